What follows belongs to an exercise in optimizing a design on an open flow for small area, a short achievable clock period and few clock cycles per item; a production flow would make more cautious choices.
At most, simulation tests tie the RTL to the original design; equivalence was not proved.
The runs stand in the order in which they began. Some may have run side by side, so a run need not build on the results above it, and the first need not be the original design.
Some runs may be left out. An edit can pass the tests and still lose a function that they never use.
For runs 5, 10, 14 to 16 and 21, only the layout was checked, not whether the RTL still works.

`design/flow/config.mk`:
```
export PLATFORM = sky130hd
export DESIGN_NAME = line_pixel_stepper
export DESIGN_NICKNAME = line_pixel_stepper
export VERILOG_FILES = /design/flow/design.v
export SDC_FILE = /design/flow/constraint.sdc
export NUM_CORES = 4
export LEC_CHECK = 0
export CAP_MARGIN = 20
export CORE_MARGIN = 2
export CORE_UTILIZATION = 40
export SLEW_MARGIN = 20
```
`design/flow/constraint.sdc`:
```
create_clock -name core_clock -period 7.0 [get_ports {clk}]
set_input_delay 1.4000 -clock core_clock [delete_from_list [all_inputs] [get_ports {clk}]]
set_output_delay 1.4000 -clock core_clock [all_outputs]
set_load 0.01 [all_outputs]
```
`design/flow/design.v`:
```
package lps_pkg;
    localparam int COORD_BITS_DEF = 12;
    localparam logic KIND_LOAD = 1'b0;
    localparam logic KIND_STEP = 1'b1;
    typedef enum logic [3:0] {
        PH_IDLE   = 4'b0001,
        PH_FIRST  = 4'b0010,
        PH_SECOND = 4'b0100,
        PH_WALK   = 4'b1000
    } phase_t;
    typedef enum logic [3:0] {
        MODE_Y       = 4'b0001,
        MODE_X       = 4'b0010,
        MODE_SHALLOW = 4'b0100,
        MODE_STEEP   = 4'b1000
    } walk_mode_t;
endpackage
module lps_step_core
#(
    parameter int W = lps_pkg::COORD_BITS_DEF
)
(
    input  logic                clk,
    input  logic                rst_n,
    input  logic                fire,
    input  logic                kind,
    input  logic signed [W-1:0] x_start,
    input  logic signed [W-1:0] y_start,
    input  logic signed [W-1:0] x_end,
    input  logic signed [W-1:0] y_end,
    output logic                res_pixel_valid,
    output logic signed [W-1:0] res_x,
    output logic signed [W-1:0] res_y,
    output logic                res_last
);
    localparam int DW = W + 1;
    localparam int TW = W + 2;
    localparam int EW = W + 3;
    localparam logic signed [W-1:0] C_ONE = W'(1);
    lps_pkg::phase_t               phase_reg, phase_next;
    lps_pkg::walk_mode_t           mode_reg, mode_next;
    logic signed [W-1:0]  cur_x_reg, cur_x_next;
    logic signed [W-1:0]  cur_y_reg, cur_y_next;
    logic signed [W-1:0]  far_x_reg, far_x_next;
    logic signed [W-1:0]  far_y_reg, far_y_next;
    logic signed [W-1:0]  stop_reg, stop_next;
    logic signed [EW-1:0] err_reg, err_next;
    logic signed [TW-1:0] run_reg, run_next;
    logic signed [TW-1:0] rise_reg, rise_next;
    logic signed [DW-1:0] dx, dy, dxa, dys, dya;
    logic signed [TW-1:0] rise_abs;
    logic                 rise_pos;
    logic signed [W-1:0]  step_y, nxt_x, nxt_y;
    logic signed [EW-1:0] err_a, err_b;
    always_comb
    begin
        dx       = DW'(far_x_reg) - DW'(cur_x_reg);
        dy       = DW'(far_y_reg) - DW'(cur_y_reg);
        dxa      = (dx < 0) ? -dx : dx;
        dys      = (dx < 0) ? -dy : dy;
        dya      = (dys < 0) ? -dys : dys;
        rise_pos = (rise_reg > 0);
        rise_abs = (rise_reg < 0) ? -rise_reg : rise_reg;
        step_y   = rise_pos ? C_ONE : -C_ONE;
        nxt_x    = cur_x_reg + C_ONE;
        nxt_y    = cur_y_reg + step_y;
        err_a    = err_reg - EW'(rise_abs);
        err_b    = rise_pos ? (err_reg - EW'(run_reg)) : (err_reg + EW'(run_reg));
        phase_next      = phase_reg;
        mode_next       = mode_reg;
        cur_x_next      = cur_x_reg;
        cur_y_next      = cur_y_reg;
        far_x_next      = far_x_reg;
        far_y_next      = far_y_reg;
        stop_next       = stop_reg;
        err_next        = err_reg;
        run_next        = run_reg;
        rise_next       = rise_reg;
        res_pixel_valid = 1'b0;
        res_x           = '0;
        res_y           = '0;
        res_last        = 1'b0;
        if (kind == lps_pkg::KIND_LOAD)
        begin
            cur_x_next = x_start;
            cur_y_next = y_start;
            far_x_next = x_end;
            far_y_next = y_end;
            phase_next = lps_pkg::PH_FIRST;
        end
        else
        begin
            case (phase_reg)
                lps_pkg::PH_IDLE:
                begin
                    phase_next = lps_pkg::PH_IDLE;
                end
                lps_pkg::PH_FIRST:
                begin
                    res_pixel_valid = 1'b1;
                    res_x           = cur_x_reg;
                    res_y           = cur_y_reg;
                    phase_next      = lps_pkg::PH_SECOND;
                end
                lps_pkg::PH_SECOND:
                begin
                    res_pixel_valid = 1'b1;
                    res_x           = far_x_reg;
                    res_y           = far_y_reg;
                    phase_next      = lps_pkg::PH_WALK;
                    if (dx == 0)
                    begin
                        mode_next  = lps_pkg::MODE_Y;
                        stop_next  = (cur_y_reg > far_y_reg) ? cur_y_reg : far_y_reg;
                        cur_y_next = (cur_y_reg < far_y_reg) ? cur_y_reg : far_y_reg;
                    end
                    else if (dy == 0)
                    begin
                        mode_next  = lps_pkg::MODE_X;
                        stop_next  = (cur_x_reg > far_x_reg) ? cur_x_reg : far_x_reg;
                        cur_x_next = (cur_x_reg < far_x_reg) ? cur_x_reg : far_x_reg;
                    end
                    else
                    begin
                        if (dx < 0)
                        begin
                            cur_x_next = far_x_reg;
                            cur_y_next = far_y_reg;
                            far_x_next = cur_x_reg;
                            far_y_next = cur_y_reg;
                        end
                        run_next  = TW'(dxa) + TW'(dxa);
                        rise_next = TW'(dys) + TW'(dys);
                        if (dxa >= dya)
                        begin
                            mode_next = lps_pkg::MODE_SHALLOW;
                            err_next  = EW'(dxa);
                        end
                        else
                        begin
                            mode_next = lps_pkg::MODE_STEEP;
                            err_next  = EW'(dys);
                        end
                    end
                end
                lps_pkg::PH_WALK:
                begin
                    res_pixel_valid = 1'b1;
                    res_x           = cur_x_reg;
                    res_y           = cur_y_reg;
                    case (mode_reg)
                        lps_pkg::MODE_Y:
                        begin
                            if (cur_y_reg >= stop_reg)
                                res_last = 1'b1;
                            else
                                cur_y_next = cur_y_reg + C_ONE;
                        end
                        lps_pkg::MODE_X:
                        begin
                            if (cur_x_reg >= stop_reg)
                                res_last = 1'b1;
                            else
                                cur_x_next = nxt_x;
                        end
                        lps_pkg::MODE_SHALLOW:
                        begin
                            cur_x_next = nxt_x;
                            if (nxt_x == far_x_reg)
                            begin
                                res_last = 1'b1;
                            end
                            else if (err_a < 0)
                            begin
                                cur_y_next = nxt_y;
                                err_next   = err_a + EW'(run_reg);
                            end
                            else
                            begin
                                err_next = err_a;
                            end
                        end
                        default:
                        begin
                            cur_y_next = nxt_y;
                            if (nxt_y == far_y_reg)
                            begin
                                res_last = 1'b1;
                            end
                            else if ((err_b < 0 && rise_pos) || (err_b > 0 && !rise_pos))
                            begin
                                cur_x_next = nxt_x;
                                err_next   = err_b + EW'(rise_reg);
                            end
                            else
                            begin
                                err_next = err_b;
                            end
                        end
                    endcase
                    if (res_last)
                        phase_next = lps_pkg::PH_IDLE;
                end
                default:
                begin
                    phase_next = lps_pkg::PH_IDLE;
                end
            endcase
        end
    end
    always_ff @(posedge clk or negedge rst_n)
    begin
        if (!rst_n)
        begin
            phase_reg <= lps_pkg::PH_IDLE;
            mode_reg  <= lps_pkg::MODE_Y;
            cur_x_reg <= '0;
            cur_y_reg <= '0;
            far_x_reg <= '0;
            far_y_reg <= '0;
            stop_reg  <= '0;
            err_reg   <= '0;
            run_reg   <= '0;
            rise_reg  <= '0;
        end
        else if (fire)
        begin
            phase_reg <= phase_next;
            mode_reg  <= mode_next;
            cur_x_reg <= cur_x_next;
            cur_y_reg <= cur_y_next;
            far_x_reg <= far_x_next;
            far_y_reg <= far_y_next;
            stop_reg  <= stop_next;
            err_reg   <= err_next;
            run_reg   <= run_next;
            rise_reg  <= rise_next;
        end
    end
endmodule
module lps_out_queue #(
    parameter int DATA_BITS = 26
)
(
    input  logic                 clk,
    input  logic                 rst_n,
    input  logic                 push,
    input  logic [DATA_BITS-1:0] push_data,
    input  logic                 pop_ready,
    output logic                 full,
    output logic                 out_valid,
    output logic [DATA_BITS-1:0] out_data
);
    logic [DATA_BITS-1:0] mem [2];
    logic                 wr_ptr_reg, wr_ptr_next;
    logic                 rd_ptr_reg, rd_ptr_next;
    logic [1:0]           count_reg, count_next;
    logic                 pop;
    assign full      = (count_reg == 2'd2);
    assign out_valid = (count_reg != 2'd0);
    assign out_data  = mem[rd_ptr_reg];
    assign pop       = out_valid && pop_ready;
    always_comb
    begin
        wr_ptr_next = push ? ~wr_ptr_reg : wr_ptr_reg;
        rd_ptr_next = pop ? ~rd_ptr_reg : rd_ptr_reg;
        count_next  = count_reg + 2'(push) - 2'(pop);
    end
    always_ff @(posedge clk)
    begin
        if (push)
            mem[wr_ptr_reg] <= push_data;
    end
    always_ff @(posedge clk or negedge rst_n)
    begin
        if (!rst_n)
        begin
            wr_ptr_reg <= 1'b0;
            rd_ptr_reg <= 1'b0;
            count_reg  <= 2'd0;
        end
        else
        begin
            wr_ptr_reg <= wr_ptr_next;
            rd_ptr_reg <= rd_ptr_next;
            count_reg  <= count_next;
        end
    end
endmodule
module line_pixel_stepper
#(
    parameter int COORD_BITS = lps_pkg::COORD_BITS_DEF
)
(
    input  logic                         clk,
    input  logic                         rst_n,
    input  logic                         req_valid,
    output logic                         req_ready,
    input  logic                         req_kind,
    input  logic signed [COORD_BITS-1:0] req_x_start,
    input  logic signed [COORD_BITS-1:0] req_y_start,
    input  logic signed [COORD_BITS-1:0] req_x_end,
    input  logic signed [COORD_BITS-1:0] req_y_end,
    output logic                         rsp_valid,
    input  logic                         rsp_ready,
    output logic                         rsp_pixel_valid,
    output logic signed [COORD_BITS-1:0] rsp_pixel_x,
    output logic signed [COORD_BITS-1:0] rsp_pixel_y,
    output logic                         rsp_last
);
    localparam int W  = COORD_BITS;
    localparam int QW = 2 * W + 2;
    logic                s1_valid_reg;
    logic                s1_kind_reg;
    logic signed [W-1:0] s1_xs_reg, s1_ys_reg, s1_xe_reg, s1_ye_reg;
    logic                q_full;
    logic                fire;
    logic                req_take;
    logic                res_pixel_valid, res_last;
    logic signed [W-1:0] res_x, res_y;
    logic [QW-1:0]       q_out;
    assign fire      = s1_valid_reg && !q_full;
    assign req_ready = !s1_valid_reg || !q_full;
    assign req_take  = req_valid && req_ready;
    always_ff @(posedge clk or negedge rst_n)
    begin
        if (!rst_n)
            s1_valid_reg <= 1'b0;
        else if (req_ready)
            s1_valid_reg <= req_valid;
    end
    always_ff @(posedge clk)
    begin
        if (req_take)
        begin
            s1_kind_reg <= req_kind;
            s1_xs_reg   <= req_x_start;
            s1_ys_reg   <= req_y_start;
            s1_xe_reg   <= req_x_end;
            s1_ye_reg   <= req_y_end;
        end
    end
    lps_step_core #(
        .W (W)
    ) u_core (
        .clk             (clk),
        .rst_n           (rst_n),
        .fire            (fire),
        .kind            (s1_kind_reg),
        .x_start         (s1_xs_reg),
        .y_start         (s1_ys_reg),
        .x_end           (s1_xe_reg),
        .y_end           (s1_ye_reg),
        .res_pixel_valid (res_pixel_valid),
        .res_x           (res_x),
        .res_y           (res_y),
        .res_last        (res_last)
    );
    lps_out_queue #(
        .DATA_BITS (QW)
    ) u_queue (
        .clk       (clk),
        .rst_n     (rst_n),
        .push      (fire),
        .push_data ({res_pixel_valid, res_last, res_x, res_y}),
        .pop_ready (rsp_ready),
        .full      (q_full),
        .out_valid (rsp_valid),
        .out_data  (q_out)
    );
    assign rsp_pixel_valid = q_out[QW-1];
    assign rsp_last        = q_out[QW-2];
    assign rsp_pixel_x     = q_out[2*W-1:W];
    assign rsp_pixel_y     = q_out[W-1:0];
endmodule
```
`design/flow/run.sh`:
```
#!/bin/bash
# synth_recipe.tcl (not shown) runs the flow's synth.tcl, then flattens the netlist and writes it again
# the make line also repeats each setting of config.mk as NAME=value (left out here)
make -C /OpenROAD-flow-scripts/flow DESIGN_CONFIG=/design/flow/config.mk WORK_HOME=/design/flow/orfs CLKGATE_MAP_FILE= SYNTH_SCRIPT=/design/flow/synth_recipe.tcl finish
```
==> summary.txt, run 1 <==
status no timing/DRC/antenna violations; die area 46300 um2; vias in the first global route 14900; Post-synth EDFFs 101; Worst-Skew Late Latency 0.56 ns; count of final hold-check violations 0; CP Class reg2reg; final worst path period need 6.19 ns; largest cells by area after synthesis edfxtp_1, dfrtp_1, ha_1; Ys Warns 3; Synth cell types 94; Die Y 215 um; sequential area share after synthesis 33.0%; post_cts resized 0; Clock Root Buffer clkbuf_16; Starting Density 40.4%; routed len/inst 21.7 um; startpoint types flop; Buffers on Ports 80; CTS Buf Count 25; global-route usage over all layers 23.9%; Crit. Startpoint u_core.cur_y_reg[0]; FF/Latch Area 5890 um2; global route overflow 0; Vias/cell 5.98; Final period util 88.4%; Placed Cells 2548; Max Clock Freq 162 MHz; Worst Setup End Kind flop; combined area of the multi-input logic cells 11200 um2; RSZ-0062 raised after global routing no; # rows 77; die extent in x 215 um; max reg flops 52; Max-cap violations 0; post-synthesis net count 2125; final WL 56400 um; CP required 7.43 ns; drc violations 0; initial antenna violation count 0; RR Startpoint u_core.cur_y_reg[0]; core area 44100 um2; RePlAce Congestion 0.896; Mapped Cells 1931; cell taking the most area after synthesis edfxtp_1; # hold bufs at CTS 0; TritonRoute pass-1 iters 5; largest net degree at the start of global routing 60; share of layout cells above drive strength 1 11.1%; clock-pin slew on the worst setup and hold paths 0.06 ns; Hold WC Path Type reg2reg; Syn Std Cell Area 17800 um2; CTS tree built; Final nets 2177; Slew @ Worst Pin 1.17 ns; Slew HR 21.4%; worst-path fanout max 14; post-route ant nets 0; Yosys top cell area share 17.0%; critical path arrival 6.62 ns; CTS Buffer Depth 3; 1st-iter DRT viols 1333; Avg Inst Size Synth 9.23 um2; share of flip-flops with an asynchronous set or reset 53.0%; predominant post-synthesis flop cell dfrtp_1; clk sinks 215; Worst path max stage delay 0.55 ns; Final Non-Filler Cells 2594; number of synthesized register bits 215; DP HPWL 42900 um; Slew Limit Fails 0; first-pass GRT wire length 87400 um; post-CTS setup buffers 0; # IOs 81; synthesis-to-layout area growth 12.8%; Fillers 4270; Hold Crit Start u_core.stop_reg[1]; CP cell instances ha_1 -> inv_1 -> fa_1 -> a211oi_1 -> nor3_1 -> or4_1 -> o311ai_1 -> nor3_1 -> a31oi_1 -> xnor2_1 -> buf_4 -> mux2_2 -> ha_1 -> a21o_1 -> a21oi_1 -> o21ai_0 -> o2111ai_1 -> and2_1 -> nor4_1 -> a31oi_1 -> o221a_2 -> o21ai_1; final clock skew 0.0118 ns; post-route setup TNS 0 ns; H-tree depth 1; diode count 0; CP max stage cell dfrtp_1; final setup fails 0; vias 15500
## cell usage in the layout, fill, tap and decap left out, types with 28 or more instances in the layout
| cell | Yosys | routed |
|---|---|---|
| nor2_1 | 139 | 138 |
| buf_4 | 1 | 32 |
| edfxtp_1 | 101 | 101 |
| o21ai_0 | 121 | 121 |
| a21oi_1 | 91 | 91 |
| clkdlybuf4s50_1 | 0 | 79 |
| xor2_1 | 50 | 50 |
| o211ai_1 | 49 | 49 |
| nor3_1 | 42 | 41 |
| a21o_1 | 28 | 28 |
| dfrtp_1 | 112 | 111 |
| xnor2_1 | 100 | 100 |
| nand3_1 | 51 | 51 |
| nand2_1 | 155 | 155 |
| mux2i_1 | 43 | 43 |
| ha_1 | 135 | 135 |
| inv_1 | 92 | 92 |
| o21a_1 | 28 | 28 |
| mux2_2 | 102 | 102 |
| a31oi_1 | 39 | 39 |
| a211oi_1 | 34 | 34 |
## cell usage after synthesis, types with 12 or more instances
| library cell | instances |
|---|---|
| nor4_1 | 16 |
| edfxtp_1 | 101 |
| or3_1 | 19 |
| inv_1 | 92 |
| mux2i_1 | 43 |
| a31oi_1 | 39 |
| nor2_1 | 139 |
| o21a_1 | 28 |
| xnor2_1 | 100 |
| mux2_2 | 102 |
| nand4_1 | 16 |
| and3_1 | 14 |
| nor3_1 | 42 |
| o21ai_0 | 121 |
| xor2_1 | 50 |
| nor2b_1 | 12 |
| a211oi_1 | 34 |
| dfrtp_1 | 112 |
| nand2_1 | 155 |
| a21oi_1 | 91 |
| nand2b_1 | 20 |
| o211ai_1 | 49 |
| nand3_1 | 51 |
| o31ai_1 | 20 |
| or2_2 | 12 |
| ha_1 | 135 |
| a22oi_1 | 26 |
| clkbuf_1 | 68 |
| a21o_1 | 28 |
## final timing paths
path	end	slack (ns)	cells past startpoint
max	u_core.err_reg[12]	0.81	22
min	u_core.stop_reg[1]	0.48	2
max reg2reg	u_core.err_reg[12]	0.81	22
min reg2reg	u_core.stop_reg[1]	0.48	2
max in group asynchronous	u_core.err_reg[13]	4.72	2
min in group asynchronous	u_queue.rd_ptr_reg	0.93	1
## cells by family (layout without fill, tap and decap cells)
family	Yosys count	count (layout)	share of synthesized area, %
AOI/OAI and AO/OA	538	538	20.4
buffers and inverters	182	253	4.02
adders and majority gates	141	141	10.2
muxes	146	146	8.95
xor gates and xnor gates	155	155	8.00
DFF	215	215	33.0
and+or+nand+nor	554	554	15.4
## worst max-delay path, delay by kind of cell (launching register included)
family                     cells  cell delay [ns]
AOI/OAI and AO/OA             10             2.26
and+or+nand+nor                5             1.51
adders and majority gates      3             0.97
DFF                            1             0.55
muxes                          1             0.35
buffers and inverters          2             0.28
xor gates and xnor gates       1             0.14
## metrics by stage
stage / utilization, % / cell area, um2 / hold slack, ns / setup slack (ns)
after CTS: 45.6 / 20100 / 0.484 / 0.870
after global routing: 45.6 / 20100 / 0.507 / 0.355
after detailed placement: 43.7 / 19300 / 0.471 / 0.945
after global placement: 43.7 / 19300 / 0.462 / 1.09
after floorplan: - / 17800 / 0.450 / 1.61
final: 45.6 / 20100 / 0.484 / 0.810
## per-layer routing
metal | routed length (um) | vias up | GRT usage (%) | share of wire (%)
li1 | - | 7331 | - | -
met5 | 0 | - | 0 | 0
met1 | 25700 | 7603 | 33.5 | 46
met3 | 3410 | 92 | 4.09 | 6.1
met4 | 1560 | 0 | 6.94 | 2.8
met2 | 25700 | 478 | 37.9 | 46
## final cells by class
cell class | instances | share of cell area [%]
Clock inverter | 13 | 0.921
Multi-Input combinational cell | 1534 | 55.9
Sequential cell | 215 | 29.3
Tap cell | 592 | 3.68
Inverter | 96 | 1.79
Clock buffer | 33 | 3.26
Timing Repair Buffer | 111 | 5.13
Testbench counts, summed over its fixed seeds: cycles 32,016, items 32,000.
Power of run 1 is not shown: default switching activity piles up to over one toggle a cycle in this logic, so the estimate is an artifact.
==> run 2: changes to the inputs <==
==> design/flow/design.v (replaced) <==
package lps_pkg;
    localparam int COORD_BITS_DEF = 12;
    localparam logic KIND_LOAD = 1'b0;
    localparam logic KIND_STEP = 1'b1;
    localparam logic [1:0] PH_IDLE   = 2'd0;
    localparam logic [1:0] PH_FIRST  = 2'd1;
    localparam logic [1:0] PH_SECOND = 2'd2;
    localparam logic [1:0] PH_WALK   = 2'd3;
endpackage
module lps_step_core
#(
    parameter int W = lps_pkg::COORD_BITS_DEF
)
(
    input  logic                clk,
    input  logic                rst_n,
    input  logic                fire,
    input  logic                kind,
    input  logic signed [W-1:0] x_start,
    input  logic signed [W-1:0] y_start,
    input  logic signed [W-1:0] x_end,
    input  logic signed [W-1:0] y_end,
    output logic                res_pixel_valid,
    output logic signed [W-1:0] res_x,
    output logic signed [W-1:0] res_y,
    output logic                res_last
);
    logic [1:0]   phase_reg, phase_next;
    logic [W-1:0] cur_x_reg, cur_x_next;
    logic [W-1:0] cur_y_reg, cur_y_next;
    logic [W-1:0] far_x_reg, far_x_next;    
    logic [W-1:0] far_y_reg, far_y_next;    
    logic [W-1:0] u_reg, u_next;            
    logic [W-1:0] v_reg, v_next;            
    logic         neg_x_reg, neg_x_next;
    logic         neg_y_reg, neg_y_next;
    logic         maj_y_reg, maj_y_next;
    logic [W:0]   dx, dy;
    logic [W-1:0] adx, ady;
    logic         u_zero, diag, maj_y, swap_y, y_dec, at_end, minor;
    logic [W-1:0] greater, lesser;
    logic [W:0]   t;
    always_comb
    begin
        dx     = {far_x_reg[W-1], far_x_reg} - {cur_x_reg[W-1], cur_x_reg};
        dy     = {far_y_reg[W-1], far_y_reg} - {cur_y_reg[W-1], cur_y_reg};
        adx    = dx[W] ? W'(cur_x_reg - far_x_reg) : dx[W-1:0];
        ady    = dy[W] ? W'(cur_y_reg - far_y_reg) : dy[W-1:0];
        u_zero = (u_reg == '0);
        maj_y  = (v_reg > u_reg);
        greater    = maj_y ? v_reg : u_reg;
        lesser  = maj_y ? u_reg : v_reg;
        swap_y = u_zero ? neg_y_reg : neg_x_reg;
        diag   = (v_reg != '0);
        y_dec  = diag && (neg_x_reg ^ neg_y_reg);
        at_end = (far_y_reg == {{(W-1){1'b0}}, diag});
        t      = {1'b0, u_reg} - {1'b0, v_reg};
        minor  = t[W];
        phase_next = phase_reg;
        cur_x_next = cur_x_reg;
        cur_y_next = cur_y_reg;
        far_x_next = far_x_reg;
        far_y_next = far_y_reg;
        u_next     = u_reg;
        v_next     = v_reg;
        neg_x_next = neg_x_reg;
        neg_y_next = neg_y_reg;
        maj_y_next = maj_y_reg;
        res_pixel_valid = 1'b0;
        res_x           = '0;
        res_y           = '0;
        res_last        = 1'b0;
        if (kind == lps_pkg::KIND_LOAD)
        begin
            cur_x_next = x_start;
            cur_y_next = y_start;
            far_x_next = x_end;
            far_y_next = y_end;
            phase_next = lps_pkg::PH_FIRST;
        end
        else
        begin
            case (phase_reg)
                lps_pkg::PH_FIRST:
                begin
                    res_pixel_valid = 1'b1;
                    res_x           = cur_x_reg;
                    res_y           = cur_y_reg;
                    u_next          = adx;
                    v_next          = ady;
                    neg_x_next      = dx[W];
                    neg_y_next      = dy[W];
                    phase_next      = lps_pkg::PH_SECOND;
                end
                lps_pkg::PH_SECOND:
                begin
                    res_pixel_valid = 1'b1;
                    res_x           = far_x_reg;
                    res_y           = far_y_reg;
                    if (neg_x_reg)
                        cur_x_next = far_x_reg;
                    if (swap_y)
                        cur_y_next = far_y_reg;
                    far_x_next = greater;
                    far_y_next = greater;
                    u_next     = greater >> 1;
                    v_next     = lesser;
                    maj_y_next = maj_y;
                    phase_next = lps_pkg::PH_WALK;
                end
                lps_pkg::PH_WALK:
                begin
                    res_pixel_valid = 1'b1;
                    res_x           = cur_x_reg;
                    res_y           = cur_y_reg;
                    res_last        = at_end;
                    if (at_end)
                        phase_next = lps_pkg::PH_IDLE;
                    else
                    begin
                        far_y_next = far_y_reg - 1'b1;
                        u_next     = minor ? W'(t[W-1:0] + far_x_reg) : t[W-1:0];
                        if (!maj_y_reg || minor)
                            cur_x_next = cur_x_reg + 1'b1;
                        if (maj_y_reg || minor)
                            cur_y_next = y_dec ? cur_y_reg - 1'b1 : cur_y_reg + 1'b1;
                    end
                end
                default:
                begin
                end
            endcase
        end
    end
    always_ff @(posedge clk or negedge rst_n)
    begin
        if (!rst_n)
            phase_reg <= lps_pkg::PH_IDLE;
        else if (fire)
            phase_reg <= phase_next;
    end
    always_ff @(posedge clk)
    begin
        if (fire)
        begin
            cur_x_reg <= cur_x_next;
            cur_y_reg <= cur_y_next;
            far_x_reg <= far_x_next;
            far_y_reg <= far_y_next;
            u_reg     <= u_next;
            v_reg     <= v_next;
            neg_x_reg <= neg_x_next;
            neg_y_reg <= neg_y_next;
            maj_y_reg <= maj_y_next;
        end
    end
endmodule
module line_pixel_stepper
#(
    parameter int COORD_BITS = lps_pkg::COORD_BITS_DEF
)
(
    input  logic                         clk,
    input  logic                         rst_n,
    input  logic                         req_valid,
    output logic                         req_ready,
    input  logic                         req_kind,
    input  logic signed [COORD_BITS-1:0] req_x_start,
    input  logic signed [COORD_BITS-1:0] req_y_start,
    input  logic signed [COORD_BITS-1:0] req_x_end,
    input  logic signed [COORD_BITS-1:0] req_y_end,
    output logic                         rsp_valid,
    input  logic                         rsp_ready,
    output logic                         rsp_pixel_valid,
    output logic signed [COORD_BITS-1:0] rsp_pixel_x,
    output logic signed [COORD_BITS-1:0] rsp_pixel_y,
    output logic                         rsp_last
);
    logic fire;
    assign req_ready = rsp_ready;
    assign rsp_valid = req_valid && rsp_ready;
    assign fire      = req_valid && rsp_ready;
    lps_step_core #(
        .W (COORD_BITS)
    ) u_core (
        .clk             (clk),
        .rst_n           (rst_n),
        .fire            (fire),
        .kind            (req_kind),
        .x_start         (req_x_start),
        .y_start         (req_y_start),
        .x_end           (req_x_end),
        .y_end           (req_y_end),
        .res_pixel_valid (rsp_pixel_valid),
        .res_x           (rsp_pixel_x),
        .res_y           (rsp_pixel_y),
        .res_last        (rsp_last)
    );
endmodule
==> run 2 against run 1 <==
  * Still clean on timing, DRC and antenna
  * First-iteration DRC count shrank 42%
  * Setup slack improved by 1.3 ns
  * Core utilization is 1.6 points higher
  * Critical path type is now in2out
  * Critical endpoint is now rsp_last
  * Largest cell class unchanged
==> summary.txt, run 2 <==
status no timing/DRC/antenna violations; Yosys top cell area share 26.3% (+9.3 points); routed len/inst 19.0 um (-13%); die area 22600 um2 (-51%); CP required 5.60 ns (-1.83 ns); global-route usage over all layers 23.4% (-0.53 points); largest net degree at the start of global routing 76 (+27%); vias in the first global route 7146 (-52%); Syn Std Cell Area 8570 um2 (-52%); final clock skew 0.0175 ns (+0.00568 ns); Buffers on Ports 80 (unchanged); Die Y 150 um (-30%); share of layout cells above drive strength 1 9.06% (-2.0 points); Hold Crit Start u_core.u_reg[2]; largest cells by area after synthesis edfxtp_1, ha_1, a21oi_1; RSZ-0062 raised after global routing no; worst-path fanout max 75 (+61); final worst path period need 4.89 ns (-1.30 ns); Fillers 2071 (-51%); Worst Setup End Kind output port; reg2reg setup slack 2.93 ns (+2.12 ns); Max-cap violations 0 (unchanged); most common cell after layout, fill and taps aside a21oi_1; H-tree depth 3 (+2); CP Class in2out; # hold bufs at CTS 0 (unchanged); vias 7806 (-50%); end of the worst register-to-register path u_core.u_reg[10]; clk sinks 77 (-64%); number of synthesized register bits 77 (-64%); Mapped Cells 1026 (-47%); die extent in x 150 um (-30%); Top Metal Used met4; post-synthesis net count 1167 (-45%); Worst-Skew Late Latency 0.35 ns (-0.21 ns); RR Startpoint u_core.u_reg[0]; met3 wire len 1620 um (-52%); 1st-iter DRT viols 774 (-42%); top cells by count, synth a21oi_1, ha_1, inv_1, nand2_1, nor2_1; # rows 53 (-31%); CTS tree built; global route overflow 0 (unchanged); post-route setup TNS 0 ns (unchanged); startpoint types input port; post-CTS setup buffers 0 (unchanged); Clock Root Buffer clkbuf_16; Final nets 1229 (-44%); end point of the critical path rsp_last; DP HPWL 20300 um (-53%); sequential area share after synthesis 26.9% (-6.2 points); wire length on met2 11200 um (-57%); Avg Inst Size Synth 8.35 um2 (-9.5%); cell count of the worst reg-to-reg path 17 (-23%); Starting Density 40.8% (+0.39 points); critical path arrival 3.49 ns (-3.13 ns); final setup fails 0 (unchanged); Post-synth EDFFs 75 (-26%); most frequent cells in the layout a21oi_1, inv_1, ha_1, nor2_1, nand2_1; drc violations 0 (unchanged); Slew @ Worst Pin 0.993 ns (-0.177 ns); Vias/cell 5.71 (-4.5%); final WL 26000 um (-54%); M1 WL 12800 um (-50%); count of final hold-check violations 0 (unchanged); Max Clock Freq 205 MHz (+27%); first-pass GRT wire length 40500 um (-54%); clock-pin slew on the worst setup and hold paths 0.06 ns (about the same); TritonRoute pass-1 iters 5 (unchanged); Ys Warns 1 (-2); Hold WC Path Type reg2reg; combined area of the multi-input logic cells 5770 um2 (-49%); predominant post-synthesis flop cell edfxtp_1; count leader, synth a21oi_1; share of flip-flops with an asynchronous set or reset 2.60% (-50 points); post-route ant nets 0 (unchanged); initial antenna violation count 0 (unchanged); post_cts resized 0 (unchanged); Slew Limit Fails 0 (unchanged); FF/Latch Area 2300 um2 (-61%); core area 21000 um2 (-52%); Synth cell types 74 (-21%); CTS Buf Count 9 (-64%); cell taking the most area after synthesis edfxtp_1; RePlAce Congestion 0.915 (+2.1%); synthesis-to-layout area growth 15.6%; Final period util 69.8% (-19 points); # IOs 81 (unchanged); Slew HR 33.8% (+12 points); CTS Buffer Depth 2 (-1); Crit. Startpoint req_kind; diode count 0 (unchanged)
-- run 2: metal layers --
layer	vias up	track usage, %
met5	-	0
met4	0	5.71
li1	3824	-
met1	3723	36.0
met3	22	3.18
met2	237	34.3
-- run 2: layout make-up --
| cell class | count | share of cell area (%) |
|---|---|---|
| timing repair buffer | 91 | 8.86 |
| clock inverter | 7 | 0.783 |
| multi-input combinational | 825 | 58.2 |
| clock buffer | 9 | 2.27 |
| tap | 275 | 3.47 |
| sequential | 77 | 23.2 |
| inverter | 84 | 3.18 |
-- run 2: per-stage QoR --
step	util [%]	setup slack (ns)	std cells	instance area, um2	hold slack, ns
after global routing	47.1	1.97	1368	9910	0.735
after CTS	47.1	2.09	1368	9910	0.722
final	47.1	2.11	1368	9910	0.721
after global placement	45.7	2.13	1351	9600	0.703
after detailed placement	45.7	2.11	1352	9610	0.709
after floorplan	-	2.81	1026	8570	0.598
-- run 2: logic make-up after synthesis --
group                    after synthesis  synth area share, %
buffers and inverters                124                 5.94
adder cells (fa/ha/maj)               88                 13.5
multiplexers                          68                 8.85
AO/OA/AOI/OAI                        277                 20.4
XOR/XNOR                              52                 5.31
AND/OR/NAND/NOR                      340                 19.2
flip-flops                            77                 26.9
-- run 2: how the worst min path moves through the flow --
stage	slack, ns	endpoint	depth (start not counted)
6_report	0.72	u_core.v_reg[2]	1
4_1_cts	0.72	u_core.v_reg[2]	1
3_3_place_gp	0.70	u_core.v_reg[2]	1
3_5_place_dp	0.71	u_core.v_reg[2]	1
2_1_floorplan	0.60	u_core.cur_y_reg[10]	2
5_1_grt	0.73	u_core.v_reg[2]	1
-- run 2: critical path, stage by stage --
cell and delay (ns):
buf_2 0.15, buf_4 0.65, nand3_1 0.39, nor2_1 0.30, clkdlybuf4s50_1 0.58
Testbench counts for the RTL of run 2, summed over its fixed seeds: cycles 32,000, items 32,000.
Power of run 2 is not shown: the default activity estimate is doubtful for this run.
==> run 3: changes to the inputs <==
--- a/design/flow/config.mk
+++ b/design/flow/config.mk
@@ -5,6 +5,7 @@
 export SDC_FILE = /design/flow/constraint.sdc
 export NUM_CORES = 4
 export LEC_CHECK = 0
+export ABC_AREA = 1
 export CAP_MARGIN = 20
 export CORE_MARGIN = 2
 export CORE_UTILIZATION = 40
==> run 3 against run 2 <==
  * Still clean on timing, DRC and antenna
  * Count of clock-buffer cells in the layout grew 1
  * Worst hold slack got worse by 0.15 ns
  * First-iteration DRC count is 12% higher
  * Non-clock buffer count fell by 6
  * Synthesized area up 9.7%
  * Critical path depth is 1 lower
  * Global-route usage grew 3.2 points
  * Setup slack got worse by 0.19 ns
  * Maximum frequency shrank 3.7%
  * Largest cell class unchanged
  * Highest routed layer unchanged
==> summary.txt, run 3 <==
status no timing/DRC/antenna violations; initial antenna violation count 0 (unchanged); Hold WC Path Type reg2reg; clock-pin slew on the worst setup and hold paths 0.06 ns (about the same); CTS tree built; cell count of the worst reg-to-reg path 21 (+4); post-synthesis xor/xnor area fraction 3.91% (-1.4 points); most common cell after layout, fill and taps aside nand2_1; top cells by count, synth nand2_1, inv_1, nand3_1, nor2_1, ha_1; global-route usage over all layers 26.6% (+3.2 points); critical path arrival 3.67 ns (+0.18 ns); most frequent cells in the layout nand2_1, inv_1, nand3_1, nor2_1, ha_1; Ys Warns 1 (unchanged); CP Buf/Inv Count 2 (-1); Slew Limit Fails 0 (unchanged); reg2reg setup slack 3.55 ns (+0.62 ns); DP HPWL 25800 um (+27%); post-route setup TNS 0 ns (unchanged); final clock skew 0.0107 ns (-0.00681 ns); Crit. Startpoint req_kind; worst-path fanout max 24 (-68%); Vias/cell 5.25 (-8.1%); Mapped Cells 1433 (+40%); Final period util 72.4% (+2.6 points); # IOs 81 (unchanged); CP max stage cell nand2_1; Max Clock Freq 197 MHz (-3.7%); most frequent CP cell clkdlybuf4s50_1; share of layout cells above drive strength 1 4.68% (-4.4 points); routed len/inst 17.8 um (-6.5%); share of flip-flops with an asynchronous set or reset 2.60% (unchanged); die area 24700 um2 (+9.4%); Worst-Skew Late Latency 0.35 ns (about the same); Clock Root Buffer clkbuf_16; CP Class in2out; RR Startpoint u_core.u_reg[0]; number of synthesized register bits 77 (unchanged); mux contribution to synthesized area 0% (-8.8 points); global route overflow 0 (unchanged); Adder-Cell Fraction of Synth Area 12.3% (-1.2 points); 1st-iter DRT viols 866 (+12%); CP cell instances clkdlybuf4s50_1 -> nand2_1 -> o22ai_1 -> clkdlybuf4s50_1; H-tree depth 3 (unchanged); Slew @ Worst Pin 1.06 ns (+0.0638 ns); count of final hold-check violations 0 (unchanged); CTS Buffer Depth 2 (unchanged); startpoint types input port; end of the worst register-to-register path u_core.u_reg[10]; Fillers 2512 (+21%); Slew HR 29.4% (-4.4 points); Avg Inst Size Synth 6.56 um2 (-21%); final WL 32200 um (+24%); post-CTS setup buffers 0 (unchanged); vias 9515 (+22%); diode count 0 (unchanged); Starting Density 40.4% (-0.36 points); final worst path period need 5.07 ns (+0.185 ns); post_cts resized 0 (unchanged); first-pass GRT wire length 50000 um (+24%); end point of the critical path rsp_pixel_x[4]; count leader, synth nand2_1; Post-synth EDFFs 75 (unchanged); RePlAce Congestion 0.985 (+7.7%); Max-cap violations 0 (unchanged); largest net degree at the start of global routing 64 (-16%); CTS Buf Count 9 (unchanged); Worst Setup End Kind output port; Final nets 1631 (+33%); Worst Slack Setup Final 1.93 ns (-0.185 ns); sequential area share after synthesis 24.5% (-2.4 points); Synth cell types 46 (-38%); die extent in x 157 um (+4.6%); largest family of logic cells by synthesized area simple AND/OR/NAND/NOR gates; delay-heaviest family, CP buffers and inverters; Simple-Gate Fraction of Synth Area 35.2% (+16 points); Post-Place Setup Slack 1.97 ns (-0.140 ns); clk sinks 77 (unchanged); Crit. path cell count 4 (-1); Yosys top cell area share 24.0% (-2.3 points); vias in the first global route 9048 (+27%); post-synthesis net count 1574 (+35%); core area 23300 um2 (+11%); largest cells by area after synthesis edfxtp_1, nand2_1, ha_1; RSZ-0062 raised after global routing no; TritonRoute pass-1 iters 5 (unchanged); post-route ant nets 0 (unchanged); final setup fails 0 (unchanged); Compound-Gate Fraction of Synth Area 12.8% (-7.5 points); Buffers on Ports 80 (unchanged); Syn Std Cell Area 9400 um2 (+9.7%); CP required 5.60 ns (about the same); drc violations 0 (unchanged); # rows 56 (+5.7%); predominant post-synthesis flop cell edfxtp_1; # hold bufs at CTS 0 (unchanged); cell taking the most area after synthesis edfxtp_1; Worst path max stage delay 0.64 ns (about the same); synthesis-to-layout area growth 13.8%; Die Y 157 um (+4.6%)
==> run 3: cell types whose count changed after synthesis, moves of 33 or more <==
cell,before,now
nand3_1,29,125
inv_1,81,208
mux2_2,33,0
nor3_1,47,7
a21oi_1,100,60
nand2_1,81,466
==> run 3: kinds of logic (layout without fill, tap and decap cells) <==
| family | count (synthesis) | in the layout |
|---|---|---|
| xor+xnor | 42 | 42 |
| buf+inv | 256 | 318 |
| simple gates | 769 | 769 |
| flops | 77 | 77 |
| compound gates | 201 | 201 |
| fa+ha+maj | 88 | 88 |
==> run 3: metrics by stage <==
| stage | cells | cell area (um2) | hold WS [ns] | utilization (%) |
|---|---|---|---|---|
| 2_1_floorplan | 1433 | 9400 | 0.525 | - |
| 3_3_place_gp | 1798 | 10400 | 0.555 | 44.7 |
| 3_5_place_dp | 1798 | 10400 | 0.577 | 44.7 |
| 4_1_cts | 1814 | 10700 | 0.572 | 46.0 |
| 5_1_grt | 1814 | 10700 | 0.601 | 46.0 |
| 6_report | 1814 | 10700 | 0.570 | 46.0 |
==> run 3: tightest hold or removal path: stages (launching register included) <==
cell and delay [ns]:
edfxtp_1 0.35, nand2_1 0.06, o21ai_0 0.06
==> run 3: worst min path at each step <==
stage | startpoint | to | depth (start not counted)
after detailed placement | u_core.u_reg[0] | u_core.v_reg[0] | 2
final | u_core.u_reg[0] | u_core.v_reg[0] | 2
after CTS | u_core.u_reg[0] | u_core.v_reg[0] | 2
after global placement | u_core.u_reg[0] | u_core.v_reg[0] | 2
after floorplan | u_core.u_reg[0] | u_core.v_reg[0] | 2
after global routing | u_core.u_reg[0] | u_core.v_reg[0] | 2
==> run 3: per-layer routing <==
| metal | GRT usage, % | vias to the layer above | routed length (um) |
|---|---|---|---|
| li1 | - | 4813 | - |
| met1 | 34.6 | 4331 | 14100 |
| met2 | 44.2 | 307 | 15000 |
| met3 | 3.74 | 64 | 1740 |
| met4 | 11.2 | 0 | 1360 |
| met5 | 0 | - | 0 |
==> run 3: cell type report <==
cell class	count	area, um2	share of cell area [%]
flip-flops and latches	77	2300	21.5
multi-input cells	1100	6050	56.5
clock buffers	10	229	2.14
repair buffers	85	838	7.83
inverters	217	815	7.61
clock inverters	6	71.3	0.667
well taps	319	399	3.73
Power of run 3 is not shown: the default activity estimate is doubtful for this run.
==> run 4: changes to the inputs <==
--- a/design/flow/config.mk
+++ b/design/flow/config.mk
@@ -6,7 +6,9 @@
 export NUM_CORES = 4
 export LEC_CHECK = 0
 export ABC_AREA = 1
+export ABC_CLOCK_PERIOD_IN_PS = 3400
 export CAP_MARGIN = 20
 export CORE_MARGIN = 2
-export CORE_UTILIZATION = 40
+export CORE_UTILIZATION = 60
+export SETUP_SLACK_MARGIN = 3.6
 export SLEW_MARGIN = 20
==> run 4 against run 3 <==
  * Still clean on timing, DRC and antenna
  * Final cell count decreased by 5.0%
  * Synthesized area is the same
  * Sequential share of layout area down 1.0 points
  * Critical path type unchanged
==> summary.txt, run 4 <==
delay-heaviest family, CP buffers and inverters; drc violations 0 (unchanged); share of flip-flops with an asynchronous set or reset 2.60% (unchanged); Post-Place Setup Slack 1.58 ns (-0.386 ns); Final nets 1649 (+1.1%); diode count 0 (unchanged); die extent in x 129 um (-18%); global route overflow 0 (unchanged); combined area of the multi-input logic cells 6490 um2 (+7.3%); die area 16700 um2 (-33%); Vias/cell 6.03 (+15%); layer with the highest usage met2; Post-synth EDFFs 75 (unchanged); FF/Latch Area 2300 um2 (about the same); largest cells by area after synthesis edfxtp_1, nand2_1, ha_1; Final period util 51.0% (-21 points); count of final hold-check violations 0 (unchanged); initial antenna violation count 0 (unchanged); post-route ant nets 0 (unchanged); Syn Std Cell Area 9400 um2 (unchanged); DP HPWL 25500 um (-1.4%); TritonRoute pass-1 iters 6 (+1); top cells by count, synth nand2_1, inv_1, nand3_1, nor2_1, ha_1; met3 usage 7.89% (+4.1 points); share of layout cells above drive strength 1 10.2% (+5.5 points); Worst Slack Setup Final 3.43 ns (+1.50 ns); Slew Limit Fails 0 (unchanged); CP required 5.60 ns (about the same); reg2reg setup slack 3.78 ns (+0.23 ns); status no timing/DRC/antenna violations; cell taking the most area after synthesis edfxtp_1; Buffers on Ports 80 (unchanged); Fillers 1265 (-50%); CP Buf/Inv Count 3 (+1); sequential area share after synthesis 24.5% (unchanged); core area 15300 um2 (-34%); # hold bufs at CTS 0 (unchanged); Mapped Cells 1433 (unchanged); post-synthesis net count 1574 (unchanged); post-route setup TNS 0 ns (unchanged); Worst-Skew Late Latency 0.36 ns (about the same); synthesis-to-layout area growth 19.4%; met1 usage 51.1% (+17 points); Crit. Startpoint req_kind; vias in the first global route 9303 (+2.8%); CTS tree built; clock-pin slew on the worst setup and hold paths 0.07 ns (about the same); Max-cap violations 0 (unchanged); end of the worst register-to-register path u_core.cur_y_reg[8]; final core occ 73.6% (+28 points); final setup fails 0 (unchanged); CP max stage cell o22ai_4; CP cell instances buf_16 -> buf_12 -> nand2_8 -> o22ai_4 -> buf_6; most frequent cells in the layout nand2_1, inv_1, nand3_1, nor2_1, ha_1; count leader, synth nand2_1; Yosys top cell area share 24.0% (unchanged); CTS Buffer Depth 2 (unchanged); Synth cell types 46 (unchanged); # rows 45 (-20%); startpoint types input port; final WL 33700 um (+4.8%); Slew @ Worst Pin 1.00 ns (-0.0533 ns); global-route usage over all layers 40.1% (+13 points); CTS Buf Count 9 (unchanged); end point of the critical path rsp_pixel_x[11]; final clock skew 0.0124 ns (+0.00176 ns); predominant post-synthesis flop cell edfxtp_1; first-pass GRT wire length 50600 um (+1.1%); vias 10400 (+9.2%); Starting Density 61.6% (+21 points); Clock Root Buffer clkbuf_16; Worst path max stage delay 0.24 ns (-0.40 ns); 1st-iter DRT viols 1347 (+56%); Ys Warns 1 (unchanged); M2 GR Usage 64.4% (+20 points); clk sinks 77 (unchanged); Crit. path cell count 5 (+1); critical path arrival 2.17 ns (-1.50 ns); CP Class in2out; final worst path period need 3.57 ns (-1.50 ns); worst-path fanout max 12 (-50%); cell count of the worst reg-to-reg path 13 (-38%); RR Startpoint u_core.v_reg[2]; RSZ-0062 raised after global routing yes; H-tree depth 3 (unchanged); Avg Inst Size Synth 6.56 um2 (unchanged); RePlAce Congestion 1.01 (+2.6%); Worst Setup End Kind output port; Slew HR 32.9% (+3.5 points); most common cell after layout, fill and taps aside nand2_1; Die Y 129 um (-18%); largest net degree at the start of global routing 33 (-48%); number of synthesized register bits 77 (unchanged); routed len/inst 19.6 um (+10%); # IOs 81 (unchanged); Max Clock Freq 280 MHz (+42%); Hold WC Path Type reg2reg
-- run 4: cell counts after synthesis --
Identical to the previous run, type by type.
-- run 4: stage by stage --
stage	area, um2	hold slack (ns)	instances
finish	11200	0.611	1724
CTS	11100	0.581	1723
global placement	10600	0.539	1689
floorplan	9760	0.525	1433
detailed placement	10600	0.565	1689
global route	11200	0.636	1724
-- run 4: repair_timing --
action,4_1_cts,5_1_grt
gates cloned,7,0
pin swaps,8,1
gates resized for setup,152,25
setup buffers,11,1
setup endpoints to repair,69,43
-- run 4: cell families after synthesis --
group | Yosys count | synth area share (%)
adder cells (fa/ha/maj) | 88 | 12.3
AO/OA/AOI/OAI | 201 | 12.8
buffers and inverters | 256 | 11.3
AND/OR/NAND/NOR | 769 | 35.2
XOR/XNOR | 42 | 3.91
flip-flops | 77 | 24.5
-- run 4: how the worst min path moves through the flow --
stage | start | endpoint | slack [ns] | depth (start not counted)
6_report | u_core.u_reg[0] | u_core.v_reg[0] | 0.61 | 2
5_1_grt | u_core.u_reg[0] | u_core.v_reg[0] | 0.64 | 2
4_1_cts | u_core.u_reg[0] | u_core.v_reg[0] | 0.58 | 2
3_5_place_dp | u_core.u_reg[0] | u_core.v_reg[0] | 0.56 | 2
3_3_place_gp | u_core.u_reg[0] | u_core.v_reg[0] | 0.54 | 2
2_1_floorplan | u_core.u_reg[0] | u_core.v_reg[0] | 0.53 | 2
-- run 4: final cells by class --
type | count | area share [%]
Clock buffer | 9 | 2.01
Clock inverter | 7 | 0.579
Inverter | 217 | 7.58
Multi-Input combinational cell | 1103 | 57.8
Sequential cell | 77 | 20.5
Tap cell | 211 | 2.35
Timing Repair Buffer | 97 | 8.90
Timing Repair inverter | 3 | 0.301
-- run 4: layer usage --
layer / wire [um] / up-vias
met3: 3430 / 168
met4: 2220 / 0
met2: 15100 / 705
li1: - / 4857
met1: 13000 / 4665
met5: 0 / -
-- run 4: worst min-delay path, delay by kind of cell (launching register included) --
| family | cells | cell delay, ns |
|---|---|---|
| flops | 1 | 0.37 |
| compound gates | 1 | 0.06 |
| simple gates | 1 | 0.07 |
Power of run 4 is not shown: the default activity estimate is doubtful for this run.
==> run 5: changes to the inputs <==
==> design/flow/design.v (replaced) <==
package lps_pkg;
    localparam int COORD_BITS_DEF = 12;
    localparam logic KIND_LOAD = 1'b0;
    localparam logic KIND_STEP = 1'b1;
    localparam logic [2:0] PH_IDLE   = 3'd0;
    localparam logic [2:0] PH_FIRST  = 3'd1;
    localparam logic [2:0] PH_SECOND = 3'd2;
    localparam logic [2:0] PH_WALK0  = 3'd3;
    localparam logic [2:0] PH_WALK   = 3'd4;
endpackage
module lps_step_core
#(
    parameter int W = lps_pkg::COORD_BITS_DEF
)
(
    input  logic                clk,
    input  logic                rst_n,
    input  logic                proc,
    input  logic                kind,
    input  logic                load_wr,
    input  logic signed [W-1:0] x_start,
    input  logic signed [W-1:0] y_start,
    input  logic signed [W-1:0] x_end,
    input  logic signed [W-1:0] y_end,
    output logic                res_pixel_valid,
    output logic signed [W-1:0] res_x,
    output logic signed [W-1:0] res_y,
    output logic                res_last
);
    logic [2:0]   phase_reg, phase_next;
    logic [W-1:0] cur_x_reg, cur_x_next;
    logic [W-1:0] cur_y_reg, cur_y_next;
    logic [W-1:0] far_x_reg, far_x_next;    
    logic [W-1:0] far_y_reg, far_y_next;    
    logic [W-1:0] u_reg, u_next;            
    logic [W-1:0] v_reg, v_next;            
    logic         neg_x_reg, neg_x_next;
    logic         neg_y_reg, neg_y_next;
    logic         maj_y_reg, maj_y_next;
    logic         c_reg, c_next;
    logic         pv_reg, pv_next;
    logic         last_reg, last_next;
    logic [W:0]   dx, dy, t;
    logic [W-1:0] q_wrap;
    logic         s_maj, s_min, dflag, diag, y_dec, p_far, u_ext, t_cin, minor, is_last;
    assign res_pixel_valid = pv_reg;
    assign res_x           = pv_reg ? cur_x_reg : '0;
    assign res_y           = pv_reg ? cur_y_reg : '0;
    assign res_last        = last_reg;
    always_comb
    begin
        dx     = {far_x_reg[W-1], far_x_reg} - {u_reg[W-1], u_reg};
        dy     = {far_y_reg[W-1], far_y_reg} - {v_reg[W-1], v_reg};
        s_maj  = maj_y_reg ? neg_y_reg : neg_x_reg;
        s_min  = maj_y_reg ? neg_x_reg : neg_y_reg;
        dflag  = s_maj && !s_min;
        diag   = (v_reg != '0) || s_min;
        y_dec  = diag && (neg_x_reg ^ neg_y_reg);
        p_far  = (maj_y_reg && !diag) ? neg_y_reg : neg_x_reg;
        case (phase_reg)
            lps_pkg::PH_SECOND: t_cin = neg_x_reg || !neg_y_reg;
            lps_pkg::PH_WALK0:  t_cin = s_maj || !s_min;
            default:            t_cin = !s_min;
        endcase
        u_ext  = (phase_reg == lps_pkg::PH_WALK) && (&u_reg);
        t      = {u_ext, u_reg} + {1'b1, ~v_reg} + (W+1)'(t_cin);
        minor  = t[W] && !(c_reg && (&t));
        q_wrap = u_reg + far_x_reg + W'(dflag);
        phase_next = phase_reg;
        cur_x_next = cur_x_reg;
        cur_y_next = cur_y_reg;
        far_x_next = far_x_reg;
        far_y_next = far_y_reg;
        u_next     = u_reg;
        v_next     = v_reg;
        neg_x_next = neg_x_reg;
        neg_y_next = neg_y_reg;
        maj_y_next = maj_y_reg;
        c_next     = c_reg;
        pv_next    = pv_reg;
        last_next  = last_reg;
        is_last    = 1'b0;
        if (proc)
        begin
            pv_next   = 1'b0;
            last_next = 1'b0;
            if (kind == lps_pkg::KIND_LOAD)
                phase_next = lps_pkg::PH_FIRST;
            else
            begin
                case (phase_reg)
                    lps_pkg::PH_FIRST:
                    begin
                        pv_next    = 1'b1;
                        cur_x_next = u_reg;
                        cur_y_next = v_reg;
                        u_next     = dx[W-1:0] ^ {W{dx[W]}};
                        v_next     = dy[W-1:0] ^ {W{dy[W]}};
                        neg_x_next = dx[W];
                        neg_y_next = dy[W];
                        phase_next = lps_pkg::PH_SECOND;
                    end
                    lps_pkg::PH_SECOND:
                    begin
                        pv_next    = 1'b1;
                        cur_x_next = far_x_reg;
                        cur_y_next = far_y_reg;
                        far_x_next = cur_x_reg;
                        far_y_next = cur_y_reg;
                        maj_y_next = t[W];
                        u_next     = t[W] ? v_reg : u_reg;
                        v_next     = t[W] ? u_reg : v_reg;
                        phase_next = lps_pkg::PH_WALK0;
                    end
                    lps_pkg::PH_WALK0:
                    begin
                        pv_next    = 1'b1;
                        if (!p_far)
                        begin
                            cur_x_next = far_x_reg;
                            cur_y_next = far_y_reg;
                        end
                        u_next     = u_reg >> 1;
                        c_next     = s_maj && u_reg[0];
                        far_x_next = t[W-1:0];
                        far_y_next = u_reg;
                        is_last    = (u_reg[W-1:1] == '0)
                                  && (s_maj ? (diag && !u_reg[0]) : (u_reg[0] == diag));
                        last_next  = is_last;
                        phase_next = is_last ? lps_pkg::PH_IDLE : lps_pkg::PH_WALK;
                    end
                    lps_pkg::PH_WALK:
                    begin
                        pv_next    = 1'b1;
                        far_y_next = far_y_reg - 1'b1;
                        u_next     = minor ? q_wrap : t[W-1:0];
                        if (!maj_y_reg || minor)
                            cur_x_next = cur_x_reg + 1'b1;
                        if (maj_y_reg || minor)
                            cur_y_next = cur_y_reg + {{(W-1){y_dec}}, 1'b1};
                        is_last    = (far_y_reg[W-1:2] == '0)
                                  && (far_y_reg[1:0] == {diag && !s_maj, diag == s_maj});
                        last_next  = is_last;
                        phase_next = is_last ? lps_pkg::PH_IDLE : lps_pkg::PH_WALK;
                    end
                    default:
                    begin
                        phase_next = lps_pkg::PH_IDLE;
                    end
                endcase
            end
        end
        if (load_wr)
        begin
            far_x_next = x_end;
            far_y_next = y_end;
            u_next     = x_start;
            v_next     = y_start;
        end
    end
    always_ff @(posedge clk or negedge rst_n)
    begin
        if (!rst_n)
            phase_reg <= lps_pkg::PH_IDLE;
        else
            phase_reg <= phase_next;
    end
    always_ff @(posedge clk)
    begin
        cur_x_reg <= cur_x_next;
        cur_y_reg <= cur_y_next;
        far_x_reg <= far_x_next;
        far_y_reg <= far_y_next;
        u_reg     <= u_next;
        v_reg     <= v_next;
        neg_x_reg <= neg_x_next;
        neg_y_reg <= neg_y_next;
        maj_y_reg <= maj_y_next;
        c_reg     <= c_next;
        pv_reg    <= pv_next;
        last_reg  <= last_next;
    end
endmodule
module line_pixel_stepper
#(
    parameter int COORD_BITS = lps_pkg::COORD_BITS_DEF
)
(
    input  logic                         clk,
    input  logic                         rst_n,
    input  logic                         req_valid,
    output logic                         req_ready,
    input  logic                         req_kind,
    input  logic signed [COORD_BITS-1:0] req_x_start,
    input  logic signed [COORD_BITS-1:0] req_y_start,
    input  logic signed [COORD_BITS-1:0] req_x_end,
    input  logic signed [COORD_BITS-1:0] req_y_end,
    output logic                         rsp_valid,
    input  logic                         rsp_ready,
    output logic                         rsp_pixel_valid,
    output logic signed [COORD_BITS-1:0] rsp_pixel_x,
    output logic signed [COORD_BITS-1:0] rsp_pixel_y,
    output logic                         rsp_last
);
    logic pend_reg, pend_kind_reg, out_valid_reg;
    logic o_free, have, proc, kind_e, load_wr;
    assign req_ready = !pend_reg;
    assign rsp_valid = out_valid_reg;
    assign o_free    = !out_valid_reg || rsp_ready;
    assign have      = pend_reg || req_valid;
    assign proc      = have && o_free;
    assign kind_e    = pend_reg ? pend_kind_reg : req_kind;
    assign load_wr   = req_valid && !pend_reg && (req_kind == lps_pkg::KIND_LOAD);
    always_ff @(posedge clk or negedge rst_n)
    begin
        if (!rst_n)
        begin
            pend_reg      <= 1'b0;
            out_valid_reg <= 1'b0;
        end
        else
        begin
            pend_reg      <= have && !o_free;
            out_valid_reg <= proc || (out_valid_reg && !rsp_ready);
        end
    end
    always_ff @(posedge clk)
    begin
        if (!pend_reg)
            pend_kind_reg <= req_kind;
    end
    lps_step_core #(
        .W (COORD_BITS)
    ) u_core (
        .clk             (clk),
        .rst_n           (rst_n),
        .proc            (proc),
        .kind            (kind_e),
        .load_wr         (load_wr),
        .x_start         (req_x_start),
        .y_start         (req_y_start),
        .x_end           (req_x_end),
        .y_end           (req_y_end),
        .res_pixel_valid (rsp_pixel_valid),
        .res_x           (rsp_pixel_x),
        .res_y           (rsp_pixel_y),
        .res_last        (rsp_last)
    );
endmodule
==> design/flow/config.mk (replaced) <==
export PLATFORM = sky130hd
export DESIGN_NAME = line_pixel_stepper
export DESIGN_NICKNAME = line_pixel_stepper
export VERILOG_FILES = /design/flow/design.v
export SDC_FILE = /design/flow/constraint.sdc
export NUM_CORES = 4
export LEC_CHECK = 0
export CAP_MARGIN = 20
export CORE_MARGIN = 2
export CORE_UTILIZATION = 55
export SETUP_SLACK_MARGIN = 4.0
export SLEW_MARGIN = 20
==> run 5 against run 4 <==
  * Still clean on timing, DRC and antenna
  * Count of clock-buffer cells in the layout grew 1
  * Via count shrank 20%
  * Synthesized cell count shrank 36%
==> summary.txt, run 5 <==
CP max stage cell edfxtp_1; H-tree depth 3 (unchanged); CP cell instances ha_4 -> a32o_1 -> a31oi_2 -> fa_2 -> fa_2 -> buf_4 -> xnor2_2 -> or4_1 -> or4_4 -> o41a_4 -> buf_4 -> o311ai_1 -> o32a_1; Fillers 993 (-22%); Mapped Cells 921 (-36%); status no timing/DRC/antenna violations; clock-pin slew on the worst setup and hold paths 0.07 ns (about the same); DP HPWL 20300 um (-20%); diode count 0 (unchanged); RSZ-0062 raised after global routing yes; Post-synth EDFFs 78 (+4.0%); Starting Density 56.6% (-5.0 points); Synth cell types 71 (+54%); 1st-iter DRT viols 1409 (+4.6%); cell taking the most area after synthesis edfxtp_1; Avg Inst Size Synth 8.60 um2 (+31%); Clock Root Buffer clkbuf_16; Worst path max stage delay 0.60 ns (+0.36 ns); met1 usage 52.4% (+1.3 points); Hold WC Path Type reg2reg; count of final hold-check violations 0 (unchanged); startpoint types flop; Vias/cell 6.67 (+11%); met3 usage 9.80% (+1.9 points); predominant post-synthesis flop cell edfxtp_1; layer with the highest usage met2; first-pass GRT wire length 43800 um (-14%); vias 8318 (-20%); Worst Setup End Kind flop; Final period util 64.0% (+13 points); post-route setup TNS 0 ns (unchanged); synthesis-to-layout area growth 31.1%; RePlAce Congestion 1.01 (-0.29%); Die Y 124 um (-4.0%); CP Class reg2reg; die area 15400 um2 (-7.8%); global-route usage over all layers 38.8% (-1.2 points); largest cells by area after synthesis edfxtp_1, ha_1, xnor2_1; CTS tree built; Buffers on Ports 80 (unchanged); final worst path period need 4.48 ns (+0.914 ns); routed len/inst 24.2 um (+23%); reg2reg setup slack 2.52 ns (-1.26 ns); CTS Buffer Depth 2 (unchanged); Ys Warns 2 (+1); CP required 7.22 ns (+1.62 ns); final clock skew 0.00882 ns (-0.00362 ns); core area 14000 um2 (-8.3%); final setup fails 0 (unchanged); die extent in x 124 um (-4.0%); Worst-Skew Late Latency 0.36 ns (about the same); Yosys top cell area share 29.6% (+5.6 points); initial antenna violation count 0 (unchanged); post-synthesis net count 1041 (-34%); worst-path fanout max 6 (-6); CTS Buf Count 9 (unchanged); top cells by count, synth nor2_1, edfxtp_1, nand2_1, a21oi_1, o21ai_0; Final nets 1183 (-28%); vias in the first global route 7641 (-18%); Syn Std Cell Area 7920 um2 (-16%); critical path arrival 4.70 ns (+2.53 ns); largest net degree at the start of global routing 57 (+73%); M2 GR Usage 55.9% (-8.5 points); # rows 43 (-4.4%); Hold WS 0.574 ns (-0.0370 ns); sequential area share after synthesis 31.4% (+6.9 points); Slew @ Worst Pin 0.848 ns (-0.156 ns); share of layout cells above drive strength 1 18.4% (+8.2 points); final core occ 74.2% (+0.65 points); clk sinks 84 (+9.1%); global route overflow 0 (unchanged); Slew Limit Fails 0 (unchanged); most frequent cells in the layout nor2_1, edfxtp_1, nand2_1, buf_4, a21oi_1; Max Clock Freq 223 MHz (-20%); final WL 30200 um (-11%); most common cell after layout, fill and taps aside nor2_1; # IOs 81 (unchanged); Slew HR 43.3% (+10 points); TritonRoute pass-1 iters 6 (unchanged); count leader, synth nor2_1; drc violations 0 (unchanged); post-route ant nets 0 (unchanged); share of flip-flops with an asynchronous set or reset 5.95% (+3.4 points); Max-cap violations 0 (unchanged); number of synthesized register bits 84 (+9.1%)
-- run 5: changes by cell type in the layout (fill, tap and decap cells not counted), moves of 24 or more --
cell	delta
ha_1	-24
xnor2_1	+36
and2_1	+25
nand2_1	-390
inv_1	-152
nand4_1	-29
nand3_1	-111
buf_4	+61
dlymetal6s2s_1	+24
-- run 5: cell type report --
class                   count  area (um2)  area share, %
clock inverters             6        41.3          0.398
multi-input cells         742        5460           52.5
well taps                 180         225           2.17
flip-flops and latches     84        2490           24.0
inverters                  53         199           1.92
repair buffers            173        1740           16.8
clock buffers              10         229           2.20
-- run 5: logic make-up after synthesis --
| family | count (synthesis) | synth area share [%] |
|---|---|---|
| flops | 84 | 31.4 |
| xor+xnor | 79 | 8.73 |
| compound gates | 282 | 23.9 |
| buf+inv | 96 | 4.72 |
| fa+ha+maj | 67 | 11.2 |
| simple gates | 297 | 18.0 |
| mux | 16 | 2.02 |
-- run 5: worst max-delay path, delay by kind of cell (launching register included) --
kind	cells	cell delay, ns
compound gates	5	1.19
xor+xnor	1	0.15
fa+ha+maj	3	1.03
buf+inv	2	0.33
flops	1	0.60
simple gates	2	1.03
-- run 5: metrics by stage --
stage	worst slack, ns	cell area (um2)	instances
finish	2.52	10400	1248
CTS	2.74	10000	1222
floorplan	2.78	8050	921
global placement	2.02	8970	1148
global route	2.46	10400	1248
detailed placement	1.90	8970	1148
-- run 5: final timing paths --
kind	depth (start not counted)	end	startpoint
hold / removal	2	out_valid_reg	out_valid_reg
hold reg to reg	2	out_valid_reg	out_valid_reg
setup reg to reg	13	u_core.u_reg[5]	u_core.neg_y_reg
setup / recovery	13	u_core.u_reg[5]	u_core.neg_y_reg
min in group asynchronous	1	u_core.phase_reg[0]	rst_n
max in group asynchronous	1	u_core.phase_reg[0]	rst_n
-- run 5: timing repair --
action,4_1_cts,5_1_grt
gates resized for setup,51,50
pin swaps,29,21
setup buffers,55,25
setup endpoints to repair,142,118
hold endpoints to repair,0,0
gates cloned,3,1
hold buffers,0,0
-- run 5: routing by layer --
metal | vias up | share of wire, %
li1 | 3671 | -
met1 | 3853 | 39
met2 | 651 | 42
met3 | 143 | 12
met4 | 0 | 6.7
met5 | - | 0
Power of run 5 is not shown: the default activity estimate is doubtful for this run.
==> run 6: changes to the inputs <==
--- a/design/flow/design.v
+++ b/design/flow/design.v
@@ -2,11 +2,10 @@
     localparam int COORD_BITS_DEF = 12;
     localparam logic KIND_LOAD = 1'b0;
     localparam logic KIND_STEP = 1'b1;
-    localparam logic [2:0] PH_IDLE   = 3'd0;
-    localparam logic [2:0] PH_FIRST  = 3'd1;
-    localparam logic [2:0] PH_SECOND = 3'd2;
-    localparam logic [2:0] PH_WALK0  = 3'd3;
-    localparam logic [2:0] PH_WALK   = 3'd4;
+    localparam int PH_FIRST  = 0;
+    localparam int PH_SECOND = 1;
+    localparam int PH_WALK0  = 2;
+    localparam int PH_WALK   = 3;
 endpackage
 module lps_step_core
 #(
@@ -27,7 +26,7 @@
     output logic signed [W-1:0] res_y,
     output logic                res_last
 );
-    logic [2:0]   phase_reg, phase_next;
+    logic [3:0]   phase_reg, phase_next;    
     logic [W-1:0] cur_x_reg, cur_x_next;
     logic [W-1:0] cur_y_reg, cur_y_next;
     logic [W-1:0] far_x_reg, far_x_next;    
@@ -37,35 +36,32 @@
     logic         neg_x_reg, neg_x_next;
     logic         neg_y_reg, neg_y_next;
     logic         maj_y_reg, maj_y_next;
-    logic         c_reg, c_next;
+    logic         cin_reg, cin_next;        
+    logic         qcin_reg, qcin_next;      
     logic         pv_reg, pv_next;
     logic         last_reg, last_next;
-    logic [W:0]   dx, dy, t;
-    logic [W-1:0] q_wrap;
-    logic         s_maj, s_min, dflag, diag, y_dec, p_far, u_ext, t_cin, minor, is_last;
+    logic [W:0]   dx, dy, t, q_wrap;
+    logic         walking, s_maj, s_min, diag, y_dec, p_far, minor, is_last;
+    logic         s_maj_n, s_min_n;
+    logic [W-1:0] m_big;
     assign res_pixel_valid = pv_reg;
     assign res_x           = pv_reg ? cur_x_reg : '0;
     assign res_y           = pv_reg ? cur_y_reg : '0;
     assign res_last        = last_reg;
     always_comb
     begin
-        dx     = {far_x_reg[W-1], far_x_reg} - {u_reg[W-1], u_reg};
-        dy     = {far_y_reg[W-1], far_y_reg} - {v_reg[W-1], v_reg};
-        s_maj  = maj_y_reg ? neg_y_reg : neg_x_reg;
-        s_min  = maj_y_reg ? neg_x_reg : neg_y_reg;
-        dflag  = s_maj && !s_min;
-        diag   = (v_reg != '0) || s_min;
-        y_dec  = diag && (neg_x_reg ^ neg_y_reg);
-        p_far  = (maj_y_reg && !diag) ? neg_y_reg : neg_x_reg;
-        case (phase_reg)
-            lps_pkg::PH_SECOND: t_cin = neg_x_reg || !neg_y_reg;
-            lps_pkg::PH_WALK0:  t_cin = s_maj || !s_min;
-            default:            t_cin = !s_min;
-        endcase
-        u_ext  = (phase_reg == lps_pkg::PH_WALK) && (&u_reg);
-        t      = {u_ext, u_reg} + {1'b1, ~v_reg} + (W+1)'(t_cin);
-        minor  = t[W] && !(c_reg && (&t));
-        q_wrap = u_reg + far_x_reg + W'(dflag);
+        dx      = {far_x_reg[W-1], far_x_reg} - {u_reg[W-1], u_reg};
+        dy      = {far_y_reg[W-1], far_y_reg} - {v_reg[W-1], v_reg};
+        walking = phase_reg[lps_pkg::PH_WALK];
+        s_maj   = maj_y_reg ? neg_y_reg : neg_x_reg;
+        s_min   = maj_y_reg ? neg_x_reg : neg_y_reg;
+        diag    = (v_reg != '0) || s_min;
+        y_dec   = diag && (neg_x_reg ^ neg_y_reg);
+        p_far   = (maj_y_reg && !diag) ? neg_y_reg : neg_x_reg;
+        t       = {1'b0, u_reg} + {1'b1, ~v_reg} + (W+1)'(cin_reg);
+        minor   = t[W];
+        q_wrap  = {1'b0, u_reg} + {1'b0, walking ? far_x_reg : '0} + (W+1)'(qcin_reg);
+        m_big   = u_reg;
         phase_next = phase_reg;
         cur_x_next = cur_x_reg;
         cur_y_next = cur_y_reg;
@@ -76,7 +72,6 @@
         neg_x_next = neg_x_reg;
         neg_y_next = neg_y_reg;
         maj_y_next = maj_y_reg;
-        c_next     = c_reg;
         pv_next    = pv_reg;
         last_next  = last_reg;
         is_last    = 1'b0;
@@ -85,11 +80,12 @@
             pv_next   = 1'b0;
             last_next = 1'b0;
             if (kind == lps_pkg::KIND_LOAD)
-                phase_next = lps_pkg::PH_FIRST;
+                phase_next = 4'b0001 << lps_pkg::PH_FIRST;
             else
             begin
-                case (phase_reg)
-                    lps_pkg::PH_FIRST:
+                phase_next = '0;
+                case (1'b1)
+                    phase_reg[lps_pkg::PH_FIRST]:
                     begin
                         pv_next    = 1'b1;
                         cur_x_next = u_reg;
@@ -98,9 +94,9 @@
                         v_next     = dy[W-1:0] ^ {W{dy[W]}};
                         neg_x_next = dx[W];
                         neg_y_next = dy[W];
-                        phase_next = lps_pkg::PH_SECOND;
-                    end
-                    lps_pkg::PH_SECOND:
+                        phase_next[lps_pkg::PH_SECOND] = 1'b1;
+                    end
+                    phase_reg[lps_pkg::PH_SECOND]:
                     begin
                         pv_next    = 1'b1;
                         cur_x_next = far_x_reg;
@@ -110,9 +106,9 @@
                         maj_y_next = t[W];
                         u_next     = t[W] ? v_reg : u_reg;
                         v_next     = t[W] ? u_reg : v_reg;
-                        phase_next = lps_pkg::PH_WALK0;
-                    end
-                    lps_pkg::PH_WALK0:
+                        phase_next[lps_pkg::PH_WALK0] = 1'b1;
+                    end
+                    phase_reg[lps_pkg::PH_WALK0]:
                     begin
                         pv_next    = 1'b1;
                         if (!p_far)
@@ -120,32 +116,29 @@
                             cur_x_next = far_x_reg;
                             cur_y_next = far_y_reg;
                         end
-                        u_next     = u_reg >> 1;
-                        c_next     = s_maj && u_reg[0];
+                        u_next     = q_wrap[W:1];
                         far_x_next = t[W-1:0];
-                        far_y_next = u_reg;
-                        is_last    = (u_reg[W-1:1] == '0)
-                                  && (s_maj ? (diag && !u_reg[0]) : (u_reg[0] == diag));
+                        far_y_next = q_wrap[W-1:0];
+                        is_last    = (m_big[W-1:1] == '0)
+                                  && (s_maj ? (diag && !m_big[0]) : (m_big[0] == diag));
                         last_next  = is_last;
-                        phase_next = is_last ? lps_pkg::PH_IDLE : lps_pkg::PH_WALK;
-                    end
-                    lps_pkg::PH_WALK:
+                        phase_next[lps_pkg::PH_WALK] = !is_last;
+                    end
+                    phase_reg[lps_pkg::PH_WALK]:
                     begin
                         pv_next    = 1'b1;
                         far_y_next = far_y_reg - 1'b1;
-                        u_next     = minor ? q_wrap : t[W-1:0];
+                        u_next     = minor ? q_wrap[W-1:0] : t[W-1:0];
                         if (!maj_y_reg || minor)
                             cur_x_next = cur_x_reg + 1'b1;
                         if (maj_y_reg || minor)
                             cur_y_next = cur_y_reg + {{(W-1){y_dec}}, 1'b1};
-                        is_last    = (far_y_reg[W-1:2] == '0)
-                                  && (far_y_reg[1:0] == {diag && !s_maj, diag == s_maj});
+                        is_last    = (far_y_reg == {{(W-2){1'b0}}, diag, !diag});
                         last_next  = is_last;
-                        phase_next = is_last ? lps_pkg::PH_IDLE : lps_pkg::PH_WALK;
+                        phase_next[lps_pkg::PH_WALK] = !is_last;
                     end
                     default:
                     begin
-                        phase_next = lps_pkg::PH_IDLE;
                     end
                 endcase
             end
@@ -157,11 +150,20 @@
             u_next     = x_start;
             v_next     = y_start;
         end
+        s_maj_n = maj_y_next ? neg_y_next : neg_x_next;
+        s_min_n = maj_y_next ? neg_x_next : neg_y_next;
+        if (phase_next[lps_pkg::PH_SECOND])
+            cin_next = neg_x_next || !neg_y_next;
+        else if (phase_next[lps_pkg::PH_WALK0])
+            cin_next = s_maj_n || !s_min_n;
+        else
+            cin_next = !s_min_n;
+        qcin_next = s_maj_n && !(phase_next[lps_pkg::PH_WALK] && s_min_n);
     end
     always_ff @(posedge clk or negedge rst_n)
     begin
         if (!rst_n)
-            phase_reg <= lps_pkg::PH_IDLE;
+            phase_reg <= '0;
         else
             phase_reg <= phase_next;
     end
@@ -176,7 +178,8 @@
         neg_x_reg <= neg_x_next;
         neg_y_reg <= neg_y_next;
         maj_y_reg <= maj_y_next;
-        c_reg     <= c_next;
+        cin_reg   <= cin_next;
+        qcin_reg  <= qcin_next;
         pv_reg    <= pv_next;
         last_reg  <= last_next;
     end
--- a/design/flow/config.mk
+++ b/design/flow/config.mk
@@ -8,5 +8,5 @@
 export CAP_MARGIN = 20
 export CORE_MARGIN = 2
 export CORE_UTILIZATION = 55
-export SETUP_SLACK_MARGIN = 4.0
+export SETUP_SLACK_MARGIN = 4.2
 export SLEW_MARGIN = 20
==> run 6 against run 5 <==
  * Sequential share of layout area shrank 1.8 points
  * Final area grew 8.2%
  * Register-to-register slack gained 1.3 ns
  * Clock skew shrank 0.0022 ns
  * Routed wire length grew 9.6%
==> summary.txt, run 6 <==
status no timing/DRC/antenna violations; Synth cell types 77 (+8.5%); post-route setup TNS 0 ns (unchanged); first-pass GRT wire length 46900 um (+7.3%); Slew HR 45.4% (+2.1 points); final worst path period need 3.15 ns (-1.33 ns); Slew @ Worst Pin 0.819 ns (-0.0285 ns); clock-pin slew on the worst setup and hold paths 0.06 ns (about the same); largest net degree at the start of global routing 88 (+54%); Slew Limit Fails 0 (unchanged); Syn Std Cell Area 8160 um2 (+3.0%); post-synthesis net count 1079 (+3.7%); initial antenna violation count 0 (unchanged); sequential area share after synthesis 30.6% (-0.84 points); Post-synth EDFFs 74 (-5.1%); # rows 44 (+2.3%); CTS Buf Count 9 (unchanged); RePlAce Congestion 0.947 (-6.1%); CP max stage cell edfxtp_1; core area 14500 um2 (+3.9%); drc violations 0 (unchanged); Buffers on Ports 80 (unchanged); Ys Warns 2 (unchanged); TritonRoute pass-1 iters 6 (unchanged); Max Clock Freq 317 MHz (+42%); H-tree depth 3 (unchanged); Avg Inst Size Synth 8.41 um2 (-2.2%); vias in the first global route 8200 (+7.3%); share of flip-flops with an asynchronous set or reset 6.98% (+1.0 points); Vias/cell 6.78 (+1.7%); Fillers 976 (-1.7%); Worst path max stage delay 0.42 ns (-0.18 ns); Max-cap violations 0 (unchanged); most frequent CP cell fa_2; clk sinks 86 (+2.4%); 1st-iter DRT viols 1361 (-3.4%); critical path arrival 3.30 ns (-1.40 ns); Final period util 45.1% (-19 points); share of layout cells above drive strength 1 25.3% (+7.0 points); startpoint types flop; RSZ-0062 raised after global routing yes; die extent in x 126 um (+1.4%); count of final hold-check violations 0 (unchanged); combined area of the multi-input logic cells 6140 um2 (+12%); CTS Buffer Depth 2 (unchanged); Worst Setup End Kind flop; final WL 33100 um (+9.6%); FF/Latch Area 2500 um2 (+0.15%); # IOs 81 (unchanged); vias 9000 (+8.2%); Yosys top cell area share 27.2% (-2.3 points); routed len/inst 24.9 um (+3.0%); Hold WC Path Type reg2reg; final clock skew 0.00659 ns (-0.00223 ns); CP cell instances buf_6 -> inv_4 -> fa_2 -> inv_2 -> fa_2 -> nor2b_2 -> o211a_1 -> o2bb2ai_4 -> buf_4 -> o31ai_4 -> o41ai_4 -> o221ai_1 -> o211ai_1 -> a31oi_1; cell taking the most area after synthesis edfxtp_1; synthesis-to-layout area growth 37.8%; Starting Density 56.1% (-0.51 points); Worst-Skew Late Latency 0.36 ns (about the same); number of synthesized register bits 86 (+2.4%); CP required 7.15 ns (-0.07 ns); predominant post-synthesis flop cell edfxtp_1; most common cell after layout, fill and taps aside buf_4; global-route usage over all layers 38.5% (-0.33 points); CTS tree built; Clock Root Buffer clkbuf_16; worst-path fanout max 3 (-3); Mapped Cells 970 (+5.3%); Final nets 1248 (+5.5%); DP HPWL 21000 um (+3.3%); global route overflow 0 (unchanged); CP Class reg2reg; largest cells by area after synthesis edfxtp_1, ha_1, xnor2_1; die area 15800 um2 (+2.9%); top cells by count, synth a21oi_1, nor2_1, nand2_1, edfxtp_1, o21ai_0; post-route ant nets 0 (unchanged); most frequent cells in the layout buf_4, a21oi_1, nor2_1, nand2_1, edfxtp_1; Die Y 126 um (+1.4%); final setup fails 0 (unchanged); count leader, synth a21oi_1; diode count 0 (unchanged)
-- run 6: changes by cell type after synthesis, moves of 10 or more --
cell      change
a22oi_1      -17
ha_1         -10
and2_1       +14
a21oi_1      +27
a221oi_1     -15
nor3_1       +20
xnor2_1      +13
-- run 6: cell families after synthesis --
kind of cell,after synthesis,synth area share [%]
flops,86,30.6
simple gates,325,19.2
compound gates,291,23.1
mux,28,3.50
fa+ha+maj,56,9.14
buf+inv,94,4.60
xor+xnor,90,9.83
-- run 6: cell type report --
class | count | share of cell area (%)
Multi-Input combinational cell | 793 | 54.6
Sequential cell | 86 | 22.2
Timing Repair Buffer | 204 | 16.6
Clock buffer | 16 | 2.98
Tap cell | 184 | 2.05
Inverter | 45 | 1.53
-- run 6: worst max-delay path: cells and delay by family (launching register included) --
family                     cells  cell delay, ns
AOI/OAI and AO/OA              7            1.33
adders and majority gates      2            0.59
buffers and inverters          4            0.45
DFF                            1            0.42
and+or+nand+nor                1            0.16
-- run 6: final timing paths --
check / startpoint / end / slack, ns / cells past startpoint
worst min register to register: pend_kind_reg / pend_kind_reg / 0.53 / 1
worst max register to register: u_core.v_reg[0] / u_core.u_reg[10] / 3.85 / 14
max in group asynchronous: rst_n / u_core.phase_reg[1] / 5.44 / 1
worst max-delay path: u_core.v_reg[0] / u_core.u_reg[10] / 3.85 / 14
min in group asynchronous: rst_n / u_core.phase_reg[3] / 1.30 / 1
worst min-delay path: pend_kind_reg / pend_kind_reg / 0.53 / 1
-- run 6: repair_timing --
action                                  CTS  global route
pin swaps                                35            56
gates cloned                              4             1
endpoints found under the setup margin  162           107
endpoints found under the hold margin     0             0
gates resized for setup                 107           132
hold buffers                              0             0
setup buffers                            78            39
-- run 6: metrics by stage --
| stage | utilization [%] | std cells | area, um2 | hold slack, ns | worst slack, ns |
|---|---|---|---|---|---|
| 3_3_place_gp | 62.8 | 1190 | 9130 | 0.507 | 3.21 |
| 3_5_place_dp | 62.8 | 1190 | 9130 | 0.519 | 3.16 |
| 5_1_grt | 77.3 | 1328 | 11200 | 0.546 | 3.82 |
| 4_1_cts | 72.2 | 1288 | 10500 | 0.522 | 4.03 |
| 6_report | 77.3 | 1328 | 11200 | 0.529 | 3.85 |
| 2_1_floorplan | - | 970 | 8260 | 0.481 | 4.17 |
-- run 6: routing by layer --
layer  vias to the layer above  wire length (um)  GRT usage [%]
met4                         0              1950           16.1
met5                         -                 0              0
met3                       162              4550           7.09
met2                       753             14200           58.9
met1                      4213             12300           54.0
li1                       3872                 -              -
Testbench counts for the RTL of run 6, summed over its fixed seeds: cycles 32,008, items 32,000.
Power of run 6 is not shown: the default activity estimate is doubtful for this run.
==> run 7: changes to the inputs <==
--- a/design/flow/config.mk
+++ b/design/flow/config.mk
@@ -8,5 +8,5 @@
 export CAP_MARGIN = 20
 export CORE_MARGIN = 2
 export CORE_UTILIZATION = 55
-export SETUP_SLACK_MARGIN = 4.2
+export SETUP_SLACK_MARGIN = 3.7
 export SLEW_MARGIN = 20
==> run 7 against run 6 <==
  * Critical endpoint is now u_core.u_reg[4]
  * First-iteration DRC count shrank 37%
  * Maximum frequency decreased by 3.9%
  * Critical path depth is 2 lower
  * Die area did not move
  * Flip-flop and latch count unchanged
  * Largest cell class unchanged
  * Sequential share of layout area rose by 4.0 points
==> summary.txt, run 7 <==
routed len/inst 22.5 um (-9.7%); Ys Warns 2 (unchanged); Mapped Cells 970 (unchanged); global-route usage over all layers 34.3% (-4.2 points); cell taking the most area after synthesis edfxtp_1; Yosys top cell area share 27.2% (unchanged); share of layout cells above drive strength 1 7.63% (-18 points); core area 14500 um2 (unchanged); diode count 0 (unchanged); Slew @ Worst Pin 0.926 ns (+0.106 ns); count leader, synth a21oi_1; Worst-Skew Late Latency 0.35 ns (about the same); # rows 44 (unchanged); Buffers on Ports 80 (unchanged); die area 15800 um2 (unchanged); global route overflow 0 (unchanged); Starting Density 56.1% (unchanged); Synth cell types 77 (unchanged); CP Class reg2reg; top cells by count, synth a21oi_1, nor2_1, nand2_1, edfxtp_1, o21ai_0; final clock skew 0.00750 ns (+0.000909 ns); Slew Limit Fails 0 (unchanged); status no timing/DRC/antenna violations; final setup fails 0 (unchanged); initial antenna violation count 0 (unchanged); RSZ-0062 raised after global routing yes; startpoint types flop; drc violations 0 (unchanged); Max Clock Freq 305 MHz (-3.9%); final WL 27400 um (-17%); most frequent cells in the layout a21oi_1, nor2_1, nand2_1, clkdlybuf4s50_1, edfxtp_1; share of flip-flops with an asynchronous set or reset 6.98% (unchanged); synthesis-to-layout area growth 16.7%; most common cell after layout, fill and taps aside a21oi_1; TritonRoute pass-1 iters 7 (+1); DP HPWL 20100 um (-4.3%); vias in the first global route 7231 (-12%); CTS Buffer Depth 2 (unchanged); Clock Root Buffer clkbuf_16; final worst path period need 3.28 ns (+0.127 ns); number of synthesized register bits 86 (unchanged); vias 7790 (-13%); first-pass GRT wire length 41500 um (-12%); die extent in x 126 um (unchanged); Final nets 1139 (-8.7%); worst-path fanout max 8 (+5); Slew HR 38.3% (-7.1 points); Final period util 46.9% (+1.8 points); Avg Inst Size Synth 8.41 um2 (unchanged); CTS Buf Count 9 (unchanged); critical path arrival 3.39 ns (+0.09 ns); post-route setup TNS 0 ns (unchanged); post-route ant nets 0 (unchanged); Worst Setup End Kind flop; RePlAce Congestion 0.971 (+2.5%); # IOs 81 (unchanged); post-synthesis net count 1079 (unchanged); Hold WC Path Type reg2reg; Die Y 126 um (unchanged); count of final hold-check violations 0 (unchanged); Post-synth EDFFs 74 (unchanged); 1st-iter DRT viols 859 (-37%); clk sinks 86 (unchanged); predominant post-synthesis flop cell edfxtp_1; largest net degree at the start of global routing 87 (-1.1%); Vias/cell 6.39 (-5.7%); largest cells by area after synthesis edfxtp_1, ha_1, xnor2_1; clock-pin slew on the worst setup and hold paths 0.06 ns (about the same); CP required 7.10 ns (-0.05 ns); Syn Std Cell Area 8160 um2 (unchanged); H-tree depth 3 (unchanged); Max-cap violations 0 (unchanged); CTS tree built; sequential area share after synthesis 30.6% (unchanged)
run 7: what timing repair did:
action	4_1_cts	5_1_grt
gates resized for setup	11	15
setup endpoints to repair	88	46
setup buffers	9	1
hold buffers	0	0
pin swaps	3	4
run 7: path summary, 6_finish.rpt:
kind                                   from                  end  slack (ns)  depth (start not counted)
max                         u_core.v_reg[0]      u_core.u_reg[4]        3.72                         12
min                        u_core.neg_x_reg       u_core.cin_reg        0.57                          1
max reg2reg                 u_core.v_reg[0]      u_core.u_reg[4]        3.72                         12
min reg2reg                u_core.neg_x_reg       u_core.cin_reg        0.57                          1
max in group asynchronous             rst_n  u_core.phase_reg[0]        5.46                          1
min in group asynchronous             rst_n  u_core.phase_reg[3]        1.29                          1
run 7: area by class of cell:
class,count,area [um2]
flip-flops and latches,86,2500
multi-input cells,790,5420
fillers,1276,5020
clock inverters,6,37.5
clock buffers,10,229
well taps,184,230
repair buffers,98,936
inverters,45,169
run 7: cells by family after synthesis:
logic type	synth area share (%)
buffers and inverters	4.60
flip-flops	30.6
adder cells (fa/ha/maj)	9.14
XOR/XNOR	9.83
multiplexers	3.50
AO/OA/AOI/OAI	23.1
AND/OR/NAND/NOR	19.2
run 7: stage by stage:
stage | util [%] | hold slack (ns) | instances | worst slack, ns | instance area [um2]
global placement | 62.3 | 0.536 | 1193 | 3.11 | 9050
detailed placement | 62.3 | 0.554 | 1193 | 3.04 | 9050
CTS | 64.9 | 0.568 | 1218 | 3.71 | 9440
finish | 65.5 | 0.566 | 1219 | 3.72 | 9520
global route | 65.5 | 0.591 | 1219 | 3.67 | 9520
floorplan | - | 0.481 | 970 | 3.84 | 8170
run 7: critical path: stages, from the launching register on:
cell	delay, ns
edfxtp_1	0.50
inv_1	0.16
fa_1	0.25
inv_1	0.07
fa_1	0.40
nor2b_1	0.17
o211a_1	0.23
o2bb2ai_4	0.12
o21ai_4	0.31
mux2i_1	0.12
o21ai_0	0.32
nand3_1	0.19
o221a_2	0.18
run 7: metal layers:
| metal | share of wire, % | track usage (%) | vias up | routed length (um) |
|---|---|---|---|---|
| met2 | 42 | 49.1 | 466 | 11400 |
| met4 | 4.6 | 16.0 | 0 | 1250 |
| li1 | - | - | 3645 | - |
| met1 | 42 | 47.7 | 3596 | 11500 |
| met5 | 0 | 0 | - | 0 |
| met3 | 12 | 10.1 | 83 | 3270 |
Power of run 7 is not shown: the default activity estimate is doubtful for this run.
==> run 8: changes to the inputs <==
--- a/design/flow/config.mk
+++ b/design/flow/config.mk
@@ -8,5 +8,5 @@
 export CAP_MARGIN = 20
 export CORE_MARGIN = 2
 export CORE_UTILIZATION = 55
-export SETUP_SLACK_MARGIN = 3.7
+export SETUP_SLACK_MARGIN = 3.4
 export SLEW_MARGIN = 20
==> run 8 against run 7 <==
  * Count of clock-buffer cells in the layout fell by 1
  * Maximum frequency fell by 5.2%
  * Synthesized area did not move
  * Sequential share of layout area rose by 0.19 points
  * Die area did not move
  * Flip-flop and latch count did not move
  * Critical path depth fell by 1
  * Register-to-register slack got worse by 0.18 ns
  * First-iteration DRC count rose by 14%
  * Global-route usage rose by 0.35 points
  * Critical endpoint is now u_core.u_reg[10]
==> summary.txt, run 8 <==
Starting Density 56.1% (unchanged); delay-heaviest family, CP compound AO/OA/AOI/OAI gates; Final period util 49.4% (+2.6 points); clock-pin slew on the worst setup and hold paths 0.07 ns (about the same); Worst path max stage delay 0.52 ns (+0.02 ns); CP max stage cell dfrtp_2; worst-path fanout max 17 (+9); Fillers 1279 (+0.24%); critical path arrival 3.55 ns (+0.16 ns); post-synthesis net count 1079 (unchanged); most frequent cells in the layout a21oi_1, nor2_1, nand2_1, clkdlybuf4s50_1, edfxtp_1; vias in the first global route 7171 (-0.83%); global route overflow 0 (unchanged); most common cell after layout, fill and taps aside a21oi_1; 1st-iter DRT viols 977 (+14%); Vias/cell 6.42 (+0.48%); Worst Setup End Kind flop; Final nets 1134 (-0.44%); CTS tree built; CP Buf/Inv Count 0 (-2); Slew Limit Fails 0 (unchanged); RSZ-0062 raised after global routing no; cell taking the most area after synthesis edfxtp_1; predominant post-synthesis flop cell edfxtp_1; die area 15800 um2 (unchanged); post-route ant nets 0 (unchanged); Syn Std Cell Area 8160 um2 (unchanged); Hold WC Path Type reg2reg; Max-cap violations 0 (unchanged); sequential area share after synthesis 30.6% (unchanged); core area 14500 um2 (unchanged); drc violations 0 (unchanged); H-tree depth 3 (unchanged); final worst path period need 3.46 ns (+0.180 ns); Max Clock Freq 289 MHz (-5.2%); CTS Buffer Depth 2 (unchanged); Avg Inst Size Synth 8.41 um2 (unchanged); final core occ 65.0% (-0.48 points); TritonRoute pass-1 iters 6 (-1); clk sinks 86 (unchanged); Slew HR 42.0% (+3.7 points); CP required 7.09 ns (about the same); startpoint types flop; DP HPWL 20600 um (+2.5%); Clock Root Buffer clkbuf_16; Ys Warns 2 (unchanged); synthesis-to-layout area growth 15.8%; # rows 44 (unchanged); global-route usage over all layers 34.6% (+0.35 points); final setup fails 0 (unchanged); largest cells by area after synthesis edfxtp_1, ha_1, xnor2_1; CP cell instances and2_1 -> fa_1 -> fa_1 -> a21o_1 -> a41oi_1 -> nand3_1 -> a41oi_1 -> xor2_2 -> o221ai_1 -> o211ai_1 -> a31oi_1; Mapped Cells 970 (unchanged); vias 7789 (-0.013%); CP Class reg2reg; count of final hold-check violations 0 (unchanged); CTS Buf Count 9 (unchanged); Yosys top cell area share 27.2% (unchanged); post-route setup TNS 0 ns (unchanged); final WL 27400 um (about the same); routed len/inst 22.6 um (+0.53%); diode count 0 (unchanged); largest net degree at the start of global routing 86 (-1.1%); RePlAce Congestion 1.01 (+4.4%); Worst-Skew Late Latency 0.36 ns (about the same); Slew @ Worst Pin 0.870 ns (-0.0560 ns); top cells by count, synth a21oi_1, nor2_1, nand2_1, edfxtp_1, o21ai_0; Post-synth EDFFs 74 (unchanged); Synth cell types 77 (unchanged); initial antenna violation count 0 (unchanged); # IOs 81 (unchanged); final clock skew 0.0123 ns (+0.00483 ns); share of layout cells above drive strength 1 6.12% (-1.5 points); number of synthesized register bits 86 (unchanged); Buffers on Ports 80 (unchanged); first-pass GRT wire length 41900 um (+0.93%); die extent in x 126 um (unchanged); status no timing/DRC/antenna violations; Die Y 126 um (unchanged); count leader, synth a21oi_1; share of flip-flops with an asynchronous set or reset 6.98% (unchanged)
## run 8: cell counts after synthesis
Identical to the previous run, type by type.
## run 8: worst reg2reg max path, delay by kind of cell (launching register included)
family | cells | cell delay (ns)
AND/OR/NAND/NOR | 2 | 0.37
AO/OA/AOI/OAI | 6 | 1.17
flip-flops | 1 | 0.52
adder cells (fa/ha/maj) | 2 | 0.85
XOR/XNOR | 1 | 0.29
## run 8: final cells by class
type	instances	area (um2)	area share, %
clock buffers	9	225	2.38
well taps	184	230	2.44
clock inverters	6	86.3	0.914
repair buffers	93	898	9.51
flip-flops and latches	86	2500	26.4
multi-input cells	790	5340	56.5
inverters	45	169	1.79
## run 8: through the flow
| stage | cell area (um2) | setup WS (ns) | hold WS [ns] | instances |
|---|---|---|---|---|
| finish | 9450 | 3.54 | 0.562 | 1213 |
| global route | 9450 | 3.48 | 0.586 | 1213 |
| CTS | 9380 | 3.41 | 0.545 | 1209 |
| detailed placement | 9060 | 3.03 | 0.530 | 1194 |
| global placement | 9060 | 3.07 | 0.527 | 1194 |
| floorplan | 8160 | 3.59 | 0.481 | 970 |
## run 8: final timing paths
path	start	endpoint	slack (ns)	cells past startpoint
worst max-delay path	u_core.phase_reg[3]	u_core.u_reg[10]	3.54	11
worst min-delay path	out_valid_reg	out_valid_reg	0.56	2
worst max register to register	u_core.phase_reg[3]	u_core.u_reg[10]	3.54	11
worst min register to register	out_valid_reg	out_valid_reg	0.56	2
max in group asynchronous	rst_n	u_core.phase_reg[0]	5.48	1
min in group asynchronous	rst_n	u_core.phase_reg[3]	1.28	1
## run 8: cell families (layout without fill, tap and decap cells)
group / after synthesis / in the layout / share of synthesized area (%)
flops: 86 / 86 / 30.6
mux: 28 / 28 / 3.50
buf+inv: 94 / 153 / 4.60
compound gates: 291 / 291 / 23.1
fa+ha+maj: 56 / 56 / 9.14
simple gates: 325 / 325 / 19.2
xor+xnor: 90 / 90 / 9.83
## run 8: what timing repair did
action                     in CTS  in global routing
gates resized for setup         1                  7
setup endpoints to repair       2                 31
hold buffers                    0                  0
pin swaps                       0                  1
gates cloned                    0                  0
setup buffers                   0                  4
## run 8: per-layer routing
| layer | track usage, % | vias to the layer above | wire length [um] |
|---|---|---|---|
| met5 | 0 | - | 0 |
| li1 | - | 3622 | - |
| met1 | 50.8 | 3633 | 11700 |
| met2 | 49.5 | 465 | 11500 |
| met4 | 14.0 | 0 | 1070 |
| met3 | 7.69 | 69 | 3160 |
Power of run 8 is not shown: the default activity estimate is doubtful for this run.
==> run 9: changes to the inputs <==
==> design/flow/flow/run.sh (new file) <==
#!/bin/bash
# The standard layout (standard.sh: ORFS synthesis to finish, unchanged), except
# that the buffer on each input and output port is sky130_fd_sc_hd__buf_1 instead of the
# cell buffer_ports picks by itself (a slow clkdlybuf4s50_1 delay cell).
# ORFS writes each step's full log under orfs/logs/; make's own output goes to
# flow_make.log here.
set -euo pipefail
cd "$(dirname "$0")/.."
export BUFFER_PORTS_ARGS="-buffer_cell sky130_fd_sc_hd__buf_1"
bash standard.sh finish > flow_make.log 2>&1
==> design/flow/standard.sh (new file) <==
#!/bin/bash
# synth_recipe.tcl (not shown) runs the flow's synth.tcl, then flattens the netlist and writes it again
# the make line also repeats each setting of config.mk as NAME=value (left out here)
make -C /OpenROAD-flow-scripts/flow DESIGN_CONFIG=/design/flow/config.mk WORK_HOME=/design/flow/orfs CLKGATE_MAP_FILE= SYNTH_SCRIPT=/design/flow/synth_recipe.tcl "${@:-finish}"
--- a/design/flow/config.mk
+++ b/design/flow/config.mk
@@ -8,5 +8,5 @@
 export CAP_MARGIN = 20
 export CORE_MARGIN = 2
 export CORE_UTILIZATION = 55
-export SETUP_SLACK_MARGIN = 3.4
+export SETUP_SLACK_MARGIN = 3.7
 export SLEW_MARGIN = 20
removed: design/flow/run.sh
==> run 9 against run 8 <==
  * Critical path depth unchanged
  * First-iteration DRC count down 12%
  * Synthesized area unchanged
  * Worst hold slack worse by 0.016 ns
  * Critical path type unchanged
  * Flip-flop and latch count unchanged
  * Clock skew down 0.0015 ns
  * Non-clock buffer count up 12
  * Routed wire length down 1.1%
  * Final area down 3.6%
  * Setup slack better by 0.18 ns
==> summary.txt, run 9 <==
H-tree depth 3 (unchanged); Slew Limit Fails 0 (unchanged); first-pass GRT wire length 41400 um (-1.1%); Fillers 1355 (+5.9%); predominant post-synthesis flop cell edfxtp_1; DP HPWL 20300 um (-1.4%); count leader, synth a21oi_1; sequential area share after synthesis 30.6% (unchanged); diode count 0 (unchanged); Max Clock Freq 305 MHz (+5.6%); Simple-Gate Fraction of Synth Area 19.2% (unchanged); Compound-Gate Fraction of Synth Area 23.1% (unchanged); routed len/inst 22.1 um (-2.2%); TritonRoute pass-1 iters 5 (-1); number of synthesized register bits 86 (unchanged); Syn Std Cell Area 8160 um2 (unchanged); startpoint types flop; Final Non-Filler Cells 1226 (+1.1%); largest family of logic cells by synthesized area compound AO/OA/AOI/OAI gates; CP Class reg2reg; Hold WC Path Type reg2reg; Buffers on Ports 80 (unchanged); initial antenna violation count 1 (+1); mux contribution to synthesized area 3.50% (unchanged); Post-synth EDFFs 74 (unchanged); # hold bufs at CTS 0 (unchanged); largest net degree at the start of global routing 87 (+1.2%); global-route usage over all layers 34.3% (-0.30 points); Placed Cells 1195 (+0.084%); Final period util 46.8% (-2.6 points); die extent in x 126 um (unchanged); post-synthesis net count 1079 (unchanged); clock-pin slew on the worst setup and hold paths 0.07 ns (about the same); CTS tree built; Worst-Skew Late Latency 0.36 ns (about the same); Die Y 126 um (unchanged); Max-cap violations 0 (unchanged); final worst path period need 3.28 ns (-0.183 ns); Ys Warns 2 (unchanged); CTS Buf Count 9 (unchanged); worst-path fanout max 15 (-2); largest cells by area after synthesis edfxtp_1, ha_1, xnor2_1; Adder-Cell Fraction of Synth Area 9.14% (unchanged); CTS Buffer Depth 2 (unchanged); 1st-iter DRT viols 857 (-12%); Clock Root Buffer clkbuf_16; synthesis-to-layout area growth 11.7%; Slew HR 41.2% (-0.87 points); status no timing/DRC/antenna violations; die area 15800 um2 (unchanged); Synth cell types 77 (unchanged); critical path arrival 3.36 ns (-0.19 ns); CP required 7.08 ns (about the same); Mapped Cells 970 (unchanged); most common cell after layout, fill and taps aside a21oi_1; cell taking the most area after synthesis edfxtp_1; RSZ-0062 raised after global routing yes; Starting Density 56.1% (unchanged); final WL 27100 um (-1.1%); clk sinks 86 (unchanged); drc violations 0 (unchanged); final setup fails 0 (unchanged); most frequent cells in the layout a21oi_1, nor2_1, nand2_1, buf_1, edfxtp_1; Avg Inst Size Synth 8.41 um2 (unchanged); Worst Setup End Kind flop; Final nets 1146 (+1.1%); count of final hold-check violations 0 (unchanged); core area 14500 um2 (unchanged); Yosys top cell area share 27.2% (unchanged); global route overflow 0 (unchanged); final clock skew 0.0108 ns (-0.00149 ns); vias in the first global route 7000 (-2.4%); # IOs 81 (unchanged); vias 7727 (-0.80%); post-route setup TNS 0 ns (unchanged); post-synthesis xor/xnor area fraction 9.83% (unchanged); # rows 44 (unchanged); RePlAce Congestion 1.00 (-1.2%); post-route ant nets 0 (unchanged); share of layout cells above drive strength 1 7.97% (+1.8 points); Vias/cell 6.30 (-1.8%); top cells by count, synth a21oi_1, nor2_1, nand2_1, edfxtp_1, o21ai_0; share of flip-flops with an asynchronous set or reset 6.98% (unchanged); Slew @ Worst Pin 0.883 ns (+0.0131 ns)
[run 9: cell counts after synthesis]
Identical to the previous run, type by type.
[run 9: layout make-up]
class / count / area, um2 / share of cell area (%)
inverter: 45 / 169 / 1.85
sequential: 86 / 2500 / 27.4
timing repair buffer: 105 / 512 / 5.62
clock buffer: 11 / 233 / 2.56
multi-input combinational: 790 / 5410 / 59.4
tap: 184 / 230 / 2.53
clock inverter: 5 / 60.1 / 0.659
[run 9: per-layer routing]
metal | global-route usage (%) | up-vias | wire length, um
met2 | 48.3 | 406 | 11200
met1 | 51.0 | 3615 | 12100
met5 | 0 | - | 0
li1 | - | 3661 | -
met4 | 12.2 | 0 | 828
met3 | 8.79 | 45 | 2970
[run 9: stage by stage]
step / hold slack, ns / instance area (um2) / setup slack [ns] / utilization [%]
2_1_floorplan: 0.481 / 8170 / 3.84 / -
4_1_cts: 0.547 / 8910 / 3.71 / 61.3
5_1_grt: 0.594 / 9110 / 3.61 / 62.7
3_3_place_gp: 0.542 / 8570 / 3.49 / 59.0
6_report: 0.545 / 9110 / 3.72 / 62.7
3_5_place_dp: 0.531 / 8570 / 3.45 / 59.0
[run 9: final timing paths]
kind / start / end / slack [ns] / depth (start not counted)
hold / removal: out_valid_reg / out_valid_reg / 0.55 / 2
hold reg to reg: out_valid_reg / out_valid_reg / 0.55 / 2
max in group asynchronous: rst_n / u_core.phase_reg[3] / 5.84 / 1
setup / recovery: u_core.v_reg[0] / u_core.u_reg[7] / 3.72 / 11
min in group asynchronous: rst_n / out_valid_reg / 0.91 / 1
setup reg to reg: u_core.v_reg[0] / u_core.u_reg[7] / 3.72 / 11
[run 9: cells by family after synthesis]
logic type               after synthesis
adder cells (fa/ha/maj)               56
XOR/XNOR                              90
multiplexers                          28
buffers and inverters                 94
flip-flops                            86
AND/OR/NAND/NOR                      325
AO/OA/AOI/OAI                        291
[run 9: timing repair]
action / 4_1_cts / 5_1_grt
setup buffers: 5 / 9
setup endpoints to repair: 36 / 60
pin swaps: 2 / 7
resized for setup: 3 / 18
[run 9: worst max-delay path, cell delays in order, from the launching register on]
cell       delay [ns]
edfxtp_1         0.44
inv_1            0.12
fa_1             0.44
inv_1            0.09
fa_1             0.21
nor2b_1          0.07
o211a_1          0.25
o2bb2ai_4        0.22
o21a_2           0.36
nor2_1           0.10
o311ai_0         0.56
a21oi_1          0.14
Power of run 9 is not shown: the default activity estimate is doubtful for this run.
==> run 10: changes to the inputs <==
--- a/design/flow/design.v
+++ b/design/flow/design.v
@@ -44,6 +44,15 @@
     logic         walking, s_maj, s_min, diag, y_dec, p_far, minor, is_last;
     logic         s_maj_n, s_min_n;
     logic [W-1:0] m_big;
+    function automatic logic [W-1:0] step_one(input logic [W-1:0] a, input logic dec);
+        logic c;
+        c = 1'b1;
+        for (int i = 0; i < W; i++)
+        begin
+            step_one[i] = a[i] ^ c;
+            c           = c & (a[i] ^ dec);
+        end
+    endfunction
     assign res_pixel_valid = pv_reg;
     assign res_x           = pv_reg ? cur_x_reg : '0;
     assign res_y           = pv_reg ? cur_y_reg : '0;
@@ -127,12 +136,12 @@
                     phase_reg[lps_pkg::PH_WALK]:
                     begin
                         pv_next    = 1'b1;
-                        far_y_next = far_y_reg - 1'b1;
+                        far_y_next = step_one(far_y_reg, 1'b1);
                         u_next     = minor ? q_wrap[W-1:0] : t[W-1:0];
                         if (!maj_y_reg || minor)
-                            cur_x_next = cur_x_reg + 1'b1;
+                            cur_x_next = step_one(cur_x_reg, 1'b0);
                         if (maj_y_reg || minor)
-                            cur_y_next = cur_y_reg + {{(W-1){y_dec}}, 1'b1};
+                            cur_y_next = step_one(cur_y_reg, y_dec);
                         is_last    = (far_y_reg == {{(W-2){1'b0}}, diag, !diag});
                         last_next  = is_last;
                         phase_next[lps_pkg::PH_WALK] = !is_last;
==> run 10 against run 9 <==
  * Count of clock-buffer cells in the layout unchanged
  * Global-route usage rose by 3.5 points
  * Critical path depth increased by 2
  * Core utilization is 1.9 points higher
  * Synthesized cell count down 1.4%
  * Worst hold slack lost 0.015 ns
  * Non-clock buffer count is 12 higher
  * Setup slack got worse by 0.0071 ns
  * Routed wire length grew 10%
  * Via count increased by 4.0%
  * Flip-flop and latch count unchanged
  * Critical path type unchanged
  * Critical endpoint is now u_core.u_reg[10]
==> summary.txt, run 10 <==
final setup fails 0 (unchanged); predominant post-synthesis flop cell edfxtp_1; Slew Limit Fails 0 (unchanged); Worst Setup End Kind flop; RSZ-0062 raised after global routing yes; Adder-Cell Fraction of Synth Area 11.8% (+2.7 points); share of flip-flops with an asynchronous set or reset 6.98% (unchanged); sequential area share after synthesis 30.8% (+0.19 points); RePlAce Congestion 0.979 (-2.2%); # IOs 81 (unchanged); post-synthesis net count 1082 (+0.28%); core area 14500 um2 (-0.38%); Simple-Gate Fraction of Synth Area 17.2% (-2.0 points); most common cell after layout, fill and taps aside nand2_1; diode count 0 (unchanged); Hold Crit Start out_valid_reg; status no timing/DRC/antenna violations; count leader, synth nand2_1; CP Class reg2reg; Crit. Startpoint u_core.far_x_reg[0]; first-pass GRT wire length 44600 um (+7.7%); RR Startpoint u_core.far_x_reg[0]; synthesis-to-layout area growth 15.4%; final worst path period need 3.29 ns (+0.00706 ns); DP HPWL 22100 um (+8.6%); Synth cell types 72 (-6.5%); critical path arrival 3.39 ns (+0.03 ns); final clock skew 0.00854 ns (-0.00229 ns); Buffers on Ports 80 (unchanged); count of final hold-check violations 0 (unchanged); Clock Root Buffer clkbuf_16; Slew HR 35.6% (-5.5 points); cell count of the worst reg-to-reg path 13 (+2); CP max stage cell o41ai_2; largest family of logic cells by synthesized area compound AO/OA/AOI/OAI gates; Worst path max stage delay 0.48 ns (-0.08 ns); post-route ant nets 0 (unchanged); Worst-Skew Late Latency 0.36 ns (about the same); # hold bufs at CTS 0 (unchanged); final WL 29900 um (+10%); 1st-iter DRT viols 1060 (+24%); top cells by count, synth nand2_1, o21ai_0, nor2_1, edfxtp_1, a21oi_1; Avg Inst Size Synth 8.48 um2 (+0.83%); Hold WC Path Type reg2reg; number of synthesized register bits 86 (unchanged); drc violations 0 (unchanged); Die Y 125 um (-0.31%); die area 15700 um2 (-0.61%); TritonRoute pass-1 iters 5 (unchanged); most frequent cells in the layout nand2_1, o21ai_0, nor2_1, buf_1, edfxtp_1; Final period util 46.9% (+0.10 points); Vias/cell 6.53 (+3.6%); Max-cap violations 0 (unchanged); Yosys top cell area share 27.4% (+0.17 points); Starting Density 56.0% (-0.14 points); # rows 44 (unchanged); vias 8038 (+4.0%); CTS tree built; global-route usage over all layers 37.8% (+3.5 points); Final nets 1168 (+1.9%); vias in the first global route 7504 (+7.2%); design area 9350 um2 (+2.7%); Compound-Gate Fraction of Synth Area 22.6% (-0.53 points); Mapped Cells 956 (-1.4%); share of layout cells above drive strength 1 11.1% (+3.1 points); Max Clock Freq 304 MHz (-0.21%); largest net degree at the start of global routing 76 (-13%); Syn Std Cell Area 8110 um2 (-0.63%); post-route setup TNS 0 ns (unchanged); routed len/inst 24.3 um (+10%); startpoint types flop; global route overflow 0 (unchanged); Post-synth EDFFs 74 (unchanged); CP cell instances buf_4 -> nand2_1 -> fa_2 -> inv_1 -> fa_2 -> a21oi_2 -> o211ai_1 -> o41ai_2 -> o211a_1 -> xor2_2 -> mux2i_1 -> o211ai_1 -> a21oi_1; Fillers 1284 (-5.2%); Ys Warns 2 (unchanged); number of cells on the worst hold path 2 (unchanged); Slew @ Worst Pin 0.962 ns (+0.0794 ns); initial antenna violation count 1 (unchanged); clk sinks 86 (unchanged); cell taking the most area after synthesis edfxtp_1; worst-path fanout max 3 (-12); post-synthesis xor/xnor area fraction 6.81% (-3.0 points); final core occ 64.6% (+1.9 points); H-tree depth 3 (unchanged); largest cells by area after synthesis edfxtp_1, ha_1, o21ai_0; mux contribution to synthesized area 5.50% (+2.0 points); CTS Buf Count 9 (unchanged); Hold WS 0.531 ns (-0.0145 ns); CP required 7.10 ns (+0.02 ns); die extent in x 125 um (-0.31%); CTS Buffer Depth 2 (unchanged); clock-pin slew on the worst setup and hold paths 0.07 ns (about the same); Placed Area 8540 um2 (-0.39%)
-- run 10: changes by cell type after synthesis, sizes merged, moves of 15 or more --
| cell | change |
|---|---|
| ha | +17 |
| o21ai | +21 |
| inv | +20 |
| xnor2 | -15 |
| a21oi | -23 |
| mux2i | +16 |
-- run 10: kinds of logic (layout without fill, tap and decap cells) --
family | count (synthesis) | in the layout
AO/OA/AOI/OAI | 285 | 288
AND/OR/NAND/NOR | 294 | 294
XOR/XNOR | 63 | 63
buffers and inverters | 111 | 199
multiplexers | 44 | 44
adder cells (fa/ha/maj) | 73 | 73
flip-flops | 86 | 86
-- run 10: stage by stage --
| step | std cells | setup WS (ns) |
|---|---|---|
| after floorplan | 956 | 3.81 |
| after global placement | 1183 | 3.27 |
| after detailed placement | 1183 | 3.23 |
| after CTS | 1207 | 3.72 |
| after global routing | 1231 | 3.60 |
| final | 1231 | 3.71 |
-- run 10: timing repair --
item	4_1_cts	5_1_grt
pin swaps	3	30
hold endpoints to repair	0	0
resized for setup	16	31
endpoints found under the setup margin	77	69
cloned	2	1
setup buffers	6	23
-- run 10: cell type report --
class,count,area (um2),area share [%]
Clock buffer,11,253,2.70
Clock inverter,5,66.3,0.709
Inverter,66,248,2.65
Multi-Input combinational cell,762,5450,58.2
Sequential cell,86,2500,26.7
Tap cell,184,230,2.46
Timing Repair Buffer,117,616,6.58
-- run 10: worst max-delay path, delay by kind of cell, from the launching register on --
| kind | cells | cell delay, ns |
|---|---|---|
| XOR/XNOR | 1 | 0.19 |
| AND/OR/NAND/NOR | 1 | 0.07 |
| flip-flops | 1 | 0.46 |
| buffers and inverters | 2 | 0.25 |
| AO/OA/AOI/OAI | 6 | 1.37 |
| adder cells (fa/ha/maj) | 2 | 0.61 |
| multiplexers | 1 | 0.09 |
-- run 10: routing by layer --
metal / global-route usage, % / vias to the layer above / part of all wire [%]
met3: 9.07 / 71 / 11
met4: 15.4 / 2 / 3.7
met1: 55.3 / 3818 / 43
li1: - / 3651 / -
met2: 53.8 / 496 / 42
met5: 0 / - / 0.043
-- run 10: path summary, 6_finish.rpt --
kind | to | slack, ns
setup reg to reg | u_core.u_reg[10] | 3.71
min in group asynchronous | out_valid_reg | 0.92
hold / removal | out_valid_reg | 0.53
max in group asynchronous | u_core.phase_reg[3] | 5.79
setup / recovery | u_core.u_reg[10] | 3.71
hold reg to reg | out_valid_reg | 0.53
Power of run 10 is not shown: the default activity estimate is doubtful for this run.
==> run 11: changes to the inputs <==
--- a/design/flow/design.v
+++ b/design/flow/design.v
@@ -44,15 +44,6 @@
     logic         walking, s_maj, s_min, diag, y_dec, p_far, minor, is_last;
     logic         s_maj_n, s_min_n;
     logic [W-1:0] m_big;
-    function automatic logic [W-1:0] step_one(input logic [W-1:0] a, input logic dec);
-        logic c;
-        c = 1'b1;
-        for (int i = 0; i < W; i++)
-        begin
-            step_one[i] = a[i] ^ c;
-            c           = c & (a[i] ^ dec);
-        end
-    endfunction
     assign res_pixel_valid = pv_reg;
     assign res_x           = pv_reg ? cur_x_reg : '0;
     assign res_y           = pv_reg ? cur_y_reg : '0;
@@ -136,12 +127,12 @@
                     phase_reg[lps_pkg::PH_WALK]:
                     begin
                         pv_next    = 1'b1;
-                        far_y_next = step_one(far_y_reg, 1'b1);
+                        far_y_next = far_y_reg - 1'b1;
                         u_next     = minor ? q_wrap[W-1:0] : t[W-1:0];
                         if (!maj_y_reg || minor)
-                            cur_x_next = step_one(cur_x_reg, 1'b0);
+                            cur_x_next = cur_x_reg + 1'b1;
                         if (maj_y_reg || minor)
-                            cur_y_next = step_one(cur_y_reg, y_dec);
+                            cur_y_next = cur_y_reg + {{(W-1){y_dec}}, 1'b1};
                         is_last    = (far_y_reg == {{(W-2){1'b0}}, diag, !diag});
                         last_next  = is_last;
                         phase_next[lps_pkg::PH_WALK] = !is_last;
--- a/design/flow/config.mk
+++ b/design/flow/config.mk
@@ -8,5 +8,6 @@
 export CAP_MARGIN = 20
 export CORE_MARGIN = 2
 export CORE_UTILIZATION = 55
-export SETUP_SLACK_MARGIN = 3.7
+export SETUP_SLACK_MARGIN = 4.1
 export SLEW_MARGIN = 20
+export TNS_END_PERCENT = 5
==> run 11 against run 10 <==
  * Synthesized area is 0.63% higher
  * Synthesized cell count increased by 1.5%
  * Flip-flop and latch count unchanged
  * Maximum frequency up 6.2%
  * Routed wire length decreased by 10%
  * Worst hold slack improved by 0.011 ns
  * Final area grew 0.40%
==> summary.txt, run 11 <==
# rows 44 (unchanged); status no timing/DRC/antenna violations; Die Y 126 um (+0.31%); drc violations 0 (unchanged); # IOs 81 (unchanged); Clock Root Buffer clkbuf_16; Vias/cell 6.24 (-4.4%); Hold WS 0.542 ns (+0.0111 ns); post-synthesis net count 1079 (-0.28%); largest net degree at the start of global routing 87 (+14%); Slew Limit Fails 0 (unchanged); M2 GR Usage 49.7% (-4.1 points); synthesis-to-layout area growth 15.1%; TritonRoute pass-1 iters 5 (unchanged); most frequent cells in the layout a21oi_1, nor2_1, nand2_1, buf_1, edfxtp_1; Post-synth EDFFs 74 (unchanged); CP required 7.11 ns (about the same); H-tree depth 3 (unchanged); top cells by count, synth a21oi_1, nor2_1, nand2_1, edfxtp_1, o21ai_0; Final period util 44.2% (-2.7 points); RePlAce Congestion 0.964 (-1.6%); Post-Place Setup Slack 3.46 ns (+0.227 ns); Worst Setup End Kind flop; first-pass GRT wire length 41000 um (-8.1%); startpoint types flop; combined area of the multi-input logic cells 5570 um2 (+2.3%); DP HPWL 19900 um (-9.7%); clk sinks 86 (unchanged); diode count 0 (unchanged); global-route usage over all layers 33.9% (-4.0 points); largest cells by area after synthesis edfxtp_1, ha_1, xnor2_1; Max-cap violations 0 (unchanged); post-route setup TNS 0 ns (unchanged); vias 7731 (-3.8%); most common cell after layout, fill and taps aside a21oi_1; met3 usage 5.44% (-3.6 points); Final nets 1158 (-0.86%); Yosys top cell area share 27.2% (-0.17 points); Worst Slack Setup Final 3.91 ns (+0.191 ns); Max Clock Freq 323 MHz (+6.2%); CP Class reg2reg; initial antenna violation count 0 (-1); share of layout cells above drive strength 1 11.7% (+0.59 points); met1 usage 51.0% (-4.2 points); routed len/inst 21.8 um (-11%); layer with the highest usage met1; CTS Buffer Depth 2 (unchanged); clock-pin slew on the worst setup and hold paths 0.07 ns (about the same); die area 15800 um2 (+0.61%); die extent in x 126 um (+0.31%); Buffers on Ports 80 (unchanged); Worst-Skew Late Latency 0.36 ns (about the same); count leader, synth a21oi_1; Starting Density 56.1% (+0.14 points); worst-path fanout max 15 (+12); Synth cell types 77 (+6.9%); final WL 26900 um (-10%); post-route ant nets 0 (unchanged); Mapped Cells 970 (+1.5%); final clock skew 0.0123 ns (+0.00371 ns); 1st-iter DRT viols 832 (-22%); cell taking the most area after synthesis edfxtp_1; core area 14500 um2 (+0.38%); Avg Inst Size Synth 8.41 um2 (-0.82%); FF/Latch Area 2500 um2 (unchanged); RSZ-0062 raised after global routing yes; Ys Warns 2 (unchanged); Fillers 1314 (+2.3%); final worst path period need 3.09 ns (-0.191 ns); predominant post-synthesis flop cell edfxtp_1; CTS Buf Count 9 (unchanged); number of synthesized register bits 86 (unchanged); global route overflow 0 (unchanged); sequential area share after synthesis 30.6% (-0.19 points); share of flip-flops with an asynchronous set or reset 6.98% (unchanged); Syn Std Cell Area 8160 um2 (+0.63%); Slew HR 37.2% (+1.6 points); critical path arrival 3.20 ns (-0.19 ns); Slew @ Worst Pin 0.942 ns (-0.0200 ns); vias in the first global route 7021 (-6.4%); Hold WC Path Type reg2reg; final setup fails 0 (unchanged); CTS tree built; count of final hold-check violations 0 (unchanged)
-- run 11: kinds of logic after synthesis --
kind of cell	Yosys count	share of synthesized area [%]
fa+ha+maj	56	9.14
compound gates	291	23.1
mux	28	3.50
simple gates	325	19.2
buf+inv	94	4.60
flops	86	30.6
xor+xnor	90	9.83
-- run 11: area by class of cell --
| type | count | area share (%) |
|---|---|---|
| Clock buffer | 11 | 2.58 |
| Multi-Input combinational cell | 790 | 59.3 |
| Clock inverter | 5 | 0.613 |
| Timing Repair Buffer | 117 | 6.63 |
| Inverter | 45 | 1.80 |
| Sequential cell | 86 | 26.6 |
| Tap cell | 184 | 2.45 |
-- run 11: timing repair --
item,4_1_cts,5_1_grt
hold endpoints to repair,0,0
hold buffers,0,0
pin swaps,6,22
setup endpoints to repair,100,137
setup buffers,13,14
gates resized for setup,21,44
-- run 11: worst paths after layout --
path                                 start                   to  cells after the start  slack [ns]
min reg2reg                  out_valid_reg        out_valid_reg                      2        0.54
max                        u_core.v_reg[4]      u_core.u_reg[0]                     10        3.91
max in group asynchronous            rst_n  u_core.phase_reg[3]                      1        5.81
max reg2reg                u_core.v_reg[4]      u_core.u_reg[0]                     10        3.91
min                          out_valid_reg        out_valid_reg                      2        0.54
min in group asynchronous            rst_n             pend_reg                      1        0.92
-- run 11: stage by stage --
step,util (%),instance area (um2),cells
floorplan,-,8180,970
global placement,59.0,8580,1195
detailed placement,59.0,8580,1195
CTS,62.7,9110,1224
global route,64.6,9390,1238
finish,64.6,9390,1238
-- run 11: metal layers --
| layer | vias up | wire, um |
|---|---|---|
| met5 | - | 0 |
| met4 | 0 | 773 |
| met3 | 53 | 2560 |
| met2 | 415 | 11500 |
| met1 | 3585 | 12100 |
| li1 | 3678 | - |
-- run 11: critical path: stages (launching register included) --
cell	delay [ns]
edfxtp_1	0.48
inv_1	0.21
ha_1	0.35
a21o_1	0.22
or4_4	0.43
o2bb2ai_4	0.22
o21a_4	0.26
mux2i_1	0.20
o21a_1	0.18
o21ai_0	0.10
a22o_1	0.21
Testbench counts for the RTL of run 11, summed over its fixed seeds: cycles 32,008, items 32,000.
Power of run 11 is not shown: the default activity estimate is doubtful for this run.
==> run 12: changes to the inputs <==
--- a/design/flow/config.mk
+++ b/design/flow/config.mk
@@ -7,7 +7,8 @@
 export LEC_CHECK = 0
 export CAP_MARGIN = 20
 export CORE_MARGIN = 2
-export CORE_UTILIZATION = 55
-export SETUP_SLACK_MARGIN = 4.1
+export CORE_UTILIZATION = 65
+export CTS_BUF_LIST = sky130_fd_sc_hd__clkbuf_8
+export SETUP_SLACK_MARGIN = 3.9
 export SLEW_MARGIN = 20
-export TNS_END_PERCENT = 5
+export TNS_END_PERCENT = 10
==> run 12 against run 11 <==
  * Final area fell by 3.3%
  * First-iteration DRC count rose by 48%
  * Setup slack got worse by 0.13 ns
  * Clock skew rose by 0.0012 ns
  * Non-clock buffer count fell by 6
  * Global-route usage rose by 6.3 points
  * Register-to-register slack got worse by 0.13 ns
  * Count of clock-buffer cells in the layout fell by 2
  * Die area fell by 15%
  * Still clean on timing, DRC and antenna
  * Final cell count fell by 1.7%
==> summary.txt, run 12 <==
status no timing/DRC/antenna violations; Starting Density 67.3% (+11 points); top cells by count, synth a21oi_1, nor2_1, nand2_1, edfxtp_1, o21ai_0; Synth cell types 77 (unchanged); RePlAce Congestion 1.03 (+7.3%); clock-pin slew on the worst setup and hold paths 0.09 ns (+0.02 ns); routed len/inst 22.1 um (+1.4%); share of flip-flops with an asynchronous set or reset 6.98% (unchanged); TritonRoute pass-1 iters 6 (+1); synthesis-to-layout area growth 11.3%; CTS tree built; post-synthesis net count 1079 (unchanged); Final nets 1152 (-0.52%); Vias/cell 6.53 (+4.5%); sequential area share after synthesis 30.6% (unchanged); Yosys top cell area share 27.2% (unchanged); Hold WS 0.545 ns (+0.00333 ns); predominant post-synthesis flop cell edfxtp_1; Slew HR 23.5% (-14 points); clk sinks 86 (unchanged); Post-synth EDFFs 74 (unchanged); CP Class reg2reg; Mapped Cells 970 (unchanged); worst-path fanout max 15 (unchanged); startpoint types flop; post-route ant nets 0 (unchanged); final setup fails 0 (unchanged); DP HPWL 19400 um (-2.6%); initial antenna violation count 0 (unchanged); final WL 26900 um (-0.27%); critical path arrival 3.49 ns (+0.29 ns); cell taking the most area after synthesis edfxtp_1; # IOs 81 (unchanged); # rows 40 (-9.1%); final clock skew 0.0135 ns (+0.00123 ns); vias in the first global route 7116 (+1.4%); Worst Setup End Kind flop; global-route usage over all layers 40.1% (+6.3 points); # hold bufs at CTS 0 (unchanged); Slew Limit Fails 0 (unchanged); Ys Warns 2 (unchanged); Clock Root Buffer clkbuf_8; CTS Buffer Depth 2 (unchanged); Crit. Startpoint u_core.v_reg[0]; H-tree depth 3 (unchanged); RR Startpoint u_core.v_reg[0]; most frequent cells in the layout a21oi_1, nor2_1, nand2_1, buf_1, edfxtp_1; final worst path period need 3.22 ns (+0.129 ns); number of synthesized register bits 86 (unchanged); post-route setup TNS 0 ns (unchanged); RSZ-0062 raised after global routing yes; CP required 7.27 ns (+0.16 ns); largest net degree at the start of global routing 87 (unchanged); Avg Inst Size Synth 8.41 um2 (unchanged); global route overflow 0 (unchanged); core area 12100 um2 (-17%); Syn Std Cell Area 8160 um2 (unchanged); die extent in x 116 um (-7.8%); Final period util 46.1% (+1.8 points); Die Y 116 um (-7.8%); Worst-Skew Late Latency 0.40 ns (+0.04 ns); count of final hold-check violations 0 (unchanged); most common cell after layout, fill and taps aside a21oi_1; Slew @ Worst Pin 1.15 ns (+0.205 ns); 1st-iter DRT viols 1228 (+48%); CTS Buf Count 9 (unchanged); share of layout cells above drive strength 1 9.83% (-1.8 points); drc violations 0 (unchanged); Buffers on Ports 80 (unchanged); first-pass GRT wire length 39800 um (-3.0%); count leader, synth a21oi_1; Max-cap violations 0 (unchanged); die area 13500 um2 (-15%); vias 7942 (+2.7%); Hold WC Path Type reg2reg; largest cells by area after synthesis edfxtp_1, ha_1, xnor2_1; Max Clock Freq 310 MHz (-4.0%); Hold Crit Start out_valid_reg
run 12: cell counts after synthesis:
Identical to the previous run, type by type.
run 12: worst paths after layout:
| kind | cells past startpoint | to | slack (ns) |
|---|---|---|---|
| setup / recovery | 12 | u_core.u_reg[2] | 3.78 |
| hold / removal | 2 | out_valid_reg | 0.55 |
| setup reg to reg | 12 | u_core.u_reg[2] | 3.78 |
| hold reg to reg | 2 | out_valid_reg | 0.55 |
| max in group asynchronous | 1 | u_core.phase_reg[0] | 5.86 |
| min in group asynchronous | 1 | u_core.phase_reg[2] | 0.85 |
run 12: what timing repair did:
item,CTS,global route
setup buffers,10,13
setup endpoints to repair,76,75
hold endpoints to repair,0,0
pin swaps,3,10
resized for setup,12,24
run 12: kinds of logic after synthesis:
| group | Yosys count | synth area share [%] |
|---|---|---|
| AND/OR/NAND/NOR | 325 | 19.2 |
| AO/OA/AOI/OAI | 291 | 23.1 |
| buffers and inverters | 94 | 4.60 |
| XOR/XNOR | 90 | 9.83 |
| flip-flops | 86 | 30.6 |
| adder cells (fa/ha/maj) | 56 | 9.14 |
| multiplexers | 28 | 3.50 |
run 12: final cells by class:
cell class	count	area, um2
fill	982	3030
clock inverter	7	73.8
antenna	1	2.50
tap	168	210
clock buffer	9	124
multi-input combinational	790	5470
sequential	86	2500
timing repair buffer	111	533
inverter	45	169
run 12: layer usage:
metal	vias to the layer above	part of all wire [%]	GRT usage, %
met4	0	3.8	14.3
li1	3670	-	-
met5	-	0	0
met2	558	43	60.2
met3	84	13	7.74
met1	3630	41	58.1
run 12: stage by stage:
step / worst slack, ns / utilization (%) / instance area, um2 / std cells
6_report: 3.78 / 75.0 / 9080 / 1217
5_1_grt: 3.71 / 75.0 / 9080 / 1216
4_1_cts: 3.81 / 73.2 / 8870 / 1203
3_5_place_dp: 3.41 / 70.5 / 8530 / 1177
3_3_place_gp: 3.49 / 70.5 / 8530 / 1177
2_1_floorplan: 3.62 / - / 8160 / 970
run 12: critical path: stages (launching register included):
cell and delay [ns]:
edfxtp_1 0.48, inv_1 0.15, fa_2 0.25, inv_1 0.06, fa_1 0.40, nor2b_1 0.16, o211a_1 0.22, o2bb2ai_4 0.11
o21a_4 0.29, nor2_1 0.14, nor3_1 0.06, o31ai_1 0.55, a22o_1 0.21
Power of run 12 is not shown: the default activity estimate is doubtful for this run.
==> run 13: changes to the inputs <==
--- a/design/flow/config.mk
+++ b/design/flow/config.mk
@@ -7,8 +7,7 @@
 export LEC_CHECK = 0
 export CAP_MARGIN = 20
 export CORE_MARGIN = 2
-export CORE_UTILIZATION = 65
-export CTS_BUF_LIST = sky130_fd_sc_hd__clkbuf_8
-export SETUP_SLACK_MARGIN = 3.9
+export CORE_UTILIZATION = 55
+export SETUP_SLACK_MARGIN = 3.8
 export SLEW_MARGIN = 20
 export TNS_END_PERCENT = 10
==> run 13 against run 12 <==
  * Core utilization is 12 points lower
  * Critical path depth stayed put
  * Worst hold slack worse by 0.016 ns
  * Flip-flop and latch count stayed put
  * Count of clock-buffer cells in the layout is 5 higher
  * Routed wire length is 1.0% higher
  * Die area is 18% higher
==> summary.txt, run 13 <==
Die Y 126 um (+8.4%); share of layout cells above drive strength 1 8.33% (-1.5 points); Ys Warns 2 (unchanged); worst-path fanout max 3 (-12); predominant post-synthesis flop cell edfxtp_1; # rows 44 (+10%); # IOs 81 (unchanged); largest cells by area after synthesis edfxtp_1, ha_1, xnor2_1; Post-Place Setup Slack 3.47 ns (+0.0684 ns); first-pass GRT wire length 41000 um (+2.9%); 1st-iter DRT viols 766 (-38%); Simple-Gate Fraction of Synth Area 19.2% (unchanged); startpoint types flop; Slew Limit Fails 0 (unchanged); Hold EP out_valid_reg; H-tree depth 3 (unchanged); critical path arrival 3.26 ns (-0.23 ns); RSZ-0062 raised after global routing yes; CTS tree built; number of cells on the worst hold path 2 (unchanged); final WL 27100 um (+1.0%); Slew HR 36.4% (+13 points); Buffers on Ports 80 (unchanged); Max Clock Freq 314 MHz (+1.2%); initial antenna violation count 0 (unchanged); Fillers 1351 (+38%); post-route setup TNS 0 ns (unchanged); RR Startpoint u_core.far_x_reg[0]; core area 14500 um2 (+20%); mux contribution to synthesized area 3.50% (unchanged); die extent in x 126 um (+8.4%); count of final hold-check violations 0 (unchanged); largest net degree at the start of global routing 87 (unchanged); Post-synth EDFFs 74 (unchanged); Vias/cell 6.30 (-3.5%); Final period util 45.5% (-0.55 points); count leader, synth a21oi_1; # hold bufs at CTS 0 (unchanged); Synth cell types 77 (unchanged); Yosys top cell area share 27.2% (unchanged); CTS Buffer Depth 2 (unchanged); RePlAce Congestion 0.961 (-7.1%); CP required 7.07 ns (-0.20 ns); Adder-Cell Fraction of Synth Area 9.14% (unchanged); combined area of the multi-input logic cells 5430 um2 (-0.78%); most common cell after layout, fill and taps aside a21oi_1; TritonRoute pass-1 iters 6 (unchanged); FF/Latch Area 2500 um2 (unchanged); share of flip-flops with an asynchronous set or reset 6.98% (unchanged); Avg Inst Size Synth 8.41 um2 (unchanged); Worst Setup End Kind flop; synthesis-to-layout area growth 11.8%; CTS Buf Count 9 (unchanged); Slew @ Worst Pin 0.954 ns (-0.193 ns); top cells by count, synth a21oi_1, nor2_1, nand2_1, edfxtp_1, o21ai_0; diode count 0 (-1); Mapped Cells 970 (unchanged); number of synthesized register bits 86 (unchanged); post-route ant nets 0 (unchanged); end of the worst register-to-register path u_core.far_y_reg[10]; global route overflow 0 (unchanged); Hold WS 0.529 ns (-0.0162 ns); Final nets 1148 (-0.35%); Syn Std Cell Area 8160 um2 (unchanged); cell count of the worst reg-to-reg path 12 (unchanged); clock-pin slew on the worst setup and hold paths 0.06 ns (-0.03 ns); sequential area share after synthesis 30.6% (unchanged); Final Non-Filler Cells 1228 (+0.90%); vias in the first global route 7063 (-0.74%); Starting Density 56.1% (-11 points); Compound-Gate Fraction of Synth Area 23.1% (unchanged); routed len/inst 22.1 um (+0.11%); die area 15800 um2 (+18%); final clock skew 0.00949 ns (-0.00400 ns); post-synthesis xor/xnor area fraction 9.83% (unchanged); final setup fails 0 (unchanged); Placed Cells 1194 (+1.4%); Clock Root Buffer clkbuf_16; largest family of logic cells by synthesized area compound AO/OA/AOI/OAI gates; global-route usage over all layers 34.1% (-6.0 points); drc violations 0 (unchanged); Hold WC Path Type reg2reg; Hold Crit Start out_valid_reg; cell taking the most area after synthesis edfxtp_1; status no timing/DRC/antenna violations; Worst Slack Setup Final 3.81 ns (+0.0382 ns); reg2reg setup slack 3.81 ns (+0.04 ns); CP Class reg2reg; clk sinks 86 (unchanged); post-synthesis net count 1079 (unchanged); final worst path period need 3.19 ns (-0.0382 ns); most frequent cells in the layout a21oi_1, nor2_1, nand2_1, buf_1, edfxtp_1; Worst-Skew Late Latency 0.35 ns (-0.05 ns); DP HPWL 20200 um (+4.2%); Max-cap violations 0 (unchanged); vias 7733 (-2.6%)
-- run 13: changes by cell type in the layout (fill, tap and decap cells not counted), moves of 3 or more --
| cell | before | now |
|---|---|---|
| fa_1 | 1 | 5 |
| fa_2 | 5 | 1 |
| clkbuf_1 | 0 | 3 |
| buf_4 | 31 | 27 |
| clkbuf_16 | 0 | 10 |
| clkbuf_8 | 9 | 1 |
-- run 13: metal layers --
layer	track usage, %	vias to the layer above	wire, um	share of wire [%]
met5	0	-	0	0
met4	12.0	0	892	3.3
met2	48.8	386	11400	42
met1	51.0	3628	12000	44
met3	7.14	58	2900	11
li1	-	3661	-	-
-- run 13: repair_timing --
item | 4_1_cts | 5_1_grt
pin swaps | 4 | 9
setup buffers | 5 | 13
resized for setup | 6 | 18
setup endpoints to repair | 44 | 67
-- run 13: cell families after synthesis --
| kind of cell | after synthesis |
|---|---|
| xor+xnor | 90 |
| fa+ha+maj | 56 |
| compound gates | 291 |
| mux | 28 |
| flops | 86 |
| simple gates | 325 |
| buf+inv | 94 |
-- run 13: worst max path at each step --
| stage | from | depth (start not counted) | slack (ns) | endpoint |
|---|---|---|---|---|
| 5_1_grt | u_core.far_y_reg[0] | 12 | 3.70 | u_core.v_reg[9] |
| 6_report | u_core.far_x_reg[0] | 12 | 3.81 | u_core.far_y_reg[10] |
| 2_1_floorplan | rsp_ready | 4 | 3.62 | u_core.far_y_reg[0] |
| 3_3_place_gp | rsp_ready | 5 | 3.39 | u_core.far_y_reg[8] |
| 4_1_cts | u_core.v_reg[7] | 10 | 3.52 | u_core.cur_y_reg[10] |
| 3_5_place_dp | rsp_ready | 7 | 3.47 | u_core.cur_y_reg[5] |
-- run 13: per-stage QoR --
stage	cell area (um2)	utilization, %
after floorplan	8160	-
after global placement	8560	58.9
after detailed placement	8570	59.0
after CTS	8920	61.4
after global routing	9120	62.7
final	9120	62.7
-- run 13: cell type report --
cell class	count	area share (%)
flip-flops and latches	86	27.4
repair buffers	107	5.52
clock inverters	2	0.165
well taps	184	2.52
clock buffers	14	3.02
multi-input cells	790	59.5
inverters	45	1.85
-- run 13: worst max-delay path, cell delays in order (launching register included) --
cell and delay, ns:
edfxtp_1 0.45, and2_1 0.18, fa_1 0.41, fa_2 0.39, a21o_1 0.19, a41oi_2 0.21, nand3_1 0.15, a41oi_2 0.29
xor2_2 0.18, buf_4 0.15, a211oi_1 0.07, a21oi_1 0.15, a21oi_1 0.08
Power of run 13 is not shown: the default activity estimate is doubtful for this run.
==> run 14: changes to the inputs <==
--- a/design/flow/design.v
+++ b/design/flow/design.v
@@ -42,7 +42,8 @@
     logic         last_reg, last_next;
     logic [W:0]   dx, dy, t, q_wrap;
     logic         walking, s_maj, s_min, diag, y_dec, p_far, minor, is_last;
-    logic         s_maj_n, s_min_n;
+    logic         s_maj_n, s_min_n, walk_upd;
+    logic [W-1:0] u_d;
     logic [W-1:0] m_big;
     assign res_pixel_valid = pv_reg;
     assign res_x           = pv_reg ? cur_x_reg : '0;
@@ -75,6 +76,7 @@
         pv_next    = pv_reg;
         last_next  = last_reg;
         is_last    = 1'b0;
+        walk_upd   = 1'b0;
         if (proc)
         begin
             pv_next   = 1'b0;
@@ -128,7 +130,7 @@
                     begin
                         pv_next    = 1'b1;
                         far_y_next = far_y_reg - 1'b1;
-                        u_next     = minor ? q_wrap[W-1:0] : t[W-1:0];
+                        walk_upd   = 1'b1;
                         if (!maj_y_reg || minor)
                             cur_x_next = cur_x_reg + 1'b1;
                         if (maj_y_reg || minor)
@@ -160,6 +162,16 @@
             cin_next = !s_min_n;
         qcin_next = s_maj_n && !(phase_next[lps_pkg::PH_WALK] && s_min_n);
     end
+    lps_pick #(
+        .W (W)
+    ) u_pick (
+        .walk  (walk_upd),
+        .minor (minor),
+        .a     (q_wrap[W-1:0]),
+        .b     (t[W-1:0]),
+        .c     (u_next),
+        .y     (u_d)
+    );
     always_ff @(posedge clk or negedge rst_n)
     begin
         if (!rst_n)
@@ -173,7 +185,7 @@
         cur_y_reg <= cur_y_next;
         far_x_reg <= far_x_next;
         far_y_reg <= far_y_next;
-        u_reg     <= u_next;
+        u_reg     <= u_d;
         v_reg     <= v_next;
         neg_x_reg <= neg_x_next;
         neg_y_reg <= neg_y_next;
@@ -183,6 +195,20 @@
         pv_reg    <= pv_next;
         last_reg  <= last_next;
     end
+endmodule
+module lps_pick
+#(
+    parameter int W = lps_pkg::COORD_BITS_DEF
+)
+(
+    input  logic         walk,
+    input  logic         minor,
+    input  logic [W-1:0] a,
+    input  logic [W-1:0] b,
+    input  logic [W-1:0] c,
+    output logic [W-1:0] y
+);
+    assign y = walk ? (minor ? a : b) : c;
 endmodule
 module line_pixel_stepper
 #(
==> run 14 against run 13 <==
  * Critical endpoint is now u_core.u_reg[9]
  * Register-to-register slack got worse by 0.18 ns
  * Flip-flop and latch count is the same
  * First-iteration DRC count rose by 25%
  * Core utilization is 3.3 points higher
  * Non-clock buffer count increased by 22
  * Still clean
  * Clock skew about the same
  * Via count is 3.8% higher
  * Count of clock-buffer cells in the layout shrank 4
==> summary.txt, run 14 <==
Worst-Skew Late Latency 0.36 ns (about the same); CP Class reg2reg; Clock Root Buffer clkbuf_16; end of the worst register-to-register path u_core.u_reg[9]; cell count of the worst reg-to-reg path 13 (+1); Ys Warns 2 (unchanged); Syn Std Cell Area 8130 um2 (-0.32%); number of cells on the worst hold path 2 (unchanged); Worst Setup End Kind flop; predominant post-synthesis flop cell edfxtp_1; Simple-Gate Fraction of Synth Area 19.0% (-0.26 points); TritonRoute pass-1 iters 7 (+1); DP HPWL 21600 um (+6.6%); first-pass GRT wire length 42700 um (+4.2%); worst-path fanout max 7 (+4); CP Buf/Inv Count 3 (+2); Avg Inst Size Synth 8.33 um2 (-0.93%); CP cell instances fa_2 -> inv_2 -> fa_2 -> nor2b_2 -> o31a_1 -> o31ai_4 -> o21bai_2 -> o41ai_4 -> buf_6 -> a21oi_4 -> o21a_1 -> o21ai_4 -> buf_6; post-route setup TNS 0 ns (unchanged); clock-pin slew on the worst setup and hold paths 0.07 ns (about the same); RSZ-0062 raised after global routing yes; # hold bufs at CTS 0 (unchanged); core area 14500 um2 (-0.38%); Mapped Cells 976 (+0.62%); largest net degree at the start of global routing 76 (-13%); Final period util 48.0% (+2.5 points); die area 15800 um2 (-0.32%); RR Startpoint u_core.u_reg[0]; largest family of logic cells by synthesized area compound AO/OA/AOI/OAI gates; CP required 7.08 ns (about the same); vias 8030 (+3.8%); post-synthesis net count 1085 (+0.56%); count of final hold-check violations 0 (unchanged); sequential area share after synthesis 30.7% (+0.099 points); startpoint types flop; Max-cap violations 0 (unchanged); 1st-iter DRT viols 956 (+25%); Compound-Gate Fraction of Synth Area 23.3% (+0.15 points); H-tree depth 3 (unchanged); status no timing/DRC/antenna violations; number of synthesized register bits 86 (unchanged); most frequent cells in the layout a21oi_1, nor2_1, o21ai_0, buf_1, nand2_1; # rows 44 (unchanged); Synth cell types 69 (-10%); global route overflow 0 (unchanged); die extent in x 126 um (-0.16%); Slew HR 38.8% (+2.4 points); synthesis-to-layout area growth 17.6%; post-route ant nets 0 (unchanged); drc violations 0 (unchanged); initial antenna violation count 1 (+1); share of layout cells above drive strength 1 12.9% (+4.6 points); count leader, synth a21oi_1; vias in the first global route 7149 (+1.2%); Yosys top cell area share 27.3% (+0.088 points); Hold WC Path Type reg2reg; Die Y 126 um (-0.16%); delay-heaviest family, CP compound AO/OA/AOI/OAI gates; Final nets 1178 (+2.6%); final WL 29000 um (+6.8%); routed len/inst 23.0 um (+4.3%); final clock skew 0.00911 ns (-0.000372 ns); Adder-Cell Fraction of Synth Area 9.17% (+0.030 points); final worst path period need 3.36 ns (+0.177 ns); # IOs 81 (unchanged); share of flip-flops with an asynchronous set or reset 6.98% (unchanged); Hold Crit Start out_valid_reg; Buffers on Ports 80 (unchanged); diode count 0 (unchanged); final setup fails 0 (unchanged); CTS Buf Count 9 (unchanged); Worst path max stage delay 0.44 ns (about the same); cell taking the most area after synthesis edfxtp_1; Hold EP out_valid_reg; CP max stage cell edfxtp_1; most common cell after layout, fill and taps aside a21oi_1; Starting Density 56.2% (about the same); CTS tree built; Slew Limit Fails 0 (unchanged); CTS Buffer Depth 2 (unchanged); top cells by count, synth a21oi_1, nor2_1, o21ai_0, nand2_1, edfxtp_1; Max Clock Freq 297 MHz (-5.3%); largest cells by area after synthesis edfxtp_1, ha_1, a21oi_1; RePlAce Congestion 1.04 (+7.8%); mux contribution to synthesized area 4.25% (+0.75 points); Vias/cell 6.38 (+1.4%); post-synthesis xor/xnor area fraction 8.94% (-0.89 points); Post-synth EDFFs 74 (unchanged); clk sinks 86 (unchanged); Slew @ Worst Pin 0.918 ns (-0.0356 ns); global-route usage over all layers 35.6% (+1.5 points); critical path arrival 3.44 ns (+0.18 ns); reg2reg setup slack 3.64 ns (-0.18 ns)
[run 14: cell types whose count changed after synthesis, sizes merged, moves of 5 or more]
| cell | change |
|---|---|
| a211oi | +8 |
| a21o | -5 |
| a31oi | -5 |
| and3 | -5 |
| inv | +5 |
| mux2i | +6 |
| nor2b | +7 |
| nor3 | -6 |
| o21ai | +20 |
| or3 | +7 |
| xnor2 | -10 |
[run 14: layout make-up]
class                   instances  area, um2
clock buffers                  10        250
fillers                      1270       4920
multi-input cells             793       5600
flip-flops and latches         86       2500
inverters                      50        188
well taps                     184        230
repair buffers                129        739
clock inverters                 6       51.3
[run 14: worst max path at each step]
| stage | startpoint | to | slack [ns] | cells past startpoint |
|---|---|---|---|---|
| 6_report | u_core.u_reg[0] | u_core.u_reg[9] | 3.64 | 13 |
| 5_1_grt | u_core.far_x_reg[0] | u_core.far_y_reg[9] | 3.59 | 10 |
| 4_1_cts | u_core.phase_reg[3] | u_core.u_reg[5] | 3.58 | 12 |
| 3_5_place_dp | u_core.v_reg[0] | u_core.cur_y_reg[7] | 2.66 | 11 |
| 3_3_place_gp | u_core.v_reg[0] | u_core.cur_y_reg[7] | 2.76 | 11 |
| 2_1_floorplan | u_core.u_reg[0] | u_core.u_reg[0] | 3.69 | 12 |
[run 14: what timing repair did]
item / in CTS / in global routing
hold endpoints to repair: 0 / 0
setup buffers: 8 / 32
pin swaps: 4 / 30
resized for setup: 14 / 50
endpoints found under the setup margin: 89 / 97
gates cloned: 0 / 3
[run 14: cell families (layout without fill, tap and decap cells)]
kind of cell	count (synthesis)	after routing
and+or+nand+nor	318	318
AOI/OAI and AO/OA	302	302
buffers and inverters	97	195
DFF	86	86
xor gates and xnor gates	83	83
adders and majority gates	56	56
muxes	34	34
[run 14: routing by layer]
layer / share of wire (%) / global-route usage (%) / wire, um
met3: 11 / 7.70 / 3080
met2: 44 / 52.2 / 12700
met1: 43 / 52.8 / 12400
met4: 2.8 / 10.7 / 808
met5: 0 / 0 / 0
[run 14: worst register-to-register path, delay by kind of cell, from the launching register on]
family          cells  cell delay [ns]
simple gates        1             0.05
compound gates      7             1.54
flops               1             0.44
fa+ha+maj           2             0.62
buf+inv             3             0.44
[run 14: through the flow]
stage / hold slack [ns] / worst slack [ns] / cell area [um2] / utilization, % / cells
finish: 0.612 / 3.64 / 9560 / 66.0 / 1258
global route: 0.645 / 3.59 / 9560 / 66.0 / 1258
CTS: 0.616 / 3.58 / 9020 / 62.3 / 1223
detailed placement: 0.598 / 2.66 / 8570 / 59.2 / 1199
global placement: 0.591 / 2.76 / 8570 / 59.2 / 1199
floorplan: 0.476 / 3.69 / 8190 / - / 976
Power of run 14 is not shown: the default activity estimate is doubtful for this run.
==> run 15: changes to the inputs <==
--- a/design/flow/design.v
+++ b/design/flow/design.v
@@ -42,12 +42,11 @@
     logic         last_reg, last_next;
     logic [W:0]   dx, dy, t, q_wrap;
     logic         walking, s_maj, s_min, diag, y_dec, p_far, minor, is_last;
-    logic         s_maj_n, s_min_n, walk_upd;
-    logic [W-1:0] u_d;
+    logic         s_maj_n, s_min_n;
     logic [W-1:0] m_big;
     assign res_pixel_valid = pv_reg;
-    assign res_x           = pv_reg ? cur_x_reg : '0;
-    assign res_y           = pv_reg ? cur_y_reg : '0;
+    assign res_x           = cur_x_reg;    
+    assign res_y           = cur_y_reg;
     assign res_last        = last_reg;
     always_comb
     begin
@@ -76,13 +75,16 @@
         pv_next    = pv_reg;
         last_next  = last_reg;
         is_last    = 1'b0;
-        walk_upd   = 1'b0;
         if (proc)
         begin
             pv_next   = 1'b0;
             last_next = 1'b0;
             if (kind == lps_pkg::KIND_LOAD)
+            begin
+                cur_x_next = '0;
+                cur_y_next = '0;
                 phase_next = 4'b0001 << lps_pkg::PH_FIRST;
+            end
             else
             begin
                 phase_next = '0;
@@ -130,7 +132,7 @@
                     begin
                         pv_next    = 1'b1;
                         far_y_next = far_y_reg - 1'b1;
-                        walk_upd   = 1'b1;
+                        u_next     = minor ? q_wrap[W-1:0] : t[W-1:0];
                         if (!maj_y_reg || minor)
                             cur_x_next = cur_x_reg + 1'b1;
                         if (maj_y_reg || minor)
@@ -141,6 +143,8 @@
                     end
                     default:
                     begin
+                        cur_x_next = '0;
+                        cur_y_next = '0;
                     end
                 endcase
             end
@@ -162,16 +166,6 @@
             cin_next = !s_min_n;
         qcin_next = s_maj_n && !(phase_next[lps_pkg::PH_WALK] && s_min_n);
     end
-    lps_pick #(
-        .W (W)
-    ) u_pick (
-        .walk  (walk_upd),
-        .minor (minor),
-        .a     (q_wrap[W-1:0]),
-        .b     (t[W-1:0]),
-        .c     (u_next),
-        .y     (u_d)
-    );
     always_ff @(posedge clk or negedge rst_n)
     begin
         if (!rst_n)
@@ -185,7 +179,7 @@
         cur_y_reg <= cur_y_next;
         far_x_reg <= far_x_next;
         far_y_reg <= far_y_next;
-        u_reg     <= u_d;
+        u_reg     <= u_next;
         v_reg     <= v_next;
         neg_x_reg <= neg_x_next;
         neg_y_reg <= neg_y_next;
@@ -195,20 +189,6 @@
         pv_reg    <= pv_next;
         last_reg  <= last_next;
     end
-endmodule
-module lps_pick
-#(
-    parameter int W = lps_pkg::COORD_BITS_DEF
-)
-(
-    input  logic         walk,
-    input  logic         minor,
-    input  logic [W-1:0] a,
-    input  logic [W-1:0] b,
-    input  logic [W-1:0] c,
-    output logic [W-1:0] y
-);
-    assign y = walk ? (minor ? a : b) : c;
 endmodule
 module line_pixel_stepper
 #(
==> run 15 against run 14 <==
  * Maximum frequency is 2.6% higher
  * Routed wire length rose by 5.6%
  * Largest cell class unchanged
  * Die area fell by 1.5%
  * Flip-flop and latch count stayed put
  * First-iteration DRC count increased by 29%
  * Synthesized cell count shrank 2.3%
  * Via count up 5.9%
  * Critical path depth fell by 2
  * Register-to-register slack gained 0.08 ns
  * Count of clock-buffer cells in the layout grew 2
  * Synthesized area decreased by 1.5%
  * Non-clock buffer count shrank 15
==> summary.txt, run 15 <==
CP cell instances buf_4 -> and2_1 -> ha_1 -> nand3_1 -> o22ai_1 -> o21a_1 -> xor2_1 -> nor2b_1 -> o21bai_1 -> o211ai_1 -> o21a_1; largest cells by area after synthesis edfxtp_1, ha_1, xnor2_1; Max Clock Freq 305 MHz (+2.6%); RePlAce Congestion 1.04 (+0.58%); most common cell after layout, fill and taps aside nor2_1; CP required 7.11 ns (+0.03 ns); post-route ant nets 0 (unchanged); post-route setup TNS 0 ns (unchanged); # IOs 81 (unchanged); sequential area share after synthesis 31.1% (+0.47 points); critical path arrival 3.38 ns (-0.06 ns); CTS Buffer Depth 2 (unchanged); Worst path max stage delay 0.48 ns (+0.04 ns); die area 15500 um2 (-1.5%); vias in the first global route 7666 (+7.2%); routed len/inst 25.0 um (+8.5%); Placed Cells 1183 (-1.3%); predominant post-synthesis flop cell edfxtp_1; initial antenna violation count 1 (unchanged); Avg Inst Size Synth 8.39 um2 (+0.75%); CP Class reg2reg; Max-cap violations 0 (unchanged); final clock skew 0.0111 ns (+0.00200 ns); Vias/cell 6.94 (+8.7%); largest net degree at the start of global routing 50 (-34%); synthesis-to-layout area growth 15.4%; worst-path fanout max 15 (+8); Final Non-Filler Cells 1225 (-2.6%); share of layout cells above drive strength 1 9.23% (-3.7 points); H-tree depth 3 (unchanged); final WL 30600 um (+5.6%); first-pass GRT wire length 44800 um (+4.9%); number of synthesized register bits 86 (unchanged); Slew HR 46.7% (+7.9 points); Ys Warns 2 (unchanged); clock-pin slew on the worst setup and hold paths 0.07 ns (about the same); CP max stage cell o22ai_1; most frequent cells in the layout nor2_1, buf_1, nand2_1, edfxtp_1, a21oi_1; Slew Limit Fails 0 (unchanged); # rows 44 (unchanged); Synth cell types 70 (+1.4%); Yosys top cell area share 27.8% (+0.42 points); delay-heaviest family, CP compound AO/OA/AOI/OAI gates; startpoint types flop; Die Y 125 um (-0.74%); vias 8500 (+5.9%); status no timing/DRC/antenna violations; most frequent CP cell o21a_1; CTS Buf Count 9 (unchanged); CTS tree built; Starting Density 55.7% (-0.43 points); clk sinks 86 (unchanged); global route overflow 0 (unchanged); Syn Std Cell Area 8010 um2 (-1.5%); top cells by count, synth nor2_1, nand2_1, edfxtp_1, a21oi_1, o21ai_0; cell taking the most area after synthesis edfxtp_1; Hold WC Path Type reg2reg; die extent in x 125 um (-0.74%); final setup fails 0 (unchanged); CP Buf/Inv Count 1 (-2); core area 14400 um2 (-0.76%); reg2reg setup slack 3.72 ns (+0.08 ns); Final nets 1146 (-2.7%); Post-synth EDFFs 74 (unchanged); # hold bufs at CTS 0 (unchanged); Slew @ Worst Pin 0.799 ns (-0.119 ns); Worst-Skew Late Latency 0.36 ns (about the same); Mapped Cells 954 (-2.3%); Final period util 46.9% (-1.2 points); post-synthesis net count 1065 (-1.8%); Clock Root Buffer clkbuf_16; TritonRoute pass-1 iters 12 (+5); drc violations 0 (unchanged); final worst path period need 3.28 ns (-0.0837 ns); DP HPWL 22300 um (+3.3%); count leader, synth nor2_1; RSZ-0062 raised after global routing yes; 1st-iter DRT viols 1229 (+29%); share of flip-flops with an asynchronous set or reset 6.98% (unchanged); Fillers 1282 (+0.94%); Worst Setup End Kind flop; global-route usage over all layers 37.6% (+1.9 points); Buffers on Ports 80 (unchanged); count of final hold-check violations 0 (unchanged)
## run 15: changes by cell type in the layout (fill, tap and decap cells not counted), moves of 7 or more
| cell | delta |
|---|---|
| a21oi_1 | -21 |
| a221oi_1 | +16 |
| a22oi_1 | +13 |
| a31oi_1 | +12 |
| and2_1 | -20 |
| and3_1 | +7 |
| buf_4 | -12 |
| inv_1 | +9 |
| mux2i_1 | -15 |
| nor3_1 | +8 |
| o21ai_0 | -25 |
## run 15: what timing repair did
action,in CTS,in global routing
endpoints found under the setup margin,96,86
resized for setup,23,22
setup buffers,9,15
gates cloned,0,1
pin swaps,6,13
## run 15: routing by layer
metal / wire [um] / GRT usage [%] / vias up / share of wire [%]
li1: - / - / 3701 / -
met1: 12300 / 53.2 / 4031 / 40
met4: 1380 / 16.3 / 0 / 4.5
met5: 0 / 0 / - / 0
met2: 12700 / 53.7 / 666 / 41
met3: 4260 / 10.2 / 102 / 14
## run 15: final timing paths
kind                                          start                   to  cells past startpoint
max in group asynchronous                     rst_n  u_core.phase_reg[3]                      1
min in group asynchronous                     rst_n             pend_reg                      1
worst min register to register        out_valid_reg        out_valid_reg                      2
worst min-delay path                  out_valid_reg        out_valid_reg                      2
worst max-delay path            u_core.phase_reg[3]  u_core.far_y_reg[7]                     11
worst max register to register  u_core.phase_reg[3]  u_core.far_y_reg[7]                     11
## run 15: through the flow
| stage | instance area, um2 | util [%] | hold slack (ns) | worst slack [ns] |
|---|---|---|---|---|
| after CTS | 8990 | 62.6 | 0.537 | 3.71 |
| after detailed placement | 8490 | 59.1 | 0.514 | 2.96 |
| after global placement | 8480 | 59.0 | 0.507 | 3.03 |
| after global routing | 9240 | 64.3 | 0.581 | 3.66 |
| after floorplan | 8050 | - | 0.486 | 3.64 |
| final | 9240 | 64.3 | 0.533 | 3.72 |
## run 15: tightest hold or removal path: cells and delay by family, from the launching register on
kind	cells	cell delay (ns)
and+or+nand+nor	2	0.15
DFF	1	0.35
## run 15: layout make-up
| cell class | instances | area [um2] | area share [%] |
|---|---|---|---|
| clock inverters | 4 | 71.3 | 0.772 |
| inverters | 56 | 210 | 2.28 |
| multi-input cells | 768 | 5390 | 58.3 |
| clock buffers | 12 | 236 | 2.56 |
| flip-flops and latches | 86 | 2490 | 27.0 |
| well taps | 184 | 230 | 2.49 |
| diodes | 1 | 2.50 | 0.0271 |
| repair buffers | 114 | 608 | 6.58 |
## run 15: cell families after synthesis
family / Yosys count / synth area share (%)
fa+ha+maj: 58 / 9.63
buf+inv: 101 / 4.86
xor+xnor: 81 / 9.03
compound gates: 296 / 24.2
simple gates: 315 / 18.9
flops: 86 / 31.1
mux: 17 / 2.22
Power of run 15 is not shown: the default activity estimate is doubtful for this run.
==> run 16: changes to the inputs <==
--- a/design/flow/config.mk
+++ b/design/flow/config.mk
@@ -8,6 +8,6 @@
 export CAP_MARGIN = 20
 export CORE_MARGIN = 2
 export CORE_UTILIZATION = 55
-export SETUP_SLACK_MARGIN = 3.8
+export SETUP_SLACK_MARGIN = 4.0
 export SLEW_MARGIN = 20
-export TNS_END_PERCENT = 10
+export TNS_END_PERCENT = 5
==> run 16 against run 15 <==
  * Still clean
  * Clock skew rose by 0.00051 ns
  * Register-to-register slack improved by 0.03 ns
  * Count of clock-buffer cells in the layout is 2 lower
  * Final cell count rose by 0.90%
  * Sequential share of layout area fell by 0.40 points
  * Final area rose by 1.5%
  * First-iteration DRC count fell by 4.4%
  * Routed wire length fell by 1.6%
  * Non-clock buffer count increased by 11
==> summary.txt, run 16 <==
design area 9380 um2 (+1.5%); # hold bufs at CTS 0 (unchanged); FF/Latch Area 2490 um2 (unchanged); Synth cell types 70 (unchanged); reg2reg setup slack 3.76 ns (+0.03 ns); Final period util 46.4% (-0.50 points); largest cells by area after synthesis edfxtp_1, ha_1, xnor2_1; initial antenna violation count 4 (+3); startpoint types flop; Post-synth EDFFs 74 (unchanged); Hold WS 0.552 ns (+0.0185 ns); most common cell after layout, fill and taps aside nor2_1; cell count of the worst reg-to-reg path 11 (unchanged); Clock Root Buffer clkbuf_16; Fillers 1223 (-4.6%); CP required 7.10 ns (about the same); predominant post-synthesis flop cell edfxtp_1; Hold WC Path Type reg2reg; worst-path fanout max 5 (-10); global route overflow 0 (unchanged); end of the worst register-to-register path u_core.u_reg[10]; first-pass GRT wire length 44200 um (-1.4%); post-synthesis net count 1065 (unchanged); Final Non-Filler Cells 1236 (+0.90%); share of layout cells above drive strength 1 11.9% (+2.7 points); Die Y 125 um (unchanged); most frequent cells in the layout nor2_1, buf_1, nand2_1, edfxtp_1, a21oi_1; critical path arrival 3.35 ns (-0.03 ns); Vias/cell 6.87 (-0.97%); vias 8493 (-0.082%); CTS tree built; synthesis-to-layout area growth 17.1%; 1st-iter DRT viols 1175 (-4.4%); final WL 30100 um (-1.6%); number of synthesized register bits 86 (unchanged); RePlAce Congestion 1.08 (+3.5%); Worst Setup End Kind flop; Slew Limit Fails 0 (unchanged); post-route ant nets 0 (unchanged); drc violations 0 (unchanged); Avg Inst Size Synth 8.39 um2 (unchanged); die area 15500 um2 (unchanged); Final nets 1157 (+0.96%); Mapped Cells 954 (unchanged); RR Startpoint u_core.u_reg[1]; count of final hold-check violations 0 (unchanged); number of cells on the worst hold path 2 (unchanged); cell taking the most area after synthesis edfxtp_1; CTS Buf Count 9 (unchanged); Max Clock Freq 308 MHz (+1.1%); vias in the first global route 7659 (-0.091%); Starting Density 55.7% (unchanged); combined area of the multi-input logic cells 5490 um2 (+2.0%); final clock skew 0.0116 ns (+0.000509 ns); Slew @ Worst Pin 0.798 ns (-0.000712 ns); Hold Crit Start out_valid_reg; Buffers on Ports 80 (unchanged); count leader, synth nor2_1; die extent in x 125 um (unchanged); top cells by count, synth nor2_1, nand2_1, edfxtp_1, a21oi_1, o21ai_0; Syn Std Cell Area 8010 um2 (unchanged); core area 14400 um2 (unchanged); CP Class reg2reg; RSZ-0062 raised after global routing yes; Max-cap violations 0 (unchanged); # IOs 81 (unchanged); clock-pin slew on the worst setup and hold paths 0.07 ns (about the same); Yosys top cell area share 27.8% (unchanged); Ys Warns 2 (unchanged); CTS Buffer Depth 2 (unchanged); Placed Area 8510 um2 (+0.28%); final worst path period need 3.24 ns (-0.0349 ns); share of flip-flops with an asynchronous set or reset 6.98% (unchanged); final setup fails 0 (unchanged); # rows 44 (unchanged); routed len/inst 24.4 um (-2.4%); Hold EP out_valid_reg; DP HPWL 22000 um (-1.5%); global-route usage over all layers 37.0% (-0.55 points); sequential area share after synthesis 31.1% (unchanged); status no timing/DRC/antenna violations; TritonRoute pass-1 iters 5 (-7); largest net degree at the start of global routing 51 (+2.0%); Worst-Skew Late Latency 0.35 ns (about the same); Placed Cells 1183 (unchanged); H-tree depth 3 (unchanged); Slew HR 46.8% (about the same); clk sinks 86 (unchanged); post-route setup TNS 0 ns (unchanged)
[run 16: what timing repair did]
item                                    in CTS  in global routing
pin swaps                                    3                 25
endpoints found under the setup margin     110                117
cloned                                       0                  1
setup buffers                               10                 25
gates resized for setup                     16                 50
[run 16: worst max path at each step]
stage / cells past startpoint / to / start
floorplan: 11 / u_core.u_reg[0] / u_core.v_reg[0]
global placement: 6 / u_core.u_reg[5] / req_kind
detailed placement: 6 / u_core.u_reg[11] / req_kind
CTS: 13 / u_core.v_reg[9] / u_core.far_y_reg[0]
global route: 13 / u_core.u_reg[10] / u_core.v_reg[0]
finish: 11 / u_core.u_reg[10] / u_core.u_reg[1]
[run 16: cell families after synthesis]
logic type	synth area share, %
xor gates and xnor gates	9.03
adders and majority gates	9.63
muxes	2.22
and+or+nand+nor	18.9
buffers and inverters	4.86
DFF	31.1
AOI/OAI and AO/OA	24.2
[run 16: cell type report]
type                    count  share of cell area (%)
multi-input cells         768                    58.6
flip-flops and latches     86                    26.6
repair buffers            125                    7.37
well taps                 184                    2.46
clock buffers              10                    2.44
inverters                  56                    2.24
clock inverters             5                   0.294
diodes                      2                  0.0534
[run 16: worst max-delay path, cell delays in order, from the launching register on]
cell       delay, ns
edfxtp_1        0.47
inv_1           0.20
fa_2            0.44
nor2b_1         0.17
o31a_1          0.28
buf_4           0.15
o21ai_1         0.11
o21ai_0         0.41
xnor2_2         0.18
a2bb2oi_1       0.11
a221oi_2        0.36
o21ai_1         0.10
[run 16: stage by stage]
stage               util (%)  worst slack, ns
floorplan                  -             3.94
global placement        59.2             3.11
detailed placement      59.2             2.99
CTS                     62.3             3.62
global route            65.2             3.76
finish                  65.3             3.76
[run 16: layer usage]
metal	global-route usage [%]	part of all wire (%)	up-vias	routed length (um)
li1	-	-	3723	-
met1	52.4	40	4064	12200
met2	52.6	42	604	12600
met3	11.0	13	100	3930
met4	15.6	4.6	2	1390
met5	0	0.043	-	13
Power of run 16 is not shown: the default activity estimate is doubtful for this run.
==> run 17: changes to the inputs <==
--- a/design/flow/design.v
+++ b/design/flow/design.v
@@ -45,8 +45,8 @@
     logic         s_maj_n, s_min_n;
     logic [W-1:0] m_big;
     assign res_pixel_valid = pv_reg;
-    assign res_x           = cur_x_reg;    
-    assign res_y           = cur_y_reg;
+    assign res_x           = pv_reg ? cur_x_reg : '0;
+    assign res_y           = pv_reg ? cur_y_reg : '0;
     assign res_last        = last_reg;
     always_comb
     begin
@@ -80,11 +80,7 @@
             pv_next   = 1'b0;
             last_next = 1'b0;
             if (kind == lps_pkg::KIND_LOAD)
-            begin
-                cur_x_next = '0;
-                cur_y_next = '0;
                 phase_next = 4'b0001 << lps_pkg::PH_FIRST;
-            end
             else
             begin
                 phase_next = '0;
@@ -143,8 +139,6 @@
                     end
                     default:
                     begin
-                        cur_x_next = '0;
-                        cur_y_next = '0;
                     end
                 endcase
             end
--- a/design/flow/config.mk
+++ b/design/flow/config.mk
@@ -8,6 +8,6 @@
 export CAP_MARGIN = 20
 export CORE_MARGIN = 2
 export CORE_UTILIZATION = 55
-export SETUP_SLACK_MARGIN = 4.0
+export SETUP_SLACK_MARGIN = 3.9
 export SLEW_MARGIN = 20
-export TNS_END_PERCENT = 5
+export TNS_END_PERCENT = 0
==> run 17 against run 16 <==
  * Still clean
  * Routed wire length down 9.7%
  * Synthesized cell count increased by 1.7%
  * Global-route usage shrank 2.8 points
  * Final cell count shrank 0.73%
  * Maximum frequency grew 2.8%
  * Register-to-register slack better by 0.09 ns
  * Count of clock-buffer cells in the layout rose by 4
  * Largest cell class unchanged
  * Highest routed layer is now met4
==> summary.txt, run 17 <==
status no timing/DRC/antenna violations; Worst-Skew Late Latency 0.35 ns (about the same); Syn Std Cell Area 8160 um2 (+1.9%); CP max stage cell nand2_1; global-route usage over all layers 34.2% (-2.8 points); Placed Area 8570 um2 (+0.72%); synthesis-to-layout area growth 12.2%; # rows 44 (unchanged); post-route ant nets 0 (unchanged); Mapped Cells 970 (+1.7%); Worst path max stage delay 0.50 ns (+0.03 ns); Die Y 126 um (+0.91%); initial antenna violation count 0 (-4); cell taking the most area after synthesis edfxtp_1; Slew HR 35.0% (-12 points); Final Non-Filler Cells 1227 (-0.73%); Crit. path cell count 10 (-1); first-pass GRT wire length 41100 um (-6.9%); drc violations 0 (unchanged); CTS tree built; CP Class reg2reg; critical path arrival 3.14 ns (-0.21 ns); Post-synth EDFFs 74 (unchanged); diode count 0 (-2); TritonRoute pass-1 iters 6 (+1); CP required 6.98 ns (-0.12 ns); final clock skew 0.00981 ns (-0.00182 ns); share of flip-flops with an asynchronous set or reset 6.98% (unchanged); top cells by count, synth a21oi_1, nor2_1, nand2_1, edfxtp_1, o21ai_0; die extent in x 126 um (+0.91%); die area 15800 um2 (+1.8%); CP cell instances inv_1 -> fa_1 -> inv_1 -> fa_1 -> nor2b_2 -> o211a_1 -> o2bb2ai_4 -> o21a_4 -> o21ai_0 -> nand2_1; predominant post-synthesis flop cell edfxtp_1; final WL 27200 um (-9.7%); clock-pin slew on the worst setup and hold paths 0.06 ns (about the same); Hold WC Path Type reg2reg; global route overflow 0 (unchanged); H-tree depth 3 (unchanged); count leader, synth a21oi_1; CTS Buf Count 9 (unchanged); Ys Warns 2 (unchanged); largest cells by area after synthesis edfxtp_1, ha_1, xnor2_1; core area 14500 um2 (+1.1%); delay-heaviest family, CP compound AO/OA/AOI/OAI gates; Fillers 1341 (+9.6%); # hold bufs at CTS 0 (unchanged); Slew @ Worst Pin 0.975 ns (+0.176 ns); Buffers on Ports 80 (unchanged); startpoint types flop; sequential area share after synthesis 30.6% (-0.57 points); FF/Latch Area 2500 um2 (+0.10%); reg2reg setup slack 3.84 ns (+0.09 ns); RSZ-0062 raised after global routing yes; final worst path period need 3.16 ns (-0.0881 ns); Synth cell types 77 (+10%); vias 7754 (-8.7%); Final nets 1147 (-0.86%); share of layout cells above drive strength 1 9.01% (-2.9 points); count of final hold-check violations 0 (unchanged); post-synthesis net count 1079 (+1.3%); most frequent cells in the layout a21oi_1, nor2_1, nand2_1, buf_1, edfxtp_1; Worst Setup End Kind flop; final setup fails 0 (unchanged); # IOs 81 (unchanged); largest net degree at the start of global routing 87 (+71%); Placed Cells 1194 (+0.93%); CP Buf/Inv Count 2 (unchanged); routed len/inst 22.2 um (-9.0%); post-route setup TNS 0 ns (unchanged); Vias/cell 6.32 (-8.0%); Hold WS 0.531 ns (-0.0206 ns); Starting Density 56.1% (+0.40 points); CTS Buffer Depth 2 (unchanged); number of cells on the worst hold path 2 (unchanged); Slew Limit Fails 0 (unchanged); number of synthesized register bits 86 (unchanged); RePlAce Congestion 0.961 (-11%); DP HPWL 20200 um (-7.8%); Max Clock Freq 317 MHz (+2.8%); Avg Inst Size Synth 8.41 um2 (+0.19%); cell count of the worst reg-to-reg path 10 (-1); worst-path fanout max 15 (+10); design area 9150 um2 (-2.4%); Final period util 45.1% (-1.3 points); 1st-iter DRT viols 892 (-24%); clk sinks 86 (unchanged); Clock Root Buffer clkbuf_16; vias in the first global route 7080 (-7.6%); most common cell after layout, fill and taps aside a21oi_1; Yosys top cell area share 27.2% (-0.51 points); combined area of the multi-input logic cells 5460 um2 (-0.48%); Max-cap violations 0 (unchanged)
## run 17: changes by cell type in the layout (fill, tap and decap cells not counted), sizes merged, moves of 7 or more
cell    change
buf        -19
a21oi      +24
o21ai       +8
a31oi       -7
o22ai       -7
a221oi     -14
xnor2      +14
and2       +20
inv        -10
nor2b       -7
a22oi      -10
mux2i      +10
## run 17: cells by family after synthesis
logic type,synth area share (%)
buffers and inverters,4.60
muxes,3.50
AOI/OAI and AO/OA,23.1
xor gates and xnor gates,9.83
adders and majority gates,9.14
and+or+nand+nor,19.2
DFF,30.6
## run 17: per-layer routing
layer | GRT usage, % | wire (um) | vias up
li1 | - | - | 3654
met4 | 12.0 | 864 | 0
met1 | 50.8 | 12100 | 3650
met5 | 0 | 0 | -
met3 | 7.60 | 2950 | 50
met2 | 49.0 | 11300 | 400
## run 17: final timing paths
kind,from,endpoint
max in group asynchronous,rst_n,u_core.phase_reg[3]
max reg2reg,u_core.v_reg[0],u_core.u_reg[1]
min in group asynchronous,rst_n,pend_reg
min,out_valid_reg,out_valid_reg
max,u_core.v_reg[0],u_core.u_reg[1]
min reg2reg,out_valid_reg,out_valid_reg
## run 17: worst reg2reg max path, cell delays in order (launching register included)
cell and delay (ns):
edfxtp_1 0.47, inv_1 0.12, fa_1 0.45, inv_1 0.10, fa_1 0.21, nor2b_2 0.05
o211a_1 0.24, o2bb2ai_4 0.24, o21a_4 0.28, o21ai_0 0.12, nand2_1 0.50
## run 17: timing repair
action                     in CTS  in global routing
resized for setup              12                 22
pin swaps                       4                  9
setup endpoints to repair      68                 72
setup buffers                   5                 11
## run 17: layout make-up
cell class                      instances  share of cell area (%)
Sequential cell                        86                    27.3
Tap cell                              184                    2.52
Clock buffer                           14                    3.01
Timing Repair Buffer                  106                    5.50
Clock inverter                          2                   0.164
Multi-Input combinational cell        790                    59.7
Inverter                               45                    1.85
## run 17: through the flow
stage | util, % | worst slack, ns
after CTS | 61.6 | 3.79
after floorplan | - | 3.62
final | 63.0 | 3.84
after global placement | 58.9 | 3.39
after global routing | 63.0 | 3.74
after detailed placement | 59.0 | 3.47
Testbench counts for the RTL of run 17, summed over its fixed seeds: cycles 32,008, items 32,000.
Power of run 17 is not shown: the default activity estimate is doubtful for this run.
==> run 18: changes to the inputs <==
--- a/design/flow/config.mk
+++ b/design/flow/config.mk
@@ -7,7 +7,8 @@
 export LEC_CHECK = 0
 export CAP_MARGIN = 20
 export CORE_MARGIN = 2
-export CORE_UTILIZATION = 55
-export SETUP_SLACK_MARGIN = 3.9
+export CORE_UTILIZATION = 50
+export GPL_ROUTABILITY_DRIVEN = 0
+export SETUP_SLACK_MARGIN = 3.8
 export SLEW_MARGIN = 20
-export TNS_END_PERCENT = 0
+export TNS_END_PERCENT = 10
==> run 18 against run 17 <==
  * Non-clock buffer count down 4
  * Routed wire length up 0.42%
  * Via count down 0.90%
  * Synthesized cell count unchanged
  * Sequential share of layout area about the same
  * Worst hold slack better by 0.036 ns
  * Final cell count up 2.3%
  * Clock skew down 0.0026 ns
  * Count of clock-buffer cells in the layout down 1
  * Setup slack worse by 0.083 ns
  * Core utilization down 5.6 points
  * Critical path type unchanged
  * Die area up 9.7%
==> summary.txt, run 18 <==
Final nets 1143 (-0.35%); Fillers 1539 (+15%); Mapped Cells 970 (unchanged); Placed Cells 1227 (+2.8%); Die Y 132 um (+4.7%); initial antenna violation count 0 (unchanged); vias 7684 (-0.90%); # rows 46 (+4.5%); reg2reg setup slack 3.76 ns (-0.08 ns); core area 15900 um2 (+9.7%); Ys Warns 2 (unchanged); Crit. path cell count 11 (+1); status no timing/DRC/antenna violations; Final Non-Filler Cells 1255 (+2.3%); Hold WC Path Type reg2reg; Vias/cell 6.12 (-3.1%); count of final hold-check violations 0 (unchanged); Worst Setup End Kind flop; Starting Density 51.2% (-5.0 points); delay-heaviest family, CP compound AO/OA/AOI/OAI gates; Syn Std Cell Area 8160 um2 (unchanged); most common cell after layout, fill and taps aside a21oi_1; routed len/inst 21.8 um (-1.8%); share of flip-flops with an asynchronous set or reset 6.98% (unchanged); CTS Buf Count 9 (unchanged); Slew @ Worst Pin 0.954 ns (-0.0204 ns); 1st-iter DRT viols 688 (-23%); die area 17400 um2 (+9.7%); Post-synth EDFFs 74 (unchanged); worst-path fanout max 4 (-11); RSZ-0062 raised after global routing yes; DP HPWL 20600 um (+1.9%); Max Clock Freq 309 MHz (-2.6%); Crit. Startpoint u_core.u_reg[0]; largest net degree at the start of global routing 87 (unchanged); sequential area share after synthesis 30.6% (unchanged); diode count 0 (unchanged); largest cells by area after synthesis edfxtp_1, ha_1, xnor2_1; cell count of the worst reg-to-reg path 11 (+1); # IOs 81 (unchanged); clk sinks 86 (unchanged); Clock Root Buffer clkbuf_16; end of the worst register-to-register path u_core.u_reg[6]; H-tree depth 3 (unchanged); CTS tree built; Final period util 46.3% (+1.2 points); Slew Limit Fails 0 (unchanged); clock-pin slew on the worst setup and hold paths 0.07 ns (about the same); number of synthesized register bits 86 (unchanged); post-route ant nets 0 (unchanged); post-route setup TNS 0 ns (unchanged); end point of the critical path u_core.u_reg[6]; Post-Place Setup Slack 3.35 ns (-0.122 ns); CP cell instances fa_1 -> inv_1 -> fa_1 -> nor2b_1 -> o211a_1 -> o31a_1 -> xnor2_1 -> mux2i_1 -> o21ai_0 -> nand2_1 -> a22o_1; final worst path period need 3.24 ns (+0.0827 ns); final clock skew 0.00717 ns (-0.00264 ns); share of layout cells above drive strength 1 8.37% (-0.64 points); vias in the first global route 7042 (-0.54%); RR Startpoint u_core.u_reg[0]; CP required 7.11 ns (+0.13 ns); Slew HR 36.4% (+1.4 points); Worst Slack Setup Final 3.76 ns (-0.0827 ns); Worst-Skew Late Latency 0.35 ns (about the same); TritonRoute pass-1 iters 5 (-1); Synth cell types 77 (unchanged); predominant post-synthesis flop cell edfxtp_1; drc violations 0 (unchanged); Worst path max stage delay 0.52 ns (+0.02 ns); most frequent cells in the layout a21oi_1, nor2_1, nand2_1, buf_1, edfxtp_1; final setup fails 0 (unchanged); cell taking the most area after synthesis edfxtp_1; global-route usage over all layers 31.7% (-2.5 points); # hold bufs at CTS 0 (unchanged); final WL 27300 um (+0.42%); first-pass GRT wire length 42200 um (+2.7%); top cells by count, synth a21oi_1, nor2_1, nand2_1, edfxtp_1, o21ai_0; count leader, synth a21oi_1; CTS Buffer Depth 2 (unchanged); synthesis-to-layout area growth 12.1% (about the same); Max-cap violations 0 (unchanged); critical path arrival 3.35 ns (+0.21 ns); die extent in x 132 um (+4.7%); global route overflow 0 (unchanged); Buffers on Ports 80 (unchanged); startpoint types flop; CP max stage cell fa_1; Avg Inst Size Synth 8.41 um2 (unchanged); Yosys top cell area share 27.2% (unchanged); CP Class reg2reg; most frequent CP cell fa_1; post-synthesis net count 1079 (unchanged); CP Buf/Inv Count 1 (-1)
==> run 18: changes by cell type in the layout (fill, tap and decap cells not counted), sizes merged <==
cell	before	now
inv	46	47
clkbuf	14	13
buf	106	102
==> run 18: worst register-to-register path: cells and delay by family (launching register included) <==
family                   cells  cell delay [ns]
multiplexers                 1             0.15
flip-flops                   1             0.51
XOR/XNOR                     1             0.37
AO/OA/AOI/OAI                4             0.96
AND/OR/NAND/NOR              2             0.19
adder cells (fa/ha/maj)      2             0.72
buffers and inverters        1             0.10
==> run 18: repair_timing <==
| item | in CTS | in global routing |
|---|---|---|
| setup buffers | 7 | 5 |
| endpoints found under the setup margin | 66 | 65 |
| gates resized for setup | 9 | 21 |
| pin swaps | 4 | 10 |
==> run 18: area by class of cell <==
type	instances	area, um2	area share (%)
repair buffers	102	478	5.23
multi-input cells	790	5440	59.4
inverters	45	169	1.85
well taps	216	270	2.96
flip-flops and latches	86	2500	27.3
clock buffers	13	272	2.97
clock inverters	3	23.8	0.260
==> run 18: logic make-up after synthesis <==
| group | count (synthesis) | synth area share [%] |
|---|---|---|
| simple gates | 325 | 19.2 |
| compound gates | 291 | 23.1 |
| buf+inv | 94 | 4.60 |
| xor+xnor | 90 | 9.83 |
| flops | 86 | 30.6 |
| fa+ha+maj | 56 | 9.14 |
| mux | 28 | 3.50 |
==> run 18: metrics by stage <==
step / hold slack [ns] / utilization [%] / instance area [um2]
6_report: 0.567 / 57.4 / 9150
5_1_grt: 0.585 / 57.4 / 9150
4_1_cts: 0.564 / 56.5 / 9010
3_5_place_dp: 0.553 / 54.0 / 8610
3_3_place_gp: 0.561 / 54.0 / 8610
2_1_floorplan: 0.481 / - / 8160
==> run 18: worst min-delay path by stage <==
stage,startpoint,slack [ns],end,depth (start not counted)
2_1_floorplan,u_core.neg_x_reg,0.48,u_core.cin_reg,1
3_3_place_gp,out_valid_reg,0.56,out_valid_reg,2
3_5_place_dp,u_core.neg_x_reg,0.55,u_core.cin_reg,1
4_1_cts,u_core.neg_x_reg,0.56,u_core.cin_reg,1
5_1_grt,u_core.neg_x_reg,0.59,u_core.cin_reg,1
6_report,out_valid_reg,0.57,out_valid_reg,2
==> run 18: per-layer routing <==
metal	global-route usage [%]	share of wire, %	up-vias
li1	-	-	3641
met3	4.90	8.8	39
met5	0	0	-
met4	11.4	3.0	0
met1	48.3	46	3651
met2	45.3	42	353
Power of run 18 is not shown: the default activity estimate is doubtful for this run.
==> run 19: changes to the inputs <==
==> design/flow/config.mk (replaced) <==
export PLATFORM = sky130hd
export DESIGN_NAME = line_pixel_stepper
export DESIGN_NICKNAME = line_pixel_stepper
export VERILOG_FILES = /design/flow/design.v
export SDC_FILE = /design/flow/constraint.sdc
export NUM_CORES = 4
export LEC_CHECK = 0
export CAP_MARGIN = 0
export CORE_MARGIN = 2
export CORE_UTILIZATION = 55
export SETUP_SLACK_MARGIN = 3.9
export SLEW_MARGIN = 0
export TNS_END_PERCENT = 0
==> run 19 against run 18 <==
  * Register-to-register slack better by 0.06 ns
  * Synthesized area is the same
  * Clock skew up 0.0040 ns
  * Final area increased by 0.25%
==> summary.txt, run 19 <==
status no timing/DRC/antenna violations; CP Class reg2reg; vias 7741 (+0.74%); predominant post-synthesis flop cell edfxtp_1; CTS tree built; combined area of the multi-input logic cells 5470 um2 (+0.62%); number of cells on the worst hold path 2 (unchanged); largest net degree at the start of global routing 87 (unchanged); Worst-Skew Late Latency 0.35 ns (about the same); vias in the first global route 7034 (-0.11%); # IOs 81 (unchanged); Syn Std Cell Area 8160 um2 (unchanged); top cells by count, synth a21oi_1, nor2_1, nand2_1, edfxtp_1, o21ai_0; Slew HR 39.5% (+3.1 points); share of flip-flops with an asynchronous set or reset 6.98% (unchanged); cell taking the most area after synthesis edfxtp_1; H-tree depth 3 (unchanged); clk sinks 86 (unchanged); Post-synth EDFFs 74 (unchanged); Worst path max stage delay 0.46 ns (-0.06 ns); CP max stage cell edfxtp_1; M2 GR Usage 49.6% (+4.3 points); global route overflow 0 (unchanged); Synth cell types 77 (unchanged); Hold WC Path Type reg2reg; met1 usage 50.8% (+2.5 points); Ys Warns 2 (unchanged); RSZ-0062 raised after global routing yes; global-route usage over all layers 34.2% (+2.5 points); CTS Buffer Depth 2 (unchanged); Final period util 45.4% (-0.86 points); final WL 27300 um (about the same); Hold EP out_valid_reg; count leader, synth a21oi_1; reg2reg setup slack 3.82 ns (+0.06 ns); final setup fails 0 (unchanged); final worst path period need 3.18 ns (-0.0605 ns); TritonRoute pass-1 iters 6 (+1); Die Y 126 um (-4.5%); CP cell instances and2_1 -> fa_2 -> fa_2 -> a21o_1 -> a41oi_2 -> nand3_2 -> nand2_1 -> xor2_1 -> a211oi_1 -> a31oi_1 -> a31oi_1; core area 14500 um2 (-8.8%); final clock skew 0.0111 ns (+0.00396 ns); drc violations 0 (unchanged); number of synthesized register bits 86 (unchanged); Max-cap violations 0 (unchanged); FF/Latch Area 2500 um2 (unchanged); Worst Setup End Kind flop; Final nets 1148 (+0.44%); Clock Root Buffer clkbuf_16; post-synthesis net count 1079 (unchanged); synthesis-to-layout area growth 12.4%; Vias/cell 6.30 (+3.0%); most frequent cells in the layout a21oi_1, nor2_1, nand2_1, buf_1, edfxtp_1; Yosys top cell area share 27.2% (unchanged); CP required 7.09 ns (-0.02 ns); Slew Limit Fails 0 (unchanged); Buffers on Ports 80 (unchanged); count of final hold-check violations 0 (unchanged); CP Buf/Inv Count 0 (-1); share of layout cells above drive strength 1 9.39% (+1.0 points); RR Startpoint u_core.far_x_reg[0]; Slew @ Worst Pin 0.908 ns (-0.0464 ns); diode count 0 (unchanged); Starting Density 56.1% (+5.0 points); die area 15800 um2 (-8.8%); Hold Crit Start out_valid_reg; 1st-iter DRT viols 1010 (+47%); met3 usage 7.05% (+2.2 points); largest cells by area after synthesis edfxtp_1, ha_1, xnor2_1; Avg Inst Size Synth 8.41 um2 (unchanged); cell count of the worst reg-to-reg path 11 (unchanged); DP HPWL 20300 um (-1.7%); post-route setup TNS 0 ns (unchanged); # rows 44 (-4.3%); Fillers 1360 (-12%); Mapped Cells 970 (unchanged); Max Clock Freq 315 MHz (+1.9%); # hold bufs at CTS 0 (unchanged); post-route ant nets 0 (unchanged); worst-path fanout max 3 (-1); sequential area share after synthesis 30.6% (unchanged); delay-heaviest family, CP compound AO/OA/AOI/OAI gates; first-pass GRT wire length 41100 um (-2.5%); startpoint types flop; routed len/inst 22.3 um (+2.1%); end of the worst register-to-register path u_core.u_reg[8]; clock-pin slew on the worst setup and hold paths 0.07 ns (about the same); die extent in x 126 um (-4.5%); critical path arrival 3.27 ns (-0.08 ns); Hold WS 0.534 ns (-0.0331 ns); most common cell after layout, fill and taps aside a21oi_1; initial antenna violation count 0 (unchanged); RePlAce Congestion 0.961; layer with the highest usage met1; CTS Buf Count 9 (unchanged)
run 19: cell counts after synthesis:
Identical to the previous run, type by type.
run 19: how the worst max path moves through the flow:
stage | slack [ns] | endpoint | depth (start not counted) | from
finish | 3.82 | u_core.u_reg[8] | 11 | u_core.far_x_reg[0]
global route | 3.73 | u_core.cur_y_reg[8] | 10 | u_core.v_reg[7]
CTS | 3.75 | u_core.u_reg[9] | 12 | u_core.far_x_reg[0]
detailed placement | 3.36 | u_core.far_y_reg[7] | 5 | rsp_ready
global placement | 3.39 | u_core.far_y_reg[8] | 5 | rsp_ready
floorplan | 3.62 | u_core.far_y_reg[0] | 4 | rsp_ready
run 19: stage by stage:
stage / instance area (um2) / utilization (%) / setup WS [ns] / std cells
6_report: 9170 / 63.1 / 3.82 / 1228
5_1_grt: 9170 / 63.1 / 3.73 / 1228
4_1_cts: 8940 / 61.5 / 3.75 / 1215
3_5_place_dp: 8560 / 58.9 / 3.36 / 1194
3_3_place_gp: 8560 / 58.9 / 3.39 / 1194
2_1_floorplan: 8160 / - / 3.62 / 970
run 19: kinds of logic after synthesis:
logic type                 synth area share [%]
AOI/OAI and AO/OA                          23.1
DFF                                        30.6
xor gates and xnor gates                   9.83
buffers and inverters                      4.60
muxes                                      3.50
and+or+nand+nor                            19.2
adders and majority gates                  9.14
run 19: worst min-delay path: stages (launching register included):
cell      delay, ns
dfrtp_1        0.35
nand2b_1       0.09
nand2_1        0.06
run 19: metal layers:
metal	up-vias	part of all wire, %
met4	0	3.1
met2	413	42
met3	54	11
met1	3616	43
li1	3658	-
met5	-	0
run 19: repair_timing:
action                                  4_1_cts  5_1_grt
gates resized for setup                       8       31
setup buffers                                 5       13
endpoints found under the setup margin       78       75
pin swaps                                     4       12
run 19: final cells by class:
| class | instances | share of cell area [%] |
|---|---|---|
| timing repair buffer | 107 | 5.49 |
| clock inverter | 2 | 0.150 |
| sequential | 86 | 27.2 |
| inverter | 45 | 1.84 |
| multi-input combinational | 790 | 59.7 |
| clock buffer | 14 | 3.11 |
| tap | 184 | 2.51 |
Power of run 19 is not shown: the default activity estimate is doubtful for this run.
==> run 20: changes to the inputs <==
--- a/design/flow/config.mk
+++ b/design/flow/config.mk
@@ -8,6 +8,6 @@
 export CAP_MARGIN = 0
 export CORE_MARGIN = 2
 export CORE_UTILIZATION = 55
-export SETUP_SLACK_MARGIN = 3.9
+export SETUP_SLACK_MARGIN = 4.1
 export SLEW_MARGIN = 0
 export TNS_END_PERCENT = 0
==> run 20 against run 19 <==
  * Clock skew increased by 0.0019 ns
  * Register-to-register slack gained 0.08 ns
  * Routed wire length down 1.8%
  * Final area rose by 1.5%
  * Final cell count rose by 0.41%
  * Worst hold slack better by 0.0080 ns
  * Highest routed layer unchanged
==> summary.txt, run 20 <==
status no timing/DRC/antenna violations; vias 7723 (-0.23%); global-route usage over all layers 33.8% (-0.34 points); CTS Buf Count 9 (unchanged); # IOs 81 (unchanged); Hold WS 0.542 ns (+0.00796 ns); most common cell after layout, fill and taps aside a21oi_1; Syn Std Cell Area 8160 um2 (unchanged); Fillers 1323 (-2.7%); critical path arrival 3.20 ns (-0.07 ns); Final period util 44.2% (-1.2 points); Mapped Cells 970 (unchanged); Slew HR 38.3% (-1.1 points); largest cells by area after synthesis edfxtp_1, ha_1, xnor2_1; routed len/inst 21.8 um (-2.2%); Hold Crit Start out_valid_reg; diode count 0 (unchanged); share of flip-flops with an asynchronous set or reset 6.98% (unchanged); Vias/cell 6.26 (-0.64%); Worst-Skew Late Latency 0.36 ns (about the same); largest net degree at the start of global routing 87 (unchanged); number of cells on the worst hold path 2 (unchanged); TritonRoute pass-1 iters 5 (-1); final clock skew 0.0130 ns (+0.00191 ns); cell count of the worst reg-to-reg path 10 (-1); die area 15800 um2 (unchanged); Max Clock Freq 323 MHz (+2.7%); post-route setup TNS 0 ns (unchanged); die extent in x 126 um (unchanged); clock-pin slew on the worst setup and hold paths 0.06 ns (about the same); RePlAce Congestion 0.964 (+0.32%); reg2reg setup slack 3.90 ns (+0.08 ns); Max-cap violations 0 (unchanged); end of the worst register-to-register path u_core.u_reg[0]; global route overflow 0 (unchanged); post-route ant nets 0 (unchanged); H-tree depth 3 (unchanged); Ys Warns 2 (unchanged); synthesis-to-layout area growth 14.1%; Avg Inst Size Synth 8.41 um2 (unchanged); worst-path fanout max 15 (+12); Yosys top cell area share 27.2% (unchanged); clk sinks 86 (unchanged); post-synthesis net count 1079 (unchanged); share of layout cells above drive strength 1 10.7% (+1.3 points); vias in the first global route 7014 (-0.28%); final worst path period need 3.10 ns (-0.0833 ns); Clock Root Buffer clkbuf_16; core area 14500 um2 (unchanged); Slew Limit Fails 0 (unchanged); Final nets 1153 (+0.44%); Post-synth EDFFs 74 (unchanged); CTS Buffer Depth 2 (unchanged); CP required 7.11 ns (+0.02 ns); startpoint types flop; sequential area share after synthesis 30.6% (unchanged); Hold EP out_valid_reg; # rows 44 (unchanged); CTS tree built; CP Class reg2reg; Buffers on Ports 80 (unchanged); Starting Density 56.1% (unchanged); count leader, synth a21oi_1; top cells by count, synth a21oi_1, nor2_1, nand2_1, edfxtp_1, o21ai_0; Slew @ Worst Pin 0.925 ns (+0.0172 ns); first-pass GRT wire length 41000 um (-0.37%); RSZ-0062 raised after global routing yes; number of synthesized register bits 86 (unchanged); most frequent cells in the layout a21oi_1, nor2_1, nand2_1, buf_1, edfxtp_1; final setup fails 0 (unchanged); Hold WC Path Type reg2reg; cell taking the most area after synthesis edfxtp_1; predominant post-synthesis flop cell edfxtp_1; RR Startpoint u_core.v_reg[4]; final WL 26800 um (-1.8%); drc violations 0 (unchanged); Die Y 126 um (unchanged); initial antenna violation count 0 (unchanged); Worst Setup End Kind flop; Synth cell types 77 (unchanged); DP HPWL 19900 um (-1.7%); 1st-iter DRT viols 923 (-8.6%); count of final hold-check violations 0 (unchanged)
[run 20: cell counts after synthesis]
No cell type changed its count.
[run 20: how the worst max path moves through the flow]
stage,to,depth (start not counted),startpoint,slack [ns]
floorplan,u_core.far_y_reg[0],4,rsp_ready,3.95
global placement,u_core.cur_y_reg[8],8,rsp_ready,3.52
detailed placement,u_core.cur_y_reg[3],8,rsp_ready,3.46
CTS,u_core.u_reg[10],12,u_core.v_reg[0],3.87
global route,u_core.cin_reg,13,u_core.far_y_reg[0],3.83
finish,u_core.u_reg[0],10,u_core.v_reg[4],3.90
[run 20: critical path, cell delays in order, from the launching register on]
cell	delay [ns]
edfxtp_1	0.47
inv_1	0.22
ha_1	0.35
a21o_1	0.22
or4_4	0.43
o2bb2ai_4	0.22
o21a_4	0.26
mux2i_1	0.20
o21a_1	0.18
o21ai_0	0.10
a22o_1	0.21
[run 20: timing repair]
item | 4_1_cts | 5_1_grt
pin swaps | 5 | 19
cloned | 0 | 0
endpoints found under the hold margin | 0 | 0
resized for setup | 20 | 37
setup buffers | 12 | 10
hold buffers | 0 | 0
setup endpoints to repair | 100 | 137
[run 20: per-stage QoR]
stage                     area [um2]  utilization (%)  setup WS (ns)  instances
after floorplan                 8180                -           3.95        970
after global placement          8580             59.0           3.52       1195
after detailed placement        8580             59.0           3.46       1195
after CTS                       9080             62.5           3.87       1223
after global routing            9310             64.0           3.83       1233
final                           9310             64.0           3.90       1233
[run 20: metal layers]
layer	track usage, %	vias to the layer above	routed length (um)
met4	11.1	0	744
li1	-	3669	-
met5	0	-	0
met1	50.9	3612	11900
met3	5.86	41	2690
met2	49.5	401	11500
[run 20: cell type report]
class                   count  area (um2)  share of cell area, %
clock buffers              11         243                   2.61
repair buffers            112         568                   6.10
clock inverters             5        57.6                  0.618
well taps                 184         230                   2.47
inverters                  45         169                   1.81
multi-input cells         790        5540                   59.6
flip-flops and latches     86        2500                   26.8
[run 20: cell families after synthesis]
logic type	Yosys count	synth area share (%)
AOI/OAI and AO/OA	291	23.1
xor gates and xnor gates	90	9.83
adders and majority gates	56	9.14
buffers and inverters	94	4.60
DFF	86	30.6
muxes	28	3.50
and+or+nand+nor	325	19.2
Power of run 20 is not shown: the default activity estimate is doubtful for this run.
==> run 21: changes to the inputs <==
--- a/design/flow/design.v
+++ b/design/flow/design.v
@@ -118,7 +118,7 @@
                         end
                         u_next     = q_wrap[W:1];
                         far_x_next = t[W-1:0];
-                        far_y_next = q_wrap[W-1:0];
+                        far_y_next = u_reg;
                         is_last    = (m_big[W-1:1] == '0)
                                   && (s_maj ? (diag && !m_big[0]) : (m_big[0] == diag));
                         last_next  = is_last;
@@ -133,7 +133,8 @@
                             cur_x_next = cur_x_reg + 1'b1;
                         if (maj_y_reg || minor)
                             cur_y_next = cur_y_reg + {{(W-1){y_dec}}, 1'b1};
-                        is_last    = (far_y_reg == {{(W-2){1'b0}}, diag, !diag});
+                        is_last    = (far_y_reg[W-1:2] == '0)
+                                  && (far_y_reg[1:0] == {diag && !s_maj, diag == s_maj});
                         last_next  = is_last;
                         phase_next[lps_pkg::PH_WALK] = !is_last;
                     end
==> run 21 against run 20 <==
  * Flip-flop and latch count unchanged
  * Via count rose by 2.8%
  * Clock skew down 0.0020 ns
  * Setup slack got worse by 0.071 ns
  * Sequential share of layout area is 0.24 points higher
  * Global-route usage is 1.2 points higher
  * Non-clock buffer count is the same
  * Register-to-register slack worse by 0.07 ns
  * Worst hold slack better by 0.0015 ns
  * Final cell count rose by 1.3%
  * Synthesized area about the same
  * First-iteration DRC count up 19%
  * Critical path type unchanged
  * Critical endpoint is now u_core.u_reg[8]
  * Largest cell class unchanged
  * Highest routed layer unchanged
==> summary.txt, run 21 <==
clk sinks 86 (unchanged); delay-heaviest family, CP compound AO/OA/AOI/OAI gates; post-route ant nets 0 (unchanged); post-synthesis net count 1092 (+1.2%); CTS Buf Count 9 (unchanged); largest net degree at the start of global routing 70 (-20%); Post-synth EDFFs 74 (unchanged); Top Metal Used met4; core area 14500 um2 (unchanged); die extent in x 126 um (about the same); CTS Buffer Depth 2 (unchanged); Simple-Gate Fraction of Synth Area 19.8% (+0.60 points); mux contribution to synthesized area 4.47% (+0.97 points); # rows 44 (unchanged); CP Buf/Inv Count 2 (+1); 1st-iter DRT viols 1096 (+19%); TritonRoute pass-1 iters 6 (+1); Compound-Gate Fraction of Synth Area 21.5% (-1.7 points); Die Y 126 um (about the same); met3 wire len 3110 um (+16%); share of flip-flops with an asynchronous set or reset 6.98% (unchanged); diode count 0 (unchanged); CP required 7.11 ns (about the same); # IOs 81 (unchanged); drc violations 0 (unchanged); Adder-Cell Fraction of Synth Area 9.30% (+0.16 points); DP HPWL 20300 um (+1.9%); final setup fails 0 (unchanged); Ys Warns 2 (unchanged); count of final hold-check violations 0 (unchanged); Worst-Skew Late Latency 0.35 ns (about the same); vias in the first global route 7351 (+4.8%); Worst Setup End Kind flop; H-tree depth 3 (unchanged); CTS tree built; most frequent CP cell o22a_1; Final nets 1170 (+1.5%); Starting Density 56.1% (about the same); count leader, synth nand2_1; # hold bufs at CTS 0 (unchanged); Worst path max stage delay 0.58 ns (+0.11 ns); predominant post-synthesis flop cell edfxtp_1; Vias/cell 6.36 (+1.5%); global route overflow 0 (unchanged); Hold WC Path Type reg2reg; Mapped Cells 982 (+1.2%); final worst path period need 3.17 ns (+0.0712 ns); cell taking the most area after synthesis edfxtp_1; synthesis-to-layout area growth 13.1%; Yosys top cell area share 27.3% (about the same); Syn Std Cell Area 8150 um2 (about the same); post-route setup TNS 0 ns (unchanged); die area 15800 um2 (about the same); global-route usage over all layers 35.0% (+1.2 points); top cells by count, synth nand2_1, nor2_1, a21oi_1, edfxtp_1; first-pass GRT wire length 42400 um (+3.5%); share of layout cells above drive strength 1 9.20% (-1.5 points); sequential area share after synthesis 30.6% (about the same); startpoint types flop; vias 7938 (+2.8%); RSZ-0062 raised after global routing yes; worst-path fanout max 9 (-6); Final period util 45.2% (+1.0 points); status no timing/DRC/antenna violations; Max-cap violations 0 (unchanged); Synth cell types 78 (+1.3%); wire length on met2 11600 um (+0.52%); Slew Limit Fails 0 (unchanged); clock-pin slew on the worst setup and hold paths 0.07 ns (about the same); initial antenna violation count 1 (+1); final clock skew 0.0110 ns (-0.00203 ns); critical path arrival 3.27 ns (+0.07 ns); Clock Root Buffer clkbuf_16; CP Class reg2reg; Slew HR 50.6% (+12 points); most frequent cells in the layout nand2_1, nor2_1, buf_1, a21oi_1, edfxtp_1; final WL 27600 um (+2.6%); largest family of logic cells by synthesized area compound AO/OA/AOI/OAI gates; largest cells by area after synthesis edfxtp_1, ha_1, xnor2_1; Buffers on Ports 80 (unchanged); CP cell instances clkinvlp_4 -> ha_1 -> a21oi_1 -> o22ai_2 -> o22a_1 -> a221oi_2 -> a21oi_2 -> buf_6 -> xnor2_1 -> o22a_1 -> and3_1; Max Clock Freq 316 MHz (-2.2%); most common cell after layout, fill and taps aside nand2_1; M1 WL 11900 um (+0.19%); routed len/inst 22.1 um (+1.3%); number of synthesized register bits 86 (unchanged); Avg Inst Size Synth 8.30 um2 (-1.3%); Slew @ Worst Pin 0.742 ns (-0.183 ns); post-synthesis xor/xnor area fraction 9.56% (-0.27 points); RePlAce Congestion 0.976 (+1.3%); CP max stage cell edfxtp_1
run 21: final cells by class:
type                       count  area (um2)
clock inverter                 4        28.8
multi-input combinational    798        5450
sequential                    86        2490
inverter                      53         203
fill                        1341        5310
tap                          184         230
clock buffer                  12         256
timing repair buffer         112         557
run 21: layer usage:
| layer | vias up | track usage [%] |
|---|---|---|
| li1 | 3713 | - |
| met1 | 3689 | 52.3 |
| met2 | 469 | 50.5 |
| met3 | 67 | 6.80 |
| met4 | 0 | 12.4 |
| met5 | - | 0 |
run 21: through the flow:
stage | utilization, % | instance area (um2) | instances | worst slack [ns] | hold slack (ns)
final | 63.4 | 9220 | 1249 | 3.83 | 0.544
after global routing | 63.4 | 9220 | 1249 | 3.75 | 0.602
after CTS | 63.2 | 9180 | 1248 | 3.96 | 0.551
after detailed placement | 59.0 | 8580 | 1211 | 3.28 | 0.536
after global placement | 59.0 | 8580 | 1211 | 3.33 | 0.534
after floorplan | - | 8150 | 982 | 3.85 | 0.499
run 21: cell families (layout without fill, tap and decap cells):
group,after synthesis,in the layout
flip-flops,86,86
AO/OA/AOI/OAI,279,279
XOR/XNOR,89,89
AND/OR/NAND/NOR,337,337
multiplexers,36,36
buffers and inverters,98,181
adder cells (fa/ha/maj),57,57
run 21: path summary, 6_finish.rpt:
kind,startpoint,end,slack [ns],cells after the start
worst max-delay path,u_core.u_reg[4],u_core.u_reg[8],3.83,11
worst min-delay path,out_valid_reg,out_valid_reg,0.54,2
worst max register to register,u_core.u_reg[4],u_core.u_reg[8],3.83,11
worst min register to register,out_valid_reg,out_valid_reg,0.54,2
max in group asynchronous,rst_n,u_core.phase_reg[3],5.81,1
min in group asynchronous,rst_n,out_valid_reg,0.92,1
run 21: what timing repair did:
| item | CTS | global route |
|---|---|---|
| resized for setup | 36 | 5 |
| endpoints found under the setup margin | 128 | 134 |
| pin swaps | 14 | 0 |
| setup buffers | 21 | 1 |
run 21: worst min-delay path, delay by kind of cell (launching register included):
| kind | cells | cell delay, ns |
|---|---|---|
| AND/OR/NAND/NOR | 2 | 0.16 |
| flip-flops | 1 | 0.36 |
Power of run 21 is not shown: the default activity estimate is doubtful for this run.
==> run 22: changes to the inputs <==
--- a/design/flow/design.v
+++ b/design/flow/design.v
@@ -118,7 +118,7 @@
                         end
                         u_next     = q_wrap[W:1];
                         far_x_next = t[W-1:0];
-                        far_y_next = u_reg;
+                        far_y_next = q_wrap[W-1:0];
                         is_last    = (m_big[W-1:1] == '0)
                                   && (s_maj ? (diag && !m_big[0]) : (m_big[0] == diag));
                         last_next  = is_last;
@@ -133,8 +133,7 @@
                             cur_x_next = cur_x_reg + 1'b1;
                         if (maj_y_reg || minor)
                             cur_y_next = cur_y_reg + {{(W-1){y_dec}}, 1'b1};
-                        is_last    = (far_y_reg[W-1:2] == '0)
-                                  && (far_y_reg[1:0] == {diag && !s_maj, diag == s_maj});
+                        is_last    = (far_y_reg == {{(W-2){1'b0}}, diag, !diag});
                         last_next  = is_last;
                         phase_next[lps_pkg::PH_WALK] = !is_last;
                     end
--- a/design/flow/config.mk
+++ b/design/flow/config.mk
@@ -8,6 +8,6 @@
 export CAP_MARGIN = 0
 export CORE_MARGIN = 2
 export CORE_UTILIZATION = 55
-export SETUP_SLACK_MARGIN = 4.1
+export SETUP_SLACK_MARGIN = 4.7
 export SLEW_MARGIN = 0
 export TNS_END_PERCENT = 0
==> run 22 against run 21 <==
  * Final cell count decreased by 1.2%
  * Setup slack improved by 0.078 ns
  * Flip-flop and latch count unchanged
  * Non-clock buffer count is the same
  * Count of clock-buffer cells in the layout is 1 lower
  * First-iteration DRC count down 1.2%
==> summary.txt, run 22 <==
most common cell after layout, fill and taps aside a21oi_1; Adder-Cell Fraction of Synth Area 9.14% (-0.16 points); cell count of the worst reg-to-reg path 13 (+2); Top Metal Used met4; 1st-iter DRT viols 1083 (-1.2%); Vias/cell 6.45 (+1.5%); most frequent cells in the layout a21oi_1, nor2_1, nand2_1, buf_1, edfxtp_1; Compound-Gate Fraction of Synth Area 23.1% (+1.7 points); post-route ant nets 0 (unchanged); vias in the first global route 7328 (-0.31%); die extent in x 126 um (about the same); core area 14500 um2 (unchanged); final clock skew 0.0101 ns (-0.000945 ns); RSZ-0062 raised after global routing yes; Hold Crit Start out_valid_reg; critical path arrival 3.30 ns (+0.03 ns); Buffers on Ports 80 (unchanged); initial antenna violation count 0 (-1); CTS tree built; Worst Setup End Kind flop; diode count 0 (unchanged); M1 WL 12000 um (+0.95%); Slew HR 35.8% (-15 points); post-synthesis net count 1079 (-1.2%); RR Startpoint u_core.far_y_reg[0]; global-route usage over all layers 35.9% (+0.91 points); status no timing/DRC/antenna violations; worst-path fanout max 6 (-3); final setup fails 0 (unchanged); Syn Std Cell Area 8160 um2 (about the same); sequential area share after synthesis 30.6% (about the same); vias 7959 (+0.26%); largest cells by area after synthesis edfxtp_1, ha_1, xnor2_1; cell taking the most area after synthesis edfxtp_1; global route overflow 0 (unchanged); RePlAce Congestion 0.936 (-4.1%); final WL 28500 um (+3.5%); Starting Density 56.1% (about the same); clock-pin slew on the worst setup and hold paths 0.07 ns (about the same); Worst-Skew Late Latency 0.36 ns (about the same); post-synthesis xor/xnor area fraction 9.83% (+0.27 points); startpoint types flop; top cells by count, synth a21oi_1, nor2_1, nand2_1, edfxtp_1, o21ai_0; predominant post-synthesis flop cell edfxtp_1; Slew @ Worst Pin 0.963 ns (+0.221 ns); largest net degree at the start of global routing 87 (+24%); TritonRoute pass-1 iters 6 (unchanged); mux contribution to synthesized area 3.50% (-0.97 points); Simple-Gate Fraction of Synth Area 19.2% (-0.60 points); share of flip-flops with an asynchronous set or reset 6.98% (unchanged); Hold WC Path Type reg2reg; share of layout cells above drive strength 1 11.5% (+2.3 points); synthesis-to-layout area growth 14.5%; first-pass GRT wire length 43400 um (+2.3%); Final period util 44.1% (-1.1 points); met3 wire len 3340 um (+7.5%); number of cells on the worst hold path 2 (unchanged); count leader, synth a21oi_1; final worst path period need 3.09 ns (-0.0781 ns); Avg Inst Size Synth 8.41 um2 (+1.3%); H-tree depth 3 (unchanged); Final nets 1154 (-1.4%); # IOs 81 (unchanged); clk sinks 86 (unchanged); Slew Limit Fails 0 (unchanged); Ys Warns 2 (unchanged); largest family of logic cells by synthesized area compound AO/OA/AOI/OAI gates; CTS Buffer Depth 2 (unchanged); Yosys top cell area share 27.2% (about the same); Die Y 126 um (about the same); end of the worst register-to-register path u_core.cin_reg; Hold EP out_valid_reg; wire length on met2 12100 um (+4.6%); die area 15800 um2 (about the same); Max-cap violations 0 (unchanged); Post-synth EDFFs 74 (unchanged); CTS Buf Count 9 (unchanged); Max Clock Freq 324 MHz (+2.5%); post-route setup TNS 0 ns (unchanged); DP HPWL 20800 um (+2.6%); Clock Root Buffer clkbuf_16; CP Class reg2reg; number of synthesized register bits 86 (unchanged); drc violations 0 (unchanged); # rows 44 (unchanged); count of final hold-check violations 0 (unchanged); routed len/inst 23.1 um (+4.7%); CP required 7.22 ns (+0.11 ns); reg2reg setup slack 3.91 ns (+0.08 ns); Synth cell types 77 (-1.3%); Mapped Cells 970 (-1.2%)
==> run 22: worst max-delay path, stage by stage (launching register included) <==
cell and delay (ns):
edfxtp_1 0.46, inv_2 0.13, ha_4 0.13, inv_1 0.04
fa_2 0.34, a21o_1 0.16, a21o_2 0.24, a2111oi_4 0.38
o31a_2 0.23, a31o_4 0.18, buf_12 0.12, mux2_4 0.17
mux2i_1 0.22, a31oi_1 0.13
==> run 22: layout make-up <==
type                    instances  area, um2
clock buffers                  11        233
repair buffers                112        569
clock inverters                 5       58.8
flip-flops and latches         86       2500
multi-input cells             791       5580
well taps                     184        230
fillers                      1305       5190
inverters                      45        169
==> run 22: logic make-up (layout without fill, tap and decap cells) <==
family | Yosys count | count (layout)
adders and majority gates | 56 | 56
and+or+nand+nor | 325 | 325
buffers and inverters | 94 | 173
DFF | 86 | 86
muxes | 28 | 28
AOI/OAI and AO/OA | 291 | 292
xor gates and xnor gates | 90 | 90
==> run 22: stage by stage <==
stage / area [um2] / worst slack, ns / util, % / instances / hold WS, ns
floorplan: 8300 / 4.25 / - / 970 / 0.481
global placement: 8660 / 3.64 / 59.6 / 1190 / 0.520
detailed placement: 8660 / 3.61 / 59.6 / 1190 / 0.518
CTS: 9170 / 3.96 / 63.1 / 1223 / 0.540
global route: 9340 / 3.77 / 64.3 / 1234 / 0.569
finish: 9340 / 3.91 / 64.3 / 1234 / 0.542
==> run 22: worst max path at each step <==
stage                   startpoint                   to  slack [ns]  depth (start not counted)
6_report       u_core.far_y_reg[0]       u_core.cin_reg        3.91                         13
5_1_grt            u_core.v_reg[9]  u_core.cur_y_reg[8]        3.77                         10
4_1_cts            u_core.v_reg[0]     u_core.u_reg[11]        3.96                         12
3_5_place_dp              req_kind      u_core.u_reg[4]        3.61                          5
3_3_place_gp              req_kind      u_core.u_reg[4]        3.64                          5
2_1_floorplan  u_core.far_y_reg[0]      u_core.v_reg[9]        4.25                         12
==> run 22: per-layer routing <==
metal  GRT usage (%)  vias up
li1                -     3673
met1            52.4     3727
met2            52.5      490
met3            8.03       69
met4            12.8        0
met5               0        -
==> run 22: timing repair <==
item / CTS / global route
hold buffers: 0 / 0
setup buffers: 16 / 11
gates resized for setup: 16 / 24
pin swaps: 14 / 17
setup endpoints to repair: 167 / 176
cloned: 1 / 0
Testbench counts for the RTL of run 22, summed over its fixed seeds: cycles 32,008, items 32,000.
Power of run 22 is not shown: the default activity estimate is doubtful for this run.
==> run 23: changes to the inputs <==
--- a/design/flow/config.mk
+++ b/design/flow/config.mk
@@ -8,6 +8,6 @@
 export CAP_MARGIN = 0
 export CORE_MARGIN = 2
 export CORE_UTILIZATION = 55
-export SETUP_SLACK_MARGIN = 4.7
+export SETUP_SLACK_MARGIN = 4.5
 export SLEW_MARGIN = 0
 export TNS_END_PERCENT = 0
==> run 23 against run 22 <==
  * Non-clock buffer count did not move
  * Synthesized area did not move
  * Global-route usage did not move
  * Worst hold slack did not move
  * First-iteration DRC count did not move
  * Sequential share of layout area did not move
  * Critical path depth did not move
  * Largest cell class unchanged
==> summary.txt, run 23 <==
Simple-Gate Fraction of Synth Area 19.2% (unchanged); # IOs 81 (unchanged); number of cells on the worst hold path 2 (unchanged); Post-synth EDFFs 74 (unchanged); Final nets 1154 (unchanged); Hold WC Path Type reg2reg; worst-path fanout max 6 (unchanged); global-route usage over all layers 35.9% (unchanged); Worst Setup End Kind flop; share of layout cells above drive strength 1 11.5% (unchanged); CP Class reg2reg; FF/Latch Area 2500 um2 (unchanged); post-route ant nets 0 (unchanged); DP HPWL 20800 um (unchanged); predominant post-synthesis flop cell edfxtp_1; mux contribution to synthesized area 3.50% (unchanged); # hold bufs at CTS 0 (unchanged); Max Clock Freq 324 MHz (unchanged); drc violations 0 (unchanged); Clock Root Buffer clkbuf_16; final worst path period need 3.09 ns (unchanged); post-route setup TNS 0 ns (unchanged); cell count of the worst reg-to-reg path 13 (unchanged); global route overflow 0 (unchanged); Avg Inst Size Synth 8.41 um2 (unchanged); initial antenna violation count 0 (unchanged); count of final hold-check violations 0 (unchanged); clock-pin slew on the worst setup and hold paths 0.07 ns (about the same); Slew HR 35.8% (unchanged); diode count 0 (unchanged); Adder-Cell Fraction of Synth Area 9.14% (unchanged); # rows 44 (unchanged); CTS Buf Count 9 (unchanged); routed len/inst 23.1 um (unchanged); Worst-Skew Late Latency 0.36 ns (about the same); Max-cap violations 0 (unchanged); vias 7959 (unchanged); RePlAce Congestion 0.936 (unchanged); first-pass GRT wire length 43400 um (unchanged); final setup fails 0 (unchanged); die extent in x 126 um (unchanged); largest net degree at the start of global routing 87 (unchanged); number of synthesized register bits 86 (unchanged); Compound-Gate Fraction of Synth Area 23.1% (unchanged); status no timing/DRC/antenna violations; Final period util 44.1% (unchanged); Buffers on Ports 80 (unchanged); share of flip-flops with an asynchronous set or reset 6.98% (unchanged); final clock skew 0.0101 ns (unchanged); CTS tree built; RSZ-0062 raised after global routing yes; most common cell after layout, fill and taps aside a21oi_1; Fillers 1305 (unchanged); Yosys top cell area share 27.2% (unchanged); CTS Buffer Depth 2 (unchanged); TritonRoute pass-1 iters 6 (unchanged); die area 15800 um2 (unchanged); combined area of the multi-input logic cells 5580 um2 (unchanged); count leader, synth a21oi_1; critical path arrival 3.30 ns (about the same); Synth cell types 77 (unchanged); clk sinks 86 (unchanged); Slew @ Worst Pin 0.963 ns (unchanged); Die Y 126 um (unchanged); vias in the first global route 7328 (unchanged); 1st-iter DRT viols 1083 (unchanged); sequential area share after synthesis 30.6% (unchanged); post-synthesis net count 1079 (unchanged); most frequent cells in the layout a21oi_1, nor2_1, nand2_1, buf_1, edfxtp_1; Vias/cell 6.45 (unchanged); final WL 28500 um (unchanged); H-tree depth 3 (unchanged); startpoint types flop; synthesis-to-layout area growth 14.5% (unchanged); largest cells by area after synthesis edfxtp_1, ha_1, xnor2_1; Syn Std Cell Area 8160 um2 (unchanged); Ys Warns 2 (unchanged); Starting Density 56.1% (unchanged); Mapped Cells 970 (unchanged); post-synthesis xor/xnor area fraction 9.83% (unchanged); largest family of logic cells by synthesized area compound AO/OA/AOI/OAI gates; CP required 7.22 ns (about the same); Slew Limit Fails 0 (unchanged); cell taking the most area after synthesis edfxtp_1; core area 14500 um2 (unchanged); top cells by count, synth a21oi_1, nor2_1, nand2_1, edfxtp_1, o21ai_0
[run 23: final cells by class]
| type | count | share of cell area [%] |
|---|---|---|
| multi-input cells | 791 | 59.8 |
| inverters | 45 | 1.81 |
| clock inverters | 5 | 0.630 |
| repair buffers | 112 | 6.10 |
| well taps | 184 | 2.47 |
| flip-flops and latches | 86 | 26.7 |
| clock buffers | 11 | 2.49 |
[run 23: layer usage]
layer  up-vias  routed length, um  GRT usage, %
li1       3673                  -             -
met1      3727              12000          52.4
met2       490              12100          52.5
met3        69               3340          8.03
met4         0               1020          12.8
met5         -                  0             0
[run 23: worst paths after layout]
check,from,end,slack [ns]
setup / recovery,u_core.far_y_reg[0],u_core.cin_reg,3.91
hold / removal,out_valid_reg,out_valid_reg,0.54
setup reg to reg,u_core.far_y_reg[0],u_core.cin_reg,3.91
hold reg to reg,out_valid_reg,out_valid_reg,0.54
max in group asynchronous,rst_n,u_core.phase_reg[0],5.71
min in group asynchronous,rst_n,u_core.phase_reg[2],0.96
[run 23: cell families (layout without fill, tap and decap cells)]
| family | after synthesis | count (layout) |
|---|---|---|
| AND/OR/NAND/NOR | 325 | 325 |
| adder cells (fa/ha/maj) | 56 | 56 |
| multiplexers | 28 | 28 |
| buffers and inverters | 94 | 173 |
| AO/OA/AOI/OAI | 291 | 292 |
| XOR/XNOR | 90 | 90 |
| flip-flops | 86 | 86 |
[run 23: through the flow]
step / cell area, um2 / hold WS [ns] / cells / worst slack [ns] / util (%)
4_1_cts: 9170 / 0.540 / 1223 / 3.96 / 63.1
3_5_place_dp: 8660 / 0.518 / 1190 / 3.61 / 59.6
6_report: 9340 / 0.542 / 1234 / 3.91 / 64.3
5_1_grt: 9340 / 0.569 / 1234 / 3.77 / 64.3
2_1_floorplan: 8300 / 0.481 / 970 / 4.25 / -
3_3_place_gp: 8660 / 0.520 / 1190 / 3.64 / 59.6
[run 23: worst max-delay path, cell delays in order (launching register included)]
cell,delay (ns)
edfxtp_1,0.46
inv_2,0.13
ha_4,0.13
inv_1,0.04
fa_2,0.34
a21o_1,0.16
a21o_2,0.24
a2111oi_4,0.38
o31a_2,0.23
a31o_4,0.18
buf_12,0.12
mux2_4,0.17
mux2i_1,0.22
a31oi_1,0.13
[run 23: what timing repair did]
action | CTS | global route
gates cloned | 1 | 0
setup buffers | 16 | 11
endpoints found under the setup margin | 161 | 163
hold endpoints to repair | 0 | 0
pin swaps | 14 | 17
resized for setup | 16 | 24
Power of run 23 is not shown: the default activity estimate is doubtful for this run.
==> run 24: changes to the inputs <==
--- a/design/flow/config.mk
+++ b/design/flow/config.mk
@@ -8,6 +8,6 @@
 export CAP_MARGIN = 0
 export CORE_MARGIN = 2
 export CORE_UTILIZATION = 55
-export SETUP_SLACK_MARGIN = 4.5
+export SETUP_SLACK_MARGIN = 4.3
 export SLEW_MARGIN = 0
 export TNS_END_PERCENT = 0
==> run 24 against run 23 <==
  * Count of clock-buffer cells in the layout increased by 1
  * Global-route usage decreased by 0.25 points
  * First-iteration DRC count decreased by 9.0%
  * Maximum frequency increased by 1.1%
  * Clock skew increased by 0.00051 ns
  * Critical endpoint is now u_core.cur_x_reg[4]
  * Synthesized area unchanged
  * Sequential share of layout area about the same
  * Still clean on timing, DRC and antenna
  * Core utilization about the same
  * Highest routed layer unchanged
==> summary.txt, run 24 <==
M2 GR Usage 52.1% (-0.45 points); Ys Warns 2 (unchanged); die area 15800 um2 (unchanged); clock-pin slew on the worst setup and hold paths 0.06 ns (about the same); number of synthesized register bits 86 (unchanged); CP Class reg2reg; post-route ant nets 0 (unchanged); count leader, synth a21oi_1; Placed Area 8670 um2 (+0.10%); final WL 28200 um (-1.2%); first-pass GRT wire length 43200 um (-0.49%); global-route usage over all layers 35.7% (-0.25 points); Slew Limit Fails 0 (unchanged); TritonRoute pass-1 iters 5 (-1); Syn Std Cell Area 8160 um2 (unchanged); DP HPWL 20400 um (-1.9%); startpoint types flop; Yosys top cell area share 27.2% (unchanged); Avg Inst Size Synth 8.41 um2 (unchanged); # IOs 81 (unchanged); CTS Buffer Depth 2 (unchanged); predominant post-synthesis flop cell edfxtp_1; H-tree depth 3 (unchanged); top cells by count, synth a21oi_1, nor2_1, nand2_1, edfxtp_1, o21ai_0; CTS Buf Count 9 (unchanged); worst-path fanout max 12 (+6); synthesis-to-layout area growth 14.6% (about the same); design area 9340 um2 (about the same); # rows 44 (unchanged); vias 7810 (-1.9%); routed len/inst 22.8 um (-1.2%); Synth cell types 77 (unchanged); largest cells by area after synthesis edfxtp_1, ha_1, xnor2_1; Post-synth EDFFs 74 (unchanged); critical path arrival 3.04 ns (-0.26 ns); initial antenna violation count 0 (unchanged); met1 usage 50.9% (-1.6 points); Slew HR 38.3% (+2.5 points); Mapped Cells 970 (unchanged); layer with the highest usage met2; Final nets 1154 (unchanged); largest net degree at the start of global routing 87 (unchanged); Max-cap violations 0 (unchanged); RSZ-0062 raised after global routing yes; final worst path period need 3.05 ns (-0.0344 ns); post-synthesis net count 1079 (unchanged); number of cells on the worst hold path 2 (unchanged); Clock Root Buffer clkbuf_16; vias in the first global route 7359 (+0.42%); status no timing/DRC/antenna violations; Starting Density 56.1% (unchanged); share of flip-flops with an asynchronous set or reset 6.98% (unchanged); met3 usage 8.71% (+0.68 points); final setup fails 0 (unchanged); count of final hold-check violations 0 (unchanged); Die Y 126 um (unchanged); Final period util 43.6% (-0.49 points); diode count 0 (unchanged); drc violations 0 (unchanged); Slew @ Worst Pin 0.926 ns (-0.0370 ns); Worst-Skew Late Latency 0.36 ns (about the same); global route overflow 0 (unchanged); die extent in x 126 um (unchanged); Buffers on Ports 80 (unchanged); # hold bufs at CTS 0 (unchanged); Hold WS 0.548 ns (+0.00610 ns); Hold WC Path Type reg2reg; most frequent cells in the layout a21oi_1, nor2_1, nand2_1, buf_1, edfxtp_1; 1st-iter DRT viols 985 (-9.0%); sequential area share after synthesis 30.6% (unchanged); Max Clock Freq 327 MHz (+1.1%); clk sinks 86 (unchanged); CP required 6.99 ns (-0.23 ns); final clock skew 0.0106 ns (+0.000513 ns); post-route setup TNS 0 ns (unchanged); core area 14500 um2 (unchanged); final core occ 64.3% (about the same); Worst Setup End Kind flop; RePlAce Congestion 0.960 (+2.6%); most common cell after layout, fill and taps aside a21oi_1; CTS tree built; cell count of the worst reg-to-reg path 8 (-5); share of layout cells above drive strength 1 11.1% (-0.38 points); Vias/cell 6.33 (-1.9%); cell taking the most area after synthesis edfxtp_1
run 24: cell counts after synthesis:
Identical to the previous run, type by type.
run 24: path summary, 6_finish.rpt:
check                                start                  end  slack, ns
max reg2reg                u_core.v_reg[4]  u_core.cur_x_reg[4]       3.95
max in group asynchronous            rst_n  u_core.phase_reg[3]       5.74
max                        u_core.v_reg[4]  u_core.cur_x_reg[4]       3.95
min reg2reg                  out_valid_reg        out_valid_reg       0.55
min                          out_valid_reg        out_valid_reg       0.55
min in group asynchronous            rst_n  u_core.phase_reg[2]       0.94
run 24: routing by layer:
metal / part of all wire, % / wire (um)
met2: 42 / 11800
met4: 4.3 / 1210
met1: 43 / 12000
met5: 0 / 0
met3: 11 / 3170
run 24: final cells by class:
class | instances | area (um2)
well taps | 184 | 230
clock buffers | 12 | 289
flip-flops and latches | 86 | 2500
multi-input cells | 790 | 5540
clock inverters | 4 | 48.8
repair buffers | 113 | 571
inverters | 45 | 169
fillers | 1318 | 5190
run 24: stage by stage:
step,setup WS [ns],instances
after global placement,3.63,1192
after global routing,3.85,1234
after floorplan,4.24,970
final,3.95,1234
after CTS,3.98,1228
after detailed placement,3.62,1192
run 24: cell families (layout without fill, tap and decap cells):
logic type / count (synthesis) / in the layout / synth area share (%)
DFF: 86 / 86 / 30.6
and+or+nand+nor: 325 / 325 / 19.2
xor gates and xnor gates: 90 / 90 / 9.83
adders and majority gates: 56 / 56 / 9.14
muxes: 28 / 28 / 3.50
buffers and inverters: 94 / 174 / 4.60
AOI/OAI and AO/OA: 291 / 291 / 23.1
run 24: timing repair:
item,in CTS,in global routing
hold endpoints to repair,0,0
setup buffers,20,6
resized for setup,23,10
endpoints found under the setup margin,140,123
pin swaps,11,7
run 24: critical path, cell delays in order, from the launching register on:
cell       delay, ns
edfxtp_1        0.48
inv_2           0.15
ha_1            0.32
a21o_1          0.21
or4_4           0.43
o2bb2ai_4       0.25
o21ai_4         0.14
buf_4           0.19
a31oi_4         0.51
Power of run 24 is not shown: the default activity estimate is doubtful for this run.
==> run 25: changes to the inputs <==
--- a/design/flow/config.mk
+++ b/design/flow/config.mk
@@ -7,7 +7,7 @@
 export LEC_CHECK = 0
 export CAP_MARGIN = 0
 export CORE_MARGIN = 2
-export CORE_UTILIZATION = 55
+export CORE_UTILIZATION = 60
 export SETUP_SLACK_MARGIN = 4.3
 export SLEW_MARGIN = 0
 export TNS_END_PERCENT = 0
==> run 25 against run 24 <==
  * Still clean on timing, DRC and antenna
  * Setup slack worse by 0.028 ns
  * Final cell count down 0.49%
  * Worst hold slack got worse by 0.0012 ns
  * Core utilization grew 5.9 points
  * Non-clock buffer count up 2
  * Clock skew is 0.0034 ns lower
  * Synthesized area unchanged
  * Sequential share of layout area grew 0.15 points
  * Critical path depth is 2 higher
  * Register-to-register slack got worse by 0.03 ns
  * Highest routed layer unchanged
==> summary.txt, run 25 <==
status no timing/DRC/antenna violations; global route overflow 0 (unchanged); share of flip-flops with an asynchronous set or reset 6.98% (unchanged); Mapped Cells 970 (unchanged); post-route ant nets 0 (unchanged); Worst Setup End Kind flop; 1st-iter DRT viols 1266 (+29%); post-route setup TNS 0 ns (unchanged); Hold WC Path Type reg2reg; final clock skew 0.00718 ns (-0.00340 ns); Adder-Cell Fraction of Synth Area 9.14% (unchanged); Vias/cell 6.58 (+4.0%); most frequent CP cell fa_2; Final period util 44.0% (+0.40 points); Syn Std Cell Area 8160 um2 (unchanged); cell taking the most area after synthesis edfxtp_1; diode count 0 (unchanged); reg2reg setup slack 3.92 ns (-0.03 ns); Compound-Gate Fraction of Synth Area 23.1% (unchanged); RePlAce Congestion 0.990 (+3.2%); number of cells on the worst hold path 2 (unchanged); largest cells by area after synthesis edfxtp_1, ha_1, xnor2_1; Buffers on Ports 80 (unchanged); Post-Place Setup Slack 3.61 ns (-0.00737 ns); Synth cell types 77 (unchanged); CTS Buffer Depth 2 (unchanged); initial antenna violation count 0 (unchanged); count of final hold-check violations 0 (unchanged); vias in the first global route 7178 (-2.5%); final WL 27900 um (-1.0%); Slew HR 22.5% (-16 points); # IOs 81 (unchanged); routed len/inst 22.7 um (-0.56%); clk sinks 86 (unchanged); worst-path fanout max 3 (-9); RR Startpoint u_core.far_x_reg[0]; Hold Crit Start out_valid_reg; TritonRoute pass-1 iters 7 (+2); Ys Warns 2 (unchanged); Max-cap violations 0 (unchanged); post-synthesis net count 1079 (unchanged); H-tree depth 3 (unchanged); drc violations 0 (unchanged); Slew @ Worst Pin 1.16 ns (+0.237 ns); # hold bufs at CTS 0 (unchanged); largest family of logic cells by synthesized area compound AO/OA/AOI/OAI gates; final setup fails 0 (unchanged); CP required 7.12 ns (+0.13 ns); Worst-Skew Late Latency 0.36 ns (about the same); sequential area share after synthesis 30.6% (unchanged); die extent in x 121 um (-4.1%); Placed Area 8660 um2 (-0.20%); DP HPWL 19900 um (-2.7%); CP Class reg2reg; Worst path max stage delay 0.45 ns (-0.06 ns); Placed Cells 1183 (-0.76%); Slew Limit Fails 0 (unchanged); Clock Root Buffer clkbuf_16; core area 13200 um2 (-8.9%); die area 14500 um2 (-8.1%); CTS tree built; first-pass GRT wire length 41900 um (-3.0%); # rows 42 (-4.5%); CP max stage cell edfxtp_1; number of synthesized register bits 86 (unchanged); Final nets 1156 (+0.17%); Max Clock Freq 324 MHz (-0.90%); RSZ-0062 raised after global routing yes; Final Non-Filler Cells 1228 (-0.49%); Worst Slack Setup Final 3.92 ns (-0.0278 ns); Die Y 121 um (-4.1%); share of layout cells above drive strength 1 10.9% (-0.21 points); critical path arrival 3.20 ns (+0.16 ns); clock-pin slew on the worst setup and hold paths 0.07 ns (about the same); predominant post-synthesis flop cell edfxtp_1; startpoint types flop; Post-synth EDFFs 74 (unchanged); largest net degree at the start of global routing 87 (unchanged); synthesis-to-layout area growth 13.9%; CP cell instances and2_1 -> fa_2 -> fa_2 -> a21o_1 -> a21oi_1 -> xor2_1 -> nand2_2 -> mux2i_2 -> o21ai_0 -> a22o_1; most common cell after layout, fill and taps aside a21oi_1; Avg Inst Size Synth 8.41 um2 (unchanged); CTS Buf Count 9 (unchanged); design area 9290 um2 (-0.55%); Simple-Gate Fraction of Synth Area 19.2% (unchanged); vias 8086 (+3.5%); mux contribution to synthesized area 3.50% (unchanged); most frequent cells in the layout a21oi_1, nor2_1, nand2_1, buf_1, edfxtp_1; post-synthesis xor/xnor area fraction 9.83% (unchanged); Starting Density 61.6% (+5.5 points); end of the worst register-to-register path u_core.u_reg[3]; Hold EP out_valid_reg; final worst path period need 3.08 ns (+0.0278 ns); top cells by count, synth a21oi_1, nor2_1, nand2_1, edfxtp_1, o21ai_0; Yosys top cell area share 27.2% (unchanged); global-route usage over all layers 38.6% (+3.0 points); count leader, synth a21oi_1; cell count of the worst reg-to-reg path 10 (+2)
-- run 25: cell types whose count changed in the layout (fill, tap and decap cells not counted), moves of 2 or more --
cell,previous run,this run
buf_4,30,34
ha_2,2,0
a211oi_2,1,3
clkbuf_16,11,9
ha_1,47,49
-- run 25: how the worst max path moves through the flow --
stage	depth (start not counted)	startpoint	slack, ns	to
floorplan	11	u_core.v_reg[0]	4.24	u_core.u_reg[11]
global placement	11	u_core.phase_reg[3]	3.65	u_core.u_reg[10]
detailed placement	11	u_core.phase_reg[3]	3.61	u_core.u_reg[10]
CTS	11	u_core.phase_reg[3]	3.98	u_core.u_reg[9]
global route	10	u_core.v_reg[11]	3.83	u_core.cur_y_reg[8]
finish	10	u_core.far_x_reg[0]	3.92	u_core.u_reg[3]
-- run 25: cell families (layout without fill, tap and decap cells) --
logic type	count (synthesis)	count (layout)
AO/OA/AOI/OAI	291	291
buffers and inverters	94	176
AND/OR/NAND/NOR	325	325
XOR/XNOR	90	90
multiplexers	28	28
adder cells (fa/ha/maj)	56	56
flip-flops	86	86
-- run 25: routing by layer --
| metal | vias up | wire length (um) | track usage [%] |
|---|---|---|---|
| met4 | 0 | 1130 | 17.2 |
| met5 | - | 0 | 0 |
| met2 | 577 | 11700 | 54.8 |
| li1 | 3674 | - | - |
| met3 | 89 | 3510 | 9.29 |
| met1 | 3746 | 11500 | 55.7 |
-- run 25: what timing repair did --
action                     CTS  global route
setup endpoints to repair  144           130
resized for setup           12            11
gates cloned                 0             0
setup buffers               25             4
pin swaps                    9             7
-- run 25: critical path, delay by kind of cell, from the launching register on --
kind | cells | cell delay, ns
xor+xnor | 1 | 0.29
simple gates | 2 | 0.35
compound gates | 4 | 0.77
mux | 1 | 0.24
fa+ha+maj | 2 | 0.73
flops | 1 | 0.45
-- run 25: layout make-up --
cell class              instances  area, um2
clock inverters                 6       86.3
fillers                      1116       3950
multi-input cells             790       5520
flip-flops and latches         86       2500
well taps                     176        220
repair buffers                115        576
clock buffers                  10        229
inverters                      45        169
-- run 25: through the flow --
stage	util, %	hold WS (ns)
after floorplan	-	0.481
after global placement	65.4	0.508
after detailed placement	65.4	0.519
after CTS	69.7	0.543
after global routing	70.2	0.587
final	70.2	0.547
Power of run 25 is not shown: the default activity estimate is doubtful for this run.

## what the ideal ports hide
The flow's constraints put no driver on any port. The routed layouts listed below were extracted and timed again, unchanged, in two steps. Step 1: set_driving_cell puts a clkbuf_16 on clk and a buf_2 on each other input, an assumption about the parent block. Step 2 times the ports against the registers' clock, not the clock port: input delays grow and output delays shrink by t, the midpoint of the rising clock arrivals with the driver on. a / b / c = ideal ports / drivers / drivers and shift; a / b = the first two.
| run | shift t [ns] | setup WS [ns] | worst register clock-pin slew, ns |
|---|---|---|---|
| run 1 | 0.603 | 0.810 / 0.810 / 0.810 | 0.06 / 0.06 |
| run 2 | 0.388 | 2.114 / 2.094 / 2.094 | 0.07 / 0.07 |
| run 3 | 0.391 | 1.929 / 1.865 / 1.865 | 0.07 / 0.07 |
| run 4 | 0.389 | 3.433 / 3.331 / 3.331 | 0.07 / 0.07 |
| run 5 | 0.394 | 2.518 / 2.518 / 2.518 | 0.07 / 0.07 |
| run 6 | 0.397 | 3.846 / 3.846 / 3.739 | 0.07 / 0.07 |
| run 7 | 0.395 | 3.719 / 3.719 / 3.474 | 0.07 / 0.07 |
| run 8 | 0.397 | 3.539 / 3.539 / 3.379 | 0.07 / 0.07 |
| run 9 | 0.392 | 3.721 / 3.721 / 3.721 | 0.07 / 0.07 |
| run 10 | 0.403 | 3.714 / 3.714 / 3.587 | 0.07 / 0.07 |
| run 11 | 0.400 | 3.905 / 3.905 / 3.630 | 0.07 / 0.07 |
| run 12 | 0.433 | 3.776 / 3.776 / 3.624 | 0.10 / 0.10 |
| run 13 | 0.395 | 3.814 / 3.814 / 3.538 | 0.07 / 0.07 |
| run 14 | 0.400 | 3.637 / 3.637 / 3.481 | 0.07 / 0.07 |
| run 15 | 0.392 | 3.720 / 3.720 / 3.448 | 0.07 / 0.07 |
| run 16 | 0.393 | 3.755 / 3.755 / 3.529 | 0.07 / 0.07 |
| run 17 | 0.395 | 3.844 / 3.844 / 3.553 | 0.07 / 0.07 |
| run 18 | 0.399 | 3.761 / 3.761 / 3.549 | 0.07 / 0.07 |
| run 19 | 0.393 | 3.821 / 3.821 / 3.783 | 0.07 / 0.07 |
| run 20 | 0.399 | 3.905 / 3.905 / 3.655 | 0.07 / 0.07 |
| run 21 | 0.392 | 3.834 / 3.834 / 3.580 | 0.07 / 0.07 |
| run 22 | 0.395 | 3.912 / 3.912 / 3.664 | 0.07 / 0.07 |
| run 23 | 0.395 | 3.912 / 3.912 / 3.664 | 0.07 / 0.07 |
| run 24 | 0.396 | 3.946 / 3.946 / 3.740 | 0.07 / 0.07 |
| run 25 | 0.403 | 3.918 / 3.918 / 3.629 | 0.07 / 0.07 |
After both steps setup and hold are still met in every run listed. For run 17, which loses most, drivers alone change the setup slack by 0.000 ns; drivers and shift together by -0.291 ns.
